Context: an optimization exercise on an open-source flow, tuned for small area and few clock cycles per item. The choices shown serve that exercise and are no tape-out recipe.
RTL that was checked went through simulation tests only; none was proved equivalent to the original.
Order is by start time. A run may have started before the one above it ended, and the first run may already hold edits.
Some runs may be left out. An edit can pass the tests and still lose a function that they never use.
No functional check of the RTL was part of runs 1, 2, 8 to 10, 14 to 16 and 21.

==> flow/design.v <==
localparam int img_width  = 32;                    
localparam int img_height = 24;                    
localparam int col_bits = $clog2(img_width + 1);
localparam int row_bits = $clog2(img_height);      
localparam int pixel_bits = 8;                     
localparam int grad_bits  = 11;                    
localparam int mag_bits   = 22;                    
localparam logic [mag_bits-1:0] edge_threshold_sq = 22'd22500;
localparam logic [1:0] FILL  = 2'd0;
localparam logic [1:0] RUN   = 2'd1;
localparam logic [1:0] FLUSH = 2'd2;
`timescale 1ns/1ps
module sobel_top (
    input  logic       clk,
    input  logic       rst_n,
    input  logic       pix_valid,
    output logic       pix_ready,
    input  logic [7:0] pix,
    output logic       edge_valid,
    input  logic       edge_ready,
    output logic       edge_bit,
    output logic       edge_last       
);
localparam int img_width  = 32;                    
localparam int img_height = 24;                    
localparam int col_bits = $clog2(img_width + 1);
localparam int row_bits = $clog2(img_height);      
localparam int pixel_bits = 8;                     
localparam int grad_bits  = 11;                    
localparam int mag_bits   = 22;                    
localparam logic [mag_bits-1:0] edge_threshold_sq = 22'd22500;
localparam logic [1:0] FILL  = 2'd0;
localparam logic [1:0] RUN   = 2'd1;
localparam logic [1:0] FLUSH = 2'd2;
    logic [255:0] ring_a;         
    logic [255:0] ring_b;         
    logic [4:0]   tapcol;         
    logic [4:0]   icol;           
    logic [4:0]   irow;           
    logic         fl;             
    logic [4:0]   fcol;           
    logic         fin;            
    logic [7:0]   ibuf;           
    logic         ibuf_v;
    logic [9:0]   v1, v0;         
    logic signed [8:0] d1, d0;    
    logic [7:0] tap_a, tap_b;
    logic       can_load, r0, r1, at_i, at_f, idle;
    logic       acc, wl, wf, fin_step, wstep, wcol0, emit, use_new;
    assign tap_a = ring_a[255:248];
    assign tap_b = ring_b[255:248];
    assign can_load = !edge_valid || edge_ready;
    assign r0       = (irow == 5'd0);
    assign r1       = (irow == 5'd1);
    assign at_i     = (tapcol == icol);
    assign at_f     = (tapcol == fcol);
    assign idle     = r0 && (icol == 5'd0) && !fl;
    assign acc       = ibuf_v && at_i && (r0 ? (!fl || (fcol != icol) || can_load) : can_load);
    assign pix_ready = !ibuf_v || acc;
    assign wl       = acc && !r0;                  
    assign wf       = fl && at_f && can_load;      
    assign fin_step = fin && can_load;
    assign wstep    = wl || wf;
    assign wcol0    = fl ? (fcol == 5'd0) : (icol == 5'd0);
    assign emit     = (wl && !(r1 && icol == 5'd0)) || wf || fin_step;
    assign use_new  = wstep && !wcol0;
    logic [7:0]        top, bot;
    logic [9:0]        vn;
    logic signed [8:0] dn;
    logic signed [10:0] gx, gy;
    logic [9:0]        ax, ay;
    logic [15:0]       sq;
    logic              is_edge;
    assign top = (fl || !(r0 || r1)) ? tap_b : 8'd0;
    assign bot = fl ? 8'd0 : ibuf;
    assign vn  = {2'b00, top} + {1'b0, tap_a, 1'b0} + {2'b00, bot};
    assign dn  = $signed({1'b0, bot}) - $signed({1'b0, top});
    assign gx = (use_new ? $signed({1'b0, vn}) : 11'sd0) - $signed({1'b0, v0});
    assign gy = $signed(d0) + ($signed(d1) <<< 1) + (use_new ? dn : 9'sd0);
    assign ax = gx[10] ? 10'(-gx) : gx[9:0];
    assign ay = gy[10] ? 10'(-gy) : gy[9:0];
    assign sq = 16'(ax[7:0] * ax[7:0]) + 16'(ay[7:0] * ay[7:0]);
    assign is_edge = (ax > 10'd150) || (ay > 10'd150) || (sq > 16'd22500);
    always_ff @(posedge clk) begin
        ring_a <= {ring_a[247:0], acc ? ibuf : tap_a};
        ring_b <= {ring_b[247:0], acc ? tap_a : tap_b};
    end
    always_ff @(posedge clk) begin
        if (pix_ready) ibuf <= pix;
        if (wstep) begin
            v1 <= vn;
            d1 <= dn;
            v0 <= wcol0 ? 10'd0 : v1;
            d0 <= wcol0 ? 9'sd0 : d1;
        end
        if (can_load && emit) begin
            edge_bit  <= is_edge;
            edge_last <= fin_step;
        end
    end
    always_ff @(posedge clk or negedge rst_n) begin
        if (!rst_n) begin
            tapcol     <= 5'd0;
            icol       <= 5'd0;
            irow       <= 5'd0;
            fl         <= 1'b0;
            fin        <= 1'b0;
            edge_valid <= 1'b0;
            ibuf_v     <= 1'b0;
        end else begin
            if (pix_ready) ibuf_v <= pix_valid;
            tapcol <= (idle && !acc) ? 5'd0 : tapcol + 5'd1;
            if (acc) begin
                icol <= icol + 5'd1;
                if (icol == 5'd31) begin
                    irow <= (irow == 5'd23) ? 5'd0 : irow + 5'd1;
                    if (irow == 5'd23) fl <= 1'b1;
                end
            end
            if (wf && fcol == 5'd31) begin
                fl  <= 1'b0;
                fin <= 1'b1;
            end else if (fin_step) begin
                fin <= 1'b0;
            end
            if (can_load) edge_valid <= emit;
        end
    end
    always_ff @(posedge clk) begin
        if (acc && icol == 5'd31 && irow == 5'd23) fcol <= 5'd0;
        else if (wf) fcol <= fcol + 5'd1;
    end
endmodule
==> flow/run.sh <==
#!/bin/bash
# synth_recipe.tcl (not shown) runs the flow's synth.tcl, then flattens the netlist and writes it again
# the make line also repeats each setting of config.mk as NAME=value (left out here)
make -C /OpenROAD-flow-scripts/flow DESIGN_CONFIG=/design/flow/config.mk WORK_HOME=/design/flow/orfs CLKGATE_MAP_FILE= SYNTH_SCRIPT=/design/flow/synth_recipe.tcl finish
==> flow/config.mk <==
export PLATFORM = sky130hd
export DESIGN_NAME = sobel_top
export DESIGN_NICKNAME = sobel_top
export VERILOG_FILES = /design/flow/design.v
export SDC_FILE = /design/flow/constraint.sdc
export NUM_CORES = 4
export LEC_CHECK = 0
export CAP_MARGIN = 20
export CORE_MARGIN = 2
export CORE_UTILIZATION = 40
export PLACE_DENSITY = 0.6
export SLEW_MARGIN = 20
==> flow/constraint.sdc <==
create_clock -name core_clock -period 8.0 [get_ports {clk}]
set_input_delay 1.6000 -clock core_clock [delete_from_list [all_inputs] [get_ports {clk}]]
set_output_delay 1.6000 -clock core_clock [all_outputs]
set_load 0.01 [all_outputs]
==> impl_metrics.tcl, run 1 <==
set metrics [dict create \
    run_status "finished with violations" \
    violations "setup timing" \
    clkSinkCount 582 \
    avgRoutedWirePerCell_um 12.9 \
    cts_hold_buf 0 \
    grt_pass1_vias 11200 \
    reg2reg_depth 46 \
    cp.arrival_ns 10.52 \
    syn_area_per_cell_um2 13.0 \
    hold-path-endpoint "ring_a[210]$_DFF_P_" \
    antennaDiodeCount 0 \
    synth_top_cell_area_share 0.536 \
    cts_root_buf "clkbuf_16" \
    hold_viol 0 \
    vias 10600 \
    synthArstFlopShare 0.0326 \
    hold_class "reg -> reg" \
    fin_skew_ns 0.0234 \
    cts-htree-levels 2 \
    ys.flop_type "dfxtp_1" \
    synthSimpleGateAreaFrac 0.0685 \
    drive_above_1_share 0.265 \
    synth_edf_count 46 \
    place_congestion 0.833 \
    nets 2001 \
    register_area_um2 12200 \
    start_kind "flip-flop" \
    cp-end-kind "flip-flop" \
    die_y_um 224 \
    fillers 4034 \
    netlist_top_cells_area "dfxtp_1, fa_1, edfxtp_1" \
    initial_core_util 0.405 \
    path_max_fanout 7 \
    drc 0 \
    insertion_delay_ns 0.57 \
    min_period_over_period 1.28 \
    synth_area_leader_cell "dfxtp_1" \
    maxClockFrequency_mhz 97.5 \
    synth.area.mux_share 0.0130 \
    rsz0062_at_grt "true" \
    hpwlAfterDp_um 22700 \
    grt_pass1_wl_um 53300 \
    io_buffers 15 \
    cts_tree "built" \
    synth_warnings 1 \
    holdPathStages 0 \
    design.core.area_um2 47700 \
    vias_per_cell 4.34 \
    ys_seq_area_frac 0.632 \
    synth_compound_area_frac 0.0450 \
    synth_adder_area_share 0.162 \
    relSlewSlack 0.327 \
    synth-xor-area-share 0.0412 \
    grt_max_degree 29 \
    die_w_um 224 \
    yosysUniqueCellTypes 61 \
    setup_viol 1 \
    clk_pin_slew_worst_paths_ns 0.06 \
    syn_inst 1482 \
    worstHoldStart "ring_a[202]$_DFF_P_" \
    cts_made_buffers 50 \
    postRouteAntennaNets 0 \
    antenna_found_initial 0 \
    dr.pass1.iters 6 \
    final_cell_mix "dfxtp_1, buf_4, inv_1, ha_1, fa_1" \
    area_growth_pct 26.8 \
    cap_viol_max_count 0 \
    r2r_end "edge_bit$_DFFE_PP_" \
    cp.required_ns 8.27 \
    grtUsageTotal 0.130 \
    overflow 0 \
    routed_wl_um 31500 \
    synth_comb_area_leader "adder cells" \
    rows 80 \
    first_iter_violations 382 \
    io_pins 16 \
    clock_path_buffers 3 \
    fin_util 0.513 \
    multi_input_area_um2 7000 \
    slowest_stage "fa_2" \
    tightest_slew_ns 1.01 \
    synth_area_um2 19300 \
    syn-num-nets 1687 \
    slew_violations 0 \
    reg2reg_from "irow[2]$_DFFE_PN0P_" \
    finalCriticalPeriod_ns 10.26 \
    final_common_cell "dfxtp_1" \
    cpPeakStageDelay_ns 0.56 \
    setup_slack_ns -2.26 \
    die_area_um2 50100 \
    path_class "reg -> reg" \
    regToRegSetupSlack_ns -2.26 \
    ys_seq_elements 582 \
]
[critical path: cells and delay by family, from the launching register on]
kind	cells	cell delay [ns]
AO/OA/AOI/OAI	11	1.92
XOR/XNOR	3	0.50
buffers and inverters	11	1.08
adder cells (fa/ha/maj)	11	4.16
flip-flops	1	0.37
AND/OR/NAND/NOR	9	1.85
multiplexers	1	0.08
[cells by family after synthesis]
| group | Yosys count |
|---|---|
| muxes | 23 |
| AOI/OAI and AO/OA | 128 |
| adders and majority gates | 195 |
| and+or+nand+nor | 270 |
| buffers and inverters | 194 |
| DFF | 582 |
| xor gates and xnor gates | 90 |
[cell type report]
| type | count | area share |
|---|---|---|
| well taps | 615 | 0.0314 |
| flip-flops and latches | 582 | 0.498 |
| clock buffers | 74 | 0.0614 |
| clock inverters | 15 | 0.00828 |
| repair buffers | 280 | 0.0877 |
| multi-input cells | 706 | 0.286 |
| inverters | 176 | 0.0270 |
[Yosys cell counts (3+ instances only)]
cell and instances:
a2111oi_0 4, a211oi_1 3, a21o_1 13, a21oi_1 35
a31oi_1 4, and2_1 28, and3_1 17, clkbuf_1 16
dfrtp_1 19, dfxtp_1 517, edfxtp_1 46, fa_1 93
ha_1 100, inv_1 175, mux2_2 17, mux2i_1 6
nand2_1 63, nand2b_1 14, nand3_1 15, nand4_1 4
nor2_1 82, nor2b_1 13, nor3_1 9, nor3b_1 6
nor4_1 3, o21a_1 9, o21ai_0 21, o21bai_1 8
o31ai_1 5, or2_2 4, or3_1 5, xnor2_1 51
xor2_1 38
[repair_timing]
item | 4_1_cts | 5_1_grt
resized for setup | 42 | 34
setup buffers | 15 | 8
setup endpoints to repair | 1 | 1
pin swaps | 57 | 44
[how the worst max path moves through the flow]
stage | cells past startpoint | slack, ns | end | start
after floorplan | 36 | -2.05 | edge_bit$_DFFE_PP_ | edge_ready
final | 46 | -2.26 | edge_bit$_DFFE_PP_ | irow[2]$_DFFE_PN0P_
after detailed placement | 45 | -2.60 | edge_bit$_DFFE_PP_ | irow[1]$_DFFE_PN0P_
after CTS | 42 | -2.45 | edge_bit$_DFFE_PP_ | irow[0]$_DFFE_PN0P_
after global routing | 43 | -2.64 | edge_bit$_DFFE_PP_ | irow[2]$_DFFE_PN0P_
after global placement | 45 | -2.43 | edge_bit$_DFFE_PP_ | irow[0]$_DFFE_PN0P_
[metal layers]
metal,wire (um),GRT usage,up-vias,share of wire
met2,15000,0.221,117,0.48
met5,0,0,-,0
met1,14800,0.167,5065,0.47
met3,833,0.0224,63,0.026
li1,-,-,5370,-
met4,854,0.0456,0,0.027
[state kept, by name, summed over array words and instances, names as in the netlist]
| name | flops |
|---|---|
| icol | 5 |
| v1 | 9 |
| ibuf_v | 1 |
| ring_a | 256 |
| ring_b | 256 |
| d1 | 9 |
| edge_valid | 1 |
| fl | 1 |
| irow | 5 |
| edge_bit | 1 |
| fcol | 5 |
| edge_last | 1 |
| fin | 1 |
| v0 | 9 |
| d0 | 9 |
| ibuf | 8 |
| tapcol | 5 |
[metrics by stage]
stage,instance area [um2],setup TNS [ns],instances,setup slack (ns),hold WS [ns]
after CTS,24300,-2.45,2440,-2.45,0.313
after global routing,24500,-2.64,2448,-2.64,0.325
after detailed placement,22300,-2.60,2336,-2.60,0.312
final,24500,-2.26,2448,-2.26,0.313
after floorplan,19700,-2.05,1482,-2.05,0.310
after global placement,22300,-2.43,2336,-2.43,0.310
Power of run 1 is left out: the tool's default activity adds up to more than one toggle a clock period on the data nets, which glitch-free logic cannot reach.
==> inputs of run 2 (changes only) <==
--- a/flow/design.v
+++ b/flow/design.v
@@ -23,13 +23,2 @@
 );
-localparam int img_width  = 32;                    
-localparam int img_height = 24;                    
-localparam int col_bits = $clog2(img_width + 1);
-localparam int row_bits = $clog2(img_height);      
-localparam int pixel_bits = 8;                     
-localparam int grad_bits  = 11;                    
-localparam int mag_bits   = 22;                    
-localparam logic [mag_bits-1:0] edge_threshold_sq = 22'd22500;
-localparam logic [1:0] FILL  = 2'd0;
-localparam logic [1:0] RUN   = 2'd1;
-localparam logic [1:0] FLUSH = 2'd2;
     logic [255:0] ring_a;         
@@ -44,7 +33,9 @@
     logic         ibuf_v;
-    logic [9:0]   v1, v0;         
-    logic signed [8:0] d1, d0;    
+    logic [9:0]        v2, v1, v0;    
+    logic signed [8:0] d2, d1, d0;    
+    logic              mk;            
     logic [7:0] tap_a, tap_b;
     logic       can_load, r0, r1, at_i, at_f, idle;
-    logic       acc, wl, wf, fin_step, wstep, wcol0, emit, use_new;
+    logic       acc, wl, wf, fin_step, wsh, emit;
+    logic [4:0] wc;
     assign tap_a = ring_a[255:248];
@@ -61,7 +52,6 @@
     assign wf       = fl && at_f && can_load;      
-    assign fin_step = fin && can_load;
-    assign wstep    = wl || wf;
-    assign wcol0    = fl ? (fcol == 5'd0) : (icol == 5'd0);
+    assign fin_step = fin && can_load;             
+    assign wsh      = wl || wf || fin_step;
+    assign wc       = fl ? fcol : (wl ? icol : 5'd0);    
     assign emit     = (wl && !(r1 && icol == 5'd0)) || wf || fin_step;
-    assign use_new  = wstep && !wcol0;
     logic [7:0]        top, bot;
@@ -69,6 +59,2 @@
     logic signed [8:0] dn;
-    logic signed [10:0] gx, gy;
-    logic [9:0]        ax, ay;
-    logic [15:0]       sq;
-    logic              is_edge;
     assign top = (fl || !(r0 || r1)) ? tap_b : 8'd0;
@@ -77,8 +63,170 @@
     assign dn  = $signed({1'b0, bot}) - $signed({1'b0, top});
-    assign gx = (use_new ? $signed({1'b0, vn}) : 11'sd0) - $signed({1'b0, v0});
-    assign gy = $signed(d0) + ($signed(d1) <<< 1) + (use_new ? dn : 9'sd0);
+    logic signed [10:0] gx, gy;
+    logic [9:0]         ax, b;
+    logic               sy;
+    logic [7:0]         tq;
+    logic [8:0]         cmp;
+    assign gx = (mk ? 11'sd0 : $signed({1'b0, v2})) - $signed({1'b0, v0});
+    assign gy = $signed(d0) + ($signed(d1) <<< 1) + (mk ? 9'sd0 : d2);
     assign ax = gx[10] ? 10'(-gx) : gx[9:0];
-    assign ay = gy[10] ? 10'(-gy) : gy[9:0];
-    assign sq = 16'(ax[7:0] * ax[7:0]) + 16'(ay[7:0] * ay[7:0]);
-    assign is_edge = (ax > 10'd150) || (ay > 10'd150) || (sq > 16'd22500);
+    assign sy = gy[10];
+    assign b  = gy[9:0] ^ {10{sy}};
+    always_comb begin
+        case (ax[7:0])
+            8'd0: tq = 8'd150;
+            8'd1: tq = 8'd149;
+            8'd2: tq = 8'd149;
+            8'd3: tq = 8'd149;
+            8'd4: tq = 8'd149;
+            8'd5: tq = 8'd149;
+            8'd6: tq = 8'd149;
+            8'd7: tq = 8'd149;
+            8'd8: tq = 8'd149;
+            8'd9: tq = 8'd149;
+            8'd10: tq = 8'd149;
+            8'd11: tq = 8'd149;
+            8'd12: tq = 8'd149;
+            8'd13: tq = 8'd149;
+            8'd14: tq = 8'd149;
+            8'd15: tq = 8'd149;
+            8'd16: tq = 8'd149;
+            8'd17: tq = 8'd149;
+            8'd18: tq = 8'd148;
+            8'd19: tq = 8'd148;
+            8'd20: tq = 8'd148;
+            8'd21: tq = 8'd148;
+            8'd22: tq = 8'd148;
+            8'd23: tq = 8'd148;
+            8'd24: tq = 8'd148;
+            8'd25: tq = 8'd147;
+            8'd26: tq = 8'd147;
+            8'd27: tq = 8'd147;
+            8'd28: tq = 8'd147;
+            8'd29: tq = 8'd147;
+            8'd30: tq = 8'd146;
+            8'd31: tq = 8'd146;
+            8'd32: tq = 8'd146;
+            8'd33: tq = 8'd146;
+            8'd34: tq = 8'd146;
+            8'd35: tq = 8'd145;
+            8'd36: tq = 8'd145;
+            8'd37: tq = 8'd145;
+            8'd38: tq = 8'd145;
+            8'd39: tq = 8'd144;
+            8'd40: tq = 8'd144;
+            8'd41: tq = 8'd144;
+            8'd42: tq = 8'd144;
+            8'd43: tq = 8'd143;
+            8'd44: tq = 8'd143;
+            8'd45: tq = 8'd143;
+            8'd46: tq = 8'd142;
+            8'd47: tq = 8'd142;
+            8'd48: tq = 8'd142;
+            8'd49: tq = 8'd141;
+            8'd50: tq = 8'd141;
+            8'd51: tq = 8'd141;
+            8'd52: tq = 8'd140;
+            8'd53: tq = 8'd140;
+            8'd54: tq = 8'd139;
+            8'd55: tq = 8'd139;
+            8'd56: tq = 8'd139;
+            8'd57: tq = 8'd138;
+            8'd58: tq = 8'd138;
+            8'd59: tq = 8'd137;
+            8'd60: tq = 8'd137;
+            8'd61: tq = 8'd137;
+            8'd62: tq = 8'd136;
+            8'd63: tq = 8'd136;
+            8'd64: tq = 8'd135;
+            8'd65: tq = 8'd135;
+            8'd66: tq = 8'd134;
+            8'd67: tq = 8'd134;
+            8'd68: tq = 8'd133;
+            8'd69: tq = 8'd133;
+            8'd70: tq = 8'd132;
+            8'd71: tq = 8'd132;
+            8'd72: tq = 8'd131;
+            8'd73: tq = 8'd131;
+            8'd74: tq = 8'd130;
+            8'd75: tq = 8'd129;
+            8'd76: tq = 8'd129;
+            8'd77: tq = 8'd128;
+            8'd78: tq = 8'd128;
+            8'd79: tq = 8'd127;
+            8'd80: tq = 8'd126;
+            8'd81: tq = 8'd126;
+            8'd82: tq = 8'd125;
+            8'd83: tq = 8'd124;
+            8'd84: tq = 8'd124;
+            8'd85: tq = 8'd123;
+            8'd86: tq = 8'd122;
+            8'd87: tq = 8'd122;
+            8'd88: tq = 8'd121;
+            8'd89: tq = 8'd120;
+            8'd90: tq = 8'd120;
+            8'd91: tq = 8'd119;
+            8'd92: tq = 8'd118;
+            8'd93: tq = 8'd117;
+            8'd94: tq = 8'd116;
+            8'd95: tq = 8'd116;
+            8'd96: tq = 8'd115;
+            8'd97: tq = 8'd114;
+            8'd98: tq = 8'd113;
+            8'd99: tq = 8'd112;
+            8'd100: tq = 8'd111;
+            8'd101: tq = 8'd110;
+            8'd102: tq = 8'd109;
+            8'd103: tq = 8'd109;
+            8'd104: tq = 8'd108;
+            8'd105: tq = 8'd107;
+            8'd106: tq = 8'd106;
+            8'd107: tq = 8'd105;
+            8'd108: tq = 8'd104;
+            8'd109: tq = 8'd103;
+            8'd110: tq = 8'd101;
+            8'd111: tq = 8'd100;
+            8'd112: tq = 8'd99;
+            8'd113: tq = 8'd98;
+            8'd114: tq = 8'd97;
+            8'd115: tq = 8'd96;
+            8'd116: tq = 8'd95;
+            8'd117: tq = 8'd93;
+            8'd118: tq = 8'd92;
+            8'd119: tq = 8'd91;
+            8'd120: tq = 8'd90;
+            8'd121: tq = 8'd88;
+            8'd122: tq = 8'd87;
+            8'd123: tq = 8'd85;
+            8'd124: tq = 8'd84;
+            8'd125: tq = 8'd82;
+            8'd126: tq = 8'd81;
+            8'd127: tq = 8'd79;
+            8'd128: tq = 8'd78;
+            8'd129: tq = 8'd76;
+            8'd130: tq = 8'd74;
+            8'd131: tq = 8'd73;
+            8'd132: tq = 8'd71;
+            8'd133: tq = 8'd69;
+            8'd134: tq = 8'd67;
+            8'd135: tq = 8'd65;
+            8'd136: tq = 8'd63;
+            8'd137: tq = 8'd61;
+            8'd138: tq = 8'd58;
+            8'd139: tq = 8'd56;
+            8'd140: tq = 8'd53;
+            8'd141: tq = 8'd51;
+            8'd142: tq = 8'd48;
+            8'd143: tq = 8'd45;
+            8'd144: tq = 8'd42;
+            8'd145: tq = 8'd38;
+            8'd146: tq = 8'd34;
+            8'd147: tq = 8'd29;
+            8'd148: tq = 8'd24;
+            8'd149: tq = 8'd17;
+            8'd150: tq = 8'd0;
+            default: tq = 8'd0;             
+        endcase
+    end
+    assign cmp      = {1'b0, b[7:0]} + {1'b0, ~tq} + {8'd0, sy};
+    assign edge_bit = (ax > 10'd150) || (|b[9:8]) || cmp[8];
     always_ff @(posedge clk) begin
@@ -89,12 +237,12 @@
         if (pix_ready) ibuf <= pix;
-        if (wstep) begin
-            v1 <= vn;
-            d1 <= dn;
-            v0 <= wcol0 ? 10'd0 : v1;
-            d0 <= wcol0 ? 9'sd0 : d1;
+        if (wsh) begin
+            v2 <= vn;
+            d2 <= dn;
+            v1 <= v2;
+            d1 <= d2;
+            v0 <= (wc == 5'd1) ? 10'd0 : v1;      
+            d0 <= (wc == 5'd1) ? 9'sd0 : d1;
+            mk <= (wc == 5'd0);
         end
-        if (can_load && emit) begin
-            edge_bit  <= is_edge;
-            edge_last <= fin_step;
-        end
+        if (can_load && emit) edge_last <= fin_step;
     end
==> run 2 against run 1 <==
Compared with the run above: fmax grew 34%; critical path type is now reg -> out; design area fell by 16%; area after synthesis down 8.6%; synthesized cell count fell by 14%; largest cell class unchanged; non-clock buffer count down 235; the run now finishes clean; clock skew down 0.0074 ns; cell count shrank 20%; critical path depth fell by 24; sequential share of layout area rose by 12 points; worst setup slack gained 2.6 ns; die area down 8.5%.
==> impl_metrics.tcl, run 2 <==
set metrics [dict create \
    run_status "complete, no violations" \
    final_cell_mix "dfxtp_1, edfxtp_1, ha_1, nand2_1, clkbuf_16" \
    postRouteAntennaNets 0 \
    grt_max_degree 56 \
    place_congestion 0.826 \
    die_y_um 214 \
    regToRegSetupSlack_ns 4.15 \
    path_class "reg -> out" \
    final_cells 1966 \
    synth_area_um2 17700 \
    synthArstFlopShare 0.0317 \
    drc 0 \
    path_max_fanout 7 \
    area_growth_pct 16.1 \
    cpPeakStageDelay_ns 0.50 \
    cts-htree-levels 2 \
    finalCriticalPeriod_ns 7.67 \
    cts_tree "built" \
    routed_wl_um 26800 \
    overflow 0 \
    slowest_stage "clkdlybuf4s50_1" \
    setup_viol 0 \
    tightest_slew_ns 0.885 \
    yosysMostFrequentCell "dfxtp_1" \
    io_pins 16 \
    vias_per_cell 4.52 \
    syn_inst 1273 \
    startpoint "mk$_DFFE_PP_" \
    netlist_top_cells_area "dfxtp_1, edfxtp_1, ha_1" \
    use_met2 0.177 \
    slew_violations 0 \
    hold_viol 0 \
    relSlewSlack 0.405 \
    cp.required_ns 6.40 \
    hpwlAfterDp_um 17400 \
    cts_made_buffers 51 \
    die_w_um 214 \
    cts_root_buf "clkbuf_16" \
    reg2reg_from "irow[2]$_DFFE_PN0P_" \
    fin_skew_ns 0.0160 \
    placed_cell_area_um2 18500 \
    hold_class "reg -> reg" \
    cap_viol_max_count 0 \
    drive_above_1_share 0.131 \
    antennaDiodeCount 0 \
    grt.met1_usage 0.172 \
    nets 1431 \
    grt_pass1_wl_um 44700 \
    top_regs "ring_a (256), ring_b (256)" \
    min_period_over_period 0.958 \
    clock_path_buffers 3 \
    avgRoutedWirePerCell_um 13.7 \
    final_area_um2 20500 \
    critPathTopFamily "compound AO/OA/AOI/OAI gates" \
    yosysUniqueCellTypes 87 \
    placed_cells_incl_taps 1857 \
    syn-num-nets 1366 \
    setup_slack_ns 0.335 \
    final_common_cell "dfxtp_1" \
    die_area_um2 45800 \
    crit_buf_inv 1 \
    rows 76 \
    grt_util_met3 0.0211 \
    vias 8889 \
    io_buffers 15 \
    fillers 3825 \
    grt_pass1_vias 8716 \
    ys.flop_type "dfxtp_1" \
    grtUsageTotal 0.118 \
    dp_slack_ns 0.373 \
    cp_cell_sequence "nand2b_1, ha_1, fa_2, nand2b_2, a211oi_2, o21a_2, nor3_1, a21o_2, ha_2, mux2i_2, o21ai_2, a221oi_2, a211oi_1, a21oi_1, ha_1, a21o_1, a21oi_1, o21ai_0, or4_1, nor4_2, o211ai_2, clkdlybuf4s50_1" \
    design.core.area_um2 43400 \
    synth_warnings 1 \
    synth_area_leader_cell "dfxtp_1" \
    worstHoldStart "ring_a[196]$_DFF_P_" \
    synth_common_cells "dfxtp_1, edfxtp_1, ha_1, nand2_1, nor2_1" \
    synth_edf_count 64 \
    antenna_found_initial 0 \
    start_kind "flip-flop" \
    cp.arrival_ns 6.07 \
    dr.pass1.iters 5 \
    maxClockFrequency_mhz 130 \
    synth_top_cell_area_share 0.586 \
    clk_pin_slew_worst_paths_ns 0.06 \
    initial_core_util 0.407 \
    grt-busiest-layer "met2" \
    insertion_delay_ns 0.57 \
    fin_util 0.473 \
    cp-end-kind "primary output" \
    syn_area_per_cell_um2 13.9 \
    ys_seq_elements 600 \
    ys_seq_area_frac 0.722 \
    cts_hold_buf 0 \
    first_iter_violations 521 \
    clkSinkCount 600 \
]
## run 2: cell type report
class,instances,area (um2),area share
clock buffers,70,1430,0.0697
flip-flops and latches,600,12700,0.622
clock inverters,26,248,0.0121
inverters,47,178,0.00867
well taps,585,732,0.0357
repair buffers,45,395,0.0193
multi-input cells,593,4770,0.233
## run 2: kinds of logic after synthesis
| family | count (synthesis) | synth area share |
|---|---|---|
| fa+ha+maj | 81 | 0.0659 |
| compound gates | 176 | 0.0680 |
| mux | 23 | 0.0143 |
| buf+inv | 80 | 0.0192 |
| flops | 600 | 0.722 |
| simple gates | 235 | 0.0691 |
| xor+xnor | 78 | 0.0413 |
## run 2: per-layer routing
metal  up-vias  wire length (um)
li1       4439                 -
met1      4259             13600
met2       135             11600
met3        56               888
met4         0               707
met5         -                 0
## run 2: repair_timing
item / in CTS / in global routing
setup buffers: 0 / 12
pin swaps: 0 / 4
endpoints found under the setup margin: 1 / 1
resized for setup: 5 / 27
## run 2: worst paths after layout
| check | endpoint | cells past startpoint |
|---|---|---|
| max | edge_bit | 22 |
| min | ring_a[204]$_DFF_P_ | 0 |
| max reg2reg | v2[9]$_DFFE_PP_ | 15 |
| min reg2reg | ring_a[204]$_DFF_P_ | 0 |
| max in group asynchronous | icol[0]$_DFFE_PN0P_ | 1 |
| min in group asynchronous | tapcol[1]$_DFF_PN0_ | 1 |
## run 2: metrics by stage
stage / hold WS, ns / setup TNS (ns)
5_1_grt: 0.326 / -0.0370
3_5_place_dp: 0.312 / 0
4_1_cts: 0.324 / 0
2_1_floorplan: 0.310 / 0
3_3_place_gp: 0.310 / 0
6_report: 0.315 / 0
Power of run 2 is not shown: the default activity estimate is doubtful for this run.
==> inputs of run 3 (changes only) <==
--- a/flow/design.v
+++ b/flow/design.v
@@ -34,3 +34,3 @@
     logic [9:0]        v2, v1, v0;    
-    logic signed [8:0] d2, d1, d0;    
+    logic [8:0]        d2, d1, d0;    
     logic              mk;            
@@ -58,3 +58,3 @@
     logic [9:0]        vn;
-    logic signed [8:0] dn;
+    logic [8:0]        dn;
     assign top = (fl || !(r0 || r1)) ? tap_b : 8'd0;
@@ -62,4 +62,4 @@
     assign vn  = {2'b00, top} + {1'b0, tap_a, 1'b0} + {2'b00, bot};
-    assign dn  = $signed({1'b0, bot}) - $signed({1'b0, top});
-    logic signed [10:0] gx, gy;
+    assign dn  = {1'b0, bot} - {1'b0, top};
+    logic [10:0]        gx, gy;         
     logic [9:0]         ax, b;
@@ -68,4 +68,4 @@
     logic [8:0]         cmp;
-    assign gx = (mk ? 11'sd0 : $signed({1'b0, v2})) - $signed({1'b0, v0});
-    assign gy = $signed(d0) + ($signed(d1) <<< 1) + (mk ? 9'sd0 : d2);
+    assign gx = (mk ? 11'd0 : {1'b0, v2}) - {1'b0, v0};
+    assign gy = {{2{d0[8]}}, d0} + {d1[8], d1, 1'b0} + (mk ? 11'd0 : {{2{d2[8]}}, d2});
     assign ax = gx[10] ? 10'(-gx) : gx[9:0];
@@ -243,3 +243,3 @@
             v0 <= (wc == 5'd1) ? 10'd0 : v1;      
-            d0 <= (wc == 5'd1) ? 9'sd0 : d1;
+            d0 <= (wc == 5'd1) ? 9'd0 : d1;
             mk <= (wc == 5'd0);
==> run 3 against run 2 <==
Compared with the run above: still clean; wire length is 5.7% higher; global-route usage up 0.67 points; first-iteration DRC count shrank 1.5%; fmax up 2.9%; critical path depth decreased by 1; critical endpoint unchanged; highest routed layer unchanged.
==> impl_metrics.tcl, run 3 <==
set metrics [dict create \
    worstHoldStart "ring_b[79]$_DFF_P_" \
    drive_above_1_share 0.124 \
    dr.pass1.iters 4 \
    ys.flop_type "dfxtp_1" \
    clk_pin_slew_worst_paths_ns 0.06 \
    cts_root_buf "clkbuf_16" \
    reg2reg_depth 15 \
    die_w_um 215 \
    hold_viol 0 \
    cp.required_ns 6.40 \
    routed_wl_um 28400 \
    finalCriticalPeriod_ns 7.45 \
    netlist_top_cells_area "dfxtp_1, edfxtp_1, ha_1" \
    clock_path_buffers 3 \
    final.setup.tns_ns 0 \
    synth_warnings 1 \
    io_buffers 15 \
    holdPathStages 0 \
    min_period_over_period 0.932 \
    regToRegSetupSlack_ns 4.26 \
    antennaDiodeCount 0 \
    final_area_um2 20400 \
    r2r_end "v2[9]$_DFFE_PP_" \
    area_growth_pct 15.2 \
    synth_area_um2 17700 \
    cp-end-kind "primary output" \
    grt_max_degree 56 \
    placed_cells_incl_taps 1862 \
    die_y_um 215 \
    grt.met1_usage 0.172 \
    initial_core_util 0.403 \
    ys_seq_area_frac 0.719 \
    grt_util_met3 0.0206 \
    ys_seq_elements 600 \
    syn_area_per_cell_um2 14.0 \
    drc 0 \
    final_cell_mix "dfxtp_1, edfxtp_1, ha_1, clkbuf_16, inv_1" \
    maxClockFrequency_mhz 134 \
    cp.arrival_ns 5.85 \
    final_common_cell "dfxtp_1" \
    fin_skew_ns 0.0188 \
    start_kind "flip-flop" \
    postRouteAntennaNets 0 \
    path_max_fanout 8 \
    synth_common_cells "dfxtp_1, edfxtp_1, ha_1, inv_1, nor2_1" \
    rows 77 \
    syn-num-nets 1357 \
    place_congestion 0.877 \
    antenna_found_initial 0 \
    top_regs "ring_a (256), ring_b (256)" \
    cts-htree-levels 2 \
    run_status "complete, no violations" \
    yosysUniqueCellTypes 89 \
    avgRoutedWirePerCell_um 14.5 \
    syn_inst 1264 \
    tightest_slew_ns 0.907 \
    clkSinkCount 600 \
    use_met2 0.198 \
    synth_edf_count 64 \
    nets 1421 \
    grt_pass1_vias 9061 \
    die_area_um2 46000 \
    grt_pass1_wl_um 46900 \
    grt-busiest-layer "met2" \
    cap_viol_max_count 0 \
    design.core.area_um2 44000 \
    setup_viol 0 \
    io_pins 16 \
    reg2reg_from "irow[2]$_DFFE_PN0P_" \
    hold_class "reg -> reg" \
    first_iter_violations 513 \
    rsz0062_at_grt "false" \
    relSlewSlack 0.394 \
    cts_tree "built" \
    overflow 0 \
    yosysMostFrequentCell "dfxtp_1" \
    insertion_delay_ns 0.56 \
    synthArstFlopShare 0.0317 \
    slew_violations 0 \
    grtUsageTotal 0.125 \
    cts_made_buffers 51 \
    synth_area_leader_cell "dfxtp_1" \
    hold-path-endpoint "ring_b[87]$_DFF_P_" \
    vias 8887 \
    hpwlAfterDp_um 18700 \
    vias_per_cell 4.53 \
    path_class "reg -> out" \
    synth_top_cell_area_share 0.584 \
    final_cells 1963 \
    placed_cell_area_um2 18600 \
]
## run 3: how the worst max path moves through the flow
stage / start / endpoint / slack (ns)
2_1_floorplan: mk$_DFFE_PP_ / edge_bit / 1.29
3_3_place_gp: mk$_DFFE_PP_ / edge_bit / 0.69
3_5_place_dp: mk$_DFFE_PP_ / edge_bit / 0.60
4_1_cts: mk$_DFFE_PP_ / edge_bit / 0.004
5_1_grt: mk$_DFFE_PP_ / edge_bit / 0.23
6_report: mk$_DFFE_PP_ / edge_bit / 0.55
## run 3: area by class of cell
cell class / instances / area, um2
multi-input combinational: 584 / 4680
tap: 592 / 741
clock inverter: 32 / 337
clock buffer: 64 / 1370
sequential: 600 / 12700
inverter: 48 / 193
timing repair buffer: 43 / 363
fill: 3894 / 23600
## run 3: layer usage
metal / up-vias / wire [um]
li1: 4441 / -
met1: 4263 / 14200
met2: 137 / 12600
met3: 46 / 940
met4: 0 / 652
met5: - / 0
## run 3: what timing repair did
action | CTS | global route
setup buffers | 0 | 5
gates cloned | 0 | 0
endpoints found under the hold margin | 0 | 0
pin swaps | 0 | 4
hold buffers | 0 | 0
endpoints found under the setup margin | 1 | 1
gates resized for setup | 1 | 12
## run 3: kinds of logic (layout without fill, tap and decap cells)
kind of cell | after synthesis | count (layout) | share of synthesized area
AOI/OAI and AO/OA | 181 | 181 | 0.0743
buffers and inverters | 80 | 187 | 0.0205
xor gates and xnor gates | 73 | 73 | 0.0388
muxes | 21 | 21 | 0.0138
adders and majority gates | 81 | 81 | 0.0656
DFF | 600 | 600 | 0.719
and+or+nand+nor | 228 | 228 | 0.0680
## run 3: per-stage QoR
stage	hold WS, ns	setup slack [ns]	util
6_report	0.320	0.548	0.464
5_1_grt	0.322	0.230	0.464
4_1_cts	0.323	0.00356	0.462
3_5_place_dp	0.312	0.602	0.423
3_3_place_gp	0.310	0.687	0.423
2_1_floorplan	0.310	1.29	-
## run 3: worst max-delay path, cell delays in order (launching register included)
cell and delay [ns]:
edfxtp_1 0.41, nand2b_1 0.18, ha_1 0.22, fa_2 0.67
ha_4 0.20, inv_1 0.10, or3_4 0.39, mux2i_4 0.26
buf_4 0.18, a311oi_4 0.16, xnor2_4 0.37, o21ai_0 0.15
a221oi_1 0.31, o22a_1 0.23, ha_1 0.23, nand4_1 0.14
nor3_1 0.07, nor4b_1 0.31, o211ai_1 0.20, nor3b_1 0.25
a32oi_1 0.09, dlymetal6s2s_1 0.20
Testbench counts for the RTL of run 3, summed over its fixed seeds: cycles 24,856, pixels 24,576.
Power of run 3 is not shown: the default activity estimate is doubtful for this run.
==> inputs of run 4 (changes only) <==
--- a/flow/config.mk
+++ b/flow/config.mk
@@ -10,2 +10,4 @@
 export CORE_UTILIZATION = 40
+export CTS_BUF_LIST = sky130_fd_sc_hd__clkbuf_2 sky130_fd_sc_hd__clkbuf_4
+export CTS_CLUSTER_SIZE = 30
 export PLACE_DENSITY = 0.6
==> run 4 against run 3 <==
Compared with the run above: worst setup slack got worse by 0.13 ns; count of clock-buffer cells in the layout increased by 137; fmax decreased by 1.7%; wire length rose by 3.4%; global-route usage rose by 0.70 points; first-iteration DRC count down 23%; design area is 1.0% higher; critical path type unchanged; largest cell class unchanged.
==> impl_metrics.tcl, run 4 <==
set metrics [dict create \
    avgRoutedWirePerCell_um 13.9 \
    start_kind "flip-flop" \
    vias_per_cell 4.47 \
    syn-num-nets 1357 \
    run_status "complete, no violations" \
    io_buffers 15 \
    top_regs "ring_a (256), ring_b (256)" \
    synth_top_cell_area_share 0.584 \
    yosysUniqueCellTypes 89 \
    final_cell_mix "dfxtp_1, clkbuf_4, edfxtp_1, ha_1, inv_1" \
    cp.required_ns 6.40 \
    dr.pass1.iters 4 \
    min_period_over_period 0.948 \
    io_pins 16 \
    cts_hold_buf 0 \
    cap_viol_max_count 0 \
    postRouteAntennaNets 0 \
    clk_pin_slew_worst_paths_ns 0.07 \
    area_growth_pct 16.4 \
    synth_area_leader_cell "dfxtp_1" \
    ys_seq_area_frac 0.719 \
    synth_edf_count 64 \
    synth_area_um2 17700 \
    cts-htree-levels 4 \
    design.core.area_um2 44000 \
    cts_tree "built" \
    finalCriticalPeriod_ns 7.58 \
    place_congestion 0.877 \
    hpwlAfterDp_um 18700 \
    synth_common_cells "dfxtp_1, edfxtp_1, ha_1, inv_1, nor2_1" \
    relSlewSlack 0.396 \
    synth-xor-area-share 0.0388 \
    final.setup.tns_ns 0 \
    clkSinkCount 600 \
    holdWs_ns 0.298 \
    maxClockFrequency_mhz 132 \
    die_area_um2 46000 \
    syn_area_per_cell_um2 14.0 \
    synthArstFlopShare 0.0317 \
    synth.area.mux_share 0.0138 \
    overflow 0 \
    syn_inst 1264 \
    drive_above_1_share 0.203 \
    initial_core_util 0.403 \
    fillers 3940 \
    yosysMostFrequentCell "dfxtp_1" \
    hold_viol 0 \
    first_iter_violations 393 \
    synth_comb_area_leader "compound AO/OA/AOI/OAI gates" \
    tightest_slew_ns 0.903 \
    grt_pass1_vias 10000 \
    cts_root_buf "clkbuf_4" \
    grtUsageTotal 0.132 \
    rows 77 \
    ys_seq_elements 600 \
    drc 0 \
    cts_made_buffers 138 \
    netlist_top_cells_area "dfxtp_1, edfxtp_1, ha_1" \
    hold_class "reg -> reg" \
    nets 1513 \
    antenna_found_initial 1 \
    synth_warnings 1 \
    fin_skew_ns 0.0452 \
    synthSimpleGateAreaFrac 0.0680 \
    ys.flop_type "dfxtp_1" \
    synth_compound_area_frac 0.0743 \
    routed_wl_um 29300 \
    final_common_cell "dfxtp_1" \
    cp-end-kind "primary output" \
    path_max_fanout 8 \
    cp.arrival_ns 5.98 \
    die_y_um 215 \
    synth_adder_area_share 0.0656 \
    slew_violations 0 \
    insertion_delay_ns 0.75 \
    vias 9453 \
    grt_pass1_wl_um 49300 \
    grt_max_degree 56 \
    setup_viol 0 \
    rsz0062_at_grt "false" \
    clock_path_buffers 3 \
    path_class "reg -> out" \
    die_w_um 215 \
]
==> run 4: final timing paths <==
path                                          start                   to  slack (ns)  cells past startpoint
worst max register to register  irow[2]$_DFFE_PN0P_      v2[9]$_DFFE_PP_        4.26                     15
min in group asynchronous                     rst_n  tapcol[0]$_DFF_PN0_        1.36                      1
worst max-delay path                   mk$_DFFE_PP_             edge_bit        0.42                     21
worst min register to register  ring_b[243]$_DFF_P_  ring_b[251]$_DFF_P_        0.30                      0
worst min-delay path            ring_b[243]$_DFF_P_  ring_b[251]$_DFF_P_        0.30                      0
max in group asynchronous                     rst_n  tapcol[1]$_DFF_PN0_        6.07                      1
==> run 4: final cells by class <==
class / instances / area (um2) / area share
well taps: 592 / 741 / 0.0359
clock inverters: 40 / 309 / 0.0150
repair buffers: 47 / 393 / 0.0190
flip-flops and latches: 600 / 12700 / 0.618
multi-input cells: 585 / 4750 / 0.230
inverters: 48 / 193 / 0.00934
diodes: 1 / 2.50 / 0.000121
clock buffers: 201 / 1510 / 0.0731
==> run 4: metrics by stage <==
step	setup slack [ns]	utilization	std cells	instance area (um2)
after floorplan	1.29	-	1264	17700
after CTS	0.112	0.466	2107	20500
after detailed placement	0.602	0.423	1862	18600
after global placement	0.687	0.423	1862	18600
final	0.417	0.469	2114	20600
after global routing	0.0242	0.469	2114	20600
==> run 4: repair_timing <==
| action | CTS | global route |
|---|---|---|
| pin swaps | 4 | 11 |
| resized for setup | 7 | 14 |
| endpoints found under the setup margin | 1 | 1 |
| cloned | 1 | 0 |
| setup buffers | 3 | 6 |
==> run 4: kinds of logic (layout without fill, tap and decap cells) <==
| group | Yosys count | after routing |
|---|---|---|
| compound gates | 181 | 181 |
| xor+xnor | 73 | 73 |
| fa+ha+maj | 81 | 81 |
| buf+inv | 80 | 336 |
| flops | 600 | 600 |
| mux | 21 | 21 |
| other cells | 0 | 1 |
| simple gates | 228 | 229 |
==> run 4: worst max-delay path, cell delays in order (launching register included) <==
cell and delay [ns]:
edfxtp_1 0.41, nand2b_1 0.18, ha_1 0.21, fa_2 0.59, ha_4 0.18, inv_1 0.10, or3_4 0.39, mux2i_4 0.25
buf_4 0.18, a311oi_4 0.16, xnor2_4 0.36, o21ai_0 0.14, a221oi_1 0.31, o22a_1 0.23, ha_1 0.23, nand4_1 0.13
nor3_1 0.07, nor4b_1 0.25, o211ai_1 0.23, nor3b_1 0.24, a32oi_1 0.08, dlygate4sd2_1 0.31
==> run 4: per-layer routing <==
metal	share of wire	vias to the layer above	GRT usage
met1	0.48	4522	0.170
met3	0.037	56	0.0346
li1	-	4710	-
met2	0.46	165	0.206
met4	0.023	0	0.0648
met5	0	-	0
Power of run 4 is not shown: the default activity estimate is doubtful for this run.
==> inputs of run 5 (changes only) <==
--- a/flow/design.v
+++ b/flow/design.v
@@ -33,9 +33,7 @@
     logic         ibuf_v;
-    logic [9:0]        v2, v1, v0;    
-    logic [8:0]        d2, d1, d0;    
-    logic              mk;            
+    logic [9:0]        v1, v0;        
+    logic [8:0]        d1, d0;        
     logic [7:0] tap_a, tap_b;
     logic       can_load, r0, r1, at_i, at_f, idle;
-    logic       acc, wl, wf, fin_step, wsh, emit;
-    logic [4:0] wc;
+    logic       acc, wl, wf, fin_step, wsh, emit, col0, use_new;
     assign tap_a = ring_a[255:248];
@@ -52,5 +50,6 @@
     assign wf       = fl && at_f && can_load;      
-    assign fin_step = fin && can_load;             
-    assign wsh      = wl || wf || fin_step;
-    assign wc       = fl ? fcol : (wl ? icol : 5'd0);    
+    assign fin_step = fin && can_load;
+    assign wsh      = wl || wf;
+    assign col0     = fl ? (fcol == 5'd0) : (icol == 5'd0);    
+    assign use_new  = !col0 && !fin;               
     assign emit     = (wl && !(r1 && icol == 5'd0)) || wf || fin_step;
@@ -68,4 +67,5 @@
     logic [8:0]         cmp;
-    assign gx = (mk ? 11'd0 : {1'b0, v2}) - {1'b0, v0};
-    assign gy = {{2{d0[8]}}, d0} + {d1[8], d1, 1'b0} + (mk ? 11'd0 : {{2{d2[8]}}, d2});
+    logic               is_edge;
+    assign gx = (use_new ? {1'b0, vn} : 11'd0) - {1'b0, v0};
+    assign gy = {{2{d0[8]}}, d0} + {d1[8], d1, 1'b0} + (use_new ? {{2{dn[8]}}, dn} : 11'd0);
     assign ax = gx[10] ? 10'(-gx) : gx[9:0];
@@ -230,3 +230,3 @@
     assign cmp      = {1'b0, b[7:0]} + {1'b0, ~tq} + {8'd0, sy};
-    assign edge_bit = (ax > 10'd150) || (|b[9:8]) || cmp[8];
+    assign is_edge  = (ax > 10'd150) || (|b[9:8]) || cmp[8];
     always_ff @(posedge clk) begin
@@ -238,11 +238,11 @@
         if (wsh) begin
-            v2 <= vn;
-            d2 <= dn;
-            v1 <= v2;
-            d1 <= d2;
-            v0 <= (wc == 5'd1) ? 10'd0 : v1;      
-            d0 <= (wc == 5'd1) ? 9'd0 : d1;
-            mk <= (wc == 5'd0);
+            v1 <= vn;
+            d1 <= dn;
+            v0 <= col0 ? 10'd0 : v1;              
+            d0 <= col0 ? 9'd0 : d1;
         end
-        if (can_load && emit) edge_last <= fin_step;
+        if (can_load && emit) begin
+            edge_bit  <= is_edge;
+            edge_last <= fin_step;
+        end
     end
--- a/flow/config.mk
+++ b/flow/config.mk
@@ -10,3 +10,4 @@
 export CORE_UTILIZATION = 40
-export CTS_BUF_LIST = sky130_fd_sc_hd__clkbuf_2 sky130_fd_sc_hd__clkbuf_4
+export CTS_BUF_LIST = sky130_fd_sc_hd__clkbuf_16
+export CTS_CLUSTER_DIAMETER = 60
 export CTS_CLUSTER_SIZE = 30
==> run 5 against run 4 <==
Compared with the run above: hold slack improved by 0.022 ns; critical path depth increased by 15; worst setup slack improved by 0.15 ns; critical endpoint is now edge_bit$_DFFE_PP_; largest cell class unchanged; highest routed layer unchanged.
==> impl_metrics.tcl, run 5 <==
set metrics [dict create \
    run_status "complete, no violations" \
    syn_inst 1243 \
    r2r_end "edge_bit$_DFFE_PP_" \
    synth_warnings 1 \
    routed_wl_um 26800 \
    maxClockFrequency_mhz 135 \
    place_congestion 0.820 \
    io_buffers 15 \
    reg2reg_from "irow[2]$_DFFE_PN0P_" \
    syn_area_per_cell_um2 13.7 \
    dr.pass1.iters 4 \
    grt_pass1_vias 8480 \
    cp.required_ns 8.29 \
    area_growth_pct 12.2 \
    cpPeakStageDelay_ns 0.50 \
    synth_common_cells "dfxtp_1, ha_1, nand2_1, edfxtp_1, nor2_1" \
    startpoint "irow[2]$_DFFE_PN0P_" \
    placed_cells_incl_taps 1796 \
    drive_above_1_share 0.103 \
    ys_seq_area_frac 0.719 \
    netlist_top_cells_area "dfxtp_1, edfxtp_1, ha_1" \
    cp-end-kind "flip-flop" \
    synth_edf_count 46 \
    cts_root_buf "clkbuf_16" \
    die_w_um 210 \
    synthArstFlopShare 0.0326 \
    fin_skew_ns 0.0292 \
    cap_viol_max_count 0 \
    vias_per_cell 4.59 \
    hold_viol 0 \
    clk_pin_slew_worst_paths_ns 0.10 \
    nets 1381 \
    design.core.area_um2 41900 \
    cts_made_buffers 28 \
    synth_top_cell_area_share 0.609 \
    synth_area_leader_cell "dfxtp_1" \
    avgRoutedWirePerCell_um 14.5 \
    endpoint "edge_bit$_DFFE_PP_" \
    ys_seq_elements 582 \
    clock_path_buffers 3 \
    final_cells 1841 \
    initial_core_util 0.405 \
    relSlewSlack 0.244 \
    fin_util 0.455 \
    grt_max_degree 37 \
    cts-htree-levels 1 \
    first_iter_violations 316 \
    top_regs "ring_a (256), ring_b (256)" \
    hold_class "reg -> reg" \
    cts_tree "built" \
    dp_slack_ns 0.00570 \
    ys.flop_type "dfxtp_1" \
    vias 8450 \
    insertion_delay_ns 0.58 \
    hpwlAfterDp_um 18100 \
    path_max_fanout 12 \
    tightest_slew_ns 1.13 \
    min_period_over_period 0.929 \
    grt_pass1_wl_um 44200 \
    antenna_found_initial 0 \
    final_cell_mix "dfxtp_1, ha_1, nand2_1, inv_1, edfxtp_1" \
    cts_hold_buf 0 \
    final.setup.tns_ns 0 \
    cp.arrival_ns 7.72 \
    slew_violations 0 \
    yosysUniqueCellTypes 71 \
    finalCriticalPeriod_ns 7.43 \
    overflow 0 \
    antennaDiodeCount 0 \
    rows 75 \
    yosysMostFrequentCell "dfxtp_1" \
    postRouteAntennaNets 0 \
    path_class "reg -> reg" \
    setup_slack_ns 0.571 \
    die_area_um2 44100 \
    final_common_cell "dfxtp_1" \
    synth_area_um2 17000 \
    setup_viol 0 \
    regToRegSetupSlack_ns 0.57 \
    slowest_stage "fa_1" \
    grtUsageTotal 0.123 \
    clkSinkCount 582 \
    reg2reg_depth 36 \
    start_kind "flip-flop" \
    drc 0 \
    die_y_um 210 \
    io_pins 16 \
    syn-num-nets 1336 \
]
-- run 5: critical path: cells and delay by family, from the launching register on --
family                     cells  cell delay, ns
and+or+nand+nor                9            1.84
DFF                            1            0.45
buffers and inverters          4            0.32
adders and majority gates      5            1.61
AOI/OAI and AO/OA             18            2.93
-- run 5: repair_timing --
action,CTS,global route
setup buffers,0,1
pin swaps,0,9
cloned,0,0
gates resized for setup,1,45
setup endpoints to repair,1,1
-- run 5: layout make-up --
type / instances / area, um2
flip-flops and latches: 582 / 12200
repair buffers: 52 / 444
clock buffers: 28 / 701
clock inverters: 16 / 255
well taps: 539 / 674
multi-input cells: 578 / 4610
inverters: 46 / 178
fillers: 3670 / 22900
-- run 5: metal layers --
layer,track usage,part of all wire
met1,0.178,0.51
met2,0.190,0.43
met3,0.0159,0.026
met4,0.0428,0.029
met5,0,0
-- run 5: metrics by stage --
step,cell area [um2],hold slack (ns)
2_1_floorplan,17000,0.310
3_3_place_gp,17900,0.310
3_5_place_dp,17900,0.312
4_1_cts,18900,0.318
5_1_grt,19100,0.319
6_report,19100,0.320
-- run 5: worst min path at each step --
stage                             start             endpoint  depth (start not counted)
floorplan            ring_a[92]$_DFF_P_  ring_a[100]$_DFF_P_                          0
global placement    ring_a[247]$_DFF_P_  ring_a[255]$_DFF_P_                          0
detailed placement   ring_a[28]$_DFF_P_   ring_a[36]$_DFF_P_                          0
CTS                   ring_b[4]$_DFF_P_   ring_b[12]$_DFF_P_                          0
global route         ring_b[13]$_DFF_P_   ring_b[21]$_DFF_P_                          0
finish                ring_b[4]$_DFF_P_   ring_b[12]$_DFF_P_                          0
-- run 5: cell families (layout without fill, tap and decap cells) --
group                    after synthesis  in the layout  share of synthesized area
buffers and inverters                 83            142                     0.0197
AO/OA/AOI/OAI                        169            169                     0.0683
adder cells (fa/ha/maj)               81             81                     0.0685
flip-flops                           582            582                      0.719
multiplexers                          23             23                     0.0155
XOR/XNOR                              70             70                     0.0365
AND/OR/NAND/NOR                      235            235                     0.0728
Testbench counts for the RTL of run 5, summed over its fixed seeds: cycles 24,856, pixels 24,576.
Power of run 5 is not shown: the default activity estimate is doubtful for this run.
==> inputs of run 6 (changes only) <==
--- a/flow/config.mk
+++ b/flow/config.mk
@@ -10,5 +10,5 @@
 export CORE_UTILIZATION = 40
-export CTS_BUF_LIST = sky130_fd_sc_hd__clkbuf_16
+export CTS_BUF_LIST = sky130_fd_sc_hd__clkbuf_8
 export CTS_CLUSTER_DIAMETER = 60
-export CTS_CLUSTER_SIZE = 30
+export CTS_CLUSTER_SIZE = 18
 export PLACE_DENSITY = 0.6
==> run 6 against run 5 <==
Compared with the run above: first-iteration DRC count fell by 3.8%; critical path type unchanged; area after synthesis did not move; still clean; non-clock buffer count rose by 2; wire length rose by 0.46%; utilization fell by 0.58 points; fmax fell by 0.24%; hold slack got worse by 0.0012 ns; global-route usage rose by 0.13 points; sequential share of layout area rose by 0.83 points; worst setup slack got worse by 0.018 ns.
==> impl_metrics.tcl, run 6 <==
set metrics [dict create \
    cts_root_buf "clkbuf_8" \
    antennaDiodeCount 0 \
    rows 75 \
    postRouteAntennaNets 0 \
    grt_pass1_wl_um 44300 \
    drc 0 \
    clkSinkCount 582 \
    synth_warnings 1 \
    reg2reg_depth 34 \
    synth_area_um2 17000 \
    finalCriticalPeriod_ns 7.45 \
    final_area_um2 18800 \
    place_congestion 0.820 \
    cts-htree-levels 2 \
    vias 8485 \
    path_max_fanout 15 \
    cp.required_ns 8.29 \
    die_y_um 210 \
    io_pins 16 \
    synth_edf_count 46 \
    cts_tree "built" \
    fin_skew_ns 0.0246 \
    ys.flop_type "dfxtp_1" \
    cpPeakStageDelay_ns 0.50 \
    run_status "complete, no violations" \
    regToRegSetupSlack_ns 0.55 \
    hpwlAfterDp_um 18100 \
    clock_path_buffers 3 \
    design.core.area_um2 41900 \
    drive_above_1_share 0.109 \
    grt_pass1_vias 8580 \
    die_w_um 210 \
    insertion_delay_ns 0.59 \
    hold-path-endpoint "ring_b[12]$_DFF_P_" \
    routed_wl_um 26900 \
    synth_common_cells "dfxtp_1, ha_1, nand2_1, edfxtp_1, nor2_1" \
    hold_class "reg -> reg" \
    worstHoldStart "ring_b[4]$_DFF_P_" \
    setup_viol 0 \
    yosysMostFrequentCell "dfxtp_1" \
    synth_top_cell_area_share 0.609 \
    tightest_slew_ns 1.13 \
    first_iter_violations 304 \
    grtUsageTotal 0.124 \
    clk_pin_slew_worst_paths_ns 0.10 \
    overflow 0 \
    top_regs "ring_a (256), ring_b (256)" \
    netlist_top_cells_area "dfxtp_1, edfxtp_1, ha_1" \
    cp-end-kind "flip-flop" \
    maxClockFrequency_mhz 134 \
    area_growth_pct 10.8 \
    cp.arrival_ns 7.74 \
    cts_hold_buf 0 \
    grt_max_degree 37 \
    min_period_over_period 0.931 \
    reg2reg_from "irow[2]$_DFFE_PN0P_" \
    avgRoutedWirePerCell_um 14.5 \
    fillers 3710 \
    syn_inst 1243 \
    cts_made_buffers 41 \
    relSlewSlack 0.242 \
    syn_area_per_cell_um2 13.7 \
    dr.pass1.iters 5 \
    hold_viol 0 \
    path_class "reg -> reg" \
    placed_cell_area_um2 17900 \
    die_area_um2 44100 \
    io_buffers 15 \
    nets 1396 \
    start_kind "flip-flop" \
    holdPathStages 0 \
    r2r_end "edge_bit$_DFFE_PP_" \
    antenna_found_initial 0 \
    yosysUniqueCellTypes 71 \
    slew_violations 0 \
    final_cell_mix "dfxtp_1, ha_1, nand2_1, inv_1, edfxtp_1" \
    cap_viol_max_count 0 \
    syn-num-nets 1336 \
    slowest_stage "fa_1" \
    synthArstFlopShare 0.0326 \
    vias_per_cell 4.58 \
    synth_area_leader_cell "dfxtp_1" \
    initial_core_util 0.405 \
    ys_seq_elements 582 \
    ys_seq_area_frac 0.719 \
    final_common_cell "dfxtp_1" \
]
[run 6: cell counts after synthesis]
No cell type changed its count.
[run 6: cells by family after synthesis]
| kind of cell | count (synthesis) | synth area share |
|---|---|---|
| buffers and inverters | 83 | 0.0197 |
| xor gates and xnor gates | 70 | 0.0365 |
| DFF | 582 | 0.719 |
| adders and majority gates | 81 | 0.0685 |
| and+or+nand+nor | 235 | 0.0728 |
| muxes | 23 | 0.0155 |
| AOI/OAI and AO/OA | 169 | 0.0683 |
[run 6: final cells by class]
class,instances,area (um2),share of cell area
sequential,582,12200,0.649
multi-input combinational,578,4600,0.245
tap,539,674,0.0358
clock buffer,42,578,0.0307
timing repair buffer,54,455,0.0242
inverter,46,178,0.00944
clock inverter,12,124,0.00658
[run 6: how the worst max path moves through the flow]
| stage | to | slack, ns | cells after the start | start |
|---|---|---|---|---|
| final | edge_bit$_DFFE_PP_ | 0.55 | 34 | irow[2]$_DFFE_PN0P_ |
| after global routing | edge_bit$_DFFE_PP_ | -0.04 | 34 | irow[0]$_DFFE_PN0P_ |
| after CTS | edge_bit$_DFFE_PP_ | 0.02 | 36 | irow[2]$_DFFE_PN0P_ |
| after detailed placement | edge_bit$_DFFE_PP_ | 0.006 | 36 | irow[2]$_DFFE_PN0P_ |
| after global placement | edge_bit$_DFFE_PP_ | 0.22 | 36 | irow[2]$_DFFE_PN0P_ |
| after floorplan | edge_bit$_DFFE_PP_ | 0.57 | 40 | irow[0]$_DFFE_PN0P_ |
[run 6: through the flow]
stage | setup TNS (ns) | worst slack, ns | std cells | utilization | hold WS, ns
6_report | 0 | 0.553 | 1853 | 0.449 | 0.319
4_1_cts | 0 | 0.0241 | 1850 | 0.444 | 0.319
3_5_place_dp | 0 | 0.00570 | 1796 | 0.428 | 0.312
5_1_grt | -0.0361 | -0.0361 | 1853 | 0.449 | 0.318
2_1_floorplan | 0 | 0.568 | 1243 | - | 0.310
3_3_place_gp | 0 | 0.218 | 1796 | 0.428 | 0.310
[run 6: worst max-delay path, delay by kind of cell (launching register included)]
family	cells	cell delay [ns]
and+or+nand+nor	7	1.65
DFF	1	0.46
AOI/OAI and AO/OA	18	3.04
buffers and inverters	4	0.42
adders and majority gates	5	1.58
[run 6: routing by layer]
metal,vias to the layer above,track usage,wire [um]
met2,139,0.190,11600
met1,3992,0.177,13600
met5,-,0,0
met3,55,0.0229,920
met4,0,0.0470,766
li1,4299,-,-
[run 6: timing repair]
action	4_1_cts	5_1_grt
setup buffers	0	3
pin swaps	0	8
gates resized for setup	1	42
setup endpoints to repair	1	1
Power of run 6 is not shown: the default activity estimate is doubtful for this run.
==> inputs of run 7 (changes only) <==
--- a/flow/config.mk
+++ b/flow/config.mk
@@ -7,3 +7,3 @@
 export LEC_CHECK = 0
-export CAP_MARGIN = 20
+export CAP_MARGIN = 0
 export CORE_MARGIN = 2
@@ -14,2 +14,2 @@
 export PLACE_DENSITY = 0.6
-export SLEW_MARGIN = 20
+export SLEW_MARGIN = 0
==> run 7 against run 6 <==
Compared with the run above: non-clock buffer count did not move; critical path depth did not move; first-iteration DRC count unchanged; critical endpoint unchanged.
==> impl_metrics.tcl, run 7 <==
set metrics [dict create \
    cts-htree-levels 2 \
    fin_skew_ns 0.0246 \
    fillers 3710 \
    hold_viol 0 \
    clk_pin_slew_worst_paths_ns 0.10 \
    top_regs "ring_a (256), ring_b (256)" \
    cts_made_buffers 41 \
    reg2reg_depth 34 \
    final_cell_mix "dfxtp_1, ha_1, nand2_1, inv_1, edfxtp_1" \
    netlist_top_cells_area "dfxtp_1, edfxtp_1, ha_1" \
    path_class "reg -> reg" \
    grt_max_degree 37 \
    cp.required_ns 8.29 \
    antenna_found_initial 0 \
    rows 75 \
    insertion_delay_ns 0.59 \
    syn_inst 1243 \
    synth_warnings 1 \
    cts_tree "built" \
    cts_root_buf "clkbuf_8" \
    syn_area_per_cell_um2 13.7 \
    synth_edf_count 46 \
    io_buffers 15 \
    final.setup.tns_ns 0 \
    maxClockFrequency_mhz 134 \
    synth_top_cell_area_share 0.609 \
    area_growth_pct 10.8 \
    multi_input_area_um2 4600 \
    clkSinkCount 582 \
    drive_above_1_share 0.109 \
    clock_path_buffers 3 \
    routed_wl_um 26900 \
    synthArstFlopShare 0.0326 \
    ys_seq_elements 582 \
    yosysUniqueCellTypes 71 \
    dr.pass1.iters 5 \
    die_area_um2 44100 \
    slowest_stage "fa_1" \
    fin_util 0.449 \
    synth_area_um2 17000 \
    start_kind "flip-flop" \
    cap_viol_max_count 0 \
    io_pins 16 \
    ys_seq_area_frac 0.719 \
    die_y_um 210 \
    cp-end-kind "flip-flop" \
    yosysMostFrequentCell "dfxtp_1" \
    min_period_over_period 0.931 \
    design.core.area_um2 41900 \
    path_max_fanout 15 \
    slew_violations 0 \
    regToRegSetupSlack_ns 0.55 \
    antennaDiodeCount 0 \
    place_congestion 0.820 \
    hold_class "reg -> reg" \
    cpPeakStageDelay_ns 0.50 \
    initial_core_util 0.405 \
    ys.flop_type "dfxtp_1" \
    cp.arrival_ns 7.74 \
    holdPathStages 0 \
    die_w_um 210 \
    critPathTopFamily "compound AO/OA/AOI/OAI gates" \
    hpwlAfterDp_um 18100 \
    drc 0 \
    crit_buf_inv 4 \
    synth_common_cells "dfxtp_1, ha_1, nand2_1, edfxtp_1, nor2_1" \
    cp.depth 34 \
    nets 1396 \
    postRouteAntennaNets 0 \
    overflow 0 \
    synth_area_leader_cell "dfxtp_1" \
    tightest_slew_ns 1.13 \
    register_area_um2 12200 \
    run_status "complete, no violations" \
    syn-num-nets 1336 \
    finalCriticalPeriod_ns 7.45 \
    vias_per_cell 4.58 \
    grtUsageTotal 0.124 \
    vias 8485 \
    grt_pass1_vias 8580 \
    first_iter_violations 304 \
    avgRoutedWirePerCell_um 14.5 \
    setup_viol 0 \
    relSlewSlack 0.242 \
    grt_pass1_wl_um 44300 \
    final_common_cell "dfxtp_1" \
]
==> run 7: cell counts in the layout (fill, tap and decap cells not counted) <==
Identical to the previous run, type by type.
==> run 7: worst reg2reg max path, delay by kind of cell, from the launching register on <==
kind	cells	cell delay (ns)
compound gates	18	3.05
buf+inv	4	0.43
fa+ha+maj	5	1.58
flops	1	0.46
simple gates	7	1.65
==> run 7: cells by family after synthesis <==
| family | after synthesis | synth area share |
|---|---|---|
| flip-flops | 582 | 0.719 |
| AND/OR/NAND/NOR | 235 | 0.0728 |
| AO/OA/AOI/OAI | 169 | 0.0683 |
| buffers and inverters | 83 | 0.0197 |
| adder cells (fa/ha/maj) | 81 | 0.0685 |
| XOR/XNOR | 70 | 0.0365 |
| multiplexers | 23 | 0.0155 |
==> run 7: area by class of cell <==
type	instances	area share
Clock buffer	42	0.0307
Clock inverter	12	0.00658
Inverter	46	0.00944
Multi-Input combinational cell	578	0.245
Sequential cell	582	0.649
Tap cell	539	0.0358
Timing Repair Buffer	54	0.0242
==> run 7: final timing paths <==
| check | startpoint | end |
|---|---|---|
| max | irow[2]$_DFFE_PN0P_ | edge_bit$_DFFE_PP_ |
| min | ring_b[4]$_DFF_P_ | ring_b[12]$_DFF_P_ |
| max reg2reg | irow[2]$_DFFE_PN0P_ | edge_bit$_DFFE_PP_ |
| min reg2reg | ring_b[4]$_DFF_P_ | ring_b[12]$_DFF_P_ |
| max in group asynchronous | rst_n | irow[2]$_DFFE_PN0P_ |
| min in group asynchronous | rst_n | tapcol[3]$_DFF_PN0_ |
==> run 7: metal layers <==
| metal | vias up | GRT usage | part of all wire |
|---|---|---|---|
| met4 | 0 | 0.0470 | 0.029 |
| met5 | - | 0 | 0 |
| li1 | 4299 | - | - |
| met3 | 55 | 0.0229 | 0.034 |
| met1 | 3992 | 0.177 | 0.51 |
| met2 | 139 | 0.190 | 0.43 |
==> run 7: stage by stage <==
| stage | std cells | hold slack, ns | cell area, um2 | setup slack, ns |
|---|---|---|---|---|
| 2_1_floorplan | 1243 | 0.310 | 17000 | 0.568 |
| 3_3_place_gp | 1796 | 0.310 | 17900 | 0.218 |
| 3_5_place_dp | 1796 | 0.312 | 17900 | 0.00570 |
| 4_1_cts | 1850 | 0.319 | 18600 | 0.0241 |
| 5_1_grt | 1853 | 0.318 | 18800 | -0.0361 |
| 6_report | 1853 | 0.319 | 18800 | 0.553 |
==> run 7: timing repair <==
action / CTS / global route
setup buffers: 0 / 3
pin swaps: 0 / 8
hold endpoints to repair: 0 / 0
endpoints found under the setup margin: 1 / 1
hold buffers: 0 / 0
resized for setup: 1 / 42
Power of run 7 is not shown: the default activity estimate is doubtful for this run.
==> inputs of run 8 (changes only) <==
--- a/flow/design.v
+++ b/flow/design.v
@@ -27,5 +27,4 @@
     logic [4:0]   icol;           
-    logic [4:0]   irow;           
+    logic [4:0]   rf;             
     logic         fl;             
-    logic [4:0]   fcol;           
     logic         fin;            
@@ -41,8 +40,8 @@
     assign can_load = !edge_valid || edge_ready;
-    assign r0       = (irow == 5'd0);
-    assign r1       = (irow == 5'd1);
+    assign r0       = fl || (rf == 5'd0);
+    assign r1       = !fl && (rf == 5'd1);
     assign at_i     = (tapcol == icol);
-    assign at_f     = (tapcol == fcol);
+    assign at_f     = (tapcol == rf);
     assign idle     = r0 && (icol == 5'd0) && !fl;
-    assign acc       = ibuf_v && at_i && (r0 ? (!fl || (fcol != icol) || can_load) : can_load);
+    assign acc       = ibuf_v && at_i && (r0 ? (!fl || (rf != icol) || can_load) : can_load);
     assign pix_ready = !ibuf_v || acc;
@@ -52,3 +51,3 @@
     assign wsh      = wl || wf;
-    assign col0     = fl ? (fcol == 5'd0) : (icol == 5'd0);    
+    assign col0     = fl ? (rf == 5'd0) : (icol == 5'd0);    
     assign use_new  = !col0 && !fin;               
@@ -58,3 +57,3 @@
     logic [8:0]        dn;
-    assign top = (fl || !(r0 || r1)) ? tap_b : 8'd0;
+    assign top = (fl || rf > 5'd1) ? tap_b : 8'd0;
     assign bot = fl ? 8'd0 : ibuf;
@@ -250,5 +249,4 @@
         if (!rst_n) begin
-            tapcol     <= 5'd0;
             icol       <= 5'd0;
-            irow       <= 5'd0;
+            rf         <= 5'd0;
             fl         <= 1'b0;
@@ -259,11 +257,16 @@
             if (pix_ready) ibuf_v <= pix_valid;
-            tapcol <= (idle && !acc) ? 5'd0 : tapcol + 5'd1;
-            if (acc) begin
-                icol <= icol + 5'd1;
-                if (icol == 5'd31) begin
-                    irow <= (irow == 5'd23) ? 5'd0 : irow + 5'd1;
-                    if (irow == 5'd23) fl <= 1'b1;
+            if (acc) icol <= icol + 5'd1;
+            if (acc && icol == 5'd31) begin
+                if (fl) begin
+                    rf <= 5'd1;                   
+                end else if (rf == 5'd23) begin
+                    rf <= 5'd0;                   
+                    fl <= 1'b1;
+                end else begin
+                    rf <= rf + 5'd1;
                 end
+            end else if (wf) begin
+                rf <= rf + 5'd1;                  
             end
-            if (wf && fcol == 5'd31) begin
+            if (wf && rf == 5'd31) begin
                 fl  <= 1'b0;
@@ -277,4 +280,3 @@
     always_ff @(posedge clk) begin
-        if (acc && icol == 5'd31 && irow == 5'd23) fcol <= 5'd0;
-        else if (wf) fcol <= fcol + 5'd1;
+        tapcol <= (idle && !acc) ? 5'd0 : tapcol + 5'd1;
     end
--- a/flow/config.mk
+++ b/flow/config.mk
@@ -7,3 +7,3 @@
 export LEC_CHECK = 0
-export CAP_MARGIN = 0
+export CAP_MARGIN = 20
 export CORE_MARGIN = 2
@@ -11,5 +11,5 @@
 export CTS_BUF_LIST = sky130_fd_sc_hd__clkbuf_8
-export CTS_CLUSTER_DIAMETER = 60
-export CTS_CLUSTER_SIZE = 18
+export CTS_CLUSTER_DIAMETER = 50
+export CTS_CLUSTER_SIZE = 22
 export PLACE_DENSITY = 0.6
-export SLEW_MARGIN = 0
+export SLEW_MARGIN = 20
==> run 8 against run 7 <==
Compared with the run above: worst setup slack better by 0.019 ns; clock skew is 0.0040 ns lower; count of clock-buffer cells in the layout unchanged; design area shrank 0.74%; fmax grew 0.25%; flip-flop and latch count is 5 lower; die area is 0.21% lower; register-to-register slack better by 0.02 ns; still clean; critical path depth is 2 lower; hold slack worse by 0.00092 ns; global-route usage is 0.12 points higher; via count grew 0.79%; critical endpoint unchanged.
==> impl_metrics.tcl, run 8 <==
set metrics [dict create \
    clock_path_buffers 3 \
    clk_pin_slew_worst_paths_ns 0.12 \
    run_status "complete, no violations" \
    grtUsageTotal 0.126 \
    yosysMostFrequentCell "dfxtp_1" \
    rows 75 \
    cts_root_buf "clkbuf_8" \
    design.core.area_um2 41900 \
    first_iter_violations 515 \
    dr.pass1.iters 5 \
    die_y_um 210 \
    slowest_stage "or3_1" \
    worstHoldStart "ring_a[224]$_DFF_P_" \
    hold_class "reg -> reg" \
    netlist_top_cells_area "dfxtp_1, edfxtp_1, ha_1" \
    die_w_um 210 \
    grt_max_degree 31 \
    setup_slack_ns 0.571 \
    cp.arrival_ns 7.75 \
    grt_pass1_vias 8435 \
    drive_above_1_share 0.0915 \
    insertion_delay_ns 0.59 \
    cts_tree "built" \
    io_pins 16 \
    area_growth_pct 10.2 \
    reg2reg_from "rf[1]$_DFFE_PN0P_" \
    cts_hold_buf 0 \
    fin_util 0.446 \
    vias 8552 \
    routed_wl_um 27200 \
    nets 1386 \
    die_area_um2 44000 \
    io_buffers 15 \
    synth_common_cells "dfxtp_1, ha_1, inv_1, edfxtp_1, nand2_1" \
    cts_made_buffers 37 \
    overflow 0 \
    ys_seq_elements 577 \
    syn-num-nets 1343 \
    vias_per_cell 4.62 \
    synth_area_um2 17000 \
    top_regs "ring_a (256), ring_b (256), v1 (10)" \
    antenna_found_initial 1 \
    path_max_fanout 7 \
    ys.flop_type "dfxtp_1" \
    cpPeakStageDelay_ns 0.58 \
    synthArstFlopShare 0.0243 \
    path_class "reg -> reg" \
    hpwlAfterDp_um 18700 \
    cp-end-kind "flip-flop" \
    yosysUniqueCellTypes 78 \
    initial_core_util 0.405 \
    synth_top_cell_area_share 0.611 \
    dp_slack_ns 0.321 \
    start_kind "flip-flop" \
    cp.required_ns 8.32 \
    synth_warnings 1 \
    syn_inst 1252 \
    avgRoutedWirePerCell_um 14.7 \
    post-cts-setup-buffers 0 \
    fin_skew_ns 0.0207 \
    final_common_cell "dfxtp_1" \
    synth_edf_count 46 \
    drc 0 \
    setup_viol 0 \
    synth_area_leader_cell "dfxtp_1" \
    clkSinkCount 577 \
    tightest_slew_ns 0.886 \
    min_period_over_period 0.929 \
    finalCriticalPeriod_ns 7.43 \
    place_congestion 0.878 \
    syn_area_per_cell_um2 13.5 \
    postRouteAntennaNets 0 \
    cts-htree-levels 2 \
    slew_violations 0 \
    maxClockFrequency_mhz 135 \
    startpoint "rf[1]$_DFFE_PN0P_" \
    relSlewSlack 0.408 \
    ys_seq_area_frac 0.713 \
    hold_viol 0 \
    cap_viol_max_count 0 \
    final_cell_mix "dfxtp_1, ha_1, inv_1, nand2_1, edfxtp_1" \
    antennaDiodeCount 0 \
    cts_resized 0 \
    grt_pass1_wl_um 44500 \
]
run 8: critical path: cells and delay by family (launching register included):
| family | cells | cell delay, ns |
|---|---|---|
| AO/OA/AOI/OAI | 13 | 2.49 |
| XOR/XNOR | 1 | 0.19 |
| buffers and inverters | 5 | 0.49 |
| AND/OR/NAND/NOR | 8 | 1.72 |
| flip-flops | 1 | 0.47 |
| adder cells (fa/ha/maj) | 5 | 1.77 |
run 8: worst paths after layout:
path                                       end  slack (ns)  cells past startpoint
max                         edge_bit$_DFFE_PP_        0.57                     32
min                        ring_a[232]$_DFF_P_        0.32                      0
max reg2reg                 edge_bit$_DFFE_PP_        0.57                     32
min reg2reg                ring_a[232]$_DFF_P_        0.32                      0
max in group asynchronous    rf[1]$_DFFE_PN0P_        6.12                      1
min in group asynchronous    rf[2]$_DFFE_PN0P_        1.41                      1
run 8: area by class of cell:
cell class	count	area (um2)
Clock buffer	42	578
Clock inverter	14	220
Fill cell	3857	23200
Inverter	52	195
Multi-Input combinational cell	589	4590
Sequential cell	577	12100
Tap cell	539	674
Timing Repair Buffer	38	343
run 8: cells by family after synthesis:
family | after synthesis | share of synthesized area
mux | 21 | 0.0138
fa+ha+maj | 81 | 0.0683
buf+inv | 86 | 0.0206
flops | 577 | 0.713
xor+xnor | 61 | 0.0320
simple gates | 229 | 0.0704
compound gates | 197 | 0.0822
run 8: stage by stage:
| stage | cell area, um2 | TNS (ns) | hold WS, ns | cells |
|---|---|---|---|---|
| CTS | 18600 | 0 | 0.313 | 1850 |
| floorplan | 17000 | 0 | 0.310 | 1252 |
| finish | 18700 | 0 | 0.318 | 1851 |
| global placement | 17800 | 0 | 0.310 | 1793 |
| global route | 18700 | -0.0494 | 0.318 | 1851 |
| detailed placement | 17800 | 0 | 0.312 | 1794 |
run 8: routing by layer:
layer | track usage | vias up | part of all wire
met2 | 0.201 | 142 | 0.45
met5 | 0 | - | 0.00048
met3 | 0.0256 | 45 | 0.043
met4 | 0.0396 | 2 | 0.020
met1 | 0.172 | 4035 | 0.49
li1 | - | 4328 | -
Power of run 8 is not shown: the default activity estimate is doubtful for this run.
==> inputs of run 9 (changes only) <==
--- a/flow/config.mk
+++ b/flow/config.mk
@@ -11,4 +11,5 @@
 export CTS_BUF_LIST = sky130_fd_sc_hd__clkbuf_8
-export CTS_CLUSTER_DIAMETER = 50
-export CTS_CLUSTER_SIZE = 22
+export CTS_CLUSTER_DIAMETER = 60
+export CTS_CLUSTER_SIZE = 18
+export GPL_TIMING_DRIVEN = 0
 export PLACE_DENSITY = 0.6
==> run 9 against run 8 <==
Compared with the run above: highest routed layer is now met4; hold slack got worse by 0.0043 ns; sequential share of layout area decreased by 0.060 points; count of clock-buffer cells in the layout decreased by 2; worst setup slack got worse by 0.061 ns.
==> impl_metrics.tcl, run 9 <==
set metrics [dict create \
    run_status "complete, no violations" \
    final_common_cell "dfxtp_1" \
    maxClockFrequency_mhz 134 \
    ys_seq_elements 577 \
    cts_tree "built" \
    nets 1411 \
    netlist_top_cells_area "dfxtp_1, edfxtp_1, ha_1" \
    grt_max_degree 24 \
    rows 75 \
    hold_viol 0 \
    syn_area_per_cell_um2 13.5 \
    insertion_delay_ns 0.59 \
    synth_edf_count 46 \
    start_kind "flip-flop" \
    cp.arrival_ns 7.81 \
    slowest_stage "fa_1" \
    vias 8664 \
    min_period_over_period 0.936 \
    yosysMostFrequentCell "dfxtp_1" \
    vias_per_cell 4.63 \
    cts_hold_buf 0 \
    overflow 0 \
    synth_top_cell_area_share 0.611 \
    antenna_found_initial 0 \
    setup_viol 0 \
    syn-num-nets 1343 \
    area_growth_pct 10.3 \
    die_w_um 210 \
    finalCriticalPeriod_ns 7.49 \
    syn_inst 1252 \
    path_max_fanout 7 \
    drive_above_1_share 0.101 \
    cpPeakStageDelay_ns 0.50 \
    cap_viol_max_count 0 \
    grt_pass1_vias 8636 \
    place_congestion 0.858 \
    postRouteAntennaNets 0 \
    routed_wl_um 28200 \
    hpwlAfterDp_um 19600 \
    final_cell_mix "dfxtp_1, inv_1, ha_1, nand2_1, edfxtp_1" \
    synth_common_cells "dfxtp_1, ha_1, inv_1, edfxtp_1, nand2_1" \
    tightest_slew_ns 0.931 \
    ys_seq_area_frac 0.713 \
    grt_pass1_wl_um 45900 \
    path_class "reg -> reg" \
    yosysUniqueCellTypes 78 \
    first_iter_violations 339 \
    cts_root_buf "clkbuf_8" \
    clk_pin_slew_worst_paths_ns 0.11 \
    slew_violations 0 \
    clkSinkCount 577 \
    clock_path_buffers 3 \
    synth_warnings 1 \
    cp-end-kind "flip-flop" \
    hold_class "reg -> reg" \
    synth_area_um2 17000 \
    register_area_um2 12100 \
    relSlewSlack 0.371 \
    fillers 3827 \
    design.core.area_um2 41900 \
    cts-htree-levels 2 \
    multi_input_area_um2 4650 \
    top_regs "ring_a (256), ring_b (256), v1 (10)" \
    dr.pass1.iters 4 \
    die_y_um 210 \
    cp.required_ns 8.32 \
    initial_core_util 0.405 \
    cts_made_buffers 40 \
    synthArstFlopShare 0.0243 \
    drc 0 \
    io_buffers 15 \
    fin_util 0.447 \
    ys.flop_type "dfxtp_1" \
    io_pins 16 \
    synth_area_leader_cell "dfxtp_1" \
    avgRoutedWirePerCell_um 15.1 \
    grtUsageTotal 0.131 \
    antennaDiodeCount 0 \
    die_area_um2 44000 \
    fin_skew_ns 0.0307 \
]
==> run 9: cell counts after synthesis <==
Identical to the previous run, type by type.
==> run 9: area by class of cell <==
type | instances | area share
Sequential cell | 577 | 0.646
Tap cell | 539 | 0.0361
Clock buffer | 40 | 0.0294
Timing Repair Buffer | 28 | 0.0143
Buffer | 32 | 0.00923
Multi-Input combinational cell | 589 | 0.249
Inverter | 52 | 0.0104
Clock inverter | 15 | 0.00575
==> run 9: path summary, 6_finish.rpt <==
check                                          from                   to  slack, ns  cells after the start
worst max-delay path              rf[4]$_DFFE_PN0P_   edge_bit$_DFFE_PP_       0.51                     34
worst min-delay path            ring_a[226]$_DFF_P_  ring_a[234]$_DFF_P_       0.31                      0
worst max register to register    rf[4]$_DFFE_PN0P_   edge_bit$_DFFE_PP_       0.51                     34
worst min register to register  ring_a[226]$_DFF_P_  ring_a[234]$_DFF_P_       0.31                      0
max in group asynchronous                     rst_n    rf[3]$_DFFE_PN0P_       6.09                      1
min in group asynchronous                     rst_n    rf[0]$_DFFE_PN0P_       1.43                      1
==> run 9: kinds of logic after synthesis <==
kind of cell / share of synthesized area
multiplexers: 0.0138
buffers and inverters: 0.0206
AO/OA/AOI/OAI: 0.0822
AND/OR/NAND/NOR: 0.0704
XOR/XNOR: 0.0320
flip-flops: 0.713
adder cells (fa/ha/maj): 0.0683
==> run 9: what timing repair did <==
item                                    4_1_cts  5_1_grt
gates resized for setup                      11       43
pin swaps                                     3        9
endpoints found under the setup margin        1        1
gates cloned                                  0        0
endpoints found under the hold margin         0        0
setup buffers                                 4        8
==> run 9: metal layers <==
layer	vias to the layer above	GRT usage	part of all wire
met2	121	0.204	0.45
met3	48	0.0227	0.030
met4	0	0.0472	0.027
met1	4106	0.183	0.50
met5	-	0	0
li1	4389	-	-
==> run 9: through the flow <==
step	instances	setup TNS [ns]	hold slack (ns)	worst slack [ns]	cell area, um2
global placement	1806	-1.17	0.310	-1.17	17800
floorplan	1252	0	0.310	0.794	17000
finish	1872	0	0.313	0.510	18700
CTS	1865	0	0.311	0.00626	18500
global route	1872	-0.0219	0.329	-0.0219	18700
detailed placement	1807	-1.15	0.312	-1.15	17800
==> run 9: worst max-delay path: cells and delay by family, from the launching register on <==
kind / cells / cell delay, ns
buf+inv: 5 / 0.48
mux: 1 / 0.37
flops: 1 / 0.48
compound gates: 16 / 2.93
simple gates: 6 / 0.82
fa+ha+maj: 5 / 1.92
xor+xnor: 1 / 0.23
Power of run 9 is not shown: the default activity estimate is doubtful for this run.
==> inputs of run 10 (changes only) <==
--- a/flow/design.v
+++ b/flow/design.v
@@ -59,4 +59,9 @@
     assign bot = fl ? 8'd0 : ibuf;
-    assign vn  = {2'b00, top} + {1'b0, tap_a, 1'b0} + {2'b00, bot};
-    assign dn  = {1'b0, bot} - {1'b0, top};
+    logic [7:0] tb_s, dn_s;
+    logic       tb_c, dn_c;
+    rca #(8) i_tb (.a(top), .b(bot), .ci(1'b0), .s(tb_s), .co(tb_c));
+    rca #(9) i_vn (.a({tb_c, tb_s[7:1]}), .b({1'b0, tap_a}), .ci(1'b0), .s(vn[9:1]), .co());
+    assign vn[0] = tb_s[0];
+    rca #(8) i_dn (.a(bot), .b(~top), .ci(1'b1), .s(dn_s), .co(dn_c));
+    assign dn = {~dn_c, dn_s};
     logic [10:0]        gx, gy;         
@@ -67,5 +72,12 @@
     logic               is_edge;
-    assign gx = (use_new ? {1'b0, vn} : 11'd0) - {1'b0, v0};
-    assign gy = {{2{d0[8]}}, d0} + {d1[8], d1, 1'b0} + (use_new ? {{2{dn[8]}}, dn} : 11'd0);
-    assign ax = gx[10] ? 10'(-gx) : gx[9:0];
+    logic [9:0] vk, gx_s, y1;
+    logic [8:0] dk;
+    logic       gx_c;
+    assign vk = use_new ? vn : 10'd0;
+    assign dk = use_new ? dn : 9'd0;
+    rca #(10) i_gx (.a(vk), .b(~v0), .ci(1'b1), .s(gx_s), .co(gx_c));
+    assign gx = {~gx_c, gx_s};
+    rca #(10) i_y1 (.a({d0[8], d0}), .b({dk[8], dk}), .ci(1'b0), .s(y1), .co());
+    rca #(11) i_gy (.a({y1[9], y1}), .b({d1[8], d1, 1'b0}), .ci(1'b0), .s(gy), .co());
+    rca #(10) i_ax (.a(gx[9:0] ^ {10{gx[10]}}), .b(10'd0), .ci(gx[10]), .s(ax), .co());
     assign sy = gy[10];
@@ -228,3 +240,4 @@
     end
-    assign cmp      = {1'b0, b[7:0]} + {1'b0, ~tq} + {8'd0, sy};
+    rca #(8) i_cmp (.a(b[7:0]), .b(~tq), .ci(sy), .s(), .co(cmp[8]));
+    assign cmp[7:0] = 8'd0;
     assign is_edge  = (ax > 10'd150) || (|b[9:8]) || cmp[8];
@@ -283 +296,18 @@
 endmodule
+module rca #(
+    parameter int W = 8
+) (
+    input  logic [W-1:0] a,
+    input  logic [W-1:0] b,
+    input  logic         ci,
+    output logic [W-1:0] s,
+    output logic         co
+);
+    logic [W:0] c;
+    assign c[0] = ci;
+    for (genvar i = 0; i < W; i++) begin : g_bit
+        assign s[i]   = a[i] ^ b[i] ^ c[i];
+        assign c[i+1] = (a[i] & b[i]) | (c[i] & (a[i] | b[i]));
+    end
+    assign co = c[W];
+endmodule
--- a/flow/config.mk
+++ b/flow/config.mk
@@ -13,3 +13,2 @@
 export CTS_CLUSTER_SIZE = 18
-export GPL_TIMING_DRIVEN = 0
 export PLACE_DENSITY = 0.6
==> run 10 against run 9 <==
Compared with the run above: flip-flop and latch count did not move; non-clock buffer count up 47; worst setup slack got worse by 1.0 ns; the layout now fails its checks (setup timing); critical endpoint unchanged.
==> impl_metrics.tcl, run 10 <==
set metrics [dict create \
    cp-end-kind "flip-flop" \
    syn_area_per_cell_um2 14.1 \
    die_area_um2 42400 \
    final_cell_mix "dfxtp_1, buf_4, inv_1, nand2_1, edfxtp_1" \
    ys.flop_type "dfxtp_1" \
    yosysMostFrequentCell "dfxtp_1" \
    synth_common_cells "dfxtp_1, inv_1, nand2_1, edfxtp_1, fa_1" \
    cts_made_buffers 41 \
    relSlewSlack 0.497 \
    setup_slack_ns -0.505 \
    cpPeakStageDelay_ns 0.59 \
    rows 73 \
    start_kind "flip-flop" \
    design.core.area_um2 40000 \
    cts-htree-levels 2 \
    syn_inst 1153 \
    die_w_um 206 \
    vias_per_cell 4.41 \
    top_regs "ring_a (256), ring_b (256), v0 (10)" \
    clock_path_buffers 3 \
    violations "setup timing" \
    register_area_um2 12100 \
    endpoint "edge_bit$_DFFE_PP_" \
    rsz0062_at_grt "true" \
    syn-num-nets 1242 \
    avgRoutedWirePerCell_um 14.1 \
    clkSinkCount 577 \
    antennaDiodeCount 0 \
    cp.required_ns 8.28 \
    antenna_found_initial 0 \
    drc 0 \
    die_y_um 206 \
    ys_seq_area_frac 0.741 \
    io_pins 16 \
    tightest_slew_ns 0.753 \
    area_growth_pct 14.5 \
    synth_edf_count 46 \
    setup_viol 1 \
    drive_above_1_share 0.164 \
    initial_core_util 0.408 \
    hold_class "reg -> reg" \
    nets 1356 \
    overflow 0 \
    hpwlAfterDp_um 17300 \
    grt_max_degree 37 \
    cp.depth 35 \
    netlist_top_cells_area "dfxtp_1, edfxtp_1, fa_1" \
    grt_pass1_wl_um 42500 \
    clk_pin_slew_worst_paths_ns 0.11 \
    slew_violations 0 \
    cts_tree "built" \
    path_class "reg -> reg" \
    synthArstFlopShare 0.0243 \
    grt_pass1_vias 8227 \
    cts_root_buf "clkbuf_8" \
    finalCriticalPeriod_ns 8.50 \
    fillers 3571 \
    ys_seq_elements 577 \
    r2r_end "edge_bit$_DFFE_PP_" \
    first_iter_violations 477 \
    run_status "finished with violations" \
    postRouteAntennaNets 0 \
    place_congestion 0.844 \
    synth_area_leader_cell "dfxtp_1" \
    dr.pass1.iters 7 \
    insertion_delay_ns 0.56 \
    maxClockFrequency_mhz 118 \
    min_period_over_period 1.06 \
    routed_wl_um 25400 \
    synth_top_cell_area_share 0.635 \
    final_area_um2 18700 \
    io_buffers 15 \
    hold_viol 0 \
    holdWs_ns 0.313 \
    critPathTopFamily "adder cells" \
    fin_skew_ns 0.0469 \
    slowest_stage "fa_1" \
    path_max_fanout 8 \
    dp_slack_ns -0.634 \
    grtUsageTotal 0.125 \
    synth_area_um2 16300 \
    startpoint "rf[0]$_DFFE_PN0P_" \
    yosysUniqueCellTypes 80 \
    cap_viol_max_count 0 \
    reg2reg_depth 35 \
    regToRegSetupSlack_ns -0.50 \
    vias 7980 \
    crit_buf_inv 3 \
    synth_warnings 2 \
    reg2reg_from "rf[0]$_DFFE_PN0P_" \
    final_common_cell "dfxtp_1" \
    placed_cell_area_um2 17800 \
    multi_input_area_um2 3960 \
    cp.arrival_ns 8.79 \
]
-- run 10: cell families after synthesis --
group,Yosys count,share of synthesized area
AO/OA/AOI/OAI,129,0.0571
AND/OR/NAND/NOR,213,0.0691
buffers and inverters,117,0.0298
flip-flops,577,0.741
multiplexers,6,0.00460
adder cells (fa/ha/maj),78,0.0809
XOR/XNOR,33,0.0177
-- run 10: layout make-up --
| class | instances | share of cell area |
|---|---|---|
| clock buffer | 44 | 0.0324 |
| clock inverter | 15 | 0.00777 |
| inverter | 81 | 0.0163 |
| multi-input combinational | 459 | 0.212 |
| sequential | 577 | 0.647 |
| tap | 525 | 0.0352 |
| timing repair buffer | 107 | 0.0490 |
-- run 10: per-layer routing --
layer / up-vias / GRT usage / routed length [um]
met4: 0 / 0.0380 / 566
met1: 3847 / 0.181 / 12800
met2: 113 / 0.193 / 11300
met3: 45 / 0.0214 / 797
met5: - / 0 / 0
li1: 3975 / - / -
-- run 10: worst min path at each step --
stage	to	from	slack (ns)	cells after the start
final	ring_b[205]$_DFF_P_	ring_b[197]$_DFF_P_	0.31	0
after detailed placement	ring_a[99]$_DFF_P_	ring_a[91]$_DFF_P_	0.31	0
after global routing	ring_b[205]$_DFF_P_	ring_b[197]$_DFF_P_	0.32	0
after global placement	ring_b[114]$_DFF_P_	ring_b[106]$_DFF_P_	0.31	0
after CTS	ring_b[205]$_DFF_P_	ring_b[197]$_DFF_P_	0.29	0
after floorplan	ring_a[100]$_DFF_P_	ring_a[92]$_DFF_P_	0.31	0
-- run 10: worst reg2reg max path, delay by kind of cell, from the launching register on --
kind | cells | cell delay [ns]
adders and majority gates | 20 | 5.66
AOI/OAI and AO/OA | 6 | 0.97
and+or+nand+nor | 5 | 0.90
DFF | 1 | 0.45
buffers and inverters | 3 | 0.18
xor gates and xnor gates | 1 | 0.09
-- run 10: through the flow --
stage | setup TNS (ns) | cells | util
floorplan | -0.438 | 1153 | -
global placement | -0.482 | 1745 | 0.446
detailed placement | -0.634 | 1745 | 0.446
CTS | -0.467 | 1807 | 0.466
global route | -0.841 | 1808 | 0.467
finish | -0.505 | 1808 | 0.467
-- run 10: timing repair --
item,CTS,global route
setup buffers,3,1
hold buffers,0,0
endpoints found under the setup margin,1,1
gates resized for setup,7,5
pin swaps,11,1
Power of run 10 is not shown: the default activity estimate is doubtful for this run.
==> inputs of run 11 (changes only) <==
--- a/flow/design.v
+++ b/flow/design.v
@@ -37,2 +37,6 @@
     logic       acc, wl, wf, fin_step, wsh, emit, col0, use_new;
+    logic [4:0] icol_n, rf_n;
+    logic       fl_n, fin_n;
+    logic       tmask;            
+    logic       unew;             
     assign tap_a = ring_a[255:248];
@@ -52,3 +56,3 @@
     assign col0     = fl ? (rf == 5'd0) : (icol == 5'd0);    
-    assign use_new  = !col0 && !fin;               
+    assign use_new  = unew;                        
     assign emit     = (wl && !(r1 && icol == 5'd0)) || wf || fin_step;
@@ -57,3 +61,3 @@
     logic [8:0]        dn;
-    assign top = (fl || rf > 5'd1) ? tap_b : 8'd0;
+    assign top = tmask ? tap_b : 8'd0;
     assign bot = fl ? 8'd0 : ibuf;
@@ -81,3 +85,3 @@
     rca #(11) i_gy (.a({y1[9], y1}), .b({d1[8], d1, 1'b0}), .ci(1'b0), .s(gy), .co());
-    rca #(10) i_ax (.a(gx[9:0] ^ {10{gx[10]}}), .b(10'd0), .ci(gx[10]), .s(ax), .co());
+    assign ax = gx[10] ? 10'(-gx) : gx[9:0];
     assign sy = gy[10];
@@ -240,4 +244,3 @@
     end
-    rca #(8) i_cmp (.a(b[7:0]), .b(~tq), .ci(sy), .s(), .co(cmp[8]));
-    assign cmp[7:0] = 8'd0;
+    assign cmp = {1'b0, b[7:0]} + {1'b0, ~tq} + {8'd0, sy};
     assign is_edge  = (ax > 10'd150) || (|b[9:8]) || cmp[8];
@@ -266,2 +269,4 @@
             fin        <= 1'b0;
+            tmask      <= 1'b0;
+            unew       <= 1'b0;
             edge_valid <= 1'b0;
@@ -270,23 +275,34 @@
             if (pix_ready) ibuf_v <= pix_valid;
-            if (acc) icol <= icol + 5'd1;
-            if (acc && icol == 5'd31) begin
-                if (fl) begin
-                    rf <= 5'd1;                   
-                end else if (rf == 5'd23) begin
-                    rf <= 5'd0;                   
-                    fl <= 1'b1;
-                end else begin
-                    rf <= rf + 5'd1;
-                end
-            end else if (wf) begin
-                rf <= rf + 5'd1;                  
-            end
-            if (wf && rf == 5'd31) begin
-                fl  <= 1'b0;
-                fin <= 1'b1;
-            end else if (fin_step) begin
-                fin <= 1'b0;
-            end
+            icol  <= icol_n;
+            rf    <= rf_n;
+            fl    <= fl_n;
+            fin   <= fin_n;
+            tmask <= fl_n || (rf_n > 5'd1);
+            unew  <= !(fl_n ? (rf_n == 5'd0) : (icol_n == 5'd0)) && !fin_n;
             if (can_load) edge_valid <= emit;
         end
+    end
+    always_comb begin
+        icol_n = acc ? icol + 5'd1 : icol;
+        rf_n   = rf;
+        fl_n   = fl;
+        fin_n  = fin;
+        if (acc && icol == 5'd31) begin
+            if (fl) begin
+                rf_n = 5'd1;                      
+            end else if (rf == 5'd23) begin
+                rf_n = 5'd0;                      
+                fl_n = 1'b1;
+            end else begin
+                rf_n = rf + 5'd1;
+            end
+        end else if (wf) begin
+            rf_n = rf + 5'd1;                     
+        end
+        if (wf && rf == 5'd31) begin
+            fl_n  = 1'b0;
+            fin_n = 1'b1;
+        end else if (fin_step) begin
+            fin_n = 1'b0;
+        end
     end
==> run 11 against run 10 <==
Compared with the run above: the run now finishes clean; clock skew decreased by 0.017 ns; design area is 3.2% lower; register-to-register slack better by 0.66 ns; non-clock buffer count down 46; cell count down 4.5%; worst setup slack improved by 0.66 ns; utilization shrank 1.3 points; critical path depth is the same; area after synthesis shrank 0.71%; hold slack better by 0.0087 ns; count of clock-buffer cells in the layout shrank 4; fmax is 8.4% higher; critical path type unchanged; critical endpoint unchanged.
==> impl_metrics.tcl, run 11 <==
set metrics [dict create \
    run_status "complete, no violations" \
    grt_pass1_wl_um 39600 \
    grtUsageTotal 0.118 \
    synth_edf_count 46 \
    worstHoldStart "ring_a[177]$_DFF_P_" \
    grt_max_degree 37 \
    ys_seq_elements 579 \
    io_pins 16 \
    startpoint "fl$_DFF_PN0_" \
    routed_wl_um 24000 \
    first_iter_violations 239 \
    insertion_delay_ns 0.57 \
    ys_seq_area_frac 0.749 \
    top_regs "ring_a (256), ring_b (256)" \
    cts_made_buffers 40 \
    syn_area_per_cell_um2 14.6 \
    min_period_over_period 0.981 \
    path_class "reg -> reg" \
    dr.pass1.iters 4 \
    drc 0 \
    die_w_um 205 \
    rows 73 \
    fin_skew_ns 0.0299 \
    cp-end-kind "flip-flop" \
    vias_per_cell 4.38 \
    final_common_cell "dfxtp_1" \
    vias 7562 \
    overflow 0 \
    hold_class "reg -> reg" \
    design.core.area_um2 39800 \
    yosysUniqueCellTypes 69 \
    cap_viol_max_count 0 \
    avgRoutedWirePerCell_um 13.9 \
    cpPeakStageDelay_ns 0.57 \
    synth_common_cells "dfxtp_1, inv_1, nand2_1, edfxtp_1, fa_1" \
    synth_warnings 2 \
    clock_path_buffers 3 \
    rsz0062_at_grt "true" \
    postRouteAntennaNets 0 \
    place_congestion 0.804 \
    die_y_um 205 \
    synth_area_um2 16200 \
    antenna_found_initial 1 \
    fillers 3639 \
    start_kind "flip-flop" \
    syn_inst 1112 \
    critPathMostFrequentCell "fa_2" \
    setup_viol 0 \
    cts-htree-levels 2 \
    slowest_stage "fa_1" \
    critPathTopFamily "adder cells" \
    ys.flop_type "dfxtp_1" \
    hold_viol 0 \
    syn-num-nets 1198 \
    holdWs_ns 0.322 \
    path_max_fanout 6 \
    tightest_slew_ns 0.800 \
    final_cell_mix "dfxtp_1, inv_1, nand2_1, edfxtp_1, buf_4" \
    clkSinkCount 579 \
    synth_area_leader_cell "dfxtp_1" \
    cp.arrival_ns 8.13 \
    synthArstFlopShare 0.0276 \
    final.setup.tns_ns 0 \
    hpwlAfterDp_um 15900 \
    drive_above_1_share 0.135 \
    finalCriticalPeriod_ns 7.85 \
    maxClockFrequency_mhz 127 \
    initial_core_util 0.407 \
    nets 1272 \
    reg2reg_from "fl$_DFF_PN0_" \
    grt_pass1_vias 7697 \
    yosysMostFrequentCell "dfxtp_1" \
    cts_root_buf "clkbuf_8" \
    antennaDiodeCount 0 \
    io_buffers 15 \
    netlist_top_cells_area "dfxtp_1, edfxtp_1, fa_1" \
    cp.required_ns 8.28 \
    crit_buf_inv 6 \
    synth_top_cell_area_share 0.639 \
    cts_tree "built" \
    area_growth_pct 11.6 \
    die_area_um2 42100 \
    clk_pin_slew_worst_paths_ns 0.11 \
    slew_violations 0 \
    relSlewSlack 0.465 \
]
## run 11: worst reg2reg max path, delay by kind of cell (launching register included)
family                   cells  cell delay (ns)
adder cells (fa/ha/maj)     14             4.76
AO/OA/AOI/OAI                9             1.15
AND/OR/NAND/NOR              5             0.50
flip-flops                   1             0.41
buffers and inverters        6             0.37
multiplexers                 1             0.36
## run 11: stage by stage
stage | util | setup slack (ns) | instances | cell area, um2
finish | 0.454 | 0.153 | 1727 | 18100
global route | 0.454 | -0.276 | 1727 | 18100
CTS | 0.452 | 0.0186 | 1724 | 18000
detailed placement | 0.432 | -0.374 | 1663 | 17200
global placement | 0.432 | -0.194 | 1663 | 17200
floorplan | - | 0.0372 | 1112 | 16200
## run 11: worst paths after layout
check,endpoint,cells past startpoint,slack (ns)
worst min register to register,ring_a[185]$_DFF_P_,0,0.32
worst max register to register,edge_bit$_DFFE_PP_,35,0.15
worst max-delay path,edge_bit$_DFFE_PP_,35,0.15
worst min-delay path,ring_a[185]$_DFF_P_,0,0.32
min in group asynchronous,ibuf_v$_DFFE_PN0P_,1,1.48
max in group asynchronous,tmask$_DFF_PN0_,1,5.97
## run 11: metal layers
layer  wire [um]  up-vias  GRT usage  share of wire
met5           0        -          0              0
met4         801        0     0.0462          0.033
met3         886       59     0.0211          0.037
met2       10200      114      0.177           0.43
met1       12100     3622      0.169           0.50
li1            -     3767          -              -
## run 11: cells by family after synthesis
logic type / after synthesis / share of synthesized area
DFF: 579 / 0.749
and+or+nand+nor: 170 / 0.0557
AOI/OAI and AO/OA: 127 / 0.0545
buffers and inverters: 104 / 0.0268
adders and majority gates: 74 / 0.0785
xor gates and xnor gates: 38 / 0.0215
muxes: 20 / 0.0137
## run 11: layout make-up
type / instances / area [um2] / share of cell area
sequential: 579 / 12100 / 0.672
multi-input combinational: 429 / 3750 / 0.207
tap: 525 / 657 / 0.0364
clock buffer: 40 / 551 / 0.0305
timing repair buffer: 61 / 537 / 0.0297
inverter: 75 / 284 / 0.0157
clock inverter: 18 / 160 / 0.00886
## run 11: repair_timing
item	4_1_cts	5_1_grt
resized for setup	24	16
cloned	0	0
setup buffers	3	3
hold endpoints to repair	0	0
hold buffers	0	0
pin swaps	7	13
endpoints found under the setup margin	1	1
Testbench counts for the RTL of run 11, summed over its fixed seeds: cycles 24,856, pixels 24,576.
Power of run 11 is not shown: the default activity estimate is doubtful for this run.
==> inputs of run 12 (changes only) <==
--- a/flow/config.mk
+++ b/flow/config.mk
@@ -13,2 +13,3 @@
 export CTS_CLUSTER_SIZE = 18
+export GPL_TIMING_DRIVEN = 0
 export PLACE_DENSITY = 0.6
==> run 12 against run 11 <==
Compared with the run above: now fails the layout checks on setup timing; worst setup slack got worse by 0.29 ns; fmax fell by 3.5%; design area rose by 1.5%; highest routed layer unchanged.
==> impl_metrics.tcl, run 12 <==
set metrics [dict create \
    run_status "finished with violations" \
    violations "setup timing" \
    synth_warnings 2 \
    regToRegSetupSlack_ns -0.14 \
    synth_common_cells "dfxtp_1, inv_1, nand2_1, edfxtp_1, fa_1" \
    io_buffers 15 \
    start_kind "flip-flop" \
    die_w_um 205 \
    ys_seq_area_frac 0.749 \
    yosysUniqueCellTypes 69 \
    yosysMostFrequentCell "dfxtp_1" \
    grt_pass1_vias 7715 \
    final_area_um2 18300 \
    worstHoldStart "ring_a[5]$_DFF_P_" \
    ys_seq_elements 579 \
    initial_core_util 0.407 \
    startpoint "tmask$_DFF_PN0_" \
    hold-path-endpoint "ring_a[13]$_DFF_P_" \
    synthArstFlopShare 0.0276 \
    cap_viol_max_count 0 \
    synth_area_leader_cell "dfxtp_1" \
    critPathTopFamily "adder cells" \
    cp.arrival_ns 8.41 \
    synth_area_um2 16200 \
    final_common_cell "dfxtp_1" \
    grt_pass1_wl_um 39600 \
    relSlewSlack 0.468 \
    maxClockFrequency_mhz 123 \
    vias 7621 \
    cts-htree-levels 2 \
    setup_viol 1 \
    drive_above_1_share 0.159 \
    die_y_um 205 \
    drc 0 \
    critPathMostFrequentCell "fa_2" \
    synth_top_cell_area_share 0.639 \
    cts_tree "built" \
    syn_inst 1112 \
    fin_util 0.460 \
    holdWs_ns 0.317 \
    rows 73 \
    hold_viol 0 \
    path_class "reg -> reg" \
    clk_pin_slew_worst_paths_ns 0.10 \
    clock_path_buffers 3 \
    r2r_end "edge_bit$_DFFE_PP_" \
    grt_max_degree 27 \
    rsz0062_at_grt "true" \
    antennaDiodeCount 0 \
    cpPeakStageDelay_ns 0.58 \
    first_iter_violations 374 \
    min_period_over_period 1.02 \
    final_cell_mix "dfxtp_1, inv_1, nand2_1, edfxtp_1, clkbuf_8" \
    top_regs "ring_a (256), ring_b (256)" \
    postRouteAntennaNets 0 \
    cts_root_buf "clkbuf_8" \
    dr.pass1.iters 4 \
    syn_area_per_cell_um2 14.6 \
    tightest_slew_ns 0.794 \
    placed_cell_area_um2 17100 \
    finalCriticalPeriod_ns 8.14 \
    reg2reg_depth 33 \
    clkSinkCount 579 \
    cp-end-kind "flip-flop" \
    place_congestion 0.843 \
    crit_buf_inv 7 \
    ys.flop_type "dfxtp_1" \
    holdPathStages 0 \
    cts_made_buffers 41 \
    cp.required_ns 8.28 \
    io_pins 16 \
    insertion_delay_ns 0.58 \
    avgRoutedWirePerCell_um 13.8 \
    antenna_found_initial 0 \
    path_max_fanout 10 \
    cp.depth 33 \
    overflow 0 \
    design.core.area_um2 39800 \
    vias_per_cell 4.38 \
    setup_slack_ns -0.136 \
    grtUsageTotal 0.117 \
    nets 1285 \
    final.setup.tns_ns -0.136 \
    netlist_top_cells_area "dfxtp_1, edfxtp_1, fa_1" \
    slew_violations 0 \
    reg2reg_from "tmask$_DFF_PN0_" \
    slowest_stage "fa_1" \
    synth_edf_count 46 \
    area_growth_pct 13.3 \
    hpwlAfterDp_um 15400 \
    routed_wl_um 23900 \
    fin_skew_ns 0.0416 \
    syn-num-nets 1198 \
    hold_class "reg -> reg" \
    die_area_um2 42100 \
]
run 12: cell counts after synthesis:
No cell type changed its count.
run 12: how the worst max path moves through the flow:
stage / slack (ns) / to
finish: -0.14 / edge_bit$_DFFE_PP_
global route: -0.47 / edge_bit$_DFFE_PP_
floorplan: 0.04 / edge_bit$_DFFE_PP_
global placement: -1.01 / edge_bit$_DFFE_PP_
CTS: -0.23 / edge_bit$_DFFE_PP_
detailed placement: -0.90 / edge_bit$_DFFE_PP_
run 12: final cells by class:
class / instances / area [um2]
multi-input cells: 429 / 3930
well taps: 525 / 657
flip-flops and latches: 579 / 12100
repair buffers: 45 / 385
clock buffers: 44 / 606
fillers: 3594 / 21500
inverters: 75 / 287
clock inverters: 13 / 118
plain buffers: 28 / 218
run 12: timing repair:
action                                 in CTS  in global routing
endpoints found under the hold margin       0                  0
gates cloned                                0                  1
pin swaps                                  24                 32
resized for setup                          52                 43
hold buffers                                0                  0
setup endpoints to repair                   1                  1
setup buffers                              21                  7
run 12: cells by family (layout without fill, tap and decap cells):
logic type | after synthesis | in the layout | share of synthesized area
AO/OA/AOI/OAI | 127 | 127 | 0.0545
XOR/XNOR | 38 | 38 | 0.0215
adder cells (fa/ha/maj) | 74 | 74 | 0.0785
buffers and inverters | 104 | 205 | 0.0268
flip-flops | 579 | 579 | 0.749
multiplexers | 20 | 20 | 0.0137
AND/OR/NAND/NOR | 170 | 170 | 0.0557
run 12: routing by layer:
layer / share of wire / vias up / track usage
met5: 0 / - / 0
met4: 0.022 / 0 / 0.0378
met3: 0.036 / 47 / 0.0222
met2: 0.43 / 112 / 0.176
met1: 0.51 / 3671 / 0.171
li1: - / 3791 / -
run 12: metrics by stage:
step	std cells	worst slack, ns
after CTS	1730	-0.228
final	1738	-0.136
after global placement	1652	-1.01
after global routing	1738	-0.468
after floorplan	1112	0.0372
after detailed placement	1653	-0.898
Power of run 12 is not shown: the default activity estimate is doubtful for this run.
==> inputs of run 13 (changes only) <==
--- a/flow/config.mk
+++ b/flow/config.mk
@@ -9,3 +9,3 @@
 export CORE_MARGIN = 2
-export CORE_UTILIZATION = 40
+export CORE_UTILIZATION = 55
 export CTS_BUF_LIST = sky130_fd_sc_hd__clkbuf_8
@@ -13,4 +13,3 @@
 export CTS_CLUSTER_SIZE = 18
-export GPL_TIMING_DRIVEN = 0
-export PLACE_DENSITY = 0.6
+export PLACE_DENSITY = 0.7
 export SLEW_MARGIN = 20
==> run 13 against run 12 <==
Compared with the run above: now clean on timing, DRC and antenna; critical path depth is 2 higher; worst setup slack gained 0.29 ns; critical path type unchanged; flip-flop and latch count did not move; wire length about the same; via count decreased by 1.6%.
==> impl_metrics.tcl, run 13 <==
set metrics [dict create \
    synth.area.mux_share 0.0137 \
    cts_made_buffers 40 \
    run_status "complete, no violations" \
    insertion_delay_ns 0.57 \
    rows 62 \
    setup_viol 0 \
    slew_violations 0 \
    io_buffers 15 \
    synth_common_cells "dfxtp_1, inv_1, nand2_1, edfxtp_1, fa_1" \
    synth_edf_count 46 \
    final_area_um2 17900 \
    placed_cell_area_um2 17100 \
    r2r_end "edge_bit$_DFFE_PP_" \
    cts_hold_buf 0 \
    cap_viol_max_count 0 \
    antennaDiodeCount 0 \
    area_growth_pct 10.7 \
    grt_pass1_wl_um 39300 \
    syn_inst 1112 \
    synth_adder_area_share 0.0785 \
    hpwlAfterDp_um 15700 \
    clkSinkCount 579 \
    yosysMostFrequentCell "dfxtp_1" \
    clk_pin_slew_worst_paths_ns 0.11 \
    synth_compound_area_frac 0.0545 \
    ys_seq_elements 579 \
    cpPeakStageDelay_ns 0.58 \
    synth_top_cell_area_share 0.639 \
    synth_area_leader_cell "dfxtp_1" \
    maxClockFrequency_mhz 127 \
    cp.depth 35 \
    path_class "reg -> reg" \
    top_regs "ring_a (256), ring_b (256)" \
    tightest_slew_ns 0.822 \
    die_area_um2 30800 \
    fin_skew_ns 0.0269 \
    drc 0 \
    yosysUniqueCellTypes 69 \
    finalCriticalPeriod_ns 7.85 \
    critPathTopFamily "adder cells" \
    fillers 2201 \
    rsz0062_at_grt "true" \
    grtUsageTotal 0.161 \
    overflow 0 \
    cts_tree "built" \
    critPathMostFrequentCell "fa_2" \
    grt_pass1_vias 7613 \
    first_iter_violations 411 \
    cts_root_buf "clkbuf_8" \
    startpoint "fl$_DFF_PN0_" \
    grt_max_degree 37 \
    synthArstFlopShare 0.0276 \
    reg2reg_from "fl$_DFF_PN0_" \
    hold_viol 0 \
    relSlewSlack 0.450 \
    synth_warnings 2 \
    path_max_fanout 5 \
    reg2reg_depth 35 \
    clock_path_buffers 3 \
    final_cell_mix "dfxtp_1, inv_1, nand2_1, buf_4, edfxtp_1" \
    cp.required_ns 8.30 \
    cts-htree-levels 2 \
    avgRoutedWirePerCell_um 15.0 \
    hold_class "reg -> reg" \
    synth-xor-area-share 0.0215 \
    synth_comb_area_leader "adder cells" \
    initial_core_util 0.561 \
    cp.arrival_ns 8.15 \
    syn-num-nets 1198 \
    die_y_um 176 \
    final_common_cell "dfxtp_1" \
    io_pins 16 \
    nets 1279 \
    min_period_over_period 0.981 \
    vias 7497 \
    syn_area_per_cell_um2 14.6 \
    synthSimpleGateAreaFrac 0.0557 \
    netlist_top_cells_area "dfxtp_1, edfxtp_1, fa_1" \
    postRouteAntennaNets 0 \
    routed_wl_um 23900 \
    ys.flop_type "dfxtp_1" \
    ys_seq_area_frac 0.749 \
    die_w_um 176 \
    cp-end-kind "flip-flop" \
    synth_area_um2 16200 \
    antenna_found_initial 0 \
    regToRegSetupSlack_ns 0.15 \
    dr.pass1.iters 4 \
    place_congestion 0.914 \
    start_kind "flip-flop" \
    drive_above_1_share 0.138 \
    vias_per_cell 4.71 \
    endpoint "edge_bit$_DFFE_PP_" \
    slowest_stage "fa_1" \
    design.core.area_um2 28900 \
    crit_buf_inv 6 \
]
run 13: what timing repair did:
action / CTS / global route
endpoints found under the setup margin: 1 / 1
resized for setup: 9 / 31
pin swaps: 4 / 13
setup buffers: 5 / 3
gates cloned: 0 / 0
run 13: kinds of logic after synthesis:
logic type | count (synthesis)
multiplexers | 20
adder cells (fa/ha/maj) | 74
XOR/XNOR | 38
AO/OA/AOI/OAI | 127
AND/OR/NAND/NOR | 170
buffers and inverters | 104
flip-flops | 579
run 13: how the worst min path moves through the flow:
stage | from | to | slack, ns | cells past startpoint
3_3_place_gp | ring_a[112]$_DFF_P_ | ring_a[120]$_DFF_P_ | 0.31 | 0
2_1_floorplan | ring_a[92]$_DFF_P_ | ring_a[100]$_DFF_P_ | 0.31 | 0
3_5_place_dp | ring_a[110]$_DFF_P_ | ring_a[118]$_DFF_P_ | 0.31 | 0
6_report | ring_a[215]$_DFF_P_ | ring_a[223]$_DFF_P_ | 0.32 | 0
4_1_cts | ring_b[222]$_DFF_P_ | ring_b[230]$_DFF_P_ | 0.32 | 0
5_1_grt | ring_a[135]$_DFF_P_ | ring_a[143]$_DFF_P_ | 0.33 | 0
run 13: layer usage:
metal	vias up	part of all wire	GRT usage
met2	104	0.44	0.249
met4	0	0.026	0.0565
met3	46	0.034	0.0286
met1	3586	0.50	0.232
li1	3761	-	-
met5	-	0	0
run 13: area by class of cell:
class / count / area (um2) / share of cell area
sequential: 579 / 12100 / 0.677
multi-input combinational: 429 / 3740 / 0.209
timing repair buffer: 68 / 602 / 0.0336
clock inverter: 16 / 120 / 0.00670
tap: 384 / 480 / 0.0268
clock buffer: 41 / 564 / 0.0315
inverter: 75 / 284 / 0.0158
run 13: stage by stage:
step / setup WS [ns] / instances / utilization / TNS (ns) / hold WS, ns
3_3_place_gp: 0.00458 / 1527 / 0.592 / 0 / 0.310
3_5_place_dp: -0.133 / 1527 / 0.592 / -0.133 / 0.312
5_1_grt: -0.184 / 1592 / 0.621 / -0.184 / 0.330
4_1_cts: 0.00159 / 1589 / 0.618 / 0 / 0.324
2_1_floorplan: 0.0372 / 1112 / - / 0 / 0.310
6_report: 0.151 / 1592 / 0.621 / 0 / 0.322
Power of run 13 is not shown: the default activity estimate is doubtful for this run.
==> inputs of run 14 (changes only) <==
--- a/flow/design.v
+++ b/flow/design.v
@@ -269,4 +269,2 @@
             fin        <= 1'b0;
-            tmask      <= 1'b0;
-            unew       <= 1'b0;
             edge_valid <= 1'b0;
@@ -279,4 +277,2 @@
             fin   <= fin_n;
-            tmask <= fl_n || (rf_n > 5'd1);
-            unew  <= !(fl_n ? (rf_n == 5'd0) : (icol_n == 5'd0)) && !fin_n;
             if (can_load) edge_valid <= emit;
@@ -308,2 +304,6 @@
     end
+    always_ff @(posedge clk) begin
+        tmask <= fl_n || (rf_n > 5'd1);
+        unew  <= !(fl_n ? (rf_n == 5'd0) : (icol_n == 5'd0)) && !fin_n;
+    end
     always_ff @(posedge clk) begin
--- a/flow/config.mk
+++ b/flow/config.mk
@@ -9,7 +9,7 @@
 export CORE_MARGIN = 2
-export CORE_UTILIZATION = 55
+export CORE_UTILIZATION = 40
 export CTS_BUF_LIST = sky130_fd_sc_hd__clkbuf_8
-export CTS_CLUSTER_DIAMETER = 60
-export CTS_CLUSTER_SIZE = 18
-export PLACE_DENSITY = 0.7
+export CTS_CLUSTER_DIAMETER = 55
+export CTS_CLUSTER_SIZE = 20
+export PLACE_DENSITY = 0.6
 export SLEW_MARGIN = 20
==> run 14 against run 13 <==
Compared with the run above: utilization fell by 16 points; via count rose by 2.5%; now fails the layout checks on setup timing; count of clock-buffer cells in the layout fell by 1; wire length rose by 4.3%; flip-flop and latch count did not move; design area rose by 2.4%; hold slack improved by 0.0021 ns; non-clock buffer count rose by 16.
==> impl_metrics.tcl, run 14 <==
set metrics [dict create \
    start_kind "flip-flop" \
    cts_made_buffers 40 \
    clock_path_buffers 3 \
    final_cell_mix "dfxtp_1, inv_1, buf_4, nand2_1, edfxtp_1" \
    io_buffers 15 \
    slowest_stage "fa_1" \
    tightest_slew_ns 0.844 \
    die_y_um 205 \
    grtUsageTotal 0.124 \
    syn_area_per_cell_um2 14.3 \
    synthArstFlopShare 0.0242 \
    relSlewSlack 0.436 \
    synth_area_um2 16200 \
    vias_per_cell 4.36 \
    postRouteAntennaNets 0 \
    clkSinkCount 579 \
    holdWs_ns 0.324 \
    area_growth_pct 13.5 \
    clk_pin_slew_worst_paths_ns 0.11 \
    r2r_end "edge_bit$_DFFE_PP_" \
    min_period_over_period 1.01 \
    critPathTopFamily "adder cells" \
    antenna_found_initial 1 \
    initial_core_util 0.406 \
    hold_class "reg -> reg" \
    path_max_fanout 8 \
    drc 0 \
    cp-end-kind "flip-flop" \
    crit_buf_inv 7 \
    vias 7681 \
    synth_area_leader_cell "dfxtp_1" \
    cts-htree-levels 2 \
    slew_violations 0 \
    cp.required_ns 8.34 \
    routed_wl_um 24900 \
    cts_root_buf "clkbuf_8" \
    worstHoldStart "ring_a[118]$_DFF_P_" \
    final_common_cell "dfxtp_1" \
    synth_warnings 2 \
    synth_common_cells "dfxtp_1, inv_1, nand2_1, edfxtp_1, fa_1" \
    rows 73 \
    hold_viol 0 \
    cp.arrival_ns 8.41 \
    drive_above_1_share 0.152 \
    reg2reg_from "tmask$_DFF_P_" \
    insertion_delay_ns 0.59 \
    cts_tree "built" \
    grt_pass1_vias 7756 \
    die_w_um 205 \
    fin_skew_ns 0.0205 \
    violations "setup timing" \
    syn-num-nets 1214 \
    io_pins 16 \
    synth_edf_count 46 \
    run_status "finished with violations" \
    rsz0062_at_grt "true" \
    antennaDiodeCount 0 \
    critPathMostFrequentCell "fa_2" \
    yosysMostFrequentCell "dfxtp_1" \
    path_class "reg -> reg" \
    grt_max_degree 37 \
    ys.flop_type "dfxtp_1" \
    ys_seq_elements 579 \
    cpPeakStageDelay_ns 0.59 \
    top_regs "ring_a (256), ring_b (256)" \
    overflow 0 \
    ys_seq_area_frac 0.749 \
    nets 1308 \
    syn_inst 1128 \
    regToRegSetupSlack_ns -0.07 \
    dr.pass1.iters 4 \
    hpwlAfterDp_um 16200 \
    grt_pass1_wl_um 41200 \
    maxClockFrequency_mhz 124 \
    hold-path-endpoint "ring_a[126]$_DFF_P_" \
    netlist_top_cells_area "dfxtp_1, edfxtp_1, fa_1" \
    cap_viol_max_count 0 \
    finalCriticalPeriod_ns 8.07 \
    avgRoutedWirePerCell_um 14.1 \
    first_iter_violations 388 \
    setup_viol 1 \
    synth_top_cell_area_share 0.642 \
    holdPathStages 0 \
    place_congestion 0.835 \
    yosysUniqueCellTypes 72 \
    design.core.area_um2 39800 \
    die_area_um2 42100 \
    setup_slack_ns -0.0690 \
    reg2reg_depth 33 \
]
-- run 14: cell count changes after synthesis, sizes merged, moves of 5 or more --
cell	change
o211ai	-9
a211oi	+6
xor2	-6
nand2	+5
-- run 14: cells by family (layout without fill, tap and decap cells) --
family,count (synthesis),after routing,synth area share
DFF,579,579,0.749
buffers and inverters,108,218,0.0269
and+or+nand+nor,189,189,0.0620
adders and majority gates,74,74,0.0786
xor gates and xnor gates,36,36,0.0195
muxes,22,22,0.0150
AOI/OAI and AO/OA,120,120,0.0488
-- run 14: worst register-to-register path, delay by kind of cell (launching register included) --
family / cells / cell delay, ns
AO/OA/AOI/OAI: 6 / 1.39
adder cells (fa/ha/maj): 14 / 4.65
AND/OR/NAND/NOR: 5 / 0.59
flip-flops: 1 / 0.36
buffers and inverters: 7 / 0.58
multiplexers: 1 / 0.23
-- run 14: per-stage QoR --
step	instances	util	setup TNS (ns)	instance area, um2	setup slack (ns)
after floorplan	1128	-	0	16300	0.000814
after global placement	1696	0.437	-0.408	17400	-0.408
after detailed placement	1696	0.437	-0.384	17400	-0.384
after CTS	1760	0.459	-0.0540	18300	-0.0540
after global routing	1763	0.461	-0.470	18400	-0.470
final	1763	0.461	-0.0690	18400	-0.0690
-- run 14: layer usage --
metal  up-vias  part of all wire  track usage
met5         -                 0            0
met2        98              0.44        0.186
met1      3667              0.50        0.176
met3        58             0.037       0.0256
met4         0             0.029       0.0493
li1       3858                 -            -
-- run 14: worst max path at each step --
| stage | startpoint | end | cells past startpoint |
|---|---|---|---|
| after floorplan | fl$_DFF_PN0_ | edge_bit$_DFFE_PP_ | 34 |
| after global placement | tmask$_DFF_P_ | edge_bit$_DFFE_PP_ | 33 |
| after detailed placement | tmask$_DFF_P_ | edge_bit$_DFFE_PP_ | 33 |
| after CTS | fl$_DFF_PN0_ | edge_bit$_DFFE_PP_ | 33 |
| after global routing | fl$_DFF_PN0_ | edge_bit$_DFFE_PP_ | 33 |
| final | tmask$_DFF_P_ | edge_bit$_DFFE_PP_ | 33 |
-- run 14: final cells by class --
cell class	instances	area [um2]
clock buffer	40	551
clock inverter	18	277
fill	3566	21500
inverter	76	290
multi-input combinational	441	3770
sequential	579	12100
tap	525	657
timing repair buffer	84	701
-- run 14: timing repair --
action / 4_1_cts / 5_1_grt
pin swaps: 5 / 9
gates resized for setup: 12 / 10
cloned: 0 / 0
setup buffers: 6 / 3
endpoints found under the setup margin: 1 / 1
hold buffers: 0 / 0
Power of run 14 is not shown: the default activity estimate is doubtful for this run.
==> inputs of run 15 (changes only) <==
--- a/flow/config.mk
+++ b/flow/config.mk
@@ -11,4 +11,4 @@
 export CTS_BUF_LIST = sky130_fd_sc_hd__clkbuf_8
-export CTS_CLUSTER_DIAMETER = 55
-export CTS_CLUSTER_SIZE = 20
+export CTS_CLUSTER_DIAMETER = 60
+export CTS_CLUSTER_SIZE = 18
 export PLACE_DENSITY = 0.6
==> run 15 against run 14 <==
Compared with the run above: the layout still fails its checks (setup timing); non-clock buffer count is 1 lower; wire length decreased by 0.46%; utilization shrank 0.30 points; design area decreased by 0.65%; worst setup slack gained 0.019 ns; sequential share of layout area rose by 0.43 points; area after synthesis stayed put; fmax rose by 0.24%; flip-flop and latch count did not move; highest routed layer unchanged.
==> impl_metrics.tcl, run 15 <==
set metrics [dict create \
    run_status "finished with violations" \
    violations "setup timing" \
    regToRegSetupSlack_ns -0.05 \
    nets 1309 \
    clkSinkCount 579 \
    hold_class "reg -> reg" \
    critPathMostFrequentCell "fa_2" \
    initial_core_util 0.406 \
    grt_pass1_vias 7802 \
    grt_pass1_wl_um 41300 \
    relSlewSlack 0.437 \
    overflow 0 \
    drc 0 \
    place_congestion 0.835 \
    ys.flop_type "dfxtp_1" \
    synth_comb_area_leader "adder cells" \
    grt_max_degree 37 \
    die_y_um 205 \
    cts_tree "built" \
    synthArstFlopShare 0.0242 \
    final_cell_mix "dfxtp_1, inv_1, buf_4, nand2_1, edfxtp_1" \
    start_kind "flip-flop" \
    syn_inst 1128 \
    synthSimpleGateAreaFrac 0.0620 \
    rows 73 \
    vias_per_cell 4.35 \
    synth_compound_area_frac 0.0488 \
    yosysUniqueCellTypes 72 \
    antenna_found_initial 1 \
    hpwlAfterDp_um 16200 \
    io_pins 16 \
    synth_edf_count 46 \
    ys_seq_elements 579 \
    finalCriticalPeriod_ns 8.05 \
    path_max_fanout 6 \
    synth-xor-area-share 0.0195 \
    cpPeakStageDelay_ns 0.58 \
    cts_hold_buf 0 \
    cp.required_ns 8.34 \
    synth_adder_area_share 0.0786 \
    netlist_top_cells_area "dfxtp_1, edfxtp_1, fa_1" \
    synth_common_cells "dfxtp_1, inv_1, nand2_1, edfxtp_1, fa_1" \
    tightest_slew_ns 0.842 \
    fillers 3612 \
    reg2reg_from "fl$_DFF_PN0_" \
    path_class "reg -> reg" \
    reg2reg_depth 33 \
    synth_warnings 2 \
    slew_violations 0 \
    insertion_delay_ns 0.60 \
    design.core.area_um2 39800 \
    grtUsageTotal 0.125 \
    clk_pin_slew_worst_paths_ns 0.10 \
    hold_viol 0 \
    min_period_over_period 1.01 \
    cts_made_buffers 42 \
    slowest_stage "fa_1" \
    first_iter_violations 389 \
    synth_area_um2 16200 \
    crit_buf_inv 7 \
    fin_skew_ns 0.0292 \
    setup_slack_ns -0.0496 \
    drive_above_1_share 0.148 \
    cp.arrival_ns 8.39 \
    postRouteAntennaNets 0 \
    worstHoldStart "ring_a[121]$_DFF_P_" \
    area_growth_pct 12.8 \
    clock_path_buffers 3 \
    avgRoutedWirePerCell_um 14.1 \
    syn_area_per_cell_um2 14.3 \
    synth_area_leader_cell "dfxtp_1" \
    routed_wl_um 24800 \
    cap_viol_max_count 0 \
    cp.depth 33 \
    cts_root_buf "clkbuf_8" \
    dr.pass1.iters 4 \
    maxClockFrequency_mhz 124 \
    yosysMostFrequentCell "dfxtp_1" \
    vias 7680 \
    r2r_end "edge_bit$_DFFE_PP_" \
    final.setup.tns_ns -0.0496 \
    final_common_cell "dfxtp_1" \
    register_area_um2 12100 \
    io_buffers 15 \
    syn-num-nets 1214 \
    rsz0062_at_grt "true" \
    antennaDiodeCount 0 \
    die_area_um2 42100 \
    critPathTopFamily "adder cells" \
    synth_top_cell_area_share 0.642 \
    die_w_um 205 \
    setup_viol 1 \
    startpoint "fl$_DFF_PN0_" \
    endpoint "edge_bit$_DFFE_PP_" \
    cts-htree-levels 2 \
    cp-end-kind "flip-flop" \
    synth.area.mux_share 0.0150 \
    top_regs "ring_a (256), ring_b (256)" \
    multi_input_area_um2 3750 \
    ys_seq_area_frac 0.749 \
]
## run 15: layout make-up
class,count,share of cell area
inverter,76,0.0159
tap,525,0.0360
clock inverter,17,0.00789
sequential,579,0.664
timing repair buffer,83,0.0380
multi-input combinational,441,0.205
clock buffer,43,0.0324
## run 15: cell families (layout without fill, tap and decap cells)
group,after synthesis,in the layout
AND/OR/NAND/NOR,189,189
adder cells (fa/ha/maj),74,74
multiplexers,22,22
flip-flops,579,579
AO/OA/AOI/OAI,120,120
buffers and inverters,108,219
XOR/XNOR,36,36
## run 15: what timing repair did
item / CTS / global route
hold endpoints to repair: 0 / 0
gates resized for setup: 12 / 7
endpoints found under the setup margin: 1 / 1
pin swaps: 5 / 8
gates cloned: 0 / 0
setup buffers: 6 / 2
## run 15: stage by stage
| step | worst slack [ns] | hold WS (ns) | std cells | utilization | instance area, um2 |
|---|---|---|---|---|---|
| global placement | -0.408 | 0.311 | 1696 | 0.437 | 17400 |
| global route | -0.485 | 0.317 | 1764 | 0.458 | 18200 |
| finish | -0.0496 | 0.313 | 1764 | 0.458 | 18200 |
| floorplan | 0.000814 | 0.310 | 1128 | - | 16300 |
| CTS | -0.0727 | 0.317 | 1762 | 0.457 | 18200 |
| detailed placement | -0.384 | 0.312 | 1696 | 0.437 | 17400 |
## run 15: routing by layer
metal	vias to the layer above	GRT usage	share of wire
met2	108	0.188	0.43
met4	0	0.0493	0.030
met3	57	0.0255	0.038
met1	3659	0.176	0.50
li1	3856	-	-
met5	-	0	0
## run 15: worst min-delay path by stage
stage | to | slack (ns) | cells after the start
2_1_floorplan | ring_a[100]$_DFF_P_ | 0.31 | 0
3_3_place_gp | ring_b[24]$_DFF_P_ | 0.31 | 0
3_5_place_dp | ring_a[185]$_DFF_P_ | 0.31 | 0
4_1_cts | ring_b[252]$_DFF_P_ | 0.32 | 0
5_1_grt | ring_a[129]$_DFF_P_ | 0.32 | 0
6_report | ring_a[129]$_DFF_P_ | 0.31 | 0
Power of run 15 is not shown: the default activity estimate is doubtful for this run.
==> inputs of run 16 (changes only) <==
--- a/flow/design.v
+++ b/flow/design.v
@@ -76,12 +76,28 @@
     logic               is_edge;
-    logic [9:0] vk, gx_s, y1;
+    logic [9:0] y1;
     logic [8:0] dk;
-    logic       gx_c;
-    assign vk = use_new ? vn : 10'd0;
     assign dk = use_new ? dn : 9'd0;
-    rca #(10) i_gx (.a(vk), .b(~v0), .ci(1'b1), .s(gx_s), .co(gx_c));
-    assign gx = {~gx_c, gx_s};
+    logic [7:0]  tx, mx, bx;
+    logic [10:0] o1, o2, o3, o4, s1, c1, s2, c2;
+    assign tx = (use_new && tmask) ? tap_b : 8'd0;
+    assign mx = use_new ? tap_a : 8'd0;
+    assign bx = (use_new && !fl) ? ibuf : 8'd0;
+    assign o1 = {3'b000, tx};
+    assign o2 = {2'b00, mx, 1'b0};
+    assign o3 = {3'b000, bx};
+    assign o4 = {1'b1, ~v0};                      
+    for (genvar i = 0; i < 11; i++) begin : g_csa
+        assign s1[i] = o1[i] ^ o2[i] ^ o3[i];
+        assign c1[i] = (o1[i] & o2[i]) | (o3[i] & (o1[i] | o2[i]));
+    end
+    for (genvar i = 0; i < 11; i++) begin : g_csa2
+        logic ci;
+        assign ci    = (i == 0) ? 1'b0 : c1[i-1];
+        assign s2[i] = s1[i] ^ ci ^ o4[i];
+        assign c2[i] = (s1[i] & ci) | (o4[i] & (s1[i] | ci));
+    end
+    assign gx = s2 + {c2[9:0], 1'b1};             
     rca #(10) i_y1 (.a({d0[8], d0}), .b({dk[8], dk}), .ci(1'b0), .s(y1), .co());
     rca #(11) i_gy (.a({y1[9], y1}), .b({d1[8], d1, 1'b0}), .ci(1'b0), .s(gy), .co());
-    assign ax = gx[10] ? 10'(-gx) : gx[9:0];
+    rca #(10) i_ax (.a(gx[9:0] ^ {10{gx[10]}}), .b(10'd0), .ci(gx[10]), .s(ax), .co());
     assign sy = gy[10];
==> run 16 against run 15 <==
Compared with the run above: now clean on timing, DRC and antenna; synthesized cell count rose by 5.5%; global-route usage fell by 0.87 points; design area fell by 0.66%; critical path depth fell by 10; critical path type unchanged; area after synthesis rose by 2.9%; largest cell class unchanged; non-clock buffer count fell by 54; utilization fell by 1.5 points; flip-flop and latch count did not move; register-to-register slack improved by 0.68 ns; hold slack improved by 0.00060 ns; worst setup slack improved by 0.68 ns; die area rose by 2.9%.
==> impl_metrics.tcl, run 16 <==
set metrics [dict create \
    start_kind "flip-flop" \
    first_iter_violations 302 \
    hold_class "reg -> reg" \
    insertion_delay_ns 0.61 \
    ys_seq_area_frac 0.728 \
    drive_above_1_share 0.0692 \
    syn_area_per_cell_um2 14.0 \
    min_period_over_period 0.922 \
    cap_viol_max_count 0 \
    cp.required_ns 8.34 \
    cp_cell_sequence "and2_1, ha_1, inv_1, fa_1, fa_1, fa_1, fa_1, fa_1, fa_1, nand2_1, fa_1, inv_1, fa_1, fa_1, fa_1, fa_1, xnor2_1, ha_1, a21o_1, a21oi_1, o21ai_0, a21oi_1, nand4_1" \
    grt_pass1_vias 7792 \
    die_area_um2 43300 \
    r2r_end "edge_bit$_DFFE_PP_" \
    rows 74 \
    grt_pass1_wl_um 40500 \
    hold_viol 0 \
    reg2reg_depth 23 \
    setup_viol 0 \
    slowest_stage "dfxtp_1" \
    final_cell_mix "dfxtp_1, inv_1, nand2_1, fa_1, edfxtp_1" \
    cts-htree-levels 2 \
    post-cts-setup-buffers 0 \
    reg2reg_from "tmask$_DFF_P_" \
    synthArstFlopShare 0.0242 \
    hold-path-endpoint "ring_b[149]$_DFF_P_" \
    vias 7799 \
    grtUsageTotal 0.116 \
    vias_per_cell 4.39 \
    synth_area_leader_cell "dfxtp_1" \
    die_y_um 208 \
    nets 1334 \
    ys.flop_type "dfxtp_1" \
    cp-end-kind "flip-flop" \
    io_pins 16 \
    routed_wl_um 24300 \
    run_status "complete, no violations" \
    netlist_top_cells_area "dfxtp_1, edfxtp_1, fa_1" \
    worstHoldStart "ring_b[141]$_DFF_P_" \
    synth_top_cell_area_share 0.624 \
    cts_hold_buf 0 \
    hpwlAfterDp_um 16200 \
    rsz0062_at_grt "false" \
    design.core.area_um2 40900 \
    yosysMostFrequentCell "dfxtp_1" \
    tightest_slew_ns 0.927 \
    synth_area_um2 16700 \
    startpoint "tmask$_DFF_P_" \
    dr.pass1.iters 5 \
    fin_skew_ns 0.0258 \
    area_growth_pct 8.83 \
    final_common_cell "dfxtp_1" \
    slew_violations 0 \
    syn_inst 1190 \
    path_class "reg -> reg" \
    holdPathStages 0 \
    avgRoutedWirePerCell_um 13.7 \
    cts_made_buffers 41 \
    clk_pin_slew_worst_paths_ns 0.10 \
    grt_max_degree 37 \
    clkSinkCount 579 \
    cp.arrival_ns 7.71 \
    finalCriticalPeriod_ns 7.37 \
    io_buffers 15 \
    final.setup.tns_ns 0 \
    syn-num-nets 1298 \
    maxClockFrequency_mhz 136 \
    synth_edf_count 46 \
    cts_root_buf "clkbuf_8" \
    setup_slack_ns 0.627 \
    cpPeakStageDelay_ns 0.60 \
    path_max_fanout 15 \
    postRouteAntennaNets 0 \
    dp_slack_ns 0.509 \
    ys_seq_elements 579 \
    cts_tree "built" \
    synth_common_cells "dfxtp_1, nand2_1, inv_1, fa_1, edfxtp_1" \
    place_congestion 0.851 \
    initial_core_util 0.407 \
    antenna_found_initial 1 \
    relSlewSlack 0.382 \
    synth_warnings 2 \
    clock_path_buffers 3 \
    die_w_um 208 \
    top_regs "ring_a (256), ring_b (256), v1 (10)" \
    holdWs_ns 0.313 \
    overflow 0 \
    yosysUniqueCellTypes 67 \
    critPathMostFrequentCell "fa_1" \
    regToRegSetupSlack_ns 0.63 \
    drc 0 \
]
## run 16: cell count changes after synthesis, moves of 8 or more
cell,change
mux2_2,-16
fa_1,+8
ha_1,+14
o21ai_0,+10
buf_2,-11
nand2_1,+24
nor2b_1,+8
xor2_1,+11
clkbuf_1,+11
## run 16: kinds of logic (layout without fill, tap and decap cells)
| kind of cell | after synthesis | count (layout) | share of synthesized area |
|---|---|---|---|
| xor+xnor | 49 | 49 | 0.0258 |
| fa+ha+maj | 96 | 96 | 0.0965 |
| compound gates | 123 | 123 | 0.0491 |
| simple gates | 230 | 230 | 0.0703 |
| other cells | 0 | 2 | 0 |
| buf+inv | 108 | 160 | 0.0267 |
| flops | 579 | 579 | 0.728 |
| mux | 5 | 5 | 0.00391 |
## run 16: what timing repair did
item                                    4_1_cts  5_1_grt
endpoints found under the hold margin         0        0
endpoints found under the setup margin        0        1
resized for setup                             0        1
## run 16: final cells by class
cell class	instances	area [um2]
clock buffer	43	592
timing repair buffer	29	255
inverter	72	270
tap	532	666
sequential	579	12100
clock inverter	16	120
antenna	2	5.00
fill	3739	22800
multi-input combinational	503	4100
## run 16: per-stage QoR
step / cells / utilization / area (um2)
2_1_floorplan: 1190 / - / 16700
3_3_place_gp: 1715 / 0.425 / 17400
3_5_place_dp: 1715 / 0.425 / 17400
4_1_cts: 1774 / 0.443 / 18100
5_1_grt: 1774 / 0.443 / 18100
6_report: 1776 / 0.443 / 18100
## run 16: how the worst max path moves through the flow
stage	endpoint	slack, ns
6_report	edge_bit$_DFFE_PP_	0.63
5_1_grt	edge_bit$_DFFE_PP_	0.15
4_1_cts	edge_bit$_DFFE_PP_	0.49
3_5_place_dp	edge_bit$_DFFE_PP_	0.51
3_3_place_gp	edge_bit$_DFFE_PP_	0.67
2_1_floorplan	edge_bit$_DFFE_PP_	0.93
## run 16: critical path: cells and delay by family (launching register included)
kind	cells	cell delay, ns
AOI/OAI and AO/OA	4	0.52
xor gates and xnor gates	1	0.22
adders and majority gates	13	5.24
buffers and inverters	2	0.10
DFF	1	0.60
and+or+nand+nor	3	0.42
## run 16: layer usage
metal  vias to the layer above  share of wire  GRT usage
li1                       3918              -          -
met1                      3716           0.51      0.166
met2                       121           0.41      0.168
met3                        44          0.049     0.0288
met4                         0          0.025     0.0455
met5                         -              0          0
Power of run 16 is not shown: the default activity estimate is doubtful for this run.
==> inputs of run 17 (changes only) <==
--- a/flow/design.v
+++ b/flow/design.v
@@ -63,7 +63,14 @@
     assign bot = fl ? 8'd0 : ibuf;
-    logic [7:0] tb_s, dn_s;
-    logic       tb_c, dn_c;
-    rca #(8) i_tb (.a(top), .b(bot), .ci(1'b0), .s(tb_s), .co(tb_c));
-    rca #(9) i_vn (.a({tb_c, tb_s[7:1]}), .b({1'b0, tap_a}), .ci(1'b0), .s(vn[9:1]), .co());
-    assign vn[0] = tb_s[0];
+    logic [7:0] dn_s;
+    logic       dn_c;
+    logic [8:0] s1, c1;
+    for (genvar i = 0; i < 9; i++) begin : g_csa
+        logic a, m, c;
+        assign a     = (i < 8) ? top[i] : 1'b0;
+        assign m     = (i > 0) ? tap_a[i-1] : 1'b0;
+        assign c     = (i < 8) ? bot[i] : 1'b0;
+        assign s1[i] = a ^ m ^ c;
+        assign c1[i] = (a & m) | (c & (a | m));
+    end
+    rca #(9) i_vn (.a(s1), .b({c1[7:0], 1'b0}), .ci(1'b0), .s(vn[8:0]), .co(vn[9]));
     rca #(8) i_dn (.a(bot), .b(~top), .ci(1'b1), .s(dn_s), .co(dn_c));
@@ -79,20 +86,9 @@
     assign dk = use_new ? dn : 9'd0;
-    logic [7:0]  tx, mx, bx;
-    logic [10:0] o1, o2, o3, o4, s1, c1, s2, c2;
-    assign tx = (use_new && tmask) ? tap_b : 8'd0;
-    assign mx = use_new ? tap_a : 8'd0;
-    assign bx = (use_new && !fl) ? ibuf : 8'd0;
-    assign o1 = {3'b000, tx};
-    assign o2 = {2'b00, mx, 1'b0};
-    assign o3 = {3'b000, bx};
+    logic [10:0] su, cu, o4, s2, c2;
+    assign su = use_new ? {2'b00, s1} : 11'd0;
+    assign cu = use_new ? {1'b0, c1, 1'b0} : 11'd0;
     assign o4 = {1'b1, ~v0};                      
-    for (genvar i = 0; i < 11; i++) begin : g_csa
-        assign s1[i] = o1[i] ^ o2[i] ^ o3[i];
-        assign c1[i] = (o1[i] & o2[i]) | (o3[i] & (o1[i] | o2[i]));
-    end
     for (genvar i = 0; i < 11; i++) begin : g_csa2
-        logic ci;
-        assign ci    = (i == 0) ? 1'b0 : c1[i-1];
-        assign s2[i] = s1[i] ^ ci ^ o4[i];
-        assign c2[i] = (s1[i] & ci) | (o4[i] & (s1[i] | ci));
+        assign s2[i] = su[i] ^ cu[i] ^ o4[i];
+        assign c2[i] = (su[i] & cu[i]) | (o4[i] & (su[i] | cu[i]));
     end
==> run 17 against run 16 <==
Compared with the run above: utilization shrank 0.37 points; via count shrank 3.6%; fmax shrank 1.2%; count of clock-buffer cells in the layout shrank 2; synthesized cell count shrank 2.7%; first-iteration DRC count grew 28%; clock skew shrank 0.0046 ns; critical path type unchanged.
==> impl_metrics.tcl, run 17 <==
set metrics [dict create \
    slew_violations 0 \
    postRouteAntennaNets 0 \
    grt_max_degree 37 \
    hold_viol 0 \
    cp.arrival_ns 7.91 \
    start_kind "flip-flop" \
    cp.required_ns 8.45 \
    drc 0 \
    synth_top_cell_area_share 0.629 \
    ys_seq_area_frac 0.734 \
    syn_inst 1158 \
    path_max_fanout 10 \
    top_regs "ring_a (256), ring_b (256), v1 (10)" \
    dr.pass1.iters 4 \
    synth_area_leader_cell "dfxtp_1" \
    cts_hold_buf 0 \
    overflow 0 \
    final.setup.tns_ns 0 \
    placed_cell_area_um2 17200 \
    yosysMostFrequentCell "dfxtp_1" \
    synth_edf_count 46 \
    cts_root_buf "clkbuf_8" \
    min_period_over_period 0.933 \
    netlist_top_cells_area "dfxtp_1, edfxtp_1, fa_1" \
    post-cts-setup-buffers 0 \
    synth_warnings 1 \
    synth_common_cells "dfxtp_1, inv_1, nand2_1, fa_1, edfxtp_1" \
    place_congestion 0.782 \
    syn-num-nets 1260 \
    ys.flop_type "dfxtp_1" \
    die_area_um2 42900 \
    rows 74 \
    cts_tree "built" \
    die_w_um 207 \
    drive_above_1_share 0.0759 \
    vias 7516 \
    grtUsageTotal 0.112 \
    tightest_slew_ns 0.975 \
    insertion_delay_ns 0.59 \
    cts_resized 0 \
    cap_viol_max_count 0 \
    cts-htree-levels 2 \
    ys_seq_elements 579 \
    synthArstFlopShare 0.0242 \
    fin_skew_ns 0.0212 \
    routed_wl_um 23700 \
    maxClockFrequency_mhz 134 \
    cts_made_buffers 41 \
    finalCriticalPeriod_ns 7.46 \
    rsz0062_at_grt "false" \
    setup_viol 0 \
    holdWs_ns 0.322 \
    area_growth_pct 8.62 \
    final_common_cell "dfxtp_1" \
    path_class "reg -> reg" \
    yosysUniqueCellTypes 66 \
    io_pins 16 \
    final_cells 1731 \
    grt_pass1_wl_um 39100 \
    clkSinkCount 579 \
    grt_pass1_vias 7478 \
    placed_cells_incl_taps 1674 \
    antenna_found_initial 0 \
    io_buffers 15 \
    first_iter_violations 386 \
    syn_area_per_cell_um2 14.3 \
    cp-end-kind "flip-flop" \
    final_cell_mix "dfxtp_1, inv_1, nand2_1, fa_1, edfxtp_1" \
    synth_area_um2 16500 \
    relSlewSlack 0.348 \
    run_status "complete, no violations" \
    avgRoutedWirePerCell_um 13.7 \
    final_area_um2 17900 \
    clock_path_buffers 3 \
    initial_core_util 0.404 \
    hold_class "reg -> reg" \
    vias_per_cell 4.34 \
    die_y_um 207 \
    clk_pin_slew_worst_paths_ns 0.10 \
    antennaDiodeCount 0 \
    hpwlAfterDp_um 15500 \
    nets 1287 \
    design.core.area_um2 40800 \
]
-- run 17: final timing paths --
check,start,slack [ns],to,cells past startpoint
setup / recovery,tmask$_DFF_P_,0.54,edge_bit$_DFFE_PP_,25
hold / removal,ring_a[129]$_DFF_P_,0.32,ring_a[137]$_DFF_P_,0
setup reg to reg,tmask$_DFF_P_,0.54,edge_bit$_DFFE_PP_,25
hold reg to reg,ring_a[129]$_DFF_P_,0.32,ring_a[137]$_DFF_P_,0
max in group asynchronous,rst_n,6.08,icol[2]$_DFF_PN0_,1
min in group asynchronous,rst_n,1.44,ibuf_v$_DFFE_PN0P_,1
-- run 17: cell type report --
type / count / area (um2)
clock inverter: 16 / 160
multi-input combinational: 472 / 3970
timing repair buffer: 21 / 195
inverter: 70 / 263
sequential: 579 / 12100
fill: 3626 / 22900
tap: 532 / 666
clock buffer: 41 / 564
-- run 17: logic make-up (layout without fill, tap and decap cells) --
group                      count (synthesis)  in the layout  share of synthesized area
adders and majority gates                 90             90                     0.0896
xor gates and xnor gates                  48             48                     0.0263
and+or+nand+nor                          194            194                     0.0607
DFF                                      579            579                      0.734
AOI/OAI and AO/OA                        113            113                     0.0437
buffers and inverters                    107            148                     0.0261
muxes                                     27             27                     0.0195
-- run 17: critical path, stage by stage (launching register included) --
cell and delay, ns:
dfxtp_1 0.54, and2_1 0.21, ha_1 0.14, inv_1 0.04, fa_1 0.37, fa_1 0.41
fa_1 0.42, fa_1 0.40, fa_1 0.37, inv_1 0.07, fa_1 0.40, inv_1 0.09
nand2_1 0.08, fa_1 0.52, inv_1 0.05, fa_1 0.39, fa_1 0.39, fa_1 0.41
fa_1 0.61, xnor2_1 0.23, ha_1 0.32, nand4_1 0.13, nor3_1 0.21, o21ai_0 0.11
a311o_1 0.28, nand4_1 0.09
-- run 17: stage by stage --
stage                      util  setup slack, ns
final                     0.439            0.538
after global routing      0.439            0.186
after CTS                 0.439            0.541
after detailed placement  0.421            0.593
after global placement    0.421            0.667
after floorplan               -            0.895
-- run 17: per-layer routing --
metal / routed length (um) / GRT usage
met4: 427 / 0.0350
met2: 10200 / 0.169
met5: 0 / 0
met1: 12200 / 0.162
met3: 768 / 0.0230
Testbench counts for the RTL of run 17, summed over its fixed seeds: cycles 24,856, pixels 24,576.
Power of run 17 is not shown: the default activity estimate is doubtful for this run.
==> inputs of run 18 (changes only) <==
==> flow/flow/run.sh (new file) <==
#!/bin/bash
# Own layout flow: the standard layout (standard.sh, unchanged synthesis,
# placement, routing and power grid), with the clock tree built from
# clkbuf_8 sink clusters and without CTS dummy loads. The full make output
# goes to standard.log here; ORFS's per-step logs are under orfs/logs.
set -euo pipefail
export CTS_ARGS="-sink_clustering_enable -repair_clock_nets -sink_clustering_size 18 -sink_clustering_max_diameter 60 -buf_list sky130_fd_sc_hd__clkbuf_8 -dont_use_dummy_load"
bash standard.sh > standard.log 2>&1
==> flow/standard.sh (new file) <==
#!/bin/bash
# synth_recipe.tcl (not shown) runs the flow's synth.tcl, then flattens the netlist and writes it again
# the make line also repeats each setting of config.mk as NAME=value (left out here)
make -C /OpenROAD-flow-scripts/flow DESIGN_CONFIG=/design/flow/config.mk WORK_HOME=/design/flow/orfs CLKGATE_MAP_FILE= SYNTH_SCRIPT=/design/flow/synth_recipe.tcl "${@:-finish}"
removed: flow/run.sh
==> run 18 against run 17 <==
Compared with the run above: register-to-register slack barely moved; hold slack lost 0.028 ns; worst setup slack improved by 0.0068 ns; critical endpoint unchanged; highest routed layer unchanged.
==> impl_metrics.tcl, run 18 <==
set metrics [dict create \
    run_status "complete, no violations" \
    clock_path_buffers 3 \
    rsz0062_at_grt "false" \
    area_growth_pct 7.65 \
    synth_comb_area_leader "adder cells" \
    design.core.area_um2 40800 \
    syn-num-nets 1260 \
    antenna_found_initial 0 \
    hold_class "reg -> reg" \
    vias 7492 \
    synth_compound_area_frac 0.0437 \
    wl_met1_um 12100 \
    die_y_um 207 \
    synth_adder_area_share 0.0896 \
    io_pins 16 \
    final_common_cell "dfxtp_1" \
    first_iter_violations 374 \
    drc 0 \
    drive_above_1_share 0.0685 \
    grtUsageTotal 0.111 \
    fin_skew_ns 0.0635 \
    grt_max_degree 37 \
    hold_viol 0 \
    critPathMostFrequentCell "fa_1" \
    initial_core_util 0.404 \
    grt_pass1_vias 7424 \
    cts_root_buf "clkbuf_8" \
    synth_edf_count 46 \
    syn_area_per_cell_um2 14.3 \
    synthArstFlopShare 0.0242 \
    wl_met2_um 10100 \
    routed_wl_um 23500 \
    overflow 0 \
    synth_top_cell_area_share 0.629 \
    path_max_fanout 10 \
    maxClockFrequency_mhz 134 \
    avgRoutedWirePerCell_um 13.7 \
    synth_area_um2 16500 \
    dr_wl_met3_um 876 \
    vias_per_cell 4.37 \
    slowest_stage "fa_1" \
    final.setup.tns_ns 0 \
    synth.area.mux_share 0.0195 \
    dr.pass1.iters 5 \
    cp.required_ns 8.40 \
    cap_viol_max_count 0 \
    synthSimpleGateAreaFrac 0.0607 \
    grt_pass1_wl_um 38800 \
    insertion_delay_ns 0.58 \
    clkSinkCount 579 \
    path_class "reg -> reg" \
    synth_area_leader_cell "dfxtp_1" \
    final_cell_mix "dfxtp_1, inv_1, nand2_1, fa_1, edfxtp_1" \
    post-cts-setup-buffers 0 \
    nets 1287 \
    fillers 3625 \
    ys.flop_type "dfxtp_1" \
    synth_common_cells "dfxtp_1, inv_1, nand2_1, fa_1, edfxtp_1" \
    yosysMostFrequentCell "dfxtp_1" \
    cts_made_buffers 41 \
    postRouteAntennaNets 0 \
    rows 74 \
    tightest_slew_ns 0.978 \
    die_area_um2 42900 \
    highest_layer "met4" \
    ys_seq_area_frac 0.734 \
    clk_pin_slew_worst_paths_ns 0.10 \
    cts_tree "built" \
    place_congestion 0.782 \
    cts_resized 0 \
    die_w_um 207 \
    cp.arrival_ns 7.85 \
    min_period_over_period 0.932 \
    cts_hold_buf 0 \
    finalCriticalPeriod_ns 7.46 \
    antennaDiodeCount 0 \
    cpPeakStageDelay_ns 0.61 \
    start_kind "flip-flop" \
    hpwlAfterDp_um 15500 \
    synth-xor-area-share 0.0263 \
    slew_violations 0 \
    io_buffers 15 \
    yosysUniqueCellTypes 66 \
    holdWs_ns 0.294 \
    netlist_top_cells_area "dfxtp_1, edfxtp_1, fa_1" \
    top_regs "ring_a (256), ring_b (256), v1 (10)" \
    syn_inst 1158 \
    relSlewSlack 0.346 \
    ys_seq_elements 579 \
    setup_viol 0 \
    synth_warnings 1 \
    cts-htree-levels 2 \
    cp-end-kind "flip-flop" \
]
[run 18: cell count changes in the layout (fill, tap and decap cells not counted), sizes merged]
cell / before / now
inv: 82 / 70
clkinv: 2 / 0
bufinv: 1 / 0
clkinvlp: 1 / 0
[run 18: area by class of cell]
class,count,area (um2),area share
Sequential cell,579,12100,0.682
Inverter,70,263,0.0148
Tap cell,532,666,0.0374
Clock buffer,41,564,0.0317
Timing Repair Buffer,21,195,0.0110
Multi-Input combinational cell,472,3970,0.223
[run 18: worst paths after layout]
check                                   start                  to  slack (ns)  cells past startpoint
setup / recovery                tmask$_DFF_P_  edge_bit$_DFFE_PP_        0.54                     25
hold / removal             ring_b[57]$_DFF_P_  ring_b[65]$_DFF_P_        0.29                      0
setup reg to reg                tmask$_DFF_P_  edge_bit$_DFFE_PP_        0.54                     25
hold reg to reg            ring_b[57]$_DFF_P_  ring_b[65]$_DFF_P_        0.29                      0
max in group asynchronous               rst_n   icol[2]$_DFF_PN0_        6.01                      1
min in group asynchronous               rst_n  ibuf_v$_DFFE_PN0P_        1.47                      1
[run 18: routing by layer]
metal / up-vias / global-route usage
li1: 3786 / -
met1: 3566 / 0.162
met2: 108 / 0.167
met3: 32 / 0.0229
met4: 0 / 0.0335
met5: - / 0
[run 18: per-stage QoR]
step / cell area (um2) / cells / util / setup WS [ns]
2_1_floorplan: 16500 / 1158 / - / 0.895
3_3_place_gp: 17200 / 1674 / 0.421 / 0.667
3_5_place_dp: 17200 / 1674 / 0.421 / 0.593
4_1_cts: 17800 / 1715 / 0.435 / 0.546
5_1_grt: 17800 / 1715 / 0.435 / 0.183
6_report: 17800 / 1715 / 0.435 / 0.544
[run 18: cell families (layout without fill, tap and decap cells)]
group | count (synthesis) | count (layout)
muxes | 27 | 27
adders and majority gates | 90 | 90
AOI/OAI and AO/OA | 113 | 113
and+or+nand+nor | 194 | 194
buffers and inverters | 107 | 132
DFF | 579 | 579
xor gates and xnor gates | 48 | 48
[run 18: critical path, delay by kind of cell, from the launching register on]
kind | cells | cell delay [ns]
adders and majority gates | 13 | 5.14
and+or+nand+nor | 5 | 0.72
DFF | 1 | 0.53
AOI/OAI and AO/OA | 2 | 0.38
buffers and inverters | 4 | 0.25
xor gates and xnor gates | 1 | 0.23
Power of run 18 is not shown: the default activity estimate is doubtful for this run.
==> inputs of run 19 (changes only) <==
--- a/flow/flow/run.sh
+++ b/flow/flow/run.sh
@@ -6,3 +6,3 @@
 set -euo pipefail
-export CTS_ARGS="-sink_clustering_enable -repair_clock_nets -sink_clustering_size 18 -sink_clustering_max_diameter 60 -buf_list sky130_fd_sc_hd__clkbuf_8 -dont_use_dummy_load"
+export CTS_ARGS="-sink_clustering_enable -repair_clock_nets -sink_clustering_size 22 -sink_clustering_max_diameter 60 -buf_list sky130_fd_sc_hd__clkbuf_8 -dont_use_dummy_load"
 bash standard.sh > standard.log 2>&1
==> run 19 against run 18 <==
Compared with the run above: non-clock buffer count stayed put; area after synthesis unchanged; die area unchanged; design area decreased by 0.39%; via count is 0.23% lower; critical path depth unchanged; wire length is essentially flat; clock skew grew 0.017 ns; flip-flop and latch count did not move; utilization fell by 0.17 points; first-iteration DRC count is 8.8% higher; global-route usage barely moved; critical endpoint unchanged.
==> impl_metrics.tcl, run 19 <==
set metrics [dict create \
    hold_class "reg -> reg" \
    io_buffers 15 \
    cts_hold_buf 0 \
    vias 7475 \
    grt_pass1_vias 7342 \
    ys_seq_elements 579 \
    path_class "reg -> reg" \
    synth_edf_count 46 \
    synthArstFlopShare 0.0242 \
    ys_seq_area_frac 0.734 \
    grtUsageTotal 0.111 \
    dr.pass1.iters 4 \
    nets 1282 \
    cts-htree-levels 2 \
    reg2reg_depth 25 \
    placed_cell_area_um2 17200 \
    io_pins 16 \
    syn-num-nets 1260 \
    netlist_top_cells_area "dfxtp_1, edfxtp_1, fa_1" \
    clock_path_buffers 3 \
    postRouteAntennaNets 0 \
    final_area_um2 17700 \
    holdPathStages 0 \
    drc 0 \
    dp_slack_ns 0.593 \
    area_growth_pct 7.23 \
    synth.area.mux_share 0.0195 \
    slew_violations 0 \
    vias_per_cell 4.37 \
    first_iter_violations 407 \
    cts_resized 0 \
    synth-xor-area-share 0.0263 \
    synthSimpleGateAreaFrac 0.0607 \
    yosysUniqueCellTypes 66 \
    hold_viol 0 \
    run_status "complete, no violations" \
    maxClockFrequency_mhz 134 \
    path_max_fanout 10 \
    synth_area_um2 16500 \
    final_common_cell "dfxtp_1" \
    cts_made_buffers 36 \
    holdWs_ns 0.279 \
    cap_viol_max_count 0 \
    initial_core_util 0.404 \
    synth_common_cells "dfxtp_1, inv_1, nand2_1, fa_1, edfxtp_1" \
    syn_area_per_cell_um2 14.3 \
    setup_viol 0 \
    place_congestion 0.782 \
    cp.required_ns 8.38 \
    synth_compound_area_frac 0.0437 \
    synth_warnings 1 \
    insertion_delay_ns 0.58 \
    worstHoldStart "ring_b[57]$_DFF_P_" \
    clk_pin_slew_worst_paths_ns 0.12 \
    avgRoutedWirePerCell_um 13.8 \
    cts_tree "built" \
    regToRegSetupSlack_ns 0.56 \
    synth_top_cell_area_share 0.629 \
    fin_skew_ns 0.0809 \
    ys.flop_type "dfxtp_1" \
    final.setup.tns_ns 0 \
    start_kind "flip-flop" \
    cp.arrival_ns 7.83 \
    overflow 0 \
    top_regs "ring_a (256), ring_b (256), v1 (10)" \
    antennaDiodeCount 0 \
    grt_max_degree 37 \
    setup_slack_ns 0.555 \
    final_cell_mix "dfxtp_1, inv_1, nand2_1, fa_1, edfxtp_1" \
    synth_adder_area_share 0.0896 \
    grt_pass1_wl_um 38600 \
    post-cts-setup-buffers 0 \
    hpwlAfterDp_um 15500 \
    die_area_um2 42900 \
    design.core.area_um2 40800 \
    reg2reg_from "tmask$_DFF_P_" \
    cp-end-kind "flip-flop" \
    tightest_slew_ns 0.981 \
    hold-path-endpoint "ring_b[65]$_DFF_P_" \
    min_period_over_period 0.931 \
    rsz0062_at_grt "false" \
    synth_comb_area_leader "adder cells" \
    clkSinkCount 579 \
    cts_root_buf "clkbuf_8" \
    finalCriticalPeriod_ns 7.44 \
    drive_above_1_share 0.0645 \
    r2r_end "edge_bit$_DFFE_PP_" \
    relSlewSlack 0.344 \
    die_y_um 207 \
    fillers 3639 \
    routed_wl_um 23500 \
    antenna_found_initial 0 \
    syn_inst 1158 \
    synth_area_leader_cell "dfxtp_1" \
    yosysMostFrequentCell "dfxtp_1" \
    die_w_um 207 \
    rows 74 \
]
[run 19: worst max-delay path by stage]
stage	start	end	slack [ns]	cells after the start
floorplan	fl$_DFF_PN0_	edge_bit$_DFFE_PP_	0.90	27
global placement	tmask$_DFF_P_	edge_bit$_DFFE_PP_	0.67	25
detailed placement	tmask$_DFF_P_	edge_bit$_DFFE_PP_	0.59	25
CTS	tmask$_DFF_P_	edge_bit$_DFFE_PP_	0.55	25
global route	tmask$_DFF_P_	edge_bit$_DFFE_PP_	0.18	25
finish	tmask$_DFF_P_	edge_bit$_DFFE_PP_	0.56	25
[run 19: worst max-delay path: stages (launching register included)]
cell and delay (ns):
dfxtp_1 0.53, and2_1 0.21, ha_1 0.14, inv_1 0.04, fa_1 0.37, fa_1 0.41, fa_1 0.42, fa_1 0.40
fa_1 0.37, inv_1 0.07, fa_1 0.40, inv_1 0.09, nand2_1 0.08, fa_1 0.51, inv_1 0.05, fa_1 0.39
fa_1 0.39, fa_1 0.41, fa_1 0.61, xnor2_1 0.23, ha_1 0.32, nand4_1 0.13, nor3_1 0.21, o21ai_0 0.10
a311o_1 0.28, nand4_1 0.09
[run 19: per-layer routing]
layer | routed length (um) | global-route usage
met1 | 12200 | 0.161
met2 | 10000 | 0.167
met3 | 859 | 0.0230
met4 | 441 | 0.0337
met5 | 0 | 0
[run 19: cell type report]
cell class	instances	area, um2	share of cell area
clock buffer	36	495	0.0280
inverter	70	263	0.0148
multi-input combinational	472	3970	0.224
sequential	579	12100	0.685
tap	532	666	0.0376
timing repair buffer	21	195	0.0110
[run 19: kinds of logic (layout without fill, tap and decap cells)]
family,after synthesis,in the layout
compound gates,113,113
buf+inv,107,127
fa+ha+maj,90,90
mux,27,27
xor+xnor,48,48
simple gates,194,194
flops,579,579
[run 19: metrics by stage]
step                      utilization  instances
after CTS                       0.434       1710
after detailed placement        0.421       1674
after floorplan                     -       1158
after global placement          0.421       1674
after global routing            0.434       1710
final                           0.434       1710
Power of run 19 is not shown: the default activity estimate is doubtful for this run.
==> inputs of run 20 (changes only) <==
--- a/flow/design.v
+++ b/flow/design.v
@@ -253,3 +253,3 @@
             8'd150: tq = 8'd0;
-            default: tq = 8'd0;             
+            default: tq = 8'hxx;            
         endcase
--- a/flow/flow/run.sh
+++ b/flow/flow/run.sh
@@ -6,3 +6,3 @@
 set -euo pipefail
-export CTS_ARGS="-sink_clustering_enable -repair_clock_nets -sink_clustering_size 22 -sink_clustering_max_diameter 60 -buf_list sky130_fd_sc_hd__clkbuf_8 -dont_use_dummy_load"
+export CTS_ARGS="-sink_clustering_enable -repair_clock_nets -sink_clustering_size 18 -sink_clustering_max_diameter 60 -buf_list sky130_fd_sc_hd__clkbuf_8 -dont_use_dummy_load"
 bash standard.sh > standard.log 2>&1
==> run 20 against run 19 <==
Compared with the run above: cell count up 2.5%; critical endpoint unchanged; die area down 0.65%; via count up 2.6%; utilization up 0.39 points; register-to-register slack about the same; wire length up 2.2%; critical path type unchanged.
==> impl_metrics.tcl, run 20 <==
set metrics [dict create \
    nets 1324 \
    hold_viol 0 \
    final.setup.tns_ns 0 \
    rows 74 \
    critPathMostFrequentCell "fa_1" \
    cts_root_buf "clkbuf_8" \
    die_y_um 207 \
    finalCriticalPeriod_ns 7.43 \
    cts_made_buffers 43 \
    fin_skew_ns 0.0962 \
    grt_pass1_vias 7827 \
    start_kind "flip-flop" \
    slew_violations 0 \
    overflow 0 \
    top_regs "ring_a (256), ring_b (256), v1 (10)" \
    final_area_um2 17800 \
    grtUsageTotal 0.118 \
    avgRoutedWirePerCell_um 13.7 \
    r2r_end "edge_bit$_DFFE_PP_" \
    initial_core_util 0.404 \
    dr.pass1.iters 5 \
    cp.required_ns 8.23 \
    slowest_stage "fa_1" \
    ys_seq_area_frac 0.739 \
    cp.arrival_ns 7.67 \
    routed_wl_um 24100 \
    setup_viol 0 \
    yosysUniqueCellTypes 66 \
    final_cells 1753 \
    die_area_um2 42600 \
    synth_top_cell_area_share 0.633 \
    rsz0062_at_grt "false" \
    cpPeakStageDelay_ns 0.59 \
    dp_slack_ns 0.668 \
    final_cell_mix "dfxtp_1, nand2_1, inv_1, fa_1, edfxtp_1" \
    grt_pass1_wl_um 40000 \
    io_pins 16 \
    cts_resized 0 \
    synth_area_um2 16400 \
    reg2reg_depth 23 \
    antenna_found_initial 2 \
    cp-end-kind "flip-flop" \
    synth_common_cells "dfxtp_1, nand2_1, inv_1, fa_1, edfxtp_1" \
    syn-num-nets 1284 \
    reg2reg_from "tmask$_DFF_P_" \
    syn_inst 1183 \
    placed_cells_incl_taps 1710 \
    run_status "complete, no violations" \
    drive_above_1_share 0.0614 \
    cap_viol_max_count 0 \
    drc 0 \
    setup_slack_ns 0.568 \
    maxClockFrequency_mhz 135 \
    synth_area_leader_cell "dfxtp_1" \
    hpwlAfterDp_um 16000 \
    netlist_top_cells_area "dfxtp_1, edfxtp_1, fa_1" \
    regToRegSetupSlack_ns 0.57 \
    ys_seq_elements 579 \
    tightest_slew_ns 0.859 \
    place_congestion 0.867 \
    die_w_um 207 \
    min_period_over_period 0.929 \
    path_class "reg -> reg" \
    cts-htree-levels 2 \
    endpoint "edge_bit$_DFFE_PP_" \
    cts_hold_buf 0 \
    vias 7673 \
    clk_pin_slew_worst_paths_ns 0.09 \
    io_buffers 15 \
    synth_warnings 1 \
    final_common_cell "dfxtp_1" \
    hold_class "reg -> reg" \
    path_max_fanout 10 \
    startpoint "tmask$_DFF_P_" \
    insertion_delay_ns 0.59 \
    grt_max_degree 37 \
    area_growth_pct 8.43 \
    cp_cell_sequence "and2_1, ha_1, inv_1, fa_1, nand2_1, fa_1, fa_1, fa_1, inv_1, fa_1, fa_1, fa_1, fa_1, fa_1, fa_1, fa_1, xnor2_1, ha_1, and4_1, a211oi_1, nand3_1, a21oi_1, o211ai_1" \
    synth_edf_count 46 \
    postRouteAntennaNets 0 \
    placed_cell_area_um2 17200 \
    ys.flop_type "dfxtp_1" \
    vias_per_cell 4.38 \
    first_iter_violations 281 \
    cts_tree "built" \
    yosysMostFrequentCell "dfxtp_1" \
    synthArstFlopShare 0.0242 \
    clkSinkCount 579 \
    design.core.area_um2 40600 \
    relSlewSlack 0.427 \
    post-cts-setup-buffers 0 \
    syn_area_per_cell_um2 13.9 \
    clock_path_buffers 3 \
    antennaDiodeCount 0 \
]
run 20: critical path: cells and delay by family, from the launching register on:
kind / cells / cell delay, ns
compound gates: 3 / 0.46
xor+xnor: 1 / 0.22
fa+ha+maj: 13 / 5.25
buf+inv: 2 / 0.11
flops: 1 / 0.46
simple gates: 4 / 0.59
run 20: stage by stage:
stage,utilization,hold slack (ns)
CTS,0.438,0.287
global route,0.438,0.291
detailed placement,0.423,0.312
finish,0.438,0.284
floorplan,-,0.310
global placement,0.423,0.310
run 20: layout make-up:
class                   instances  area, um2
clock buffers                  43        592
inverters                      69        259
flip-flops and latches        579      12100
repair buffers                 31        270
fillers                      3654      22900
multi-input cells             499       3880
well taps                     532        666
run 20: kinds of logic (layout without fill, tap and decap cells):
kind of cell	after synthesis	count (layout)	share of synthesized area
adders and majority gates	89	89	0.0894
xor gates and xnor gates	47	47	0.0259
and+or+nand+nor	241	241	0.0712
muxes	4	4	0.00336
buffers and inverters	105	143	0.0246
AOI/OAI and AO/OA	118	118	0.0465
DFF	579	579	0.739
run 20: worst min-delay path by stage:
stage / start / endpoint / slack, ns / cells after the start
after floorplan: ring_a[92]$_DFF_P_ / ring_a[100]$_DFF_P_ / 0.31 / 0
after global placement: ring_a[244]$_DFF_P_ / ring_a[252]$_DFF_P_ / 0.31 / 0
after detailed placement: ring_a[122]$_DFF_P_ / ring_a[130]$_DFF_P_ / 0.31 / 0
after CTS: ring_b[233]$_DFF_P_ / ring_b[241]$_DFF_P_ / 0.29 / 0
after global routing: ring_b[233]$_DFF_P_ / ring_b[241]$_DFF_P_ / 0.29 / 0
final: ring_b[233]$_DFF_P_ / ring_b[241]$_DFF_P_ / 0.28 / 0
run 20: metal layers:
| metal | vias up | routed length [um] | track usage |
|---|---|---|---|
| met5 | - | 0 | 0 |
| met4 | 0 | 652 | 0.0441 |
| met3 | 53 | 929 | 0.0249 |
| met2 | 111 | 10500 | 0.181 |
| met1 | 3644 | 12000 | 0.166 |
| li1 | 3865 | - | - |
Testbench counts for the RTL of run 20, summed over its fixed seeds: cycles 24,856, pixels 24,576.
Power of run 20 is not shown: the default activity estimate is doubtful for this run.
==> inputs of run 21 (changes only) <==
--- a/flow/design.v
+++ b/flow/design.v
@@ -39,3 +39,2 @@
     logic       fl_n, fin_n;
-    logic       tmask;            
     logic       unew;             
@@ -61,3 +60,3 @@
     logic [8:0]        dn;
-    assign top = tmask ? tap_b : 8'd0;
+    assign top = tap_b;                           
     assign bot = fl ? 8'd0 : ibuf;
@@ -260,3 +259,3 @@
         ring_a <= {ring_a[247:0], acc ? ibuf : tap_a};
-        ring_b <= {ring_b[247:0], acc ? tap_a : tap_b};
+        ring_b <= {ring_b[247:0], acc ? (r0 ? 8'd0 : tap_a) : tap_b};
     end
@@ -317,3 +316,2 @@
     always_ff @(posedge clk) begin
-        tmask <= fl_n || (rf_n > 5'd1);
         unew  <= !(fl_n ? (rf_n == 5'd0) : (icol_n == 5'd0)) && !fin_n;
==> run 21 against run 20 <==
Compared with the run above: fmax about the same; synthesized cell count increased by 0.59%; clock skew rose by 0.0099 ns; critical path depth is the same; largest cell class unchanged; still clean on timing, DRC and antenna; first-iteration DRC count increased by 55%; wire length is 0.58% lower; global-route usage shrank 0.51 points.
==> impl_metrics.tcl, run 21 <==
set metrics [dict create \
    die_area_um2 42900 \
    hold_class "reg -> reg" \
    ys_seq_elements 578 \
    holdPathStages 0 \
    synth.area.mux_share 0.00501 \
    slew_violations 0 \
    synth_edf_count 46 \
    syn_area_per_cell_um2 13.9 \
    syn_inst 1190 \
    synthArstFlopShare 0.0242 \
    grt_pass1_wl_um 40000 \
    final.setup.tns_ns 0 \
    clk_pin_slew_worst_paths_ns 0.10 \
    synth_compound_area_frac 0.0455 \
    postRouteAntennaNets 0 \
    area_growth_pct 8.30 \
    grt_pass1_vias 7707 \
    cts_resized 0 \
    fillers 3665 \
    place_congestion 0.777 \
    avgRoutedWirePerCell_um 13.6 \
    relSlewSlack 0.333 \
    io_pins 16 \
    synth_comb_area_leader "adder cells" \
    cp.arrival_ns 7.65 \
    synth_top_cell_area_share 0.629 \
    drc 0 \
    final_cell_mix "dfxtp_1, nand2_1, inv_1, fa_1" \
    antenna_found_initial 0 \
    cap_viol_max_count 0 \
    min_period_over_period 0.928 \
    overflow 0 \
    hold-path-endpoint "ring_b[215]$_DFF_P_" \
    syn-num-nets 1295 \
    vias 7739 \
    yosysUniqueCellTypes 63 \
    cts_hold_buf 0 \
    fin_skew_ns 0.106 \
    worstHoldStart "ring_b[207]$_DFF_P_" \
    initial_core_util 0.405 \
    vias_per_cell 4.40 \
    ys.flop_type "dfxtp_1" \
    start_kind "flip-flop" \
    netlist_top_cells_area "dfxtp_1, edfxtp_1, fa_1" \
    insertion_delay_ns 0.59 \
    maxClockFrequency_mhz 135 \
    synth_warnings 1 \
    cts_made_buffers 42 \
    cp.required_ns 8.23 \
    ys_seq_area_frac 0.734 \
    clock_path_buffers 3 \
    regToRegSetupSlack_ns 0.57 \
    setup_viol 0 \
    io_buffers 15 \
    synth_area_leader_cell "dfxtp_1" \
    nets 1333 \
    final_common_cell "dfxtp_1" \
    cp-end-kind "flip-flop" \
    synth_adder_area_share 0.0919 \
    yosysMostFrequentCell "dfxtp_1" \
    rows 74 \
    cts-htree-levels 2 \
    hold_viol 0 \
    routed_wl_um 23900 \
    synth-xor-area-share 0.0253 \
    hpwlAfterDp_um 15800 \
    reg2reg_from "fl$_DFF_PN0_" \
    path_class "reg -> reg" \
    synth_area_um2 16500 \
    clkSinkCount 578 \
    run_status "complete, no violations" \
    die_w_um 207 \
    dr.pass1.iters 5 \
    cts_tree "built" \
    design.core.area_um2 40700 \
    r2r_end "edge_bit$_DFFE_PP_" \
    grt_max_degree 29 \
    die_y_um 207 \
    synth_common_cells "dfxtp_1, nand2_1, inv_1, fa_1" \
    antennaDiodeCount 0 \
    top_regs "ring_a (256), ring_b (256), v1 (10)" \
    path_max_fanout 11 \
    reg2reg_depth 23 \
    synthSimpleGateAreaFrac 0.0741 \
    rsz0062_at_grt "false" \
    first_iter_violations 435 \
    finalCriticalPeriod_ns 7.43 \
    post-cts-setup-buffers 0 \
    drive_above_1_share 0.0571 \
    cts_root_buf "clkbuf_8" \
    tightest_slew_ns 1.00 \
    grtUsageTotal 0.113 \
]
## run 21: cell types whose count changed in the layout (fill, tap and decap cells not counted), moves of 4 or more
cell,delta
buf_4,-4
nand2b_1,+4
o21ai_0,-12
a21oi_1,+6
ha_1,+4
nand3_1,+6
a211oi_1,+5
and3_1,+11
mux2i_1,+5
nand2_1,-18
## run 21: cell families (layout without fill, tap and decap cells)
| kind of cell | count (synthesis) | in the layout |
|---|---|---|
| xor+xnor | 46 | 46 |
| mux | 7 | 7 |
| simple gates | 246 | 246 |
| compound gates | 118 | 118 |
| flops | 578 | 578 |
| fa+ha+maj | 93 | 93 |
| buf+inv | 102 | 138 |
## run 21: metrics by stage
step | setup slack, ns | area (um2) | util | std cells | hold slack, ns
finish | 0.573 | 17900 | 0.439 | 1758 | 0.287
global route | 0.132 | 17900 | 0.439 | 1758 | 0.283
CTS | 0.560 | 17900 | 0.439 | 1758 | 0.290
detailed placement | 0.685 | 17300 | 0.424 | 1716 | 0.312
global placement | 0.876 | 17300 | 0.424 | 1715 | 0.311
floorplan | 0.565 | 16500 | - | 1190 | 0.310
## run 21: worst max-delay path, stage by stage, from the launching register on
cell and delay (ns):
dfrtp_1 0.41, nand2b_1 0.16, ha_1 0.15, inv_1 0.05
fa_1 0.38, fa_1 0.39, fa_1 0.39, fa_1 0.52
nand2_1 0.08, fa_1 0.43, fa_1 0.49, inv_1 0.05
fa_1 0.40, fa_1 0.40, fa_1 0.39, fa_1 0.42
fa_1 0.60, xnor2_1 0.22, ha_1 0.34, a21oi_1 0.16
nor2_1 0.07, and3_1 0.19, o311ai_1 0.26, nand4_1 0.12
## run 21: worst max-delay path by stage
stage	endpoint	cells after the start	startpoint	slack [ns]
6_report	edge_bit$_DFFE_PP_	23	fl$_DFF_PN0_	0.57
5_1_grt	edge_bit$_DFFE_PP_	25	fl$_DFF_PN0_	0.13
4_1_cts	edge_bit$_DFFE_PP_	23	fl$_DFF_PN0_	0.56
3_5_place_dp	edge_bit$_DFFE_PP_	23	fl$_DFF_PN0_	0.69
3_3_place_gp	edge_bit$_DFFE_PP_	23	fl$_DFF_PN0_	0.88
2_1_floorplan	edge_bit$_DFFE_PP_	26	fl$_DFF_PN0_	0.57
## run 21: layout make-up
cell class                 count  area (um2)  share of cell area
multi-input combinational    510        4000               0.224
tap                          532         666              0.0373
sequential                   578       12100               0.677
inverter                      68         255              0.0143
timing repair buffer          28         268              0.0150
clock buffer                  42         578              0.0324
## run 21: routing by layer
| layer | track usage | part of all wire | vias up |
|---|---|---|---|
| li1 | - | - | 3904 |
| met1 | 0.165 | 0.52 | 3722 |
| met2 | 0.172 | 0.43 | 81 |
| met3 | 0.0217 | 0.033 | 32 |
| met4 | 0.0328 | 0.017 | 0 |
| met5 | 0 | 0 | - |
Power of run 21 is not shown: default switching activity piles up to over one toggle a cycle in this logic, so the estimate is an artifact.
==> inputs of run 22 (changes only) <==
--- a/flow/design.v
+++ b/flow/design.v
@@ -39,2 +39,3 @@
     logic       fl_n, fin_n;
+    logic       tmask;            
     logic       unew;             
@@ -60,3 +61,3 @@
     logic [8:0]        dn;
-    assign top = tap_b;                           
+    assign top = tmask ? tap_b : 8'd0;
     assign bot = fl ? 8'd0 : ibuf;
@@ -252,3 +253,3 @@
             8'd150: tq = 8'd0;
-            default: tq = 8'hxx;            
+            default: tq = 8'd0;             
         endcase
@@ -259,3 +260,3 @@
         ring_a <= {ring_a[247:0], acc ? ibuf : tap_a};
-        ring_b <= {ring_b[247:0], acc ? (r0 ? 8'd0 : tap_a) : tap_b};
+        ring_b <= {ring_b[247:0], acc ? tap_a : tap_b};
     end
@@ -316,2 +317,3 @@
     always_ff @(posedge clk) begin
+        tmask <= fl_n || (rf_n > 5'd1);
         unew  <= !(fl_n ? (rf_n == 5'd0) : (icol_n == 5'd0)) && !fin_n;
--- a/flow/flow/run.sh
+++ b/flow/flow/run.sh
@@ -6,3 +6,3 @@
 set -euo pipefail
-export CTS_ARGS="-sink_clustering_enable -repair_clock_nets -sink_clustering_size 18 -sink_clustering_max_diameter 60 -buf_list sky130_fd_sc_hd__clkbuf_8 -dont_use_dummy_load"
+export CTS_ARGS="-sink_clustering_enable -repair_clock_nets -sink_clustering_size 20 -sink_clustering_max_diameter 55 -buf_list sky130_fd_sc_hd__clkbuf_8 -dont_use_dummy_load"
 bash standard.sh > standard.log 2>&1
==> run 22 against run 21 <==
Compared with the run above: still clean; fmax fell by 1.4%; critical path depth rose by 2; register-to-register slack got worse by 0.11 ns; utilization fell by 0.36 points; wire length fell by 1.2%; synthesized cell count fell by 2.7%; first-iteration DRC count fell by 7.1%; via count fell by 3.0%; worst setup slack got worse by 0.11 ns; global-route usage fell by 0.26 points; cell count fell by 2.5%; area after synthesis barely moved; critical endpoint unchanged; largest cell class unchanged.
==> impl_metrics.tcl, run 22 <==
set metrics [dict create \
    run_status "complete, no violations" \
    path_max_fanout 10 \
    yosysMostFrequentCell "dfxtp_1" \
    cap_viol_max_count 0 \
    io_pins 16 \
    clock_path_buffers 3 \
    clkSinkCount 579 \
    synth_common_cells "dfxtp_1, inv_1, nand2_1, fa_1, edfxtp_1" \
    insertion_delay_ns 0.60 \
    r2r_end "edge_bit$_DFFE_PP_" \
    die_w_um 207 \
    reg2reg_depth 25 \
    vias_per_cell 4.38 \
    path_class "reg -> reg" \
    grt_max_degree 37 \
    final_common_cell "dfxtp_1" \
    ys_seq_elements 579 \
    regToRegSetupSlack_ns 0.46 \
    grtUsageTotal 0.111 \
    holdPathStages 0 \
    slew_violations 0 \
    fin_skew_ns 0.122 \
    final_cell_mix "dfxtp_1, inv_1, nand2_1, fa_1, edfxtp_1" \
    start_kind "flip-flop" \
    netlist_top_cells_area "dfxtp_1, edfxtp_1, fa_1" \
    relSlewSlack 0.340 \
    yosysUniqueCellTypes 66 \
    place_congestion 0.782 \
    min_period_over_period 0.942 \
    antennaDiodeCount 0 \
    hold-path-endpoint "ring_b[65]$_DFF_P_" \
    hold_class "reg -> reg" \
    highest_layer "met4" \
    clk_pin_slew_worst_paths_ns 0.11 \
    postRouteAntennaNets 0 \
    design.core.area_um2 40800 \
    area_growth_pct 7.56 \
    final.setup.tns_ns 0 \
    io_buffers 15 \
    synth_top_cell_area_share 0.629 \
    hold_viol 0 \
    synth_edf_count 46 \
    synthArstFlopShare 0.0242 \
    rsz0062_at_grt "false" \
    cts_resized 0 \
    nets 1286 \
    overflow 0 \
    cts_root_buf "clkbuf_8" \
    vias 7505 \
    die_area_um2 42900 \
    setup_viol 0 \
    hpwlAfterDp_um 15500 \
    cp-end-kind "flip-flop" \
    syn_area_per_cell_um2 14.3 \
    synth_warnings 1 \
    routed_wl_um 23600 \
    antenna_found_initial 0 \
    drc 0 \
    cts_tree "built" \
    syn_inst 1158 \
    die_y_um 207 \
    wl_met1_um 12200 \
    syn-num-nets 1260 \
    post-cts-setup-buffers 0 \
    cts-htree-levels 2 \
    finalCriticalPeriod_ns 7.54 \
    avgRoutedWirePerCell_um 13.8 \
    grt_pass1_wl_um 38800 \
    synth_area_um2 16500 \
    synth_area_leader_cell "dfxtp_1" \
    rows 74 \
    maxClockFrequency_mhz 133 \
    top_regs "ring_a (256), ring_b (256), v1 (10)" \
    reg2reg_from "tmask$_DFF_P_" \
    cts_made_buffers 40 \
    cts_hold_buf 0 \
    worstHoldStart "ring_b[57]$_DFF_P_" \
    cp.required_ns 8.34 \
    grt_pass1_vias 7435 \
    initial_core_util 0.404 \
    ys.flop_type "dfxtp_1" \
    ys_seq_area_frac 0.734 \
    dr.pass1.iters 4 \
    cp.arrival_ns 7.88 \
    tightest_slew_ns 0.987 \
    first_iter_violations 404 \
    dr_wl_met3_um 903 \
    wl_met2_um 10100 \
    drive_above_1_share 0.0677 \
]
[run 22: critical path, cell delays in order, from the launching register on]
cell     delay, ns
dfxtp_1       0.54
and2_1        0.21
ha_1          0.14
inv_1         0.04
fa_1          0.37
fa_1          0.41
fa_1          0.42
fa_1          0.40
fa_1          0.37
inv_1         0.07
fa_1          0.40
inv_1         0.09
nand2_1       0.08
fa_1          0.52
inv_1         0.05
fa_1          0.39
fa_1          0.39
fa_1          0.41
fa_1          0.61
xnor2_1       0.23
ha_1          0.32
nand4_1       0.13
nor3_1        0.21
o21ai_0       0.10
a311o_1       0.28
nand4_1       0.09
[run 22: per-layer routing]
layer  vias to the layer above  track usage
met5                         -            0
met4                         0       0.0330
met3                        34       0.0212
met2                       107        0.168
met1                      3577        0.161
li1                       3787            -
[run 22: kinds of logic after synthesis]
family          after synthesis  share of synthesized area
flops                       579                      0.734
xor+xnor                     48                     0.0263
mux                          27                     0.0195
fa+ha+maj                    90                     0.0896
buf+inv                     107                     0.0261
simple gates                194                     0.0607
compound gates              113                     0.0437
[run 22: worst max-delay path by stage]
| stage | start | to | slack (ns) | cells after the start |
|---|---|---|---|---|
| floorplan | fl$_DFF_PN0_ | edge_bit$_DFFE_PP_ | 0.90 | 27 |
| global placement | tmask$_DFF_P_ | edge_bit$_DFFE_PP_ | 0.67 | 25 |
| detailed placement | tmask$_DFF_P_ | edge_bit$_DFFE_PP_ | 0.59 | 25 |
| CTS | tmask$_DFF_P_ | edge_bit$_DFFE_PP_ | 0.45 | 25 |
| global route | tmask$_DFF_P_ | edge_bit$_DFFE_PP_ | 0.08 | 25 |
| finish | tmask$_DFF_P_ | edge_bit$_DFFE_PP_ | 0.46 | 25 |
[run 22: layout make-up]
type | count | area, um2
tap | 532 | 666
timing repair buffer | 21 | 195
clock buffer | 40 | 551
multi-input combinational | 472 | 3970
fill | 3632 | 23100
sequential | 579 | 12100
inverter | 70 | 263
[run 22: metrics by stage]
stage               cells  cell area (um2)  worst slack [ns]   util  hold WS [ns]
floorplan            1158            16500             0.895      -         0.310
global placement     1674            17200             0.667  0.421         0.310
detailed placement   1674            17200             0.593  0.421         0.312
CTS                  1714            17800             0.448  0.435         0.247
global route         1714            17800            0.0773  0.435         0.235
finish               1714            17800             0.465  0.435         0.256
Testbench counts for the RTL of run 22, summed over its fixed seeds: cycles 24,856, pixels 24,576.
Power of run 22 is not shown: the default activity estimate is doubtful for this run.
==> inputs of run 23 (changes only) <==
--- a/flow/flow/run.sh
+++ b/flow/flow/run.sh
@@ -6,3 +6,3 @@
 set -euo pipefail
-export CTS_ARGS="-sink_clustering_enable -repair_clock_nets -sink_clustering_size 20 -sink_clustering_max_diameter 55 -buf_list sky130_fd_sc_hd__clkbuf_8 -dont_use_dummy_load"
+export CTS_ARGS="-sink_clustering_enable -repair_clock_nets -sink_clustering_size 18 -sink_clustering_max_diameter 80 -buf_list sky130_fd_sc_hd__clkbuf_8 -dont_use_dummy_load"
 bash standard.sh > standard.log 2>&1
==> run 23 against run 22 <==
Compared with the run above: register-to-register slack improved by 0.04 ns; clock skew fell by 0.038 ns; via count fell by 0.32%; critical path depth did not move; fmax rose by 0.54%; non-clock buffer count did not move; hold slack barely moved; largest cell class unchanged.
==> impl_metrics.tcl, run 23 <==
set metrics [dict create \
    drc 0 \
    cts_root_buf "clkbuf_8" \
    cts_hold_buf 0 \
    regToRegSetupSlack_ns 0.51 \
    cts-htree-levels 2 \
    rows 74 \
    clk_pin_slew_worst_paths_ns 0.11 \
    postRouteAntennaNets 0 \
    area_growth_pct 7.48 \
    top_regs "ring_a (256), ring_b (256), v1 (10)" \
    relSlewSlack 0.338 \
    fillers 3636 \
    final_cell_mix "dfxtp_1, inv_1, nand2_1, fa_1, edfxtp_1" \
    final_common_cell "dfxtp_1" \
    design.core.area_um2 40800 \
    yosysUniqueCellTypes 66 \
    netlist_top_cells_area "dfxtp_1, edfxtp_1, fa_1" \
    grt_pass1_vias 7478 \
    hold-path-endpoint "ring_a[151]$_DFF_P_" \
    vias_per_cell 4.37 \
    synth_common_cells "dfxtp_1, inv_1, nand2_1, fa_1, edfxtp_1" \
    r2r_end "edge_bit$_DFFE_PP_" \
    clkSinkCount 579 \
    grt_max_degree 37 \
    reg2reg_from "tmask$_DFF_P_" \
    hpwlAfterDp_um 15500 \
    path_class "reg -> reg" \
    fin_skew_ns 0.0840 \
    die_y_um 207 \
    cts_made_buffers 39 \
    syn-num-nets 1260 \
    io_buffers 15 \
    synthArstFlopShare 0.0242 \
    synth_area_leader_cell "dfxtp_1" \
    tightest_slew_ns 0.990 \
    cap_viol_max_count 0 \
    run_status "complete, no violations" \
    initial_core_util 0.404 \
    vias 7481 \
    grt_pass1_wl_um 38900 \
    start_kind "flip-flop" \
    cp.required_ns 8.40 \
    first_iter_violations 380 \
    antennaDiodeCount 0 \
    final.setup.tns_ns 0 \
    syn_area_per_cell_um2 14.3 \
    worstHoldStart "ring_a[143]$_DFF_P_" \
    io_pins 16 \
    nets 1285 \
    synth_warnings 1 \
    ys_seq_elements 579 \
    grtUsageTotal 0.111 \
    cp.arrival_ns 7.90 \
    avgRoutedWirePerCell_um 13.8 \
    hold_viol 0 \
    holdPathStages 0 \
    yosysMostFrequentCell "dfxtp_1" \
    cts_resized 0 \
    cp-end-kind "flip-flop" \
    maxClockFrequency_mhz 133 \
    place_congestion 0.782 \
    insertion_delay_ns 0.59 \
    antenna_found_initial 0 \
    slew_violations 0 \
    post-cts-setup-buffers 0 \
    ys.flop_type "dfxtp_1" \
    synth_edf_count 46 \
    path_max_fanout 10 \
    syn_inst 1158 \
    routed_wl_um 23600 \
    finalCriticalPeriod_ns 7.49 \
    cts_tree "built" \
    hold_class "reg -> reg" \
    dr.pass1.iters 4 \
    fin_util 0.435 \
    ys_seq_area_frac 0.734 \
    setup_viol 0 \
    synth_top_cell_area_share 0.629 \
    rsz0062_at_grt "false" \
    reg2reg_depth 25 \
    startpoint "tmask$_DFF_P_" \
    clock_path_buffers 3 \
    min_period_over_period 0.937 \
    overflow 0 \
    die_w_um 207 \
    die_area_um2 42900 \
    synth_area_um2 16500 \
    drive_above_1_share 0.0669 \
]
==> run 23: cell counts after synthesis <==
Identical to the previous run, type by type.
==> run 23: kinds of logic (layout without fill, tap and decap cells) <==
kind of cell,Yosys count,count (layout),share of synthesized area
xor+xnor,48,48,0.0263
buf+inv,107,130,0.0261
fa+ha+maj,90,90,0.0896
flops,579,579,0.734
simple gates,194,194,0.0607
compound gates,113,113,0.0437
mux,27,27,0.0195
==> run 23: final cells by class <==
type | instances | area [um2] | share of cell area
Inverter | 70 | 263 | 0.0148
Multi-Input combinational cell | 472 | 3970 | 0.223
Clock buffer | 39 | 537 | 0.0302
Timing Repair Buffer | 21 | 195 | 0.0110
Sequential cell | 579 | 12100 | 0.683
Tap cell | 532 | 666 | 0.0375
==> run 23: critical path, stage by stage, from the launching register on <==
cell and delay (ns):
dfxtp_1 0.54, and2_1 0.21, ha_1 0.14, inv_1 0.04, fa_1 0.37, fa_1 0.41, fa_1 0.42, fa_1 0.40
fa_1 0.37, inv_1 0.07, fa_1 0.40, inv_1 0.09, nand2_1 0.08, fa_1 0.52, inv_1 0.05, fa_1 0.39
fa_1 0.39, fa_1 0.41, fa_1 0.61, xnor2_1 0.23, ha_1 0.32, nand4_1 0.13, nor3_1 0.21, o21ai_0 0.10
a311o_1 0.28, nand4_1 0.09
==> run 23: through the flow <==
| step | hold slack, ns | instance area, um2 | std cells | worst slack, ns |
|---|---|---|---|---|
| after CTS | 0.259 | 17700 | 1713 | 0.493 |
| after global routing | 0.264 | 17700 | 1713 | 0.129 |
| after detailed placement | 0.312 | 17200 | 1674 | 0.593 |
| after global placement | 0.310 | 17200 | 1674 | 0.667 |
| after floorplan | 0.310 | 16500 | 1158 | 0.895 |
| final | 0.256 | 17700 | 1713 | 0.506 |
==> run 23: worst max-delay path by stage <==
stage	endpoint	slack, ns	cells past startpoint
global placement	edge_bit$_DFFE_PP_	0.67	25
detailed placement	edge_bit$_DFFE_PP_	0.59	25
finish	edge_bit$_DFFE_PP_	0.51	25
global route	edge_bit$_DFFE_PP_	0.13	25
CTS	edge_bit$_DFFE_PP_	0.49	25
floorplan	edge_bit$_DFFE_PP_	0.90	27
==> run 23: per-layer routing <==
layer | vias up | global-route usage | wire length, um
li1 | 3780 | - | -
met1 | 3565 | 0.162 | 12100
met2 | 99 | 0.168 | 10100
met3 | 37 | 0.0224 | 866
met4 | 0 | 0.0337 | 488
met5 | - | 0 | 0
Power of run 23 is not shown: the default activity estimate is doubtful for this run.
==> inputs of run 24 (changes only) <==
--- a/flow/design.v
+++ b/flow/design.v
@@ -253,3 +253,3 @@
             8'd150: tq = 8'd0;
-            default: tq = 8'd0;             
+            default: tq = 8'hxx;            
         endcase
--- a/flow/flow/run.sh
+++ b/flow/flow/run.sh
@@ -6,3 +6,3 @@
 set -euo pipefail
-export CTS_ARGS="-sink_clustering_enable -repair_clock_nets -sink_clustering_size 18 -sink_clustering_max_diameter 80 -buf_list sky130_fd_sc_hd__clkbuf_8 -dont_use_dummy_load"
+export CTS_ARGS="-sink_clustering_enable -repair_clock_nets -sink_clustering_size 18 -sink_clustering_max_diameter 60 -buf_list sky130_fd_sc_hd__clkbuf_8 -dont_use_dummy_load"
 bash standard.sh > standard.log 2>&1
--- a/flow/config.mk
+++ b/flow/config.mk
@@ -7,2 +7,3 @@
 export LEC_CHECK = 0
+export ABC_AREA = 1
 export CAP_MARGIN = 20
==> run 24 against run 23 <==
Compared with the run above: critical path depth is the same; wire length grew 4.3%; global-route usage grew 0.34 points; critical endpoint unchanged; fmax shrank 1.7%; first-iteration DRC count shrank 23%; critical path type unchanged; largest cell class unchanged; synthesized cell count grew 13%; design area grew 0.81%; area after synthesis grew 0.57%.
==> impl_metrics.tcl, run 24 <==
set metrics [dict create \
    vias 8091 \
    io_pins 16 \
    post-cts-setup-buffers 0 \
    grtUsageTotal 0.115 \
    drive_above_1_share 0.0580 \
    cts_hold_buf 0 \
    grt_pass1_wl_um 40400 \
    slew_violations 0 \
    hold_class "reg -> reg" \
    routed_wl_um 24600 \
    clk_pin_slew_worst_paths_ns 0.10 \
    cp.required_ns 8.27 \
    finalCriticalPeriod_ns 7.62 \
    cap_viol_max_count 0 \
    run_status "complete, no violations" \
    area_growth_pct 7.74 \
    fin_skew_ns 0.100 \
    reg2reg_depth 25 \
    hold-path-endpoint "ring_b[118]$_DFF_P_" \
    reg2reg_from "fl$_DFF_PN0_" \
    antennaDiodeCount 0 \
    ys_seq_elements 579 \
    register_area_um2 12100 \
    tightest_slew_ns 0.766 \
    critPathMostFrequentCell "fa_1" \
    syn_inst 1308 \
    synth_area_um2 16600 \
    first_iter_violations 291 \
    rows 74 \
    cts-htree-levels 2 \
    die_w_um 208 \
    cts_root_buf "clkbuf_8" \
    cp-end-kind "flip-flop" \
    grt_pass1_vias 7909 \
    yosysUniqueCellTypes 51 \
    synth_edf_count 46 \
    avgRoutedWirePerCell_um 13.1 \
    multi_input_area_um2 3820 \
    setup_viol 0 \
    design.core.area_um2 40900 \
    final.setup.tns_ns 0 \
    relSlewSlack 0.488 \
    die_area_um2 43200 \
    final_common_cell "dfxtp_1" \
    nets 1447 \
    cts_made_buffers 41 \
    hold_viol 0 \
    syn_area_per_cell_um2 12.7 \
    min_period_over_period 0.953 \
    syn-num-nets 1409 \
    worstHoldStart "ring_b[110]$_DFF_P_" \
    rsz0062_at_grt "false" \
    antenna_found_initial 1 \
    ys_seq_area_frac 0.730 \
    r2r_end "edge_bit$_DFFE_PP_" \
    ys.flop_type "dfxtp_1" \
    synth_warnings 1 \
    grt_max_degree 37 \
    slowest_stage "dfrtp_1" \
    synth_area_leader_cell "dfxtp_1" \
    clock_path_buffers 3 \
    regToRegSetupSlack_ns 0.38 \
    hpwlAfterDp_um 16700 \
    dr.pass1.iters 4 \
    cts_tree "built" \
    postRouteAntennaNets 0 \
    synth_common_cells "dfxtp_1, nand2_1, inv_1, nor2_1, fa_1" \
    synth_top_cell_area_share 0.626 \
    cts_resized 0 \
    cpPeakStageDelay_ns 0.63 \
    path_class "reg -> reg" \
    start_kind "flip-flop" \
    synthArstFlopShare 0.0242 \
    vias_per_cell 4.31 \
    initial_core_util 0.406 \
    path_max_fanout 13 \
    critPathTopFamily "adder cells" \
    holdPathStages 0 \
    crit_buf_inv 3 \
    yosysMostFrequentCell "dfxtp_1" \
    fillers 3800 \
    clkSinkCount 579 \
    insertion_delay_ns 0.58 \
    maxClockFrequency_mhz 131 \
    final_cell_mix "dfxtp_1, nand2_1, inv_1, nor2_1, fa_1" \
    netlist_top_cells_area "dfxtp_1, edfxtp_1, fa_1" \
    drc 0 \
    die_y_um 208 \
    io_buffers 15 \
    cp.arrival_ns 7.89 \
    place_congestion 0.869 \
    top_regs "ring_a (256), ring_b (256), v1 (10)" \
    overflow 0 \
]
[run 24: cell count changes in the layout (fill, tap and decap cells not counted), sizes merged, moves of 9 or more]
cell / before / now
mux2: 21 / 0
nand2: 58 / 204
nand3: 15 / 32
xor2: 15 / 24
nor2b: 13 / 0
nor2: 31 / 88
inv: 70 / 144
nand2b: 15 / 0
a21oi: 37 / 28
xnor2: 32 / 12
and2: 26 / 0
o21ai: 23 / 36
[run 24: final cells by class]
class / instances / share of cell area
well taps: 532 / 0.0372
repair buffers: 19 / 0.0101
flip-flops and latches: 579 / 0.678
clock buffers: 41 / 0.0315
inverters: 144 / 0.0302
multi-input cells: 561 / 0.213
[run 24: worst max-delay path by stage]
stage | from | endpoint | slack (ns) | cells past startpoint
after floorplan | fl$_DFF_PN0_ | edge_bit$_DFFE_PP_ | 0.84 | 27
after global placement | fl$_DFF_PN0_ | edge_bit$_DFFE_PP_ | 0.53 | 27
after detailed placement | fl$_DFF_PN0_ | edge_bit$_DFFE_PP_ | 0.38 | 25
after CTS | fl$_DFF_PN0_ | edge_bit$_DFFE_PP_ | 0.35 | 25
after global routing | fl$_DFF_PN0_ | edge_bit$_DFFE_PP_ | 0.01 | 25
final | fl$_DFF_PN0_ | edge_bit$_DFFE_PP_ | 0.38 | 25
[run 24: per-stage QoR]
step           cells  utilization  area (um2)  hold slack, ns  setup slack (ns)
4_1_cts         1876        0.437       17900           0.273             0.349
3_3_place_gp    1835        0.423       17300           0.310             0.528
5_1_grt         1876        0.437       17900           0.259            0.0116
2_1_floorplan   1308            -       16600           0.310             0.836
6_report        1876        0.437       17900           0.277             0.378
3_5_place_dp    1835        0.423       17300           0.312             0.376
[run 24: logic make-up (layout without fill, tap and decap cells)]
logic type                 count (synthesis)  in the layout  share of synthesized area
xor gates and xnor gates                  36             36                     0.0190
buffers and inverters                    168            204                     0.0403
and+or+nand+nor                          347            347                     0.0912
DFF                                      579            579                      0.730
adders and majority gates                 89             89                     0.0883
AOI/OAI and AO/OA                         89             89                     0.0313
[run 24: metal layers]
layer | global-route usage | share of wire | up-vias
met3 | 0.0188 | 0.036 | 55
met4 | 0.0411 | 0.028 | 0
met5 | 0 | 0 | -
met1 | 0.167 | 0.52 | 3784
li1 | - | - | 4112
met2 | 0.174 | 0.42 | 140
[run 24: worst register-to-register path, delay by kind of cell (launching register included)]
kind,cells,cell delay (ns)
adders and majority gates,13,5.24
and+or+nand+nor,5,0.42
buffers and inverters,3,0.19
AOI/OAI and AO/OA,3,0.67
xor gates and xnor gates,1,0.22
DFF,1,0.63
Testbench counts for the RTL of run 24, summed over its fixed seeds: cycles 24,856, pixels 24,576.
Power of run 24 is not shown: the default activity estimate is doubtful for this run.
==> inputs of run 25 (changes only) <==
--- a/flow/design.v
+++ b/flow/design.v
@@ -253,3 +253,3 @@
             8'd150: tq = 8'd0;
-            default: tq = 8'hxx;            
+            default: tq = 8'd0;             
         endcase
--- a/flow/flow/run.sh
+++ b/flow/flow/run.sh
@@ -7,2 +7,3 @@
 export CTS_ARGS="-sink_clustering_enable -repair_clock_nets -sink_clustering_size 18 -sink_clustering_max_diameter 60 -buf_list sky130_fd_sc_hd__clkbuf_8 -dont_use_dummy_load"
+export BUFFER_PORTS_ARGS="-buffer_cell sky130_fd_sc_hd__buf_1"
 bash standard.sh > standard.log 2>&1
--- a/flow/config.mk
+++ b/flow/config.mk
@@ -7,3 +7,2 @@
 export LEC_CHECK = 0
-export ABC_AREA = 1
 export CAP_MARGIN = 20
==> run 25 against run 24 <==
Compared with the run above: flip-flop and latch count stayed put; first-iteration DRC count shrank 4.5%; via count decreased by 6.8%; wire length down 4.9%; largest cell class unchanged; clock skew up 0.0092 ns; area after synthesis decreased by 0.57%; synthesized cell count shrank 11%; fmax is 0.87% higher; utilization is 0.39 points lower; critical path depth decreased by 2; sequential share of layout area grew 0.76 points.
==> impl_metrics.tcl, run 25 <==
set metrics [dict create \
    cts_made_buffers 42 \
    synth_compound_area_frac 0.0437 \
    path_class "reg -> reg" \
    area_growth_pct 7.15 \
    critPathTopFamily "adder cells" \
    cpPeakStageDelay_ns 0.61 \
    die_w_um 207 \
    synthSimpleGateAreaFrac 0.0607 \
    cp.depth 23 \
    holdWs_ns 0.289 \
    design.core.area_um2 40800 \
    cts_root_buf "clkbuf_8" \
    fin_util 0.433 \
    final_common_cell "dfxtp_1" \
    cp.arrival_ns 7.89 \
    crit_buf_inv 2 \
    hpwlAfterDp_um 15400 \
    cts_hold_buf 0 \
    ys_seq_elements 579 \
    place_congestion 0.814 \
    slew_violations 0 \
    grt_max_degree 37 \
    dp_slack_ns 0.512 \
    antennaDiodeCount 0 \
    overflow 0 \
    reg2reg_depth 23 \
    drive_above_1_share 0.0702 \
    synth-xor-area-share 0.0263 \
    synthArstFlopShare 0.0242 \
    cp-end-kind "flip-flop" \
    synth_warnings 1 \
    hold_viol 0 \
    synth_adder_area_share 0.0896 \
    synth_area_um2 16500 \
    yosysMostFrequentCell "dfxtp_1" \
    die_area_um2 42900 \
    wl_met1_um 12000 \
    synth_edf_count 46 \
    critPathMostFrequentCell "fa_1" \
    first_iter_violations 278 \
    cp_cell_sequence "and2_1, ha_1, inv_1, fa_1, fa_1, fa_1, fa_1, fa_1, nand2_1, fa_1, fa_1, inv_1, fa_1, fa_1, fa_1, fa_1, xnor2_1, ha_1, nand4_1, nor3_1, o21ai_0, a311o_1, nand4_1" \
    start_kind "flip-flop" \
    rsz0062_at_grt "false" \
    maxClockFrequency_mhz 132 \
    tightest_slew_ns 0.948 \
    initial_core_util 0.404 \
    hold_class "reg -> reg" \
    grtUsageTotal 0.111 \
    finalCriticalPeriod_ns 7.56 \
    grt_pass1_vias 7670 \
    cap_viol_max_count 0 \
    ys.flop_type "dfxtp_1" \
    grt_pass1_wl_um 39300 \
    syn_inst 1158 \
    die_y_um 207 \
    io_pins 16 \
    antenna_found_initial 2 \
    ys_seq_area_frac 0.734 \
    routed_wl_um 23400 \
    synth.area.mux_share 0.0195 \
    vias 7543 \
    fin_skew_ns 0.109 \
    drc 0 \
    run_status "complete, no violations" \
    nets 1287 \
    synth_area_leader_cell "dfxtp_1" \
    wl_met2_um 9880 \
    rows 74 \
    insertion_delay_ns 0.58 \
    setup_slack_ns 0.444 \
    vias_per_cell 4.40 \
    syn_area_per_cell_um2 14.3 \
    clk_pin_slew_worst_paths_ns 0.10 \
    synth_comb_area_leader "adder cells" \
    netlist_top_cells_area "dfxtp_1, edfxtp_1, fa_1" \
    highest_layer "met5" \
    slowest_stage "fa_1" \
    cp.required_ns 8.33 \
    io_buffers 15 \
    holdPathStages 0 \
    setup_viol 0 \
    min_period_over_period 0.945 \
    cts_tree "built" \
    path_max_fanout 10 \
    synth_common_cells "dfxtp_1, inv_1, nand2_1, fa_1, edfxtp_1" \
    dr_wl_met3_um 887 \
    dr.pass1.iters 5 \
    clock_path_buffers 3 \
    postRouteAntennaNets 0 \
    final_cell_mix "dfxtp_1, inv_1, nand2_1, fa_1, edfxtp_1" \
    clkSinkCount 579 \
    final.setup.tns_ns 0 \
    synth_top_cell_area_share 0.629 \
    avgRoutedWirePerCell_um 13.6 \
    relSlewSlack 0.368 \
    top_regs "ring_a (256), ring_b (256), v1 (10)" \
    yosysUniqueCellTypes 66 \
    syn-num-nets 1260 \
    cts-htree-levels 2 \
]
run 25: worst reg2reg max path, delay by kind of cell, from the launching register on:
kind                       cells  cell delay [ns]
and+or+nand+nor                5             0.72
buffers and inverters          2             0.09
adders and majority gates     13             5.35
xor gates and xnor gates       1             0.26
AOI/OAI and AO/OA              2             0.40
DFF                            1             0.51
run 25: what timing repair did:
action,in CTS,in global routing
endpoints found under the setup margin,0,1
gates resized for setup,0,2
setup buffers,0,0
hold endpoints to repair,0,0
run 25: final cells by class:
class | instances | area [um2]
tap | 532 | 666
sequential | 579 | 12100
inverter | 70 | 263
fill | 3635 | 23100
timing repair buffer | 20 | 93.8
clock buffer | 42 | 578
multi-input combinational | 472 | 3970
run 25: routing by layer:
metal	global-route usage	vias to the layer above
met4	0.0374	4
met3	0.0217	55
met2	0.166	103
li1	-	3789
met5	0	-
met1	0.162	3592
run 25: final timing paths:
path | slack, ns | start | endpoint
max in group asynchronous | 6.20 | rst_n | rf[3]$_DFF_PN0_
max | 0.44 | tmask$_DFF_P_ | edge_bit$_DFFE_PP_
min reg2reg | 0.29 | ring_a[1]$_DFF_P_ | ring_a[9]$_DFF_P_
max reg2reg | 0.44 | tmask$_DFF_P_ | edge_bit$_DFFE_PP_
min | 0.29 | ring_a[1]$_DFF_P_ | ring_a[9]$_DFF_P_
min in group asynchronous | 1.13 | rst_n | ibuf_v$_DFFE_PN0P_
run 25: logic make-up (layout without fill, tap and decap cells):
logic type | Yosys count | count (layout)
compound gates | 113 | 113
xor+xnor | 48 | 48
fa+ha+maj | 90 | 90
buf+inv | 107 | 132
flops | 579 | 579
mux | 27 | 27
simple gates | 194 | 194
run 25: per-stage QoR:
stage          instances  cell area [um2]
2_1_floorplan       1158            16500
3_3_place_gp        1673            17100
3_5_place_dp        1673            17100
4_1_cts             1715            17700
5_1_grt             1715            17700
6_report            1715            17700
Testbench counts for the RTL of run 25, summed over its fixed seeds: cycles 24,856, pixels 24,576.
Power of run 25 is not shown: the default activity estimate is doubtful for this run.
==> inputs of run 26 (changes only) <==
--- a/flow/flow/run.sh
+++ b/flow/flow/run.sh
@@ -3,3 +3,4 @@
 # placement, routing and power grid), with the clock tree built from
-# clkbuf_8 sink clusters and without CTS dummy loads. The full make output
+# clkbuf_8 sink clusters and without CTS dummy loads, and port buffers of
+# the smallest buffer cell (buf_1). The full make output
 # goes to standard.log here; ORFS's per-step logs are under orfs/logs.
==> run 26 against run 25 <==
Compared with the run above: fmax stayed put; wire length unchanged; critical path depth is the same; utilization unchanged; hold slack stayed put; flip-flop and latch count is the same; area after synthesis did not move; global-route usage is the same; via count stayed put; cell count unchanged; clock skew unchanged; critical path type unchanged.
==> impl_metrics.tcl, run 26 <==
set metrics [dict create \
    run_status "complete, no violations" \
    synth_edf_count 46 \
    netlist_top_cells_area "dfxtp_1, edfxtp_1, fa_1" \
    cts_root_buf "clkbuf_8" \
    syn-num-nets 1260 \
    area_growth_pct 7.15 \
    slowest_stage "fa_1" \
    synth_area_um2 16500 \
    post-cts-setup-buffers 0 \
    die_area_um2 42900 \
    final_cell_mix "dfxtp_1, inv_1, nand2_1, fa_1, edfxtp_1" \
    design.core.area_um2 40800 \
    grt_pass1_vias 7670 \
    antenna_found_initial 2 \
    yosysMostFrequentCell "dfxtp_1" \
    synth_common_cells "dfxtp_1, inv_1, nand2_1, fa_1, edfxtp_1" \
    vias_per_cell 4.40 \
    synth_warnings 1 \
    cp.required_ns 8.33 \
    synthArstFlopShare 0.0242 \
    syn_inst 1158 \
    dr.pass1.iters 5 \
    clk_pin_slew_worst_paths_ns 0.10 \
    holdPathStages 0 \
    cp.arrival_ns 7.89 \
    place_congestion 0.814 \
    grtUsageTotal 0.111 \
    start_kind "flip-flop" \
    rows 74 \
    synth_area_leader_cell "dfxtp_1" \
    rsz0062_at_grt "false" \
    reg2reg_from "tmask$_DFF_P_" \
    die_y_um 207 \
    critPathTopFamily "adder cells" \
    die_w_um 207 \
    top_regs "ring_a (256), ring_b (256), v1 (10)" \
    hold_viol 0 \
    relSlewSlack 0.368 \
    cts_made_buffers 42 \
    multi_input_area_um2 3970 \
    tightest_slew_ns 0.948 \
    grt.met1_usage 0.162 \
    grt_util_met3 0.0217 \
    drive_above_1_share 0.0702 \
    postRouteAntennaNets 0 \
    hold-path-endpoint "ring_a[9]$_DFF_P_" \
    register_area_um2 12100 \
    worstHoldStart "ring_a[1]$_DFF_P_" \
    cts_hold_buf 0 \
    io_buffers 15 \
    crit_buf_inv 2 \
    antennaDiodeCount 0 \
    r2r_end "edge_bit$_DFFE_PP_" \
    fillers 3635 \
    hold_class "reg -> reg" \
    regToRegSetupSlack_ns 0.44 \
    grt-busiest-layer "met2" \
    ys_seq_elements 579 \
    critPathMostFrequentCell "fa_1" \
    grt_pass1_wl_um 39300 \
    cpPeakStageDelay_ns 0.61 \
    path_class "reg -> reg" \
    cts_tree "built" \
    synth_top_cell_area_share 0.629 \
    cts-htree-levels 2 \
    slew_violations 0 \
    ys_seq_area_frac 0.734 \
    yosysUniqueCellTypes 66 \
    initial_core_util 0.404 \
    drc 0 \
    holdWs_ns 0.289 \
    setup_viol 0 \
    first_iter_violations 278 \
    cp-end-kind "flip-flop" \
    finalCriticalPeriod_ns 7.56 \
    clkSinkCount 579 \
    cp_cell_sequence "and2_1, ha_1, inv_1, fa_1, fa_1, fa_1, fa_1, fa_1, nand2_1, fa_1, fa_1, inv_1, fa_1, fa_1, fa_1, fa_1, xnor2_1, ha_1, nand4_1, nor3_1, o21ai_0, a311o_1, nand4_1" \
    final.setup.tns_ns 0 \
    insertion_delay_ns 0.58 \
    fin_skew_ns 0.109 \
    vias 7543 \
    final_common_cell "dfxtp_1" \
    ys.flop_type "dfxtp_1" \
    nets 1287 \
    grt_max_degree 37 \
    reg2reg_depth 23 \
    routed_wl_um 23400 \
    hpwlAfterDp_um 15400 \
    cap_viol_max_count 0 \
    clock_path_buffers 3 \
    min_period_over_period 0.945 \
    use_met2 0.166 \
    io_pins 16 \
    syn_area_per_cell_um2 14.3 \
    maxClockFrequency_mhz 132 \
    path_max_fanout 10 \
    overflow 0 \
    avgRoutedWirePerCell_um 13.6 \
]
[run 26: cell counts in the layout (fill, tap and decap cells not counted)]
Identical to the previous run, type by type.
[run 26: area by class of cell]
type / instances / share of cell area
clock buffers: 42 / 0.0327
inverters: 70 / 0.0149
multi-input cells: 472 / 0.224
flip-flops and latches: 579 / 0.685
well taps: 532 / 0.0376
repair buffers: 20 / 0.00530
[run 26: routing by layer]
metal  vias up  share of wire
met2       103           0.42
li1       3789              -
met4         4          0.026
met5         -        0.00098
met3        55          0.038
met1      3592           0.51
[run 26: stage by stage]
stage	instances	util	worst slack [ns]	area, um2
floorplan	1158	-	0.895	16500
global placement	1673	0.419	0.661	17100
detailed placement	1673	0.419	0.512	17100
CTS	1715	0.433	0.357	17700
global route	1715	0.433	0.00314	17700
finish	1715	0.433	0.444	17700
[run 26: how the worst max path moves through the flow]
stage                         end  cells past startpoint          start  slack (ns)
4_1_cts        edge_bit$_DFFE_PP_                     23  tmask$_DFF_P_        0.36
6_report       edge_bit$_DFFE_PP_                     23  tmask$_DFF_P_        0.44
5_1_grt        edge_bit$_DFFE_PP_                     30  tmask$_DFF_P_       0.003
3_5_place_dp   edge_bit$_DFFE_PP_                     23  tmask$_DFF_P_        0.51
3_3_place_gp   edge_bit$_DFFE_PP_                     25  tmask$_DFF_P_        0.66
2_1_floorplan  edge_bit$_DFFE_PP_                     27   fl$_DFF_PN0_        0.90
[run 26: cell families after synthesis]
kind of cell	Yosys count	synth area share
simple gates	194	0.0607
buf+inv	107	0.0261
compound gates	113	0.0437
fa+ha+maj	90	0.0896
mux	27	0.0195
flops	579	0.734
xor+xnor	48	0.0263
[run 26: repair_timing]
action | 4_1_cts | 5_1_grt
gates resized for setup | 0 | 2
setup endpoints to repair | 0 | 1
endpoints found under the hold margin | 0 | 0
Power of run 26 is not shown: the default activity estimate is doubtful for this run.
==> inputs of run 27 (changes only) <==
--- a/flow/design.v
+++ b/flow/design.v
@@ -253,3 +253,3 @@
             8'd150: tq = 8'd0;
-            default: tq = 8'd0;             
+            default: tq = 8'hxx;            
         endcase
==> run 27 against run 26 <==
Compared with the run above: fmax is 2.0% higher; hold slack better by 0.019 ns; count of clock-buffer cells in the layout stayed put; first-iteration DRC count is 12% higher; non-clock buffer count is 8 higher; largest cell class unchanged; flip-flop and latch count stayed put; critical path depth is 1 higher; sequential share of layout area is 0.14 points higher; global-route usage is 0.57 points higher; design area is 0.21% lower; cell count is 2.0% higher; worst setup slack better by 0.15 ns; still clean on timing, DRC and antenna.
==> impl_metrics.tcl, run 27 <==
set metrics [dict create \
    cts-htree-levels 2 \
    antenna_found_initial 3 \
    synthArstFlopShare 0.0242 \
    relSlewSlack 0.431 \
    synth_top_cell_area_share 0.633 \
    die_w_um 207 \
    rows 74 \
    setup_viol 0 \
    clock_path_buffers 3 \
    syn_inst 1183 \
    cts_made_buffers 42 \
    highest_layer "met4" \
    nets 1320 \
    ys_seq_elements 579 \
    critPathMostFrequentCell "fa_1" \
    post-cts-setup-buffers 0 \
    grtUsageTotal 0.117 \
    syn_area_per_cell_um2 13.9 \
    cp.required_ns 8.25 \
    final_cell_mix "dfxtp_1, nand2_1, inv_1, fa_1, edfxtp_1" \
    wl_met2_um 9980 \
    area_growth_pct 7.64 \
    overflow 0 \
    path_class "reg -> reg" \
    clk_pin_slew_worst_paths_ns 0.10 \
    grt_pass1_vias 7769 \
    die_area_um2 42600 \
    cts_root_buf "clkbuf_8" \
    min_period_over_period 0.926 \
    clkSinkCount 579 \
    design.core.area_um2 40600 \
    ys.flop_type "dfxtp_1" \
    final_common_cell "dfxtp_1" \
    synth_area_leader_cell "dfxtp_1" \
    synth_warnings 1 \
    dr.pass1.iters 4 \
    critPathTopFamily "adder cells" \
    yosysMostFrequentCell "dfxtp_1" \
    final.setup.tns_ns 0 \
    cp.arrival_ns 7.65 \
    synth_edf_count 46 \
    synth_common_cells "dfxtp_1, nand2_1, inv_1, fa_1, edfxtp_1" \
    place_congestion 0.870 \
    die_y_um 207 \
    cp-end-kind "flip-flop" \
    top_regs "ring_a (256), ring_b (256), v1 (10)" \
    maxClockFrequency_mhz 135 \
    ys_seq_area_frac 0.739 \
    hold_viol 0 \
    run_status "complete, no violations" \
    drc 0 \
    antennaDiodeCount 0 \
    drive_above_1_share 0.0583 \
    final_area_um2 17700 \
    slew_violations 0 \
    cts_tree "built" \
    slowest_stage "fa_1" \
    postRouteAntennaNets 0 \
    finalCriticalPeriod_ns 7.41 \
    wl_met1_um 12100 \
    yosysUniqueCellTypes 66 \
    start_kind "flip-flop" \
    synth_area_um2 16400 \
    path_max_fanout 10 \
    grt_pass1_wl_um 39400 \
    io_pins 16 \
    fin_skew_ns 0.0766 \
    cts_resized 0 \
    rsz0062_at_grt "false" \
    vias_per_cell 4.37 \
    first_iter_violations 312 \
    vias 7639 \
    avgRoutedWirePerCell_um 13.6 \
    syn-num-nets 1284 \
    hpwlAfterDp_um 15800 \
    insertion_delay_ns 0.58 \
    netlist_top_cells_area "dfxtp_1, edfxtp_1, fa_1" \
    cts_hold_buf 0 \
    placed_cell_area_um2 17100 \
    io_buffers 15 \
    dr_wl_met3_um 915 \
    hold_class "reg -> reg" \
    cp_cell_sequence "inv_1, nand2_1, ha_1, inv_1, fa_1, nand2_1, fa_1, fa_1, fa_1, fa_1, fa_1, fa_1, inv_1, fa_1, fa_1, fa_1, fa_1, xnor2_1, ha_1, and4_1, a211oi_1, nand3_1, a21oi_1, o211ai_1" \
    crit_buf_inv 3 \
    grt_max_degree 37 \
    cap_viol_max_count 0 \
    cpPeakStageDelay_ns 0.59 \
    initial_core_util 0.404 \
    tightest_slew_ns 0.853 \
    routed_wl_um 23700 \
]
-- run 27: cell type report --
type	count	area, um2
clock buffers	42	578
inverters	69	259
multi-input cells	499	3880
well taps	532	666
repair buffers	28	154
fillers	3669	23000
flip-flops and latches	579	12100
-- run 27: layer usage --
metal  up-vias  global-route usage
met5         -                   0
met4         0              0.0536
met2       114               0.174
met1      3620               0.163
met3        55              0.0252
li1       3850                   -
-- run 27: metrics by stage --
stage / cells / hold slack, ns / setup slack (ns) / utilization
after floorplan: 1183 / 0.310 / 1.03 / -
after global placement: 1707 / 0.310 / 0.803 / 0.420
after detailed placement: 1707 / 0.312 / 0.637 / 0.420
after CTS: 1749 / 0.310 / 0.533 / 0.434
after global routing: 1749 / 0.312 / 0.120 / 0.434
final: 1749 / 0.309 / 0.591 / 0.434
-- run 27: worst paths after layout --
kind,startpoint,endpoint,cells past startpoint,slack (ns)
max reg2reg,fl$_DFF_PN0_,edge_bit$_DFFE_PP_,24,0.59
min,ring_a[66]$_DFF_P_,ring_a[74]$_DFF_P_,0,0.31
max in group asynchronous,rst_n,edge_valid$_DFFE_PN0N_,1,6.31
min reg2reg,ring_a[66]$_DFF_P_,ring_a[74]$_DFF_P_,0,0.31
min in group asynchronous,rst_n,icol[1]$_DFF_PN0_,1,1.10
max,fl$_DFF_PN0_,edge_bit$_DFFE_PP_,24,0.59
-- run 27: cells by family (layout without fill, tap and decap cells) --
group                      after synthesis  after routing  share of synthesized area
AOI/OAI and AO/OA                      118            118                     0.0465
DFF                                    579            579                      0.739
buffers and inverters                  105            139                     0.0246
adders and majority gates               89             89                     0.0894
muxes                                    4              4                    0.00336
xor gates and xnor gates                47             47                     0.0259
and+or+nand+nor                        241            241                     0.0712
Testbench counts for the RTL of run 27, summed over its fixed seeds: cycles 24,856, pixels 24,576.
Power of run 27 is not shown: the default activity estimate is doubtful for this run.

afterwards: timing with drivers on the ports:
How much do the figures lean on ideal ports? The routed layouts below were timed once more, with nothing changed but the port constraints. Step 1: set_driving_cell puts a clkbuf_16 on clk and a buf_2 on each other input, an assumption about the parent block. Step 2 moves the port delays by t, midway between the first and last clock arrival at a register: inputs arrive t later, outputs are due t later. That takes back most of the time a late clock gives input paths. Slacks: ideal / step 1 / step 2; pairs: ideal / step 1.
| run | t (ns) | setup WS [ns] | hold slack, ns | worst slew at a driven data input, ns |
|---|---|---|---|---|
| run 1 | 0.613 | -2.257 / -2.257 / -2.703 | 0.313 / 0.313 / 0.313 | 0.04 |
| run 2 | 0.612 | 0.335 / 0.287 / 0.899 | 0.315 / 0.315 / 0.315 | 0.04 |
| run 3 | 0.606 | 0.548 / 0.496 / 1.102 | 0.320 / 0.320 / 0.320 | 0.04 |
| run 4 | 0.764 | 0.417 / 0.375 / 1.138 | 0.298 / 0.298 / 0.298 | 0.04 |
| run 5 | 0.621 | 0.571 / 0.571 / 0.571 | 0.320 / 0.320 / 0.320 | 0.05 |
| run 6 | 0.619 | 0.553 / 0.553 / 0.553 | 0.319 / 0.319 / 0.319 | 0.05 |
| run 7 | 0.619 | 0.553 / 0.553 / 0.553 | 0.319 / 0.319 / 0.319 | 0.05 |
| run 8 | 0.621 | 0.571 / 0.571 / 0.571 | 0.318 / 0.318 / 0.318 | 0.06 |
| run 9 | 0.618 | 0.510 / 0.510 / 0.510 | 0.313 / 0.313 / 0.313 | 0.06 |
| run 10 | 0.586 | -0.505 / -0.505 / -0.505 | 0.313 / 0.313 / 0.313 | 0.04 |
| run 11 | 0.603 | 0.153 / 0.153 / 0.153 | 0.322 / 0.322 / 0.322 | 0.04 |
| run 12 | 0.598 | -0.136 / -0.136 / -0.136 | 0.317 / 0.317 / 0.317 | 0.03 |
| run 13 | 0.605 | 0.151 / 0.151 / 0.151 | 0.322 / 0.322 / 0.322 | 0.04 |
| run 14 | 0.619 | -0.069 / -0.069 / -0.069 | 0.324 / 0.324 / 0.324 | 0.04 |
| run 15 | 0.626 | -0.050 / -0.050 / -0.050 | 0.313 / 0.313 / 0.313 | 0.04 |
| run 16 | 0.639 | 0.627 / 0.627 / 0.627 | 0.313 / 0.313 / 0.313 | 0.06 |
| run 17 | 0.622 | 0.538 / 0.538 / 0.538 | 0.322 / 0.322 / 0.322 | 0.03 |
| run 18 | 0.591 | 0.544 / 0.544 / 0.544 | 0.294 / 0.294 / 0.294 | 0.03 |
| run 19 | 0.590 | 0.555 / 0.555 / 0.555 | 0.279 / 0.279 / 0.279 | 0.03 |
| run 20 | 0.590 | 0.568 / 0.568 / 0.568 | 0.284 / 0.284 / 0.284 | 0.04 |
| run 21 | 0.584 | 0.573 / 0.573 / 0.573 | 0.287 / 0.287 / 0.287 | 0.04 |
| run 22 | 0.579 | 0.465 / 0.465 / 0.465 | 0.256 / 0.256 / 0.256 | 0.03 |
| run 23 | 0.596 | 0.506 / 0.506 / 0.506 | 0.256 / 0.256 / 0.256 | 0.03 |
| run 24 | 0.575 | 0.378 / 0.378 / 0.378 | 0.277 / 0.277 / 0.277 | 0.03 |
| run 25 | 0.564 | 0.444 / 0.444 / 0.444 | 0.289 / 0.289 / 0.289 | 0.07 |
| run 26 | 0.564 | 0.444 / 0.444 / 0.444 | 0.289 / 0.289 / 0.289 | 0.07 |
| run 27 | 0.581 | 0.591 / 0.591 / 0.591 | 0.309 / 0.309 / 0.309 | 0.03 |
For run 1, which loses most, drivers alone change the setup slack by 0.000 ns; drivers and shift together by -0.446 ns.
